Background: an optimization exercise with open tools, aiming at small area, a short achievable clock period and few clock cycles per item. Do not read the settings as production practice.
Only simulation tests tie the RTL to the original design; equivalence was not proved.
Order is by start time. A run may have started before the one above it ended, and the first run may already hold edits.
The series may have gaps, and a smaller design here may also do less where the tests do not look.
Power figures rest on the tool's default switching activity, not on a simulated workload.

===== flow/config.mk =====
export PLATFORM = sky130hd
export DESIGN_NAME = binomial_coefficient_unit
export DESIGN_NICKNAME = binomial_coefficient_unit
export VERILOG_FILES = /design/flow/design.v
export SDC_FILE = /design/flow/constraint.sdc
export NUM_CORES = 4
export LEC_CHECK = 0
export CAP_MARGIN = 20
export CORE_MARGIN = 2
export CORE_UTILIZATION = 40
export SLEW_MARGIN = 20

===== flow/constraint.sdc =====
create_clock -name core_clock -period 7.0 [get_ports {clk_i}]
set_input_delay 1.4000 -clock core_clock [delete_from_list [all_inputs] [get_ports {clk_i}]]
set_output_delay 1.4000 -clock core_clock [all_outputs]
set_load 0.01 [all_outputs]

===== flow/design.v =====
package bcu_pkg;
  localparam int unsigned ResultWidthDef = 64;
  localparam int unsigned CoefWidth      = 64;
  localparam int unsigned ArgWidth       = 8;
  localparam int unsigned StatusWidth    = 2;
  typedef enum logic [StatusWidth-1:0] {
    StOk       = 2'd0,
    StRange    = 2'd1,
    StOverflow = 2'd2
  } status_e;
  typedef struct packed {
    logic done;
    logic ovf;
  } md_stat_t;
endpackage
module bcu_muldiv #(
  parameter int unsigned RESULT_WIDTH = bcu_pkg::ResultWidthDef
) (
  input  logic                    clk_i,
  input  logic                    rst_ni,
  input  logic                    start_i,
  input  logic [RESULT_WIDTH-1:0] value_i,
  input  logic [bcu_pkg::ArgWidth-1:0]     mul_i,
  input  logic [bcu_pkg::ArgWidth-1:0]     div_i,
  output logic [RESULT_WIDTH-1:0] quot_o,
  output bcu_pkg::md_stat_t                stat_o
);
  localparam int unsigned ProdWidth = RESULT_WIDTH + bcu_pkg::ArgWidth;
  localparam int unsigned DvdWidth  = ProdWidth + (ProdWidth % 2);
  localparam int unsigned Steps     = DvdWidth / 2;
  localparam int unsigned CntWidth  = $clog2(Steps);
  typedef enum logic [2:0] {
    MdIdle = 3'b001,
    MdMul  = 3'b010,
    MdDiv  = 3'b100
  } md_state_e;
  md_state_e             state_q, state_d;
  logic                  done_q, done_d;
  logic [CntWidth-1:0]   cnt_q, cnt_d;
  logic [RESULT_WIDTH-1:0] value_q, value_d;
  logic [bcu_pkg::ArgWidth-1:0]   mul_q, mul_d;
  logic [bcu_pkg::ArgWidth-1:0]   div_q, div_d;
  logic [DvdWidth-1:0]   dvd_q, dvd_d;
  logic [bcu_pkg::ArgWidth-1:0]   rem_q, rem_d;
  logic [ProdWidth-1:0]  prod;
  logic [DvdWidth-1:0]   dvd_step;
  logic [bcu_pkg::ArgWidth-1:0]   rem_step;
  assign prod = ProdWidth'(value_q) * ProdWidth'(mul_q);
  always_comb begin
    logic [bcu_pkg::ArgWidth:0]   trial;
    logic [bcu_pkg::ArgWidth-1:0] r;
    logic [DvdWidth-1:0] d;
    r = rem_q;
    d = dvd_q;
    for (int j = 0; j < 2; j++) begin
      trial = {r, d[DvdWidth-1]};
      if (trial >= {1'b0, div_q}) begin
        r = bcu_pkg::ArgWidth'(trial - {1'b0, div_q});
        d = {d[DvdWidth-2:0], 1'b1};
      end else begin
        r = trial[bcu_pkg::ArgWidth-1:0];
        d = {d[DvdWidth-2:0], 1'b0};
      end
    end
    rem_step = r;
    dvd_step = d;
  end
  always_comb begin
    state_d = state_q;
    done_d  = 1'b0;
    cnt_d   = cnt_q;
    value_d = value_q;
    mul_d   = mul_q;
    div_d   = div_q;
    dvd_d   = dvd_q;
    rem_d   = rem_q;
    case (state_q)
      MdIdle: begin
        if (start_i) begin
          value_d = value_i;
          mul_d   = mul_i;
          div_d   = div_i;
          state_d = MdMul;
        end
      end
      MdMul: begin
        dvd_d   = DvdWidth'(prod);
        rem_d   = '0;
        cnt_d   = CntWidth'(Steps - 1);
        state_d = MdDiv;
      end
      MdDiv: begin
        dvd_d = dvd_step;
        rem_d = rem_step;
        cnt_d = cnt_q - 1'b1;
        if (cnt_q == '0) begin
          done_d  = 1'b1;
          state_d = MdIdle;
        end
      end
      default: begin
        state_d = MdIdle;
      end
    endcase
  end
  always_ff @(posedge clk_i or negedge rst_ni) begin
    if (!rst_ni) begin
      state_q <= MdIdle;
      done_q  <= 1'b0;
      cnt_q   <= '0;
    end else begin
      state_q <= state_d;
      done_q  <= done_d;
      cnt_q   <= cnt_d;
    end
  end
  always_ff @(posedge clk_i) begin
    value_q <= value_d;
    mul_q   <= mul_d;
    div_q   <= div_d;
    dvd_q   <= dvd_d;
    rem_q   <= rem_d;
  end
  assign quot_o      = dvd_q[RESULT_WIDTH-1:0];
  assign stat_o.done = done_q;
  assign stat_o.ovf  = |dvd_q[DvdWidth-1:RESULT_WIDTH];
endmodule
module binomial_coefficient_unit #(
  parameter int unsigned RESULT_WIDTH = bcu_pkg::ResultWidthDef
) (
  input  logic                   clk_i,
  input  logic                   rst_ni,
  input  logic                   req_valid_i,
  output logic                   req_ready_o,
  input  logic [bcu_pkg::ArgWidth-1:0]    req_total_n_i,
  input  logic [bcu_pkg::ArgWidth-1:0]    req_choose_k_i,
  output logic                   rsp_valid_o,
  input  logic                   rsp_ready_i,
  output logic [bcu_pkg::CoefWidth-1:0]   rsp_coefficient_o,
  output logic [bcu_pkg::StatusWidth-1:0] rsp_status_o
);
  typedef enum logic [4:0] {
    SqIdle  = 5'b00001,
    SqCheck = 5'b00010,
    SqStep  = 5'b00100,
    SqWait  = 5'b01000,
    SqResp  = 5'b10000
  } sq_state_e;
  sq_state_e               state_q, state_d;
  logic [bcu_pkg::ArgWidth-1:0]     n_q, n_d;
  logic [bcu_pkg::ArgWidth-1:0]     k_q, k_d;
  logic [bcu_pkg::ArgWidth-1:0]     i_q, i_d;
  logic [RESULT_WIDTH-1:0] r_q, r_d;
  logic [bcu_pkg::CoefWidth-1:0]    coef_q, coef_d;
  bcu_pkg::status_e                 status_q, status_d;
  logic [bcu_pkg::ArgWidth-1:0]     n_minus_k;
  logic                    md_start;
  logic [RESULT_WIDTH-1:0] md_quot;
  bcu_pkg::md_stat_t                md_stat;
  assign n_minus_k = n_q - k_q;
  assign md_start  = (state_q == SqStep) && (i_q != k_q);
  bcu_muldiv #(
    .RESULT_WIDTH(RESULT_WIDTH)
  ) u_muldiv (
    .clk_i  (clk_i),
    .rst_ni (rst_ni),
    .start_i(md_start),
    .value_i(r_q),
    .mul_i  (n_q - i_q),
    .div_i  (i_q + 1'b1),
    .quot_o (md_quot),
    .stat_o (md_stat)
  );
  always_comb begin
    state_d  = state_q;
    n_d      = n_q;
    k_d      = k_q;
    i_d      = i_q;
    r_d      = r_q;
    coef_d   = coef_q;
    status_d = status_q;
    case (state_q)
      SqIdle: begin
        if (req_valid_i) begin
          n_d     = req_total_n_i;
          k_d     = req_choose_k_i;
          state_d = SqCheck;
        end
      end
      SqCheck: begin
        if (k_q > n_q) begin
          coef_d   = '0;
          status_d = bcu_pkg::StRange;
          state_d  = SqResp;
        end else begin
          if (k_q > n_minus_k) begin
            k_d = n_minus_k;
          end
          i_d     = '0;
          r_d     = RESULT_WIDTH'(1);
          state_d = SqStep;
        end
      end
      SqStep: begin
        if (i_q == k_q) begin
          coef_d   = bcu_pkg::CoefWidth'(r_q);
          status_d = bcu_pkg::StOk;
          state_d  = SqResp;
        end else begin
          state_d = SqWait;
        end
      end
      SqWait: begin
        if (md_stat.done) begin
          if (md_stat.ovf) begin
            coef_d   = '0;
            status_d = bcu_pkg::StOverflow;
            state_d  = SqResp;
          end else begin
            r_d     = md_quot;
            i_d     = i_q + 1'b1;
            state_d = SqStep;
          end
        end
      end
      SqResp: begin
        if (rsp_ready_i) begin
          state_d = SqIdle;
        end
      end
      default: begin
        state_d = SqIdle;
      end
    endcase
  end
  always_ff @(posedge clk_i or negedge rst_ni) begin
    if (!rst_ni) begin
      state_q <= SqIdle;
    end else begin
      state_q <= state_d;
    end
  end
  always_ff @(posedge clk_i) begin
    n_q      <= n_d;
    k_q      <= k_d;
    i_q      <= i_d;
    r_q      <= r_d;
    coef_q   <= coef_d;
    status_q <= status_d;
  end
  assign req_ready_o     = (state_q == SqIdle);
  assign rsp_valid_o     = (state_q == SqResp);
  assign rsp_coefficient_o = coef_q;
  assign rsp_status_o    = status_q;
endmodule

===== flow/run.sh =====
#!/bin/bash
# synth_recipe.tcl (not shown) runs the flow's synth.tcl, then flattens the netlist and writes it again
# the make line also repeats each setting of config.mk as NAME=value (left out here)
make -C /OpenROAD-flow-scripts/flow DESIGN_CONFIG=/design/flow/config.mk WORK_HOME=/design/flow/orfs CLKGATE_MAP_FILE= SYNTH_SCRIPT=/design/flow/synth_recipe.tcl finish

==> flow_metrics.py, run 1 <==
metrics = {
    "sta": {
        "holdWs_ns": 0.4396,
        "fin_crit_ns": 6.088,
        "timing.fmax_mhz": 164.2,
        "slew_headroom_pct": 27.96,
        "post-route-period-util_pct": 86.98,
        "worst_pin_slew_ns": 1.081,
        "finClkSkew_ns": 0.03087,
        "hold_viol": 0,
        "fin_ws_ns": 0.9117,
        "report.final.slew_viol_count": 0,
        "rsz0062_at_grt": "false",
        "finalSetupViolations": 0,
        "setup_tns_ns": 0,
    },
    "cts": {
        "cts_resized": 0,
        "hold_buffers": 0,
        "clockBufferDepth": 3,
        "cts_made_buffers": 40,
        "clkLatencyLatePin_ns": 0.59,
        "cts_setup_buffers": 0,
        "cts-root-buf": "clkbuf_16",
        "cts_num_sinks": 329,
        "path_clk_slew_ns": 0.06,
        "h-tree-depth": 2,
        "cts_tree": "done",
    },
    "pwr": {
        "p_sw_share_pct": 38.19,
        "p_clk_share_pct": 25.3,
        "leakagePower_nw": 13.87,
        "p_sw_mw": 3.331,
        "p_per_area_nw_per_um2": 264.3,
        "ir_drop_v": 0.0002216,
        "finalPower_mw": 8.723,
        "power_frac_seq_pct": 29.3,
        "p_comb_share_pct": 45.4,
        "p_int_mw": 5.392,
    },
    "finish": {
        "fin_nets": 3381,
        "drive_gt1_share_pct": 4.232,
        "final_common_cell": "and2_1",
        "area_delta_synth_final_pct": 11.03,
        "final_cell_mix": "547 x and2_1, 376 x fa_1, 323 x inv_1",
    },
    "yosys": {
        "syn_area_um2": 29720,
        "syn_nets": 3352,
        "postSynthAreaPerCell_um2": 10.53,
        "synth_warnings": 2,
        "synthCells": 2822,
        "synth_ff_type": "edfxtp_1",
        "ys_seq_elements": 329,
        "synthArstFlopShare_pct": 4.559,
        "ys_types": 75,
        "seq_area_frac_synth_pct": 32.99,
        "synth_edf_count": 314,
    },
    "worst_setup_path": {
        "path_max_fanout": 34,
        "cp-end-kind": "register",
        "cp.arrival_ns": 6.43,
        "critical_path_class": "register to register",
        "startpoint": "u_muldiv.mul_q[2]$_DFFE_PP_",
        "start_kind": "register",
        "r2r_start": "u_muldiv.mul_q[2]$_DFFE_PP_",
        "required_ns": 7.34,
        "reg2reg_setup_slack_ns": 0.91,
    },
    "place": {
        "port_buffers": 87,
        "dp_slack_ns": 0.7127,
        "place_hpwl_um": 56920,
        "gp_congestion": 0.9319,
    },
    "worst_hold_path": {
        "holdCritPathClass": "register to register",
        "holdCritStartpoint": "r_q[16]$_SDFFCE_PP0P_",
    },
    "floorplan": {
        "core_um2": 73210,
        "rows": 99,
        "io_pins": 88,
        "die-area_um2": 76510,
        "die_y_um": 276.6,
        "start_util_pct": 40.60,
        "die_x_um": 276.6,
    },
    "global_route": {
        "grt_start_max_net_pins": 78,
        "grt-ovfl-total": 0,
        "grt_usage_pct": 20.14,
        "grt_pass1_vias": 21986,
        "antenna_found_initial": 2,
        "grt_pass1_wl_um": 122600,
    },
    "detailed_routing": {
        "antenna_left": 0,
        "drt_iter0_drc": 1253,
        "via_per_inst": 5.277,
        "drcViolationCount": 0,
        "routed_wl_um": 75370,
        "drt-pass1-iter-count": 5,
        "wl_per_cell_um": 19.61,
        "via_count": 20278,
    },
    "job": {
        "max_cap_violations": 0,
    },
    "run_status": {
        "status": "timing/DRC/antenna clean",
    },
}
[cells in the mapped netlist (13+ instances only)]
cell type  count  area share (%)
and2_1       547              12
fa_1         376              25
inv_1        323             4.1
edfxtp_1     314              32
nand2_1      229             2.9
a21oi_1      150             2.5
ha_1         134             5.6
clkbuf_1     115             1.5
nor2_1       107             1.4
o21ai_0       68             1.1
xnor2_1       67             2.0
nand4_1       31            0.65
a21o_1        29            0.73
nand3_1       29            0.49
xor2_1        28            0.83
o21ai_1       25            0.42
o21bai_1      25            0.63
nor3_1        18            0.30
nor2b_1       14            0.29
a31oi_1       13            0.27
dfrtp_1       13             1.1
o21a_1        13            0.33
[layer usage]
metal / global-route usage [%] / routed length, um / vias to the layer above
li1: - / - / 9283
met1: 27.30 / 33440 / 10404
met2: 34.42 / 37040 / 500
met3: 2.742 / 3599 / 91
met4: 4.400 / 1291 / 0
met5: 0 / 0 / -
[power by group through the flow]
stage	Clock, mW	Combinational (mW)	Sequential [mW]
final	2.21	3.96	2.56
after global routing	2.33	4.41	2.58
after CTS	2.27	3.96	2.57
after detailed placement	0	3.93	2.60
after global placement	0	3.89	2.60
after floorplan	0	2.81	2.61
[critical path, cell delays in order, from the launching register on]
cell	delay, ns
edfxtp_1	0.46
buf_4	0.29
buf_4	0.30
and2_1	0.20
fa_1	0.45
fa_1	0.51
inv_1	0.06
fa_1	0.49
fa_1	0.49
inv_1	0.04
ha_1	0.37
o21ai_1	0.18
o211ai_1	0.25
nand2_1	0.14
o41ai_1	0.44
o21ai_1	0.18
nand2_1	0.16
o21ai_1	0.20
o21ai_1	0.34
mux2i_1	0.23
nor2_1	0.06
[cells by family (layout without fill, tap and decap cells)]
group | Yosys count | after routing | synth area share (%)
AOI/OAI and AO/OA | 384 | 384 | 7.871
xor gates and xnor gates | 95 | 95 | 2.799
adders and majority gates | 510 | 510 | 30.96
buffers and inverters | 450 | 511 | 5.720
DFF | 329 | 329 | 32.99
muxes | 19 | 19 | 0.6693
other | 0 | 1 | 0
and+or+nand+nor | 1035 | 1035 | 18.98
[stage by stage]
step / util [%] / instances / cell area [um2]
global placement: 43.12 / 3765 / 31570
CTS: 45.04 / 3840 / 32970
finish: 45.08 / 3843 / 33000
floorplan: - / 2822 / 29730
global route: 45.08 / 3842 / 33000
detailed placement: 43.16 / 3766 / 31590
[layout make-up]
type / count / area (um2)
Antenna cell: 1 / 2.502
Clock buffer: 50 / 1060
Sequential cell: 329 / 9807
Fill cell: 6796 / 40200
Tap cell: 959 / 1200
Clock inverter: 24 / 319.1
Multi-Input combinational cell: 2043 / 18280
Timing Repair Buffer: 114 / 1121
Inverter: 323 / 1212
[sequential cells by signal (all words and copies together) (netlist names)]
name,cells
u_muldiv.div_q,8
state_q,5
u_muldiv.cnt_q,6
coef_q,64
u_muldiv.mul_q,8
u_muldiv.rem_q,8
n_q,8
r_q,64
status_q,2
u_muldiv.dvd_q,72
i_q,8
u_muldiv.done_q,1
u_muldiv.value_q,64
u_muldiv.state_q,3
k_q,8
[worst paths after layout]
path,endpoint,cells past startpoint
setup / recovery,u_muldiv.dvd_q[60]$_DFFE_PP_,20
hold / removal,u_muldiv.value_q[16]$_DFFE_PP_,0
setup reg to reg,u_muldiv.dvd_q[60]$_DFFE_PP_,20
hold reg to reg,u_muldiv.value_q[16]$_DFFE_PP_,0
max in group asynchronous,u_muldiv.cnt_q[3]$_DFFE_PN0P_,1
min in group asynchronous,state_q[2]$_DFFE_PN0P_,1
Testbench counts, summed over its fixed seeds: cycles 502,040, requests 1,280.
==> inputs of run 2 (changes only) <==
==> flow/design.v (replaced) <==
package bcu_pkg;
  localparam int unsigned CoefWidth   = 64;
  localparam int unsigned ArgWidth    = 8;
  localparam int unsigned StatusWidth = 2;
  typedef enum logic [StatusWidth-1:0] {
    StOk       = 2'd0,
    StRange    = 2'd1,
    StOverflow = 2'd2
  } status_e;
  function automatic logic [7:0] max_n(input logic [5:0] k);
    case (k)
      6'd12: max_n = 8'd218;
      6'd13: max_n = 8'd177;
      6'd14: max_n = 8'd150;
      6'd15: max_n = 8'd130;
      6'd16: max_n = 8'd116;
      6'd17: max_n = 8'd105;
      6'd18: max_n = 8'd97;
      6'd19: max_n = 8'd91;
      6'd20: max_n = 8'd86;
      6'd21: max_n = 8'd82;
      6'd22: max_n = 8'd78;
      6'd23: max_n = 8'd76;
      6'd24: max_n = 8'd74;
      6'd25: max_n = 8'd72;
      6'd26: max_n = 8'd71;
      6'd27: max_n = 8'd70;
      6'd28: max_n = 8'd69;
      6'd29: max_n = 8'd68;
      6'd30: max_n = 8'd68;
      6'd31: max_n = 8'd67;
      6'd32: max_n = 8'd67;
      6'd33: max_n = 8'd67;
      default: max_n = 8'd255;
    endcase
  endfunction
  function automatic logic [7:0] big_term(input logic [7:0] x);
    case (x)
      8'd0: big_term = 8'd0;
      8'd1: big_term = 8'd0;
      8'd2: big_term = 8'd0;
      8'd3: big_term = 8'd0;
      8'd4: big_term = 8'd0;
      8'd5: big_term = 8'd0;
      8'd6: big_term = 8'd0;
      8'd7: big_term = 8'd0;
      8'd8: big_term = 8'd0;
      8'd9: big_term = 8'd0;
      8'd10: big_term = 8'd0;
      8'd11: big_term = 8'd0;
      8'd12: big_term = 8'd0;
      8'd13: big_term = 8'd0;
      8'd14: big_term = 8'd0;
      8'd15: big_term = 8'd0;
      8'd16: big_term = 8'd0;
      8'd17: big_term = 8'd0;
      8'd18: big_term = 8'd0;
      8'd19: big_term = 8'd0;
      8'd20: big_term = 8'd0;
      8'd21: big_term = 8'd0;
      8'd22: big_term = 8'd0;
      8'd23: big_term = 8'd0;
      8'd24: big_term = 8'd0;
      8'd25: big_term = 8'd0;
      8'd26: big_term = 8'd0;
      8'd27: big_term = 8'd0;
      8'd28: big_term = 8'd0;
      8'd29: big_term = 8'd0;
      8'd30: big_term = 8'd0;
      8'd31: big_term = 8'd0;
      8'd32: big_term = 8'd0;
      8'd33: big_term = 8'd0;
      8'd34: big_term = 8'd0;
      8'd35: big_term = 8'd0;
      8'd36: big_term = 8'd0;
      8'd37: big_term = 8'd37;
      8'd38: big_term = 8'd37;
      8'd39: big_term = 8'd37;
      8'd40: big_term = 8'd37;
      8'd41: big_term = 8'd41;
      8'd42: big_term = 8'd41;
      8'd43: big_term = 8'd43;
      8'd44: big_term = 8'd43;
      8'd45: big_term = 8'd43;
      8'd46: big_term = 8'd43;
      8'd47: big_term = 8'd47;
      8'd48: big_term = 8'd47;
      8'd49: big_term = 8'd47;
      8'd50: big_term = 8'd47;
      8'd51: big_term = 8'd47;
      8'd52: big_term = 8'd47;
      8'd53: big_term = 8'd53;
      8'd54: big_term = 8'd53;
      8'd55: big_term = 8'd53;
      8'd56: big_term = 8'd53;
      8'd57: big_term = 8'd53;
      8'd58: big_term = 8'd53;
      8'd59: big_term = 8'd59;
      8'd60: big_term = 8'd59;
      8'd61: big_term = 8'd61;
      8'd62: big_term = 8'd61;
      8'd63: big_term = 8'd61;
      8'd64: big_term = 8'd61;
      8'd65: big_term = 8'd61;
      8'd66: big_term = 8'd61;
      8'd67: big_term = 8'd67;
      8'd68: big_term = 8'd67;
      8'd69: big_term = 8'd67;
      8'd70: big_term = 8'd67;
      8'd71: big_term = 8'd71;
      8'd72: big_term = 8'd71;
      8'd73: big_term = 8'd73;
      8'd74: big_term = 8'd74;
      8'd75: big_term = 8'd74;
      8'd76: big_term = 8'd74;
      8'd77: big_term = 8'd74;
      8'd78: big_term = 8'd74;
      8'd79: big_term = 8'd79;
      8'd80: big_term = 8'd79;
      8'd81: big_term = 8'd79;
      8'd82: big_term = 8'd82;
      8'd83: big_term = 8'd83;
      8'd84: big_term = 8'd83;
      8'd85: big_term = 8'd83;
      8'd86: big_term = 8'd86;
      8'd87: big_term = 8'd86;
      8'd88: big_term = 8'd86;
      8'd89: big_term = 8'd89;
      8'd90: big_term = 8'd89;
      8'd91: big_term = 8'd89;
      8'd92: big_term = 8'd89;
      8'd93: big_term = 8'd89;
      8'd94: big_term = 8'd94;
      8'd95: big_term = 8'd94;
      8'd96: big_term = 8'd94;
      8'd97: big_term = 8'd97;
      8'd98: big_term = 8'd97;
      8'd99: big_term = 8'd97;
      8'd100: big_term = 8'd97;
      8'd101: big_term = 8'd101;
      8'd102: big_term = 8'd101;
      8'd103: big_term = 8'd103;
      8'd104: big_term = 8'd103;
      8'd105: big_term = 8'd103;
      8'd106: big_term = 8'd106;
      8'd107: big_term = 8'd107;
      8'd108: big_term = 8'd107;
      8'd109: big_term = 8'd109;
      8'd110: big_term = 8'd109;
      8'd111: big_term = 8'd111;
      8'd112: big_term = 8'd111;
      8'd113: big_term = 8'd113;
      8'd114: big_term = 8'd113;
      8'd115: big_term = 8'd113;
      8'd116: big_term = 8'd113;
      8'd117: big_term = 8'd113;
      8'd118: big_term = 8'd118;
      8'd119: big_term = 8'd118;
      8'd120: big_term = 8'd118;
      8'd121: big_term = 8'd118;
      8'd122: big_term = 8'd122;
      8'd123: big_term = 8'd123;
      8'd124: big_term = 8'd123;
      8'd125: big_term = 8'd123;
      8'd126: big_term = 8'd123;
      8'd127: big_term = 8'd127;
      8'd128: big_term = 8'd127;
      8'd129: big_term = 8'd129;
      8'd130: big_term = 8'd129;
      8'd131: big_term = 8'd131;
      8'd132: big_term = 8'd131;
      8'd133: big_term = 8'd131;
      8'd134: big_term = 8'd134;
      8'd135: big_term = 8'd134;
      8'd136: big_term = 8'd134;
      8'd137: big_term = 8'd137;
      8'd138: big_term = 8'd137;
      8'd139: big_term = 8'd139;
      8'd140: big_term = 8'd139;
      8'd141: big_term = 8'd141;
      8'd142: big_term = 8'd142;
      8'd143: big_term = 8'd142;
      8'd144: big_term = 8'd142;
      8'd145: big_term = 8'd142;
      8'd146: big_term = 8'd146;
      8'd147: big_term = 8'd146;
      8'd148: big_term = 8'd148;
      8'd149: big_term = 8'd149;
      8'd150: big_term = 8'd149;
      8'd151: big_term = 8'd151;
      8'd152: big_term = 8'd151;
      8'd153: big_term = 8'd151;
      8'd154: big_term = 8'd151;
      8'd155: big_term = 8'd151;
      8'd156: big_term = 8'd151;
      8'd157: big_term = 8'd157;
      8'd158: big_term = 8'd158;
      8'd159: big_term = 8'd159;
      8'd160: big_term = 8'd159;
      8'd161: big_term = 8'd159;
      8'd162: big_term = 8'd159;
      8'd163: big_term = 8'd163;
      8'd164: big_term = 8'd164;
      8'd165: big_term = 8'd164;
      8'd166: big_term = 8'd166;
      8'd167: big_term = 8'd167;
      8'd168: big_term = 8'd167;
      8'd169: big_term = 8'd167;
      8'd170: big_term = 8'd167;
      8'd171: big_term = 8'd167;
      8'd172: big_term = 8'd172;
      8'd173: big_term = 8'd173;
      8'd174: big_term = 8'd173;
      8'd175: big_term = 8'd173;
      8'd176: big_term = 8'd173;
      8'd177: big_term = 8'd177;
      8'd178: big_term = 8'd178;
      8'd179: big_term = 8'd179;
      8'd180: big_term = 8'd179;
      8'd181: big_term = 8'd181;
      8'd182: big_term = 8'd181;
      8'd183: big_term = 8'd183;
      8'd184: big_term = 8'd183;
      8'd185: big_term = 8'd185;
      8'd186: big_term = 8'd185;
      8'd187: big_term = 8'd185;
      8'd188: big_term = 8'd188;
      8'd189: big_term = 8'd188;
      8'd190: big_term = 8'd188;
      8'd191: big_term = 8'd191;
      8'd192: big_term = 8'd191;
      8'd193: big_term = 8'd193;
      8'd194: big_term = 8'd194;
      8'd195: big_term = 8'd194;
      8'd196: big_term = 8'd194;
      8'd197: big_term = 8'd197;
      8'd198: big_term = 8'd197;
      8'd199: big_term = 8'd199;
      8'd200: big_term = 8'd199;
      8'd201: big_term = 8'd201;
      8'd202: big_term = 8'd202;
      8'd203: big_term = 8'd202;
      8'd204: big_term = 8'd202;
      8'd205: big_term = 8'd205;
      8'd206: big_term = 8'd206;
      8'd207: big_term = 8'd206;
      8'd208: big_term = 8'd206;
      8'd209: big_term = 8'd206;
      8'd210: big_term = 8'd206;
      8'd211: big_term = 8'd211;
      8'd212: big_term = 8'd212;
      8'd213: big_term = 8'd213;
      8'd214: big_term = 8'd214;
      8'd215: big_term = 8'd215;
      8'd216: big_term = 8'd215;
      8'd217: big_term = 8'd215;
      8'd218: big_term = 8'd218;
      8'd219: big_term = 8'd219;
      8'd220: big_term = 8'd219;
      8'd221: big_term = 8'd219;
      8'd222: big_term = 8'd222;
      8'd223: big_term = 8'd223;
      8'd224: big_term = 8'd223;
      8'd225: big_term = 8'd223;
      8'd226: big_term = 8'd226;
      8'd227: big_term = 8'd227;
      8'd228: big_term = 8'd227;
      8'd229: big_term = 8'd229;
      8'd230: big_term = 8'd229;
      8'd231: big_term = 8'd229;
      8'd232: big_term = 8'd229;
      8'd233: big_term = 8'd233;
      8'd234: big_term = 8'd233;
      8'd235: big_term = 8'd235;
      8'd236: big_term = 8'd236;
      8'd237: big_term = 8'd237;
      8'd238: big_term = 8'd237;
      8'd239: big_term = 8'd239;
      8'd240: big_term = 8'd239;
      8'd241: big_term = 8'd241;
      8'd242: big_term = 8'd241;
      8'd243: big_term = 8'd241;
      8'd244: big_term = 8'd244;
      8'd245: big_term = 8'd244;
      8'd246: big_term = 8'd246;
      8'd247: big_term = 8'd246;
      8'd248: big_term = 8'd246;
      8'd249: big_term = 8'd249;
      8'd250: big_term = 8'd249;
      8'd251: big_term = 8'd251;
      8'd252: big_term = 8'd251;
      8'd253: big_term = 8'd251;
      8'd254: big_term = 8'd254;
      8'd255: big_term = 8'd254;
      default: big_term = 8'd0;
    endcase
  endfunction
  function automatic logic [7:0] big_prime(input logic [7:0] m);
    case (m)
      8'd37: big_prime = 8'd37;
      8'd41: big_prime = 8'd41;
      8'd43: big_prime = 8'd43;
      8'd47: big_prime = 8'd47;
      8'd53: big_prime = 8'd53;
      8'd59: big_prime = 8'd59;
      8'd61: big_prime = 8'd61;
      8'd67: big_prime = 8'd67;
      8'd71: big_prime = 8'd71;
      8'd73: big_prime = 8'd73;
      8'd74: big_prime = 8'd37;
      8'd79: big_prime = 8'd79;
      8'd82: big_prime = 8'd41;
      8'd83: big_prime = 8'd83;
      8'd86: big_prime = 8'd43;
      8'd89: big_prime = 8'd89;
      8'd94: big_prime = 8'd47;
      8'd97: big_prime = 8'd97;
      8'd101: big_prime = 8'd101;
      8'd103: big_prime = 8'd103;
      8'd106: big_prime = 8'd53;
      8'd107: big_prime = 8'd107;
      8'd109: big_prime = 8'd109;
      8'd111: big_prime = 8'd37;
      8'd113: big_prime = 8'd113;
      8'd118: big_prime = 8'd59;
      8'd122: big_prime = 8'd61;
      8'd123: big_prime = 8'd41;
      8'd127: big_prime = 8'd127;
      8'd129: big_prime = 8'd43;
      8'd131: big_prime = 8'd131;
      8'd134: big_prime = 8'd67;
      8'd137: big_prime = 8'd137;
      8'd139: big_prime = 8'd139;
      8'd141: big_prime = 8'd47;
      8'd142: big_prime = 8'd71;
      8'd146: big_prime = 8'd73;
      8'd148: big_prime = 8'd37;
      8'd149: big_prime = 8'd149;
      8'd151: big_prime = 8'd151;
      8'd157: big_prime = 8'd157;
      8'd158: big_prime = 8'd79;
      8'd159: big_prime = 8'd53;
      8'd163: big_prime = 8'd163;
      8'd164: big_prime = 8'd41;
      8'd166: big_prime = 8'd83;
      8'd167: big_prime = 8'd167;
      8'd172: big_prime = 8'd43;
      8'd173: big_prime = 8'd173;
      8'd177: big_prime = 8'd59;
      8'd178: big_prime = 8'd89;
      8'd179: big_prime = 8'd179;
      8'd181: big_prime = 8'd181;
      8'd183: big_prime = 8'd61;
      8'd185: big_prime = 8'd37;
      8'd188: big_prime = 8'd47;
      8'd191: big_prime = 8'd191;
      8'd193: big_prime = 8'd193;
      8'd194: big_prime = 8'd97;
      8'd197: big_prime = 8'd197;
      8'd199: big_prime = 8'd199;
      8'd201: big_prime = 8'd67;
      8'd202: big_prime = 8'd101;
      8'd205: big_prime = 8'd41;
      8'd206: big_prime = 8'd103;
      8'd211: big_prime = 8'd211;
      8'd212: big_prime = 8'd53;
      8'd213: big_prime = 8'd71;
      8'd214: big_prime = 8'd107;
      8'd215: big_prime = 8'd43;
      8'd218: big_prime = 8'd109;
      8'd219: big_prime = 8'd73;
      8'd222: big_prime = 8'd37;
      8'd223: big_prime = 8'd223;
      8'd226: big_prime = 8'd113;
      8'd227: big_prime = 8'd227;
      8'd229: big_prime = 8'd229;
      8'd233: big_prime = 8'd233;
      8'd235: big_prime = 8'd47;
      8'd236: big_prime = 8'd59;
      8'd237: big_prime = 8'd79;
      8'd239: big_prime = 8'd239;
      8'd241: big_prime = 8'd241;
      8'd244: big_prime = 8'd61;
      8'd246: big_prime = 8'd41;
      8'd249: big_prime = 8'd83;
      8'd251: big_prime = 8'd251;
      8'd254: big_prime = 8'd127;
      default: big_prime = 8'd1;
    endcase
  endfunction
endpackage
module bcu_muldiv (
  input  logic [bcu_pkg::CoefWidth-1:0] value_i,
  input  logic [bcu_pkg::ArgWidth-1:0]  mul_i,
  output logic [bcu_pkg::CoefWidth-1:0] prod_o
);
  assign prod_o = value_i * bcu_pkg::CoefWidth'(mul_i);
endmodule
module binomial_coefficient_unit (
  input  logic                            clk_i,
  input  logic                            rst_ni,
  input  logic                            req_valid_i,
  output logic                            req_ready_o,
  input  logic [bcu_pkg::ArgWidth-1:0]    req_total_n_i,
  input  logic [bcu_pkg::ArgWidth-1:0]    req_choose_k_i,
  output logic                            rsp_valid_o,
  input  logic                            rsp_ready_i,
  output logic [bcu_pkg::CoefWidth-1:0]   rsp_coefficient_o,
  output logic [bcu_pkg::StatusWidth-1:0] rsp_status_o
);
  typedef enum logic [1:0] {
    StIdle = 2'd0,
    StRun  = 2'd1,
    StResp = 2'd2
  } state_e;
  state_e                         state_q, state_d;
  logic [7:0]                     n_q, n_d;       
  logic [5:0]                     k_q, k_d;       
  logic [7:0]                     lo_q, lo_d;     
  logic [7:0]                     x_q, x_d;       
  logic [9:0]                     used_q, used_d;  
  logic                           first_q, first_d;
  logic [7:0]                     f_q, f_d;       
  logic [bcu_pkg::CoefWidth-1:0]  coef_q, coef_d;
  bcu_pkg::status_e               status_q, status_d;
  logic       take;
  logic [7:0] rq_n, rq_k, rq_nk, rq_kp;
  logic       rq_range, rq_ovf;
  assign req_ready_o = (state_q == StIdle) || ((state_q == StResp) && rsp_ready_i);
  assign take        = req_valid_i && req_ready_o;
  always_comb begin
    rq_n     = req_total_n_i;
    rq_k     = req_choose_k_i;
    rq_nk    = rq_n - rq_k;
    rq_range = rq_k > rq_n;
    rq_kp    = (rq_k > rq_nk) ? rq_nk : rq_k;
    rq_ovf   = (rq_kp > 8'd33) || (rq_n > bcu_pkg::max_n(rq_kp[5:0]));
  end
  logic [2:0] e2, e3;
  logic [1:0] e5, e7, e11, e13;
  logic [4:0] e_hi;             
  logic [7:0] nk;
  function automatic logic lt(input logic [7:0] a, input logic [7:0] b);
    lt = a < b;
  endfunction
  function automatic logic [3:0] ones(input logic [7:0] a);
    ones = '0;
    for (int i = 0; i < 8; i++) ones = ones + 4'(a[i]);
  endfunction
  always_comb begin
    logic [7:0] kk;
    kk  = 8'(k_q);
    nk  = n_q - kk;
    e2  = 3'(ones(kk) + ones(nk) - ones(n_q));
    e3  = 3'(lt(n_q % 8'd3, kk % 8'd3)) + 3'(lt(n_q % 8'd9, kk % 8'd9))
        + 3'(lt(n_q % 8'd27, kk % 8'd27)) + 3'(lt(n_q % 8'd81, kk))
        + 3'(lt(n_q % 8'd243, kk));
    e5  = 2'(lt(n_q % 8'd5, kk % 8'd5)) + 2'(lt(n_q % 8'd25, kk % 8'd25))
        + 2'(lt(n_q % 8'd125, kk));
    e7  = 2'(lt(n_q % 8'd7, kk % 8'd7)) + 2'(lt(n_q % 8'd49, kk));
    e11 = 2'(lt(n_q % 8'd11, kk % 8'd11)) + 2'(lt(n_q % 8'd121, kk));
    e13 = 2'(lt(n_q % 8'd13, kk % 8'd13)) + 2'(lt(n_q % 8'd169, kk));
    e_hi = {lt(n_q % 8'd31, kk % 8'd31), lt(n_q % 8'd29, kk % 8'd29),
            lt(n_q % 8'd23, kk % 8'd23), lt(n_q % 8'd19, kk % 8'd19),
            lt(n_q % 8'd17, kk % 8'd17)};
  end
  logic [9:0] pend;
  logic [7:0] pval [10];
  always_comb begin
    pend[0] = (e3 != '0);
    pend[1] = (e5 != '0);
    pend[2] = (e7 != '0);
    pend[3] = (e11 != '0);
    pend[4] = (e13 != '0);
    pend[9:5] = e_hi;
    pend = pend & ~used_q;
    case (e3)
      3'd1: pval[0] = 8'd3;
      3'd2: pval[0] = 8'd9;
      3'd3: pval[0] = 8'd27;
      3'd4: pval[0] = 8'd81;
      default: pval[0] = 8'd243;
    endcase
    case (e5)
      2'd1: pval[1] = 8'd5;
      2'd2: pval[1] = 8'd25;
      default: pval[1] = 8'd125;
    endcase
    pval[2] = (e7 == 2'd1) ? 8'd7 : 8'd49;
    pval[3] = (e11 == 2'd1) ? 8'd11 : 8'd121;
    pval[4] = (e13 == 2'd1) ? 8'd13 : 8'd169;
    pval[5] = 8'd17;
    pval[6] = 8'd19;
    pval[7] = 8'd23;
    pval[8] = 8'd29;
    pval[9] = 8'd31;
  end
  logic [7:0] big_m;
  logic       have_big;
  logic       have_next;
  logic [7:0] next_f;
  logic [9:0] next_used;
  always_comb begin
    big_m     = bcu_pkg::big_term(x_q);
    have_big  = big_m > lo_q;
    have_next = have_big || (pend != '0);
    next_f    = bcu_pkg::big_prime(big_m);
    next_used = used_q;
    if (!have_big) begin
      next_f = 8'd1;
      for (int i = 9; i >= 0; i--) begin
        if (pend[i]) begin
          next_f    = pval[i];
          next_used = used_q | (10'd1 << i);
        end
      end
    end
  end
  logic [bcu_pkg::CoefWidth-1:0] prod;
  bcu_muldiv u_muldiv (
    .value_i(coef_q),
    .mul_i  (f_q),
    .prod_o (prod)
  );
  always_comb begin
    state_d  = state_q;
    n_d      = n_q;
    k_d      = k_q;
    lo_d     = lo_q;
    x_d      = x_q;
    used_d   = used_q;
    first_d  = first_q;
    f_d      = f_q;
    coef_d   = coef_q;
    status_d = status_q;
    case (state_q)
      StRun: begin
        if (first_q) begin
          coef_d = bcu_pkg::CoefWidth'(1) << e2;
        end else begin
          coef_d = prod;
        end
        first_d = 1'b0;
        f_d     = next_f;
        used_d  = next_used;
        if (have_big) begin
          x_d = big_m - 8'd1;
        end
        if (!have_next) begin
          state_d = StResp;
        end
      end
      StResp: begin
        if (rsp_ready_i) begin
          state_d = StIdle;
        end
      end
      StIdle: ;
      default: state_d = StIdle;
    endcase
    if (take) begin
      n_d     = rq_n;
      k_d     = rq_kp[5:0];
      lo_d    = rq_n - rq_kp;
      x_d     = rq_n;
      used_d  = '0;
      first_d = 1'b1;
      state_d = StResp;
      if (rq_range) begin
        status_d = bcu_pkg::StRange;
        coef_d   = '0;
      end else if (rq_ovf) begin
        status_d = bcu_pkg::StOverflow;
        coef_d   = '0;
      end else begin
        status_d = bcu_pkg::StOk;
        if (rq_kp == 8'd0) begin
          coef_d = bcu_pkg::CoefWidth'(1);
        end else if (rq_kp == 8'd1) begin
          coef_d = bcu_pkg::CoefWidth'(rq_n);
        end else begin
          state_d = StRun;
        end
      end
    end
  end
  always_ff @(posedge clk_i or negedge rst_ni) begin
    if (!rst_ni) begin
      state_q <= StIdle;
    end else begin
      state_q <= state_d;
    end
  end
  always_ff @(posedge clk_i) begin
    n_q      <= n_d;
    k_q      <= k_d;
    lo_q     <= lo_d;
    x_q      <= x_d;
    used_q   <= used_d;
    first_q  <= first_d;
    f_q      <= f_d;
    coef_q   <= coef_d;
    status_q <= status_d;
  end
  assign rsp_valid_o       = (state_q == StResp);
  assign rsp_coefficient_o = coef_q;
  assign rsp_status_o      = status_q;
endmodule
==> flow_metrics.py, run 2 <==
metrics = {
    "detailed_routing": {
        "antenna_left": 0,
        "wl_per_cell_um": 20.77,
        "via_per_inst": 5.927,
        "drcViolationCount": 0,
        "drt-pass1-iter-count": 6,
        "drt_iter0_drc": 4536,
        "routed_wl_um": 163500,
        "via_count": 46654,
    },
    "global_route": {
        "grt_pass1_wl_um": 255600,
        "grt_usage_pct": 28.26,
        "grt-ovfl-total": 0,
        "antenna_found_initial": 2,
        "grt_pass1_vias": 45287,
        "grt_start_max_net_pins": 92,
    },
    "worst_setup_path": {
        "critical_path_class": "register to register",
        "reg2regPathDepth": 32,
        "reg2reg_setup_slack_ns": 0.13,
        "r2r_start": "k_q[4]$_DFFE_PP_",
        "cp_slowest_cell": "or4_4",
        "slowest_delay_ns": 0.52,
        "cp.arrival_ns": 7.22,
        "crit_top_cell": "nor2_4",
        "required_ns": 7.35,
        "start_kind": "register",
        "cp-end-kind": "register",
        "path_max_fanout": 6,
        "timing.rr.end": "state_q[0]$_DFFE_PN0P_",
    },
    "sta": {
        "slew_headroom_pct": 29.20,
        "worst_pin_slew_ns": 1.032,
        "fin_crit_ns": 6.872,
        "report.final.slew_viol_count": 0,
        "holdWs_ns": 0.4951,
        "post-route-period-util_pct": 98.17,
        "hold_viol": 0,
        "rsz0062_at_grt": "true",
        "finClkSkew_ns": 0.01538,
        "finalSetupViolations": 0,
        "timing.fmax_mhz": 145.5,
    },
    "pwr": {
        "p_sw_share_pct": 52.73,
        "ir_drop_v": 0.0006005,
        "finalPower_mw": 19.93,
        "power_frac_seq_pct": 5.2,
        "leakagePower_nw": 24.18,
        "p_clk_share_pct": 4.4,
        "p_comb_share_pct": 90.3,
        "p_int_mw": 9.419,
        "p_sw_mw": 10.51,
        "p_per_area_nw_per_um2": 374.7,
    },
    "yosys": {
        "synthArstFlopShare_pct": 1.613,
        "ys_types": 130,
        "synth.largest_area_cell": "fa_1",
        "synth_ff_type": "dfxtp_1",
        "seq_area_frac_synth_pct": 6.556,
        "yosysTopAreaCellShare_pct": 16.75,
        "synth_warnings": 2,
        "postSynthAreaPerCell_um2": 7.379,
        "yosysMostFrequentCell": "nand2_1",
        "synthCells": 5959,
        "synth_edf_count": 39,
        "synth_area_leaders": "fa_1 17%, ha_1 10%, nand2_1 6.4%",
        "synthTopCellsByCount": "751 x nand2_1, 518 x inv_1, 401 x a21oi_1",
        "syn_nets": 6712,
        "ys_seq_elements": 124,
        "syn_area_um2": 43970,
    },
    "worst_hold_path": {
        "min_to": "used_q[8]$_SDFFE_PP0P_",
        "holdCritPathClass": "register to register",
        "min_path_cells": 1,
        "holdCritStartpoint": "used_q[8]$_SDFFE_PP0P_",
    },
    "cts": {
        "h-tree-depth": 4,
        "cts_made_buffers": 17,
        "clockBufferDepth": 2,
        "hold_buffers": 0,
        "cts_tree": "done",
        "path_clk_slew_ns": 0.08,
        "cts-root-buf": "clkbuf_16",
        "cts_num_sinks": 124,
        "clkLatencyLatePin_ns": 0.46,
    },
    "finish": {
        "top_regs": "coef_q: 64 flops, used_q: 10 flops",
        "drive_gt1_share_pct": 18.91,
        "utilization_pct": 48.79,
        "largest_reg_flops": 64,
        "final_cell_mix": "714 x nand2_1, 710 x buf_4, 502 x inv_1",
        "fin_cells": 7871,
        "regMostFlops": "coef_q",
        "fin_area_um2": 53180,
        "final_common_cell": "nand2_1",
        "area_delta_synth_final_pct": 20.94,
        "fin_nets": 7196,
    },
    "job": {
        "max_cap_violations": 0,
    },
    "floorplan": {
        "start_util_pct": 40.34,
        "io_pins": 88,
        "die_y_um": 335.6,
        "rows": 121,
        "core_um2": 109000,
        "die-area_um2": 112600,
        "die_x_um": 335.6,
    },
    "place": {
        "gp_congestion": 0.9854,
        "port_buffers": 87,
        "place_hpwl_um": 124000,
        "placedCellCount": 7780,
        "placed_area_um2": 50700,
    },
    "run_status": {
        "status": "timing/DRC/antenna clean",
    },
}
==> run 2: changes by cell type after synthesis, moves of 114 or more <==
cell      before  now
a21oi_1      150  401
and2_1       547  239
clkbuf_1     115  257
edfxtp_1     314   39
ha_1         134  365
inv_1        323  518
nand2_1      229  751
nand3_1       29  143
nor2_1       107  363
o21ai_0       68  387
xnor2_1       67  217
==> run 2: metal layers <==
metal,vias up,track usage (%),routed length [um]
met5,-,0,0
met4,0,8.759,5765
met3,306,3.713,12260
met2,1860,46.15,74350
met1,22649,38.59,71070
li1,21839,-,-
==> run 2: per-stage QoR <==
stage                     setup WS (ns)  setup TNS (ns)
after floorplan                 -0.2076          -3.121
after global placement          -0.6564          -43.44
after detailed placement        -0.7551          -50.26
after CTS                     -0.003753       -0.003753
after global routing            -0.2212          -10.36
final                            0.1279               0
==> run 2: worst max path at each step <==
stage | from | cells after the start | end
5_1_grt | req_total_n_i[0] | 38 | coef_q[29]$_DFF_P_
3_5_place_dp | req_choose_k_i[1] | 38 | coef_q[18]$_DFF_P_
2_1_floorplan | k_q[3]$_DFFE_PP_ | 39 | state_q[0]$_DFFE_PN0P_
6_report | k_q[4]$_DFFE_PP_ | 32 | state_q[0]$_DFFE_PN0P_
3_3_place_gp | req_choose_k_i[1] | 39 | coef_q[16]$_DFF_P_
4_1_cts | n_q[4]$_DFFE_PP_ | 38 | used_q[6]$_SDFFE_PP0P_
==> run 2: layout make-up <==
class	count	area (um2)
Antenna cell	1	2.502
Clock buffer	17	425.4
Clock inverter	15	127.6
Fill cell	10811	55820
Inverter	522	1992
Multi-Input combinational cell	4916	38700
Sequential cell	124	2884
Tap cell	1414	1769
Timing Repair Buffer	862	7286
==> run 2: critical path, delay by kind of cell (launching register included) <==
family                     cells  cell delay (ns)
xor gates and xnor gates       1             0.21
adders and majority gates      6             1.68
AOI/OAI and AO/OA              7             1.25
buffers and inverters          2             0.26
and+or+nand+nor               13             2.10
muxes                          3             0.75
DFF                            1             0.51
==> run 2: logic make-up (layout without fill, tap and decap cells) <==
logic type | count (synthesis) | count (layout) | synth area share (%)
AO/OA/AOI/OAI | 1699 | 1699 | 25.79
AND/OR/NAND/NOR | 2045 | 2045 | 22.58
XOR/XNOR | 323 | 323 | 6.467
adder cells (fa/ha/maj) | 734 | 734 | 27.16
buffers and inverters | 919 | 1416 | 8.624
multiplexers | 115 | 115 | 2.823
other | 0 | 1 | 0
flip-flops | 124 | 124 | 6.556
==> run 2: repair_timing <==
action	CTS	global route
setup endpoints to repair	73	83
resized for setup	75	249
setup buffers	22	28
pin swaps	35	91
cloned	5	5
==> run 2: power by group through the flow <==
stage / logic, mW / clock network [mW] / registers, mW
final: 18.0 / 0.880 / 1.04
after global routing: 19.6 / 0.921 / 1.05
after CTS: 16.7 / 0.885 / 1.04
after detailed placement: 16.3 / 0 / 1.06
after global placement: 16.1 / 0 / 1.06
after floorplan: 10.4 / 0 / 1.04
Testbench counts for the RTL of run 2, summed over its fixed seeds: cycles 7,508, requests 1,280.
## Run 3: large edit since run 2, in outline
flow/design.v: 608 -> 4247 lines; modules unchanged: 0
  bcu_muldiv: edited, 7 -> 7 lines
  bcu_kummer: new, 3399 lines, shown in part
  binomial_coefficient_unit: edited, 210 -> 284 lines
  code outside the modules changed too, not shown
==> module bcu_muldiv as of run 3 <==
module bcu_muldiv (
  input  logic [63:0] value_i,
  input  logic [7:0]  mul_i,
  output logic [63:0] prod_o
);
  assign prod_o = value_i * 64'(mul_i);
endmodule
==> module bcu_kummer as of run 3, first 87 of 3399 lines <==
module bcu_kummer(n_i, k_i, e2_o, e3_o, e5_o, e7_o, e11_o, e13_o, ehi_o);
  input [7:0] n_i;
  wire [7:0] n_i;
  input [5:0] k_i;
  wire [5:0] k_i;
  output [2:0] e2_o;
  wire [2:0] e2_o;
  output [2:0] e3_o;
  wire [2:0] e3_o;
  output [1:0] e5_o;
  wire [1:0] e5_o;
  output [1:0] e7_o;
  wire [1:0] e7_o;
  output [1:0] e11_o;
  wire [1:0] e11_o;
  output [1:0] e13_o;
  wire [1:0] e13_o;
  output [4:0] ehi_o;
  wire [4:0] ehi_o;
  wire kummer_0;
  wire kummer_1;
  wire kummer_10;
  wire kummer_100;
  wire kummer_1000;
  wire kummer_1001;
  wire kummer_1002;
  wire kummer_1003;
  wire kummer_1004;
  wire kummer_1005;
  wire kummer_1006;
  wire kummer_1007;
  wire kummer_1008;
  wire kummer_1009;
  wire kummer_101;
  wire kummer_1010;
  wire kummer_1011;
  wire kummer_1012;
  wire kummer_1013;
  wire kummer_1014;
  wire kummer_1015;
  wire kummer_1016;
  wire kummer_1017;
  wire kummer_1018;
  wire kummer_1019;
  wire kummer_102;
  wire kummer_1020;
  wire kummer_1021;
  wire kummer_1022;
  wire kummer_1023;
  wire kummer_1024;
  wire kummer_1025;
  wire kummer_1026;
  wire kummer_1027;
  wire kummer_1028;
  wire kummer_1029;
  wire kummer_103;
  wire kummer_1030;
  wire kummer_1031;
  wire kummer_1032;
  wire kummer_1033;
  wire kummer_1034;
  wire kummer_1035;
  wire kummer_1036;
  wire kummer_1037;
  wire kummer_1038;
  wire kummer_1039;
  wire kummer_104;
  wire kummer_1040;
  wire kummer_1041;
  wire kummer_1042;
  wire kummer_1043;
  wire kummer_1044;
  wire kummer_1045;
  wire kummer_1046;
  wire kummer_1047;
  wire kummer_1048;
  wire kummer_1049;
  wire kummer_105;
  wire kummer_1050;
  wire kummer_1051;
  wire kummer_1052;
  wire kummer_1053;
  wire kummer_1054;
  wire kummer_1055;
  wire kummer_1056;
  wire kummer_1057;
  wire kummer_1058;
==> module binomial_coefficient_unit as of run 3 <==
module binomial_coefficient_unit (
  input  logic                            clk_i,
  input  logic                            rst_ni,
  input  logic                            req_valid_i,
  output logic                            req_ready_o,
  input  logic [bcu_pkg::ArgWidth-1:0]    req_total_n_i,
  input  logic [bcu_pkg::ArgWidth-1:0]    req_choose_k_i,
  output logic                            rsp_valid_o,
  input  logic                            rsp_ready_i,
  output logic [bcu_pkg::CoefWidth-1:0]   rsp_coefficient_o,
  output logic [bcu_pkg::StatusWidth-1:0] rsp_status_o
);
  typedef enum logic [1:0] {
    StIdle  = 2'd0,
    StFirst = 2'd1,
    StMul   = 2'd2,
    StResp  = 2'd3
  } state_e;
  state_e                         state_q, state_d;
  logic [7:0]                     n_q, n_d;       
  logic [5:0]                     k_q, k_d;       
  logic [7:0]                     lo_q, lo_d;     
  logic [7:0]                     x_q, x_d;       
  logic [2:0]                     e3_q, e3_d;     
  logic [1:0]                     e5_q, e5_d;     
  logic [1:0]                     e7_q, e7_d;
  logic [1:0]                     e11_q, e11_d;
  logic [1:0]                     e13_q, e13_d;
  logic [4:0]                     ehi_q, ehi_d;   
  logic [7:0]                     f_q, f_d;       
  logic [7:0]                     nb_q, nb_d;     
  logic [bcu_pkg::CoefWidth-1:0]  coef_q, coef_d;
  bcu_pkg::status_e               status_q, status_d;
  logic       take;
  logic [7:0] rq_n, rq_k, rq_nk, rq_kp, rq_lo;
  logic       rq_range, rq_ovf, rq_k0, rq_k1;
  assign req_ready_o = (state_q == StIdle) || ((state_q == StResp) && rsp_ready_i);
  assign take        = req_valid_i && req_ready_o;
  logic [7:0] rq_maxk;
  logic       rq_kle;           
  always_comb begin
    rq_n     = req_total_n_i;
    rq_k     = req_choose_k_i;
    rq_nk    = rq_n - rq_k;
    rq_range = rq_k > rq_n;
    rq_kle   = rq_k <= rq_nk;
    rq_kp    = rq_kle ? rq_k : rq_nk;
    rq_lo    = rq_kle ? rq_nk : rq_k;
    rq_maxk  = bcu_pkg::max_k(rq_n);
    rq_ovf   = (rq_k > rq_maxk) && (rq_nk > rq_maxk);
    rq_k0    = (rq_k == 8'd0) || (rq_nk == 8'd0);
    rq_k1    = (rq_k == 8'd1) || (rq_nk == 8'd1);
  end
  logic [2:0] ke2, ke3;
  logic [1:0] ke5, ke7, ke11, ke13;
  logic [4:0] kehi;
  bcu_kummer u_kummer (
    .n_i  (n_q),
    .k_i  (k_q),
    .e2_o (ke2),
    .e3_o (ke3),
    .e5_o (ke5),
    .e7_o (ke7),
    .e11_o(ke11),
    .e13_o(ke13),
    .ehi_o(kehi)
  );
  function automatic logic [9:0] pend_of(input logic [2:0] e3, input logic [1:0] e5,
                                         input logic [1:0] e7, input logic [1:0] e11,
                                         input logic [1:0] e13, input logic [4:0] ehi);
    pend_of = {ehi, (e13 != '0), (e11 != '0), (e7 != '0), (e5 != '0), (e3 != '0)};
  endfunction
  function automatic logic [7:0] pval_of(input logic [9:0] sel, input logic [2:0] e3,
                                         input logic [1:0] e5, input logic [1:0] e7,
                                         input logic [1:0] e11, input logic [1:0] e13);
    logic [7:0] v [10];
    case (e3)
      3'd1: v[0] = 8'd3;
      3'd2: v[0] = 8'd9;
      3'd3: v[0] = 8'd27;
      3'd4: v[0] = 8'd81;
      default: v[0] = 8'd243;
    endcase
    case (e5)
      2'd1: v[1] = 8'd5;
      2'd2: v[1] = 8'd25;
      default: v[1] = 8'd125;
    endcase
    v[2] = (e7 == 2'd1) ? 8'd7 : 8'd49;
    v[3] = (e11 == 2'd1) ? 8'd11 : 8'd121;
    v[4] = (e13 == 2'd1) ? 8'd13 : 8'd169;
    v[5] = 8'd17;
    v[6] = 8'd19;
    v[7] = 8'd23;
    v[8] = 8'd29;
    v[9] = 8'd31;
    pval_of = '0;
    for (int i = 0; i < 10; i++) begin
      pval_of = pval_of | (sel[i] ? v[i] : 8'd0);
    end
  endfunction
  logic [9:0] kpend, ksel;
  logic [7:0] kval;
  logic [2:0] e2;
  function automatic logic [2:0] ones8(input logic [7:0] a);
    ones8 = '0;
    for (int i = 0; i < 8; i++) ones8 = ones8 + 3'(a[i]);
  endfunction
  assign e2 = ones8(n_q ^ 8'(k_q) ^ lo_q);
  always_comb begin
    kpend = pend_of(ke3, ke5, ke7, ke11, ke13, kehi);
    ksel  = '0;
    for (int i = 0; i < 10; i++) begin
      if (kpend[i]) ksel = 10'd1 << i;
    end
    kval  = pval_of(ksel, ke3, ke5, ke7, ke11, ke13);
  end
  logic       gen_on;
  logic [7:0] tab_in, tab_m, tab_p;
  logic       tab_hit;
  assign gen_on = (state_q == StFirst) || (state_q == StMul);
  always_comb begin
    tab_in = gen_on ? x_q : rq_n;
    tab_m  = bcu_pkg::big_term(tab_in);
    tab_p  = bcu_pkg::big_prime(tab_m);
    if (gen_on) begin
      tab_hit = tab_m > lo_q;
    end else begin
      tab_hit = (tab_m > rq_k) && (tab_m > rq_nk);
    end
  end
  logic [9:0] pend;
  assign pend = pend_of(e3_q, e5_q, e7_q, e11_q, e13_q, ehi_q);
  logic [9:0]  sel1, sel2;      
  logic [7:0]  v1, v2, other;
  logic        have_big, have1, have2, fits;
  logic [15:0] pair;
  logic        gen_any;
  logic [7:0]  gen_f;
  logic [9:0]  gen_clr;         
  logic        gen_big;         
  always_comb begin
    logic [9:0] rest;
    sel1 = pend & (~pend + 10'd1);
    rest = pend & ~sel1;
    sel2 = rest & (~rest + 10'd1);
    have1 = (pend != '0);
    have2 = (rest != '0);
    have_big = (nb_q != '0);
    v1 = pval_of(sel1, e3_q, e5_q, e7_q, e11_q, e13_q);
    v2 = pval_of(sel2, e3_q, e5_q, e7_q, e11_q, e13_q);
    other    = have2 ? v2 : nb_q;
    pair     = 16'(v1) * 16'(other);
    fits     = (pair[15:8] == '0) && (have2 || have_big);
    gen_any  = have1 || have_big;
    gen_clr  = '0;
    gen_big  = 1'b0;
    if (have1) begin
      gen_clr = sel1;
      if (fits) begin
        gen_f = pair[7:0];
        if (have2) begin
          gen_clr = sel1 | sel2;
        end else begin
          gen_big = 1'b1;
        end
      end else begin
        gen_f = v1;
      end
    end else begin
      gen_f   = nb_q;
      gen_big = have_big;
    end
  end
  logic [bcu_pkg::CoefWidth-1:0] prod;
  bcu_muldiv u_muldiv (
    .value_i(coef_q),
    .mul_i  (f_q),
    .prod_o (prod)
  );
  always_comb begin
    state_d  = state_q;
    n_d      = n_q;
    k_d      = k_q;
    lo_d     = lo_q;
    x_d      = x_q;
    e3_d     = e3_q;
    e5_d     = e5_q;
    e7_d     = e7_q;
    e11_d    = e11_q;
    e13_d    = e13_q;
    ehi_d    = ehi_q;
    f_d      = f_q;
    nb_d     = nb_q;
    coef_d   = coef_q;
    status_d = status_q;
    case (state_q)
      StFirst: begin
        coef_d = bcu_pkg::CoefWidth'(f_q) << e2;
        e3_d   = ksel[0] ? '0 : ke3;
        e5_d   = ksel[1] ? '0 : ke5;
        e7_d   = ksel[2] ? '0 : ke7;
        e11_d  = ksel[3] ? '0 : ke11;
        e13_d  = ksel[4] ? '0 : ke13;
        ehi_d  = kehi & ~ksel[9:5];
        nb_d   = tab_hit ? tab_p : 8'd0;
        x_d    = tab_hit ? (tab_m - 8'd1) : 8'd0;
        f_d    = (kpend != '0) ? kval : 8'd1;
        state_d = ((kpend != '0) || tab_hit) ? StMul : StResp;
      end
      StMul: begin
        coef_d = prod;
        f_d    = gen_f;
        if (gen_clr[0]) e3_d  = '0;
        if (gen_clr[1]) e5_d  = '0;
        if (gen_clr[2]) e7_d  = '0;
        if (gen_clr[3]) e11_d = '0;
        if (gen_clr[4]) e13_d = '0;
        ehi_d = ehi_q & ~gen_clr[9:5];
        if (gen_big) begin
          nb_d = tab_hit ? tab_p : 8'd0;
          x_d  = tab_hit ? (tab_m - 8'd1) : 8'd0;
        end
        state_d = gen_any ? StMul : StResp;
      end
      StResp: begin
        if (rsp_ready_i) begin
          state_d = StIdle;
        end
      end
      default: ;
    endcase
    if (take) begin
      n_d     = rq_n;
      k_d     = rq_kp[5:0];
      lo_d    = rq_lo;
      x_d     = tab_hit ? (tab_m - 8'd1) : 8'd0;
      f_d     = tab_hit ? tab_p : 8'd1;
      state_d = StResp;
      if (rq_range) begin
        status_d = bcu_pkg::StRange;
        coef_d   = '0;
      end else if (rq_ovf) begin
        status_d = bcu_pkg::StOverflow;
        coef_d   = '0;
      end else begin
        status_d = bcu_pkg::StOk;
        if (rq_k0) begin
          coef_d = bcu_pkg::CoefWidth'(1);
        end else if (rq_k1) begin
          coef_d = bcu_pkg::CoefWidth'(rq_n);
        end else begin
          state_d = StFirst;
        end
      end
    end
  end
  always_ff @(posedge clk_i or negedge rst_ni) begin
    if (!rst_ni) begin
      state_q <= StIdle;
    end else begin
      state_q <= state_d;
    end
  end
  always_ff @(posedge clk_i) begin
    n_q      <= n_d;
    k_q      <= k_d;
    lo_q     <= lo_d;
    x_q      <= x_d;
    e3_q     <= e3_d;
    e5_q     <= e5_d;
    e7_q     <= e7_d;
    e11_q    <= e11_d;
    e13_q    <= e13_d;
    ehi_q    <= ehi_d;
    f_q      <= f_d;
    nb_q     <= nb_d;
    coef_q   <= coef_d;
    status_q <= status_d;
  end
  assign rsp_valid_o       = (state_q == StResp);
  assign rsp_coefficient_o = coef_q;
  assign rsp_status_o      = status_q;
endmodule
==> flow_metrics.py, run 3 <==
metrics = {
    "floorplan": {
        "die-area_um2": 99460,
        "die_x_um": 315.4,
        "rows": 114,
        "core_um2": 96420,
        "die_y_um": 315.4,
        "io_pins": 88,
        "start_util_pct": 40.22,
    },
    "detailed_routing": {
        "drt-pass1-iter-count": 6,
        "via_per_inst": 5.916,
        "via_count": 39112,
        "wl_per_cell_um": 20.61,
        "routed_wl_um": 136200,
        "drcViolationCount": 0,
        "antenna_left": 0,
        "drt_iter0_drc": 3796,
    },
    "cts": {
        "h-tree-depth": 4,
        "clkLatencyLatePin_ns": 0.51,
        "cts_made_buffers": 17,
        "cts_num_sinks": 130,
        "clockBufferDepth": 2,
        "path_clk_slew_ns": 0.07,
        "cts-root-buf": "clkbuf_16",
        "cts_tree": "done",
    },
    "sta": {
        "hold_viol": 0,
        "holdWs_ns": 0.5458,
        "report.final.slew_viol_count": 0,
        "rsz0062_at_grt": "true",
        "slew_headroom_pct": 35.53,
        "finalSetupViolations": 10,
        "fin_crit_ns": 7.333,
        "finClkSkew_ns": 0.01923,
        "timing.fmax_mhz": 136.4,
        "worst_pin_slew_ns": 0.9670,
        "setup_tns_ns": -2.360,
        "fin_ws_ns": -0.3331,
        "post-route-period-util_pct": 104.8,
    },
    "yosys": {
        "synthCells": 5124,
        "synthTopCellsByCount": "685 x nand2_1, 450 x inv_1, 395 x fa_1",
        "yosysMostFrequentCell": "nand2_1",
        "ys_seq_elements": 130,
        "synth_area_leaders": "fa_1 20%, ha_1 10%, nand2_1 6.6%",
        "syn_nets": 5861,
        "synth_edf_count": 64,
        "postSynthAreaPerCell_um2": 7.568,
        "syn_area_um2": 38780,
        "synthArstFlopShare_pct": 1.538,
        "synth.largest_area_cell": "fa_1",
        "seq_area_frac_synth_pct": 8.389,
        "synth_ff_type": "edfxtp_1",
        "yosysTopAreaCellShare_pct": 20.39,
        "synth_warnings": 4,
        "ys_types": 112,
    },
    "finish": {
        "final_cell_mix": "674 x nand2_1, 443 x inv_1, 410 x buf_4",
        "drive_gt1_share_pct": 13.51,
        "area_delta_synth_final_pct": 15.67,
        "diodes": 0,
        "regMostFlops": "coef_q",
        "final_common_cell": "nand2_1",
        "largest_reg_flops": 64,
        "fin_nets": 6059,
    },
    "worst_setup_path": {
        "critical_path_class": "register to register",
        "crit_top_cell": "nor2_2",
        "cp.arrival_ns": 7.59,
        "path_delay_family": "adder cells",
        "required_ns": 7.26,
        "path_max_fanout": 3,
        "start_kind": "register",
        "slowest_delay_ns": 0.51,
        "cp_slowest_cell": "fa_1",
        "cp-end-kind": "register",
        "cp_num_buf_inv": 3,
    },
    "run_status": {
        "so_faults": "negative setup slack",
        "status": "complete, but fails checks",
    },
    "global_route": {
        "grt_usage_pct": 26.95,
        "grt_start_max_net_pins": 51,
        "antenna_found_initial": 2,
        "grt-ovfl-total": 0,
        "grt_pass1_wl_um": 213700,
        "grt_pass1_vias": 37630,
    },
    "job": {
        "max_cap_violations": 0,
    },
    "place": {
        "gp_congestion": 0.9524,
        "place_hpwl_um": 104600,
        "port_buffers": 87,
    },
    "worst_hold_path": {
        "holdCritPathClass": "register to register",
    },
}
-- run 3: cells by family after synthesis --
family / Yosys count / synth area share (%)
AO/OA/AOI/OAI: 1349 / 23.17
XOR/XNOR: 163 / 3.681
adder cells (fa/ha/maj): 756 / 31.79
buffers and inverters: 818 / 8.243
flip-flops: 130 / 8.389
multiplexers: 73 / 2.023
AND/OR/NAND/NOR: 1835 / 22.70
-- run 3: path summary, 6_finish.rpt --
path	cells after the start	end	slack, ns	from
max	38	f_q[4]$_DFFE_PP_	-0.33	n_q[4]$_DFFE_PP_
min	2	coef_q[62]$_DFF_P_	0.55	coef_q[62]$_DFF_P_
max in group asynchronous	1	state_q[1]$_DFFE_PN0P_	5.71	rst_ni
max reg2reg	38	f_q[4]$_DFFE_PP_	-0.33	n_q[4]$_DFFE_PP_
min in group asynchronous	1	state_q[0]$_DFFE_PN0P_	1.11	rst_ni
min reg2reg	2	coef_q[62]$_DFF_P_	0.55	coef_q[62]$_DFF_P_
-- run 3: per-stage QoR --
stage                     util, %  cells  setup WS [ns]  area, um2
after floorplan                 -   5124        -0.8564      39030
after global placement      44.63   6518        -0.4124      43030
after detailed placement    44.63   6518        -0.4856      43030
after CTS                   45.54   6573        -0.2197      43910
after global routing        46.52   6611        -0.6140      44860
final                       46.52   6611        -0.3331      44860
-- run 3: worst min-delay path, cell delays in order (launching register included) --
cell and delay (ns):
dfxtp_1 0.36, nand2_1 0.07, o21ai_0 0.06
-- run 3: layer usage --
layer	global-route usage (%)	routed length, um
met5	0	0
met4	7.852	3490
met1	38.24	60260
met2	43.07	62050
met3	3.168	10440
-- run 3: what timing repair did --
item	CTS	global route
cloned	0	2
hold buffers	0	0
resized for setup	32	145
setup buffers	24	39
endpoints found under the setup margin	47	49
pin swaps	24	67
-- run 3: layout make-up --
| type | instances | area [um2] |
|---|---|---|
| clock buffers | 18 | 429.2 |
| clock inverters | 14 | 145.1 |
| fillers | 9676 | 51570 |
| inverters | 466 | 1769 |
| multi-input cells | 4176 | 33160 |
| flip-flops and latches | 130 | 3253 |
| well taps | 1276 | 1597 |
| repair buffers | 531 | 4501 |
Testbench counts for the RTL of run 3, summed over its fixed seeds: cycles 6,106, requests 1,280.
Power of run 3 is not shown: default switching activity piles up to over one toggle a cycle in this logic, so the estimate is an artifact.
==> inputs of run 4 (changes only) <==
--- a/flow/config.mk
+++ b/flow/config.mk
@@ -5,6 +5,7 @@
 export SDC_FILE = /design/flow/constraint.sdc
 export NUM_CORES = 4
 export LEC_CHECK = 0
+export ABC_AREA = 1
 export CAP_MARGIN = 20
 export CORE_MARGIN = 2
 export CORE_UTILIZATION = 40
==> flow_metrics.py, run 4 <==
metrics = {
    "finish": {
        "fin_cells": 6845,
        "area_delta_synth_final_pct": 13.94,
        "final_common_cell": "nand2_1",
        "final_cell_mix": "1402 x nand2_1, 1017 x inv_1, 426 x nor2_1",
        "diodes": 0,
        "regMostFlops": "coef_q",
        "drive_gt1_share_pct": 10.95,
        "largest_reg_flops": 64,
        "nFillCells": 9325,
        "fin_nets": 6393,
    },
    "yosys": {
        "yosysTopAreaCellShare_pct": 21.91,
        "synth_edf_count": 64,
        "ys_types": 82,
        "synthArstFlopShare_pct": 1.538,
        "synthTopCellsByCount": "1413 x nand2_1, 1036 x inv_1, 442 x nor2_1",
        "synth_ff_type": "edfxtp_1",
        "ys_seq_elements": 130,
        "synth.largest_area_cell": "fa_1",
        "seq_area_frac_synth_pct": 9.012,
        "syn_area_um2": 36100,
        "synthCells": 5441,
        "postSynthAreaPerCell_um2": 6.634,
        "yosysMostFrequentCell": "nand2_1",
        "synth_area_leaders": "fa_1 22%, nand2_1 15%, ha_1 11%",
        "syn_nets": 6178,
        "synth_warnings": 4,
    },
    "place": {
        "place_hpwl_um": 94600,
        "dp_slack_ns": -0.4205,
        "port_buffers": 87,
        "placedCellCount": 6746,
        "gp_congestion": 0.9580,
    },
    "worst_setup_path": {
        "critical_path_class": "register to register",
        "start_kind": "register",
        "reg2reg_setup_slack_ns": -0.37,
        "path_max_fanout": 5,
        "cp-end-kind": "register",
        "cp_slowest_cell": "fa_1",
        "required_ns": 7.33,
        "crit_top_cell": "buf_4",
        "slowest_delay_ns": 0.55,
        "cp.arrival_ns": 7.69,
    },
    "cts": {
        "h-tree-depth": 4,
        "clkLatencyLatePin_ns": 0.50,
        "cts_made_buffers": 17,
        "cts_tree": "done",
        "cts-root-buf": "clkbuf_16",
        "clockBufferDepth": 2,
        "path_clk_slew_ns": 0.08,
        "cts_num_sinks": 130,
        "hold_buffers": 0,
    },
    "floorplan": {
        "die_x_um": 304.4,
        "die-area_um2": 92660,
        "core_um2": 89740,
        "die_y_um": 304.4,
        "io_pins": 88,
        "rows": 110,
        "start_util_pct": 40.23,
    },
    "detailed_routing": {
        "wl_per_cell_um": 17.48,
        "routed_wl_um": 119600,
        "via_count": 36437,
        "antenna_left": 0,
        "drt_iter0_drc": 3147,
        "via_per_inst": 5.323,
        "drcViolationCount": 0,
        "drt-pass1-iter-count": 8,
    },
    "run_status": {
        "status": "complete, but fails checks",
        "so_faults": "negative setup slack",
    },
    "sta": {
        "finalSetupViolations": 36,
        "holdWs_ns": 0.5645,
        "hold_viol": 0,
        "finClkSkew_ns": 0.03425,
        "slew_headroom_pct": 32.15,
        "worst_pin_slew_ns": 1.017,
        "fin_crit_ns": 7.368,
        "report.final.slew_viol_count": 0,
        "post-route-period-util_pct": 105.3,
        "timing.fmax_mhz": 135.7,
        "fin_ws_ns": -0.3683,
        "rsz0062_at_grt": "true",
    },
    "job": {
        "max_cap_violations": 0,
    },
    "global_route": {
        "grt_pass1_vias": 35948,
        "grt_start_max_net_pins": 67,
        "grt_usage_pct": 25.99,
        "antenna_found_initial": 0,
        "grt-ovfl-total": 0,
        "grt_pass1_wl_um": 194000,
    },
    "worst_hold_path": {
        "holdCritPathClass": "register to register",
    },
}
run 4: layout make-up:
type / count / area [um2] / area share (%)
multi-input combinational: 4016 / 28400 / 69.04
clock buffer: 21 / 473.0 / 1.150
timing repair inverter: 1 / 7.507 / 0.01825
sequential: 130 / 3253 / 7.909
tap: 1176 / 1471 / 3.577
inverter: 1081 / 4066 / 9.887
clock inverter: 11 / 92.59 / 0.2251
timing repair buffer: 409 / 3369 / 8.192
run 4: what timing repair did:
item / CTS / global route
endpoints found under the hold margin: 0 / 0
gates resized for setup: 74 / 70
setup buffers: 48 / 19
cloned: 1 / 0
endpoints found under the setup margin: 36 / 56
pin swaps: 39 / 28
run 4: path summary, 6_finish.rpt:
check                                       from                      to  depth (start not counted)
setup / recovery           e3_q[0]$_SDFFCE_PP0P_        f_q[6]$_DFFE_PP_                         43
hold / removal                coef_q[63]$_DFF_P_      coef_q[63]$_DFF_P_                          2
setup reg to reg           e3_q[0]$_SDFFCE_PP0P_        f_q[6]$_DFFE_PP_                         43
hold reg to reg               coef_q[63]$_DFF_P_      coef_q[63]$_DFF_P_                          2
max in group asynchronous                 rst_ni  state_q[1]$_DFFE_PN0P_                          1
min in group asynchronous                 rst_ni  state_q[0]$_DFFE_PN0P_                          1
run 4: per-layer routing:
layer  up-vias  track usage [%]  share of wire, %
met1     17488            34.82                44
li1      17544                -                 -
met2      1216            44.54                48
met5         -                0                 0
met4         0            7.380               2.5
met3       189            2.424               5.7
run 4: metrics by stage:
stage,area [um2],setup TNS (ns),util (%)
floorplan,36200,0,-
global placement,39540,-11.49,44.07
detailed placement,39540,-11.85,44.07
CTS,40690,-4.038,45.34
global route,41130,-25.51,45.84
finish,41130,-8.739,45.84
run 4: cell families (layout without fill, tap and decap cells):
| kind of cell | Yosys count | in the layout | synth area share, % |
|---|---|---|---|
| buffers and inverters | 1295 | 1523 | 13.77 |
| adder cells (fa/ha/maj) | 723 | 723 | 33.23 |
| multiplexers | 3 | 3 | 0.08319 |
| XOR/XNOR | 116 | 116 | 2.815 |
| AO/OA/AOI/OAI | 947 | 947 | 15.40 |
| AND/OR/NAND/NOR | 2227 | 2227 | 25.69 |
| flip-flops | 130 | 130 | 9.012 |
run 4: worst max-delay path: cells and delay by family, from the launching register on:
| family | cells | cell delay [ns] |
|---|---|---|
| compound gates | 12 | 1.83 |
| xor+xnor | 1 | 0.16 |
| fa+ha+maj | 5 | 2.09 |
| buf+inv | 14 | 1.61 |
| flops | 1 | 0.42 |
| simple gates | 11 | 1.11 |
Power of run 4 is left out for the same reason.
## Run 5: large edit since run 4, in outline
flow/design.v: 4247 -> 4098 lines; modules unchanged: 1
  bcu_kummer: edited, 3399 -> 3157 lines, shown in part
  binomial_coefficient_unit: edited, 284 -> 329 lines
  code outside the modules changed too, not shown
==> module bcu_kummer, changes in run 5, first 81 of 3454 lines <==
@@ -1,22 +1,20 @@
-module bcu_kummer(n_i, k_i, e2_o, e3_o, e5_o, e7_o, e11_o, e13_o, ehi_o);
+module bcu_kummer(n_i, k_i, f3_o, f5_o, f7_o, f11_o, f13_o, fhi_o);
   input [7:0] n_i;
   wire [7:0] n_i;
   input [5:0] k_i;
   wire [5:0] k_i;
-  output [2:0] e2_o;
-  wire [2:0] e2_o;
-  output [2:0] e3_o;
-  wire [2:0] e3_o;
-  output [1:0] e5_o;
-  wire [1:0] e5_o;
-  output [1:0] e7_o;
-  wire [1:0] e7_o;
-  output [1:0] e11_o;
-  wire [1:0] e11_o;
-  output [1:0] e13_o;
-  wire [1:0] e13_o;
-  output [4:0] ehi_o;
-  wire [4:0] ehi_o;
+  output [4:0] f3_o;
+  wire [4:0] f3_o;
+  output [2:0] f5_o;
+  wire [2:0] f5_o;
+  output [1:0] f7_o;
+  wire [1:0] f7_o;
+  output [1:0] f11_o;
+  wire [1:0] f11_o;
+  output [1:0] f13_o;
+  wire [1:0] f13_o;
+  output [4:0] fhi_o;
+  wire [4:0] fhi_o;
   wire kummer_0;
   wire kummer_1;
   wire kummer_10;
@@ -642,138 +640,18 @@
   wire kummer_1558;
   wire kummer_1559;
   wire kummer_156;
-  wire kummer_1560;
-  wire kummer_1561;
-  wire kummer_1562;
-  wire kummer_1563;
-  wire kummer_1564;
-  wire kummer_1565;
-  wire kummer_1566;
-  wire kummer_1567;
-  wire kummer_1568;
-  wire kummer_1569;
   wire kummer_157;
-  wire kummer_1570;
-  wire kummer_1571;
-  wire kummer_1572;
-  wire kummer_1573;
-  wire kummer_1574;
-  wire kummer_1575;
-  wire kummer_1576;
-  wire kummer_1577;
-  wire kummer_1578;
-  wire kummer_1579;
   wire kummer_158;
-  wire kummer_1580;
-  wire kummer_1581;
-  wire kummer_1582;
-  wire kummer_1583;
-  wire kummer_1584;
-  wire kummer_1585;
-  wire kummer_1586;
-  wire kummer_1587;
-  wire kummer_1588;
-  wire kummer_1589;
   wire kummer_159;
-  wire kummer_1590;
-  wire kummer_1591;
-  wire kummer_1592;
-  wire kummer_1593;
-  wire kummer_1594;
-  wire kummer_1595;
-  wire kummer_1596;
-  wire kummer_1597;
==> module binomial_coefficient_unit as of run 5 <==
module binomial_coefficient_unit (
  input  logic                            clk_i,
  input  logic                            rst_ni,
  input  logic                            req_valid_i,
  output logic                            req_ready_o,
  input  logic [bcu_pkg::ArgWidth-1:0]    req_total_n_i,
  input  logic [bcu_pkg::ArgWidth-1:0]    req_choose_k_i,
  output logic                            rsp_valid_o,
  input  logic                            rsp_ready_i,
  output logic [bcu_pkg::CoefWidth-1:0]   rsp_coefficient_o,
  output logic [bcu_pkg::StatusWidth-1:0] rsp_status_o
);
  typedef enum logic [1:0] {
    StIdle  = 2'd0,
    StFirst = 2'd1,
    StMul   = 2'd2,
    StResp  = 2'd3
  } state_e;
  state_e                         state_q, state_d;
  logic [7:0]                     n_q, n_d;       
  logic [5:0]                     k_q, k_d;       
  logic [7:0]                     lo_q, lo_d;     
  logic [7:0]                     x_q, x_d;       
  logic [2:0]                     e3_q, e3_d;     
  logic [1:0]                     e5_q, e5_d;     
  logic [1:0]                     e7_q, e7_d;
  logic [1:0]                     e11_q, e11_d;
  logic [1:0]                     e13_q, e13_d;
  logic [9:0]                     pm_q, pm_d;     
  logic [7:0]                     f_q, f_d;       
  logic [7:0]                     nb_q, nb_d;     
  logic [7:0]                     nblg_q, nblg_d;  
  logic [bcu_pkg::CoefWidth-1:0]  coef_q, coef_d;
  bcu_pkg::status_e               status_q, status_d;
  logic       take;
  logic [7:0] rq_n, rq_k, rq_nk, rq_kp, rq_lo;
  logic       rq_range, rq_ovf, rq_k0, rq_k1;
  assign req_ready_o = (state_q == StIdle) || ((state_q == StResp) && rsp_ready_i);
  assign take        = req_valid_i && req_ready_o;
  logic [7:0] rq_maxk;
  logic       rq_kle;           
  always_comb begin
    rq_n     = req_total_n_i;
    rq_k     = req_choose_k_i;
    rq_nk    = rq_n - rq_k;
    rq_range = rq_k > rq_n;
    rq_kle   = rq_k <= rq_nk;
    rq_kp    = rq_kle ? rq_k : rq_nk;
    rq_lo    = rq_kle ? rq_nk : rq_k;
    rq_maxk  = bcu_pkg::max_k(rq_n);
    rq_ovf   = (rq_k > rq_maxk) && (rq_nk > rq_maxk);
    rq_k0    = (rq_k == 8'd0) || (rq_nk == 8'd0);
    rq_k1    = (rq_k == 8'd1) || (rq_nk == 8'd1);
  end
  logic [4:0] kf3, kfhi;
  logic [2:0] kf5;
  logic [1:0] kf7, kf11, kf13;
  bcu_kummer u_kummer (
    .n_i  (n_q),
    .k_i  (k_q),
    .f3_o (kf3),
    .f5_o (kf5),
    .f7_o (kf7),
    .f11_o(kf11),
    .f13_o(kf13),
    .fhi_o(kfhi)
  );
  function automatic logic [9:0] pend_of(input logic [4:0] f3, input logic [2:0] f5,
                                         input logic [1:0] f7, input logic [1:0] f11,
                                         input logic [1:0] f13, input logic [4:0] fhi);
    pend_of = {fhi, (f13 != '0), (f11 != '0), (f7 != '0), (f5 != '0), (f3 != '0)};
  endfunction
  function automatic logic [2:0] cnt5(input logic [4:0] f);
    cnt5 = '0;
    for (int i = 0; i < 5; i++) cnt5 = cnt5 + 3'(f[i]);
  endfunction
  function automatic logic [1:0] cnt3(input logic [2:0] f);
    cnt3 = 2'(f[0]) + 2'(f[1]) + 2'(f[2]);
  endfunction
  function automatic logic [7:0] pval_of(input logic [9:0] sel, input logic [2:0] e3,
                                         input logic [1:0] e5, input logic [1:0] e7,
                                         input logic [1:0] e11, input logic [1:0] e13);
    logic [7:0] v [10];
    case (e3)
      3'd1: v[0] = 8'd3;
      3'd2: v[0] = 8'd9;
      3'd3: v[0] = 8'd27;
      3'd4: v[0] = 8'd81;
      default: v[0] = 8'd243;
    endcase
    case (e5)
      2'd1: v[1] = 8'd5;
      2'd2: v[1] = 8'd25;
      default: v[1] = 8'd125;
    endcase
    v[2] = (e7 == 2'd1) ? 8'd7 : 8'd49;
    v[3] = (e11 == 2'd1) ? 8'd11 : 8'd121;
    v[4] = (e13 == 2'd1) ? 8'd13 : 8'd169;
    v[5] = 8'd17;
    v[6] = 8'd19;
    v[7] = 8'd23;
    v[8] = 8'd29;
    v[9] = 8'd31;
    pval_of = '0;
    for (int i = 0; i < 10; i++) begin
      pval_of = pval_of | (sel[i] ? v[i] : 8'd0);
    end
  endfunction
  function automatic logic [7:0] lg_of(input logic [9:0] sel, input logic [2:0] e3,
                                       input logic [1:0] e5, input logic [1:0] e7,
                                       input logic [1:0] e11, input logic [1:0] e13);
    logic [7:0] v [10];
    case (e3)
      3'd1: v[0] = 8'd25;
      3'd2: v[0] = 8'd51;
      3'd3: v[0] = 8'd76;
      3'd4: v[0] = 8'd101;
      default: v[0] = 8'd127;
    endcase
    case (e5)
      2'd1: v[1] = 8'd37;
      2'd2: v[1] = 8'd74;
      default: v[1] = 8'd111;
    endcase
    v[2] = (e7 == 2'd1) ? 8'd45 : 8'd90;
    v[3] = (e11 == 2'd1) ? 8'd55 : 8'd111;
    v[4] = (e13 == 2'd1) ? 8'd59 : 8'd118;
    v[5] = 8'd65;
    v[6] = 8'd68;
    v[7] = 8'd72;
    v[8] = 8'd78;
    v[9] = 8'd79;
    lg_of = '0;
    for (int i = 0; i < 10; i++) begin
      lg_of = lg_of | (sel[i] ? v[i] : 8'd0);
    end
  endfunction
  logic [9:0] kpend, ksel;
  logic [7:0] kval;
  logic [2:0] e2;
  function automatic logic [2:0] ones8(input logic [7:0] a);
    ones8 = '0;
    for (int i = 0; i < 8; i++) ones8 = ones8 + 3'(a[i]);
  endfunction
  assign e2 = ones8(n_q ^ 8'(k_q) ^ lo_q);
  logic [2:0] ke3;
  logic [1:0] ke5, ke7, ke11, ke13;
  always_comb begin
    ke3   = cnt5(kf3);
    ke5   = cnt3(kf5);
    ke7   = 2'(kf7[0]) + 2'(kf7[1]);
    ke11  = 2'(kf11[0]) + 2'(kf11[1]);
    ke13  = 2'(kf13[0]) + 2'(kf13[1]);
    kpend = pend_of(kf3, kf5, kf7, kf11, kf13, kfhi);
    ksel  = '0;
    for (int i = 0; i < 10; i++) begin
      if (kpend[i]) ksel = 10'd1 << i;
    end
    kval  = pval_of(ksel, ke3, ke5, ke7, ke11, ke13);
  end
  logic       gen_on;
  logic [7:0] tab_in, tab_m, tab_p;
  logic       tab_hit;
  assign gen_on = (state_q == StFirst) || (state_q == StMul);
  always_comb begin
    tab_in = gen_on ? x_q : rq_n;
    tab_m  = bcu_pkg::big_term(tab_in);
    tab_p  = bcu_pkg::big_prime(tab_m);
    if (gen_on) begin
      tab_hit = tab_m > lo_q;
    end else begin
      tab_hit = (tab_m > rq_k) && (tab_m > rq_nk);
    end
  end
  logic [9:0]  selb, selt;      
  logic [7:0]  vb, vt, lgb, lgt, other, lgo;
  logic        have_big, have1, have2, fits;
  logic [8:0]  lgsum;
  logic [7:0]  pair;
  logic        gen_any;
  logic [7:0]  gen_f;
  logic [9:0]  gen_clr;         
  logic        gen_big;         
  always_comb begin
    for (int i = 0; i < 10; i++) begin
      selb[i] = pm_q[i] && ((pm_q & ((10'd1 << i) - 10'd1)) == '0);
      selt[i] = pm_q[i] && ((pm_q & ~((10'd2 << i) - 10'd1)) == '0);
    end
    have1    = (pm_q != '0);
    have2    = ((pm_q & ~selb) != '0);
    have_big = (nb_q != '0);
    vb    = pval_of(selb, e3_q, e5_q, e7_q, e11_q, e13_q);
    vt    = pval_of(selt, e3_q, e5_q, e7_q, e11_q, e13_q);
    lgb   = lg_of(selb, e3_q, e5_q, e7_q, e11_q, e13_q);
    lgt   = lg_of(selt, e3_q, e5_q, e7_q, e11_q, e13_q);
    other = have2 ? vt : nb_q;
    lgo   = have2 ? lgt : nblg_q;
    lgsum = 9'(lgb) + 9'(lgo);
    fits  = (lgsum <= 9'd127) && (have2 || have_big);
    pair  = vb * other;
    gen_any = have1 || have_big;
    gen_clr = '0;
    gen_big = 1'b0;
    if (have1) begin
      gen_clr = selb;
      if (fits) begin
        gen_f = pair;
        if (have2) begin
          gen_clr = selb | selt;
        end else begin
          gen_big = 1'b1;
        end
      end else begin
        gen_f = vb;
      end
    end else begin
      gen_f   = nb_q;
      gen_big = have_big;
    end
  end
  logic [bcu_pkg::CoefWidth-1:0] prod;
  bcu_muldiv u_muldiv (
    .value_i(coef_q),
    .mul_i  (f_q),
    .prod_o (prod)
  );
  always_comb begin
    state_d  = state_q;
    n_d      = n_q;
    k_d      = k_q;
    lo_d     = lo_q;
    x_d      = x_q;
    e3_d     = e3_q;
    e5_d     = e5_q;
    e7_d     = e7_q;
    e11_d    = e11_q;
    e13_d    = e13_q;
    pm_d     = pm_q;
    f_d      = f_q;
    nb_d     = nb_q;
    nblg_d   = nblg_q;
    coef_d   = coef_q;
    status_d = status_q;
    case (state_q)
      StFirst: begin
        coef_d = bcu_pkg::CoefWidth'(f_q) << e2;
        e3_d   = ke3;
        e5_d   = ke5;
        e7_d   = ke7;
        e11_d  = ke11;
        e13_d  = ke13;
        pm_d   = kpend & ~ksel;
        nb_d   = tab_hit ? tab_p : 8'd0;
        nblg_d = bcu_pkg::big_lg(tab_p);
        x_d    = tab_hit ? (tab_m - 8'd1) : 8'd0;
        f_d    = (kpend != '0) ? kval : 8'd1;
        state_d = ((kpend != '0) || tab_hit) ? StMul : StResp;
      end
      StMul: begin
        coef_d = prod;
        f_d    = gen_f;
        pm_d   = pm_q & ~gen_clr;
        if (gen_big) begin
          nb_d   = tab_hit ? tab_p : 8'd0;
          nblg_d = bcu_pkg::big_lg(tab_p);
          x_d    = tab_hit ? (tab_m - 8'd1) : 8'd0;
        end
        state_d = gen_any ? StMul : StResp;
      end
      StResp: begin
        if (rsp_ready_i) begin
          state_d = StIdle;
        end
      end
      default: ;
    endcase
    if (take) begin
      n_d     = rq_n;
      k_d     = rq_kp[5:0];
      lo_d    = rq_lo;
      x_d     = tab_hit ? (tab_m - 8'd1) : 8'd0;
      f_d     = tab_hit ? tab_p : 8'd1;
      state_d = StResp;
      if (rq_range) begin
        status_d = bcu_pkg::StRange;
        coef_d   = '0;
      end else if (rq_ovf) begin
        status_d = bcu_pkg::StOverflow;
        coef_d   = '0;
      end else begin
        status_d = bcu_pkg::StOk;
        if (rq_k0) begin
          coef_d = bcu_pkg::CoefWidth'(1);
        end else if (rq_k1) begin
          coef_d = bcu_pkg::CoefWidth'(rq_n);
        end else begin
          state_d = StFirst;
        end
      end
    end
  end
  always_ff @(posedge clk_i or negedge rst_ni) begin
    if (!rst_ni) begin
      state_q <= StIdle;
    end else begin
      state_q <= state_d;
    end
  end
  always_ff @(posedge clk_i) begin
    n_q      <= n_d;
    k_q      <= k_d;
    lo_q     <= lo_d;
    x_q      <= x_d;
    e3_q     <= e3_d;
    e5_q     <= e5_d;
    e7_q     <= e7_d;
    e11_q    <= e11_d;
    e13_q    <= e13_d;
    pm_q     <= pm_d;
    f_q      <= f_d;
    nb_q     <= nb_d;
    nblg_q   <= nblg_d;
    coef_q   <= coef_d;
    status_q <= status_d;
  end
  assign rsp_valid_o       = (state_q == StResp);
  assign rsp_coefficient_o = coef_q;
  assign rsp_status_o      = status_q;
endmodule
==> flow_metrics.py, run 5 <==
metrics = {
    "worst_setup_path": {
        "critical_path_class": "register to register",
        "required_ns": 7.24,
        "cp-end-kind": "register",
        "path_max_fanout": 7,
        "slowest_delay_ns": 0.55,
        "start_kind": "register",
        "cp_slowest_cell": "fa_1",
        "r2r_start": "n_q[7]$_DFFE_PP_",
        "cp.arrival_ns": 6.84,
        "startpoint": "n_q[7]$_DFFE_PP_",
    },
    "run_status": {
        "status": "timing/DRC/antenna clean",
    },
    "sta": {
        "fin_crit_ns": 6.601,
        "worst_pin_slew_ns": 1.075,
        "holdWs_ns": 0.5036,
        "slew_headroom_pct": 27.60,
        "post-route-period-util_pct": 94.30,
        "report.final.slew_viol_count": 0,
        "timing.fmax_mhz": 151.5,
        "hold_viol": 0,
        "finalSetupViolations": 0,
        "finClkSkew_ns": 0.02247,
    },
    "finish": {
        "final_cell_mix": "1549 x nand2_1, 1004 x inv_1, 491 x nor2_1",
        "drive_gt1_share_pct": 5.867,
        "largest_reg_flops": 64,
        "diodes": 0,
        "area_delta_synth_final_pct": 9.231,
        "nFillCells": 9454,
        "top_regs": "coef_q: 64 flops, pm_q: 10 flops",
        "fin_cells": 6886,
        "final_common_cell": "nand2_1",
        "regMostFlops": "coef_q",
        "fin_nets": 6384,
    },
    "detailed_routing": {
        "drcViolationCount": 0,
        "wl_per_cell_um": 18.22,
        "routed_wl_um": 125400,
        "drt-pass1-iter-count": 7,
        "antenna_left": 0,
        "drt_iter0_drc": 3611,
        "via_per_inst": 5.386,
        "via_count": 37085,
    },
    "floorplan": {
        "core_um2": 90150,
        "die_y_um": 305.9,
        "rows": 110,
        "die_x_um": 305.9,
        "start_util_pct": 40.44,
        "die-area_um2": 93580,
        "io_pins": 88,
    },
    "yosys": {
        "synth_area_leaders": "fa_1 20%, nand2_1 16%, inv_1 10%",
        "yosysMostFrequentCell": "nand2_1",
        "synth_comb_area_leader": "adder cells",
        "synthCells": 5660,
        "ys_seq_elements": 143,
        "syn_nets": 6347,
        "synth_edf_count": 77,
        "syn_area_um2": 36460,
        "synthArstFlopShare_pct": 1.399,
        "synth_simple_gate_area_share_pct": 27.34,
        "synthTopCellsByCount": "1552 x nand2_1, 1007 x inv_1, 494 x nor2_1",
        "synthAdderAreaFrac_pct": 30.69,
        "synth.largest_area_cell": "fa_1",
        "synth_xor_area_share_pct": 2.979,
        "synthMuxAreaShare_pct": 0.05491,
        "seq_area_frac_synth_pct": 9.993,
        "synth_warnings": 6,
        "ys_types": 74,
        "yosysTopAreaCellShare_pct": 20.37,
        "synth_ff_type": "edfxtp_1",
        "postSynthAreaPerCell_um2": 6.441,
        "synth_compound_area_share_pct": 15.54,
    },
    "place": {
        "gp_congestion": 0.9622,
        "port_buffers": 87,
        "placedCellCount": 6844,
        "place_hpwl_um": 100600,
    },
    "cts": {
        "clockBufferDepth": 2,
        "cts_num_sinks": 143,
        "cts_made_buffers": 17,
        "cts-root-buf": "clkbuf_16",
        "clkLatencyLatePin_ns": 0.49,
        "path_clk_slew_ns": 0.08,
        "hold_buffers": 0,
        "cts_tree": "done",
        "h-tree-depth": 4,
    },
    "worst_hold_path": {
        "holdCritPathClass": "register to register",
        "holdCritStartpoint": "coef_q[63]$_DFF_P_",
    },
    "job": {
        "max_cap_violations": 0,
    },
    "global_route": {
        "antenna_found_initial": 2,
        "grt_pass1_vias": 35505,
        "grt_start_max_net_pins": 66,
        "grt_usage_pct": 26.63,
        "grt-ovfl-total": 0,
        "grt_pass1_wl_um": 198600,
    },
}
-- run 5: cell count changes in the layout (fill, tap and decap cells not counted), sizes merged, moves of 10 or more --
cell	delta
o21a	-10
o21ai	+39
nor2	+48
inv	-26
nand3	+44
ha	-26
a31oi	+11
buf	-170
nand2	+124
a21oi	+27
edfxtp	+13
fa	-24
-- run 5: repair_timing --
| item | in CTS | in global routing |
|---|---|---|
| gates resized for setup | 0 | 51 |
| setup buffers | 0 | 10 |
| setup endpoints to repair | 0 | 18 |
-- run 5: final cells by class --
cell class	count	area [um2]	area share, %
Tap cell	1176	1471	3.695
Sequential cell	143	3646	9.155
Clock inverter	13	152.6	0.3833
Multi-Input combinational cell	4243	28080	70.51
Inverter	1053	3955	9.931
Timing Repair Buffer	239	2044	5.134
Clock buffer	19	475.5	1.194
-- run 5: path summary, 6_finish.rpt --
check | endpoint | slack, ns | cells past startpoint
setup / recovery | f_q[6]$_DFFE_PP_ | 0.40 | 38
hold / removal | coef_q[63]$_DFF_P_ | 0.50 | 2
min in group asynchronous | state_q[0]$_DFFE_PN0P_ | 1.09 | 1
max in group asynchronous | state_q[1]$_DFFE_PN0P_ | 5.75 | 1
setup reg to reg | f_q[6]$_DFFE_PP_ | 0.40 | 38
hold reg to reg | coef_q[63]$_DFF_P_ | 0.50 | 2
-- run 5: cells by family (layout without fill, tap and decap cells) --
family / after synthesis / in the layout
compound gates: 991 / 991
simple gates: 2453 / 2453
mux: 2 / 2
buf+inv: 1274 / 1324
flops: 143 / 143
xor+xnor: 124 / 124
fa+ha+maj: 673 / 673
-- run 5: metal layers --
metal	share of wire, %	up-vias	wire [um]	global-route usage (%)
met1	47	17559	58380	38.38
met4	2.1	0	2686	6.587
li1	-	17919	-	-
met2	44	1452	54910	41.68
met5	0	-	0	0
met3	7.6	155	9474	3.947
-- run 5: worst max-delay path, delay by kind of cell (launching register included) --
family | cells | cell delay, ns
AOI/OAI and AO/OA | 8 | 1.15
adders and majority gates | 8 | 2.39
DFF | 1 | 0.54
and+or+nand+nor | 14 | 1.63
buffers and inverters | 8 | 0.61
-- run 5: metrics by stage --
stage	instance area [um2]	worst slack [ns]	utilization [%]	setup TNS [ns]
6_report	39820	0.3991	44.18	0
4_1_cts	39610	0.08429	43.94	0
3_3_place_gp	38980	0.1313	43.24	0
5_1_grt	39820	-0.01994	44.18	-0.01994
2_1_floorplan	36460	0.7154	-	0
3_5_place_dp	38980	0.07831	43.24	0
Testbench counts for the RTL of run 5, summed over its fixed seeds: cycles 6,069, requests 1,280.
Power of run 5 is left out for the same reason.
==> inputs of run 6 (changes only) <==
--- a/flow/config.mk
+++ b/flow/config.mk
@@ -5,7 +5,6 @@
 export SDC_FILE = /design/flow/constraint.sdc
 export NUM_CORES = 4
 export LEC_CHECK = 0
-export ABC_AREA = 1
 export CAP_MARGIN = 20
 export CORE_MARGIN = 2
 export CORE_UTILIZATION = 40
==> flow_metrics.py, run 6 <==
metrics = {
    "run_status": {
        "status": "timing/DRC/antenna clean",
    },
    "yosys": {
        "synthArstFlopShare_pct": 1.399,
        "synth_edf_count": 77,
        "ys_types": 129,
        "postSynthAreaPerCell_um2": 7.607,
        "synth_area_leaders": "fa_1 19%, ha_1 9.5%, nand2_1 6.4%",
        "synth_xor_area_share_pct": 4.226,
        "ys_seq_elements": 143,
        "yosysMostFrequentCell": "nand2_1",
        "yosysTopAreaCellShare_pct": 18.98,
        "synth_simple_gate_area_share_pct": 22.73,
        "seq_area_frac_synth_pct": 9.309,
        "syn_area_um2": 39140,
        "synth_warnings": 6,
        "synthAdderAreaFrac_pct": 29.23,
        "syn_nets": 5832,
        "synth_comb_area_leader": "adder cells",
        "synthTopCellsByCount": "672 x nand2_1, 404 x inv_1, 396 x nor2_1",
        "synth_compound_area_share_pct": 24.40,
        "synthCells": 5145,
        "synth.largest_area_cell": "fa_1",
        "synthMuxAreaShare_pct": 2.142,
        "synth_ff_type": "edfxtp_1",
    },
    "global_route": {
        "use_met1_pct": 37.73,
        "grt_pass1_vias": 38124,
        "grt_start_max_net_pins": 101,
        "grt-ovfl-total": 0,
        "grtUsageMet2_pct": 44.14,
        "grt_pass1_wl_um": 220100,
        "grt_usage_pct": 27.73,
        "busiest_layer": "met2",
        "antenna_found_initial": 3,
        "met3_usage_pct": 4.232,
    },
    "cts": {
        "cts-root-buf": "clkbuf_16",
        "clkLatencyLatePin_ns": 0.50,
        "path_clk_slew_ns": 0.07,
        "clockBufferDepth": 2,
        "cts_tree": "done",
        "cts_num_sinks": 143,
        "h-tree-depth": 4,
        "cts_made_buffers": 17,
    },
    "finish": {
        "fin_nets": 6018,
        "largest_reg_flops": 64,
        "final_common_cell": "nand2_1",
        "utilization_pct": 46.22,
        "regMostFlops": "coef_q",
        "final_cell_mix": "668 x nand2_1, 410 x buf_4, 399 x inv_1",
        "drive_gt1_share_pct": 12.78,
        "fin_cells": 6621,
        "area_delta_synth_final_pct": 14.37,
        "top_regs": "coef_q: 64 flops, pm_q: 10 flops",
    },
    "worst_setup_path": {
        "start_kind": "register",
        "cp_slowest_cell": "fa_2",
        "critical_path_class": "register to register",
        "slowest_delay_ns": 0.65,
        "r2r_start": "n_q[4]$_DFFE_PP_",
        "required_ns": 7.22,
        "reg2regPathDepth": 33,
        "cp.arrival_ns": 6.95,
        "reg2reg_setup_slack_ns": 0.27,
        "cp-end-kind": "register",
        "crit_end": "f_q[6]$_DFFE_PP_",
        "startpoint": "n_q[4]$_DFFE_PP_",
        "path_max_fanout": 7,
        "timing.rr.end": "f_q[6]$_DFFE_PP_",
        "crit_top_cell": "o21ai_1",
    },
    "floorplan": {
        "core_um2": 96850,
        "rows": 114,
        "die_x_um": 316.8,
        "die_y_um": 316.8,
        "die-area_um2": 100400,
        "io_pins": 88,
        "start_util_pct": 40.41,
    },
    "worst_hold_path": {
        "holdCritPathClass": "register to register",
    },
    "sta": {
        "holdWs_ns": 0.5968,
        "report.final.slew_viol_count": 0,
        "setup_tns_ns": 0,
        "worst_pin_slew_ns": 1.108,
        "hold_viol": 0,
        "post-route-period-util_pct": 96.18,
        "slew_headroom_pct": 26.12,
        "finalSetupViolations": 0,
        "rsz0062_at_grt": "true",
        "timing.fmax_mhz": 148.5,
        "fin_crit_ns": 6.733,
        "finClkSkew_ns": 0.02640,
    },
    "detailed_routing": {
        "drt-pass1-iter-count": 6,
        "antenna_left": 0,
        "wl_per_cell_um": 21.52,
        "via_per_inst": 6.015,
        "via_count": 39826,
        "routed_wl_um": 142500,
        "drcViolationCount": 0,
        "drt_iter0_drc": 4260,
    },
    "job": {
        "max_cap_violations": 0,
    },
    "place": {
        "gp_congestion": 0.9990,
        "placedCellCount": 6552,
        "port_buffers": 87,
        "place_hpwl_um": 110000,
    },
}
[run 6: changes by cell type after synthesis, sizes merged, moves of 51 or more]
cell,previous run,this run
nand2,1574,678
a21o,7,99
mux2i,2,53
inv,1046,413
nor2b,0,62
xnor2,48,131
nand3,217,115
o21ai,383,298
nor2,514,401
nand2b,0,52
buf,78,166
and2,0,229
[run 6: kinds of logic after synthesis]
logic type / Yosys count
xor gates and xnor gates: 188
DFF: 143
AOI/OAI and AO/OA: 1409
and+or+nand+nor: 1852
muxes: 79
buffers and inverters: 776
adders and majority gates: 698
[run 6: area by class of cell]
type                       count  area (um2)
sequential                   143        3643
fill                        9561       52090
inverter                     419        1573
clock inverter                15       183.9
multi-input combinational   4226       32860
timing repair buffer         524        4478
clock buffer                  17       425.4
tap                         1276        1597
antenna                        1       2.502
[run 6: worst min-delay path by stage]
stage	from	endpoint	depth (start not counted)
finish	coef_q[63]$_DFF_P_	coef_q[63]$_DFF_P_	1
global route	coef_q[13]$_DFF_P_	coef_q[13]$_DFF_P_	2
CTS	coef_q[13]$_DFF_P_	coef_q[13]$_DFF_P_	2
detailed placement	coef_q[13]$_DFF_P_	coef_q[13]$_DFF_P_	2
global placement	coef_q[13]$_DFF_P_	coef_q[13]$_DFF_P_	2
floorplan	coef_q[63]$_DFF_P_	coef_q[63]$_DFF_P_	1
[run 6: layer usage]
metal / vias up / part of all wire [%] / wire length (um)
li1: 18408 / - / -
met1: 19512 / 44 / 62020
met2: 1618 / 45 / 64100
met3: 284 / 7.3 / 10410
met4: 4 / 4.1 / 5904
met5: - / 0.016 / 23
[run 6: metrics by stage]
step,area (um2),worst slack [ns]
after floorplan,39230,-0.009515
final,44760,0.2674
after CTS,44000,0.004089
after detailed placement,43390,-0.1480
after global routing,44760,-0.06615
after global placement,43390,-0.02412
[run 6: critical path: cells and delay by family (launching register included)]
kind	cells	cell delay, ns
xor gates and xnor gates	1	0.16
AOI/OAI and AO/OA	11	1.31
adders and majority gates	9	3.02
and+or+nand+nor	9	1.10
buffers and inverters	3	0.39
DFF	1	0.47
[run 6: what timing repair did]
action / CTS / global route
hold buffers: 0 / 0
setup buffers: 0 / 32
resized for setup: 0 / 107
hold endpoints to repair: 0 / 0
endpoints found under the setup margin: 0 / 21
Power of run 6 is left out for the same reason.
==> inputs of run 7 (changes only) <==
--- a/flow/config.mk
+++ b/flow/config.mk
@@ -5,7 +5,9 @@
 export SDC_FILE = /design/flow/constraint.sdc
 export NUM_CORES = 4
 export LEC_CHECK = 0
+export ABC_AREA = 1
 export CAP_MARGIN = 20
 export CORE_MARGIN = 2
 export CORE_UTILIZATION = 40
+export SETUP_SLACK_MARGIN = 0.8
 export SLEW_MARGIN = 20
==> flow_metrics.py, run 7 <==
metrics = {
    "yosys": {
        "yosysMostFrequentCell": "nand2_1",
        "synth_ff_type": "edfxtp_1",
        "syn_nets": 6347,
        "syn_area_um2": 36460,
        "synth_edf_count": 77,
        "synth_area_leaders": "fa_1 20%, nand2_1 16%, inv_1 10%",
        "synthArstFlopShare_pct": 1.399,
        "seq_area_frac_synth_pct": 9.993,
        "synth.largest_area_cell": "fa_1",
        "postSynthAreaPerCell_um2": 6.441,
        "ys_types": 74,
        "yosysTopAreaCellShare_pct": 20.37,
        "synth_warnings": 6,
        "ys_seq_elements": 143,
        "synthTopCellsByCount": "1552 x nand2_1, 1007 x inv_1, 494 x nor2_1",
        "synthCells": 5660,
    },
    "place": {
        "place_hpwl_um": 99550,
        "port_buffers": 87,
        "gp_congestion": 1.003,
    },
    "finish": {
        "multi_input_area_um2": 28940,
        "regArea_um2": 3646,
        "fin_nets": 6447,
        "nFillCells": 9307,
        "drive_gt1_share_pct": 9.839,
        "top_regs": "coef_q: 64 flops, pm_q: 10 flops",
        "largest_reg_flops": 64,
        "regMostFlops": "coef_q",
        "area_delta_synth_final_pct": 12.96,
        "final_cell_mix": "1509 x nand2_1, 988 x inv_1, 469 x nor2_1",
        "final_common_cell": "nand2_1",
    },
    "detailed_routing": {
        "drcViolationCount": 0,
        "drt_iter0_drc": 3532,
        "routed_wl_um": 126400,
        "via_per_inst": 5.396,
        "via_count": 37504,
        "drt-pass1-iter-count": 9,
        "antenna_left": 0,
        "wl_per_cell_um": 18.18,
    },
    "worst_setup_path": {
        "slowest_delay_ns": 0.48,
        "cp-end-kind": "register",
        "crit_top_cell": "nand2_1",
        "path_max_fanout": 8,
        "start_kind": "register",
        "path_delay_family": "adder cells",
        "required_ns": 7.35,
        "critical_path_class": "register to register",
        "cp_slowest_cell": "fa_1",
        "cp_num_buf_inv": 12,
        "cp.arrival_ns": 6.57,
    },
    "cts": {
        "cts_num_sinks": 143,
        "cts_made_buffers": 17,
        "clockBufferDepth": 2,
        "path_clk_slew_ns": 0.07,
        "h-tree-depth": 4,
        "clkLatencyLatePin_ns": 0.51,
        "cts-root-buf": "clkbuf_16",
        "cts_tree": "done",
    },
    "sta": {
        "hold_viol": 0,
        "finalSetupViolations": 0,
        "slew_headroom_pct": 32.86,
        "setup_tns_ns": 0,
        "timing.fmax_mhz": 160.9,
        "worst_pin_slew_ns": 0.9817,
        "fin_crit_ns": 6.216,
        "post-route-period-util_pct": 88.80,
        "rsz0062_at_grt": "true",
        "report.final.slew_viol_count": 0,
        "finClkSkew_ns": 0.02682,
        "holdWs_ns": 0.5085,
    },
    "floorplan": {
        "start_util_pct": 40.44,
        "core_um2": 90150,
        "die_y_um": 305.9,
        "die-area_um2": 93580,
        "io_pins": 88,
        "die_x_um": 305.9,
        "rows": 110,
    },
    "global_route": {
        "grt_pass1_wl_um": 198700,
        "grt_pass1_vias": 35689,
        "antenna_found_initial": 1,
        "grt_start_max_net_pins": 66,
        "grt_usage_pct": 26.58,
        "grt-ovfl-total": 0,
    },
    "job": {
        "max_cap_violations": 0,
    },
    "run_status": {
        "status": "timing/DRC/antenna clean",
    },
    "worst_hold_path": {
        "holdCritPathClass": "register to register",
    },
}
==> run 7: final timing paths <==
check                                        start                     end  slack [ns]  depth (start not counted)
worst max-delay path              n_q[7]$_DFFE_PP_        f_q[1]$_DFFE_PP_        0.78                         45
worst min-delay path            coef_q[63]$_DFF_P_      coef_q[63]$_DFF_P_        0.51                          2
worst max register to register    n_q[7]$_DFFE_PP_        f_q[1]$_DFFE_PP_        0.78                         45
worst min register to register  coef_q[63]$_DFF_P_      coef_q[63]$_DFF_P_        0.51                          2
max in group asynchronous                   rst_ni  state_q[1]$_DFFE_PN0P_        5.82                          1
min in group asynchronous                   rst_ni  state_q[0]$_DFFE_PN0P_        1.06                          1
==> run 7: logic make-up (layout without fill, tap and decap cells) <==
group	Yosys count	in the layout	share of synthesized area, %
xor+xnor	124	124	2.979
simple gates	2453	2454	27.34
fa+ha+maj	673	673	30.69
mux	2	2	0.05491
other cells	0	1	0
compound gates	991	991	15.54
flops	143	143	9.993
buf+inv	1274	1386	13.39
==> run 7: metal layers <==
metal | vias up | GRT usage, % | wire [um]
met2 | 1424 | 41.72 | 55850
met3 | 158 | 3.892 | 9567
met4 | 0 | 6.461 | 2348
met1 | 17872 | 38.27 | 58590
li1 | 18050 | - | -
met5 | - | 0 | 0
==> run 7: worst register-to-register path: cells and delay by family (launching register included) <==
family	cells	cell delay, ns
and+or+nand+nor	15	1.25
DFF	1	0.40
xor gates and xnor gates	2	0.32
buffers and inverters	12	1.14
AOI/OAI and AO/OA	6	0.75
adders and majority gates	10	2.26
==> run 7: repair_timing <==
action,CTS,global route
resized for setup,103,193
pin swaps,36,75
setup endpoints to repair,24,48
setup buffers,34,47
hold buffers,0,0
gates cloned,0,1
==> run 7: through the flow <==
| step | utilization [%] | setup WS [ns] | instance area, um2 | std cells |
|---|---|---|---|---|
| 2_1_floorplan | - | 0.8545 | 36460 | 5660 |
| 3_3_place_gp | 43.15 | 0.1301 | 38900 | 6835 |
| 3_5_place_dp | 43.15 | 0.1982 | 38900 | 6835 |
| 4_1_cts | 44.45 | 0.7979 | 40070 | 6901 |
| 5_1_grt | 45.68 | 0.4445 | 41180 | 6949 |
| 6_report | 45.68 | 0.7837 | 41180 | 6950 |
==> run 7: layout make-up <==
type,count,area share (%)
Multi-Input combinational cell,4244,70.28
Clock inverter,15,0.3585
Clock buffer,17,1.033
Timing Repair Buffer,301,6.253
Antenna cell,1,0.006076
Sequential cell,143,8.853
Inverter,1053,9.640
Tap cell,1176,3.573
Power of run 7 is left out for the same reason.
## Run 8: large edit since run 7, in outline
flow/design.v: 4098 -> 7942 lines; modules unchanged: 2
  bcu_muldiv: edited, 7 -> 33 lines
  bcu_mulcsa: new, 3818 lines, shown in part
==> module bcu_muldiv as of run 8 <==
module bcu_muldiv (
  input  logic [63:0] value_i,
  input  logic [7:0]  mul_i,
  output logic [63:0] prod_o
);
  logic [63:0] x, y, p, g, gg, pg;
  bcu_mulcsa u_csa (
    .value_i(value_i),
    .mul_i  (mul_i),
    .s_o    (x),
    .c_o    (y)
  );
  always_comb begin
    p  = x ^ y;
    g  = x & y;
    gg = g;
    pg = p;
    for (int l = 0; l < 6; l++) begin
      logic [63:0] ng, np;
      ng = gg;
      np = pg;
      for (int i = 0; i < 64; i++) begin
        if (((i >> l) & 1) == 1) begin
          ng[i] = gg[i] | (pg[i] & gg[((i >> l) << l) - 1]);
          np[i] = pg[i] & pg[((i >> l) << l) - 1];
        end
      end
      gg = ng;
      pg = np;
    end
    prod_o = p ^ {gg[62:0], 1'b0};
  end
endmodule
==> module bcu_mulcsa as of run 8, first 89 of 3818 lines <==
module bcu_mulcsa(value_i, mul_i, s_o, c_o);
  input [63:0] value_i;
  wire [63:0] value_i;
  input [7:0] mul_i;
  wire [7:0] mul_i;
  output [63:0] s_o;
  wire [63:0] s_o;
  output [63:0] c_o;
  wire [63:0] c_o;
  wire mulcsa_0;
  wire mulcsa_1;
  wire mulcsa_10;
  wire mulcsa_100;
  wire mulcsa_1000;
  wire mulcsa_1001;
  wire mulcsa_1002;
  wire mulcsa_1003;
  wire mulcsa_1004;
  wire mulcsa_1005;
  wire mulcsa_1006;
  wire mulcsa_1007;
  wire mulcsa_1008;
  wire mulcsa_1009;
  wire mulcsa_101;
  wire mulcsa_1010;
  wire mulcsa_1011;
  wire mulcsa_1012;
  wire mulcsa_1013;
  wire mulcsa_1014;
  wire mulcsa_1015;
  wire mulcsa_1016;
  wire mulcsa_1017;
  wire mulcsa_1018;
  wire mulcsa_1019;
  wire mulcsa_102;
  wire mulcsa_1020;
  wire mulcsa_1021;
  wire mulcsa_1022;
  wire mulcsa_1023;
  wire mulcsa_1024;
  wire mulcsa_1025;
  wire mulcsa_1026;
  wire mulcsa_1027;
  wire mulcsa_1028;
  wire mulcsa_1029;
  wire mulcsa_103;
  wire mulcsa_1030;
  wire mulcsa_1031;
  wire mulcsa_1032;
  wire mulcsa_1033;
  wire mulcsa_1034;
  wire mulcsa_1035;
  wire mulcsa_1036;
  wire mulcsa_1037;
  wire mulcsa_1038;
  wire mulcsa_1039;
  wire mulcsa_104;
  wire mulcsa_1040;
  wire mulcsa_1041;
  wire mulcsa_1042;
  wire mulcsa_1043;
  wire mulcsa_1044;
  wire mulcsa_1045;
  wire mulcsa_1046;
  wire mulcsa_1047;
  wire mulcsa_1048;
  wire mulcsa_1049;
  wire mulcsa_105;
  wire mulcsa_1050;
  wire mulcsa_1051;
  wire mulcsa_1052;
  wire mulcsa_1053;
  wire mulcsa_1054;
  wire mulcsa_1055;
  wire mulcsa_1056;
  wire mulcsa_1057;
  wire mulcsa_1058;
  wire mulcsa_1059;
  wire mulcsa_106;
  wire mulcsa_1060;
  wire mulcsa_1061;
  wire mulcsa_1062;
  wire mulcsa_1063;
  wire mulcsa_1064;
  wire mulcsa_1065;
  wire mulcsa_1066;
  wire mulcsa_1067;
  wire mulcsa_1068;
  wire mulcsa_1069;
--- a/flow/config.mk
+++ b/flow/config.mk
@@ -9,5 +9,4 @@
 export CAP_MARGIN = 20
 export CORE_MARGIN = 2
 export CORE_UTILIZATION = 40
-export SETUP_SLACK_MARGIN = 0.8
 export SLEW_MARGIN = 20
==> flow_metrics.py, run 8 <==
metrics = {
    "run_status": {
        "status": "timing/DRC/antenna clean",
    },
    "detailed_routing": {
        "drcViolationCount": 0,
        "via_per_inst": 5.542,
        "wl_per_cell_um": 18.40,
        "drt_iter0_drc": 3804,
        "routed_wl_um": 127200,
        "antenna_left": 0,
        "via_count": 38327,
        "drt-pass1-iter-count": 6,
    },
    "cts": {
        "cts_tree": "done",
        "path_clk_slew_ns": 0.07,
        "clockBufferDepth": 2,
        "clkLatencyLatePin_ns": 0.52,
        "cts-root-buf": "clkbuf_16",
        "cts_made_buffers": 17,
        "hold_buffers": 0,
        "cts_num_sinks": 143,
        "h-tree-depth": 4,
    },
    "worst_hold_path": {
        "min_path_cells": 4,
        "holdCritPathClass": "register to register",
    },
    "finish": {
        "regMostFlops": "coef_q",
        "final_cell_mix": "1273 x nand2_1, 818 x inv_1, 602 x nor2_1",
        "final_common_cell": "nand2_1",
        "top_regs": "coef_q: 64 flops, pm_q: 10 flops",
        "diodes": 0,
        "largest_reg_flops": 64,
        "drive_gt1_share_pct": 6.677,
        "fin_cells": 6916,
        "fin_nets": 6363,
        "area_delta_synth_final_pct": 10.46,
    },
    "sta": {
        "worst_pin_slew_ns": 1.028,
        "holdWs_ns": 0.6234,
        "timing.fmax_mhz": 149.5,
        "finalSetupViolations": 0,
        "fin_crit_ns": 6.687,
        "report.final.slew_viol_count": 0,
        "finClkSkew_ns": 0.02251,
        "hold_viol": 0,
        "slew_headroom_pct": 31.16,
        "post-route-period-util_pct": 95.53,
    },
    "yosys": {
        "syn_area_um2": 35410,
        "yosysMostFrequentCell": "nand2_1",
        "synth_warnings": 7,
        "synth_ff_type": "edfxtp_1",
        "synthArstFlopShare_pct": 1.399,
        "synth.largest_area_cell": "ha_1",
        "synth_edf_count": 77,
        "synth_area_leaders": "ha_1 14%, nand2_1 14%, fa_1 11%",
        "synthCells": 5680,
        "syn_nets": 6305,
        "seq_area_frac_synth_pct": 10.29,
        "ys_types": 73,
        "postSynthAreaPerCell_um2": 6.234,
        "ys_seq_elements": 143,
        "synthTopCellsByCount": "1281 x nand2_1, 819 x inv_1, 614 x nor2_1",
        "yosysTopAreaCellShare_pct": 14.35,
    },
    "worst_setup_path": {
        "start_kind": "register",
        "cp.arrival_ns": 6.93,
        "reg2regPathDepth": 44,
        "crit_top_cell": "nand2_1",
        "slowest_delay_ns": 0.52,
        "cp-end-kind": "register",
        "path_max_fanout": 6,
        "cp_slowest_cell": "edfxtp_1",
        "required_ns": 7.25,
        "critical_path_class": "register to register",
    },
    "global_route": {
        "antenna_found_initial": 3,
        "grt-ovfl-total": 0,
        "grt_start_max_net_pins": 108,
        "grt_pass1_wl_um": 200800,
        "grt_usage_pct": 27.75,
        "grt_pass1_vias": 35872,
    },
    "floorplan": {
        "rows": 109,
        "die_x_um": 301.5,
        "start_util_pct": 40.19,
        "die_y_um": 301.5,
        "die-area_um2": 90910,
        "io_pins": 88,
        "core_um2": 88100,
    },
    "place": {
        "gp_congestion": 0.9972,
        "placedCellCount": 6869,
        "place_hpwl_um": 101200,
        "port_buffers": 87,
    },
    "job": {
        "max_cap_violations": 0,
    },
}
[run 8: cell count changes after synthesis, moves of 17 or more]
cell | before | now
clkbuf_1 | 141 | 177
a21oi_1 | 338 | 383
inv_1 | 1007 | 819
ha_1 | 296 | 406
nor2_1 | 494 | 614
o22ai_1 | 31 | 50
clkbuf_2 | 2 | 19
a221oi_1 | 4 | 52
nand3_1 | 216 | 307
o21ai_0 | 332 | 539
fa_1 | 371 | 199
nand2_1 | 1552 | 1281
buf_1 | 39 | 20
[run 8: cell families after synthesis]
family | count (synthesis) | share of synthesized area, %
compound gates | 1312 | 21.21
xor+xnor | 120 | 2.968
fa+ha+maj | 610 | 25.74
buf+inv | 1107 | 12.07
flops | 143 | 10.29
mux | 1 | 0.03180
simple gates | 2387 | 27.68
[run 8: through the flow]
step	setup TNS [ns]	setup slack, ns	cell area, um2	util, %
final	0	0.3131	39110	44.39
after global routing	-0.2393	-0.08176	39110	44.39
after CTS	0	0.03956	38820	44.07
after detailed placement	0	0.009340	38220	43.38
after global placement	0	0.08761	38220	43.38
after floorplan	0	0.3480	35410	-
[run 8: timing repair]
item	CTS	global route
resized for setup	1	53
hold endpoints to repair	0	0
cloned	0	0
setup buffers	0	15
endpoints found under the setup margin	1	9
pin swaps	0	20
[run 8: routing by layer]
layer | global-route usage [%] | vias up | routed length [um]
li1 | - | 18892 | -
met1 | 38.15 | 17871 | 57740
met2 | 45.60 | 1363 | 57810
met3 | 3.725 | 197 | 8791
met4 | 7.237 | 4 | 2863
met5 | 0 | - | 25
[run 8: cell type report]
| type | count | area [um2] |
|---|---|---|
| sequential | 143 | 3643 |
| inverter | 857 | 3219 |
| fill | 9367 | 48990 |
| clock buffer | 20 | 436.7 |
| tap | 1165 | 1458 |
| timing repair buffer | 289 | 2482 |
| multi-input combinational | 4430 | 27710 |
| clock inverter | 12 | 160.2 |
[run 8: worst paths after layout]
path | startpoint | end | slack, ns
min in group asynchronous | rst_ni | state_q[1]$_DFFE_PN0P_ | 1.10
worst min-delay path | coef_q[62]$_DFF_P_ | coef_q[62]$_DFF_P_ | 0.62
max in group asynchronous | rst_ni | state_q[0]$_DFFE_PN0P_ | 5.73
worst max register to register | n_q[5]$_DFFE_PP_ | f_q[1]$_DFFE_PP_ | 0.31
worst max-delay path | n_q[5]$_DFFE_PP_ | f_q[1]$_DFFE_PP_ | 0.31
worst min register to register | coef_q[62]$_DFF_P_ | coef_q[62]$_DFF_P_ | 0.62
[run 8: critical path: cells and delay by family (launching register included)]
| family | cells | cell delay, ns |
|---|---|---|
| compound gates | 7 | 0.69 |
| buf+inv | 7 | 0.64 |
| fa+ha+maj | 10 | 2.47 |
| flops | 1 | 0.52 |
| simple gates | 18 | 1.83 |
| xor+xnor | 2 | 0.27 |
Testbench counts for the RTL of run 8, summed over its fixed seeds: cycles 6,069, requests 1,280.
Power of run 8 is left out for the same reason.
==> inputs of run 9 (changes only) <==
==> flow/design.v: back to that of run 5 <==
--- a/flow/config.mk
+++ b/flow/config.mk
@@ -9,4 +9,5 @@
 export CAP_MARGIN = 20
 export CORE_MARGIN = 2
 export CORE_UTILIZATION = 40
+export SETUP_SLACK_MARGIN = 1.5
 export SLEW_MARGIN = 20
==> flow_metrics.py, run 9 <==
metrics = {
    "floorplan": {
        "die-area_um2": 93580,
        "start_util_pct": 40.44,
        "io_pins": 88,
        "rows": 110,
        "die_x_um": 305.9,
        "die_y_um": 305.9,
        "core_um2": 90150,
    },
    "yosys": {
        "syn_area_um2": 36460,
        "syn_nets": 6347,
        "postSynthAreaPerCell_um2": 6.441,
        "synthMuxAreaShare_pct": 0.05491,
        "ys_seq_elements": 143,
        "synthAdderAreaFrac_pct": 30.69,
        "synth_edf_count": 77,
        "yosysTopAreaCellShare_pct": 20.37,
        "synth_simple_gate_area_share_pct": 27.34,
        "ys_types": 74,
        "synthTopCellsByCount": "1552 x nand2_1, 1007 x inv_1, 494 x nor2_1",
        "synth_warnings": 6,
        "synth_area_leaders": "fa_1 20%, nand2_1 16%, inv_1 10%",
        "seq_area_frac_synth_pct": 9.993,
        "synth.largest_area_cell": "fa_1",
        "synthArstFlopShare_pct": 1.399,
        "synthCells": 5660,
        "synth_xor_area_share_pct": 2.979,
        "synth_ff_type": "edfxtp_1",
        "yosysMostFrequentCell": "nand2_1",
        "synth_comb_area_leader": "adder cells",
        "synth_compound_area_share_pct": 15.54,
    },
    "sta": {
        "worst_pin_slew_ns": 0.9755,
        "slew_headroom_pct": 33.29,
        "hold_viol": 0,
        "finClkSkew_ns": 0.01222,
        "post-route-period-util_pct": 88.20,
        "setup_tns_ns": 0,
        "finalSetupViolations": 0,
        "fin_crit_ns": 6.174,
        "rsz0062_at_grt": "true",
        "report.final.slew_viol_count": 0,
        "timing.fmax_mhz": 162.0,
    },
    "cts": {
        "clockBufferDepth": 2,
        "cts_tree": "done",
        "h-tree-depth": 4,
        "hold_buffers": 0,
        "cts_num_sinks": 143,
        "cts-root-buf": "clkbuf_16",
        "path_clk_slew_ns": 0.07,
        "clkLatencyLatePin_ns": 0.48,
        "cts_made_buffers": 17,
    },
    "worst_setup_path": {
        "cp.arrival_ns": 6.52,
        "path_max_fanout": 4,
        "reg2regPathDepth": 42,
        "crit_top_cell": "nand2_2",
        "slowest_delay_ns": 0.60,
        "critical_path_class": "register to register",
        "cp-end-kind": "register",
        "cp_slowest_cell": "fa_2",
        "start_kind": "register",
        "required_ns": 7.34,
    },
    "detailed_routing": {
        "routed_wl_um": 132900,
        "drt-pass1-iter-count": 6,
        "wl_per_cell_um": 18.64,
        "via_count": 38909,
        "drt_iter0_drc": 3877,
        "antenna_left": 0,
        "drcViolationCount": 0,
        "via_per_inst": 5.456,
    },
    "global_route": {
        "grt-ovfl-total": 0,
        "grt_start_max_net_pins": 65,
        "antenna_found_initial": 0,
        "grt_usage_pct": 27.65,
        "grt_pass1_vias": 37374,
        "grt_pass1_wl_um": 206500,
    },
    "finish": {
        "drive_gt1_share_pct": 17.05,
        "area_delta_synth_final_pct": 21.98,
        "final_common_cell": "nand2_1",
        "regMostFlops": "coef_q",
        "top_regs": "coef_q: 64 flops, pm_q: 10 flops",
        "nFillCells": 8966,
        "fin_nets": 6628,
        "largest_reg_flops": 64,
        "final_cell_mix": "1444 x nand2_1, 950 x inv_1, 439 x nor2_1",
        "multi_input_area_um2": 30350,
        "regArea_um2": 3650,
    },
    "place": {
        "gp_congestion": 1.006,
        "port_buffers": 87,
        "place_hpwl_um": 100200,
    },
    "run_status": {
        "status": "timing/DRC/antenna clean",
    },
    "job": {
        "max_cap_violations": 0,
    },
    "worst_hold_path": {
        "holdCritPathClass": "register to register",
        "min_path_cells": 2,
    },
}
run 9: changes by cell type in the layout (fill, tap and decap cells not counted), moves of 43 or more:
cell / change
a21oi_1: -94
a21oi_2: +43
a221oi_1: -48
buf_4: +109
buf_6: +65
fa_1: +170
ha_1: -144
inv_1: +132
inv_2: +46
nand2_1: +171
nand2_2: +68
nand3_1: -118
nor2_1: -163
o21ai_0: -283
run 9: metal layers:
layer,share of wire [%],global-route usage (%),vias to the layer above
met5,0,0,-
met4,3.0,8.523,0
met3,7.1,2.675,266
met2,44,44.03,1548
met1,45,39.50,18632
li1,-,-,18463
run 9: final timing paths:
path                                     from                      to  slack [ns]
max                          n_q[5]$_DFFE_PP_        f_q[1]$_DFFE_PP_        0.83
min                        coef_q[63]$_DFF_P_      coef_q[63]$_DFF_P_        0.51
max reg2reg                  n_q[5]$_DFFE_PP_        f_q[1]$_DFFE_PP_        0.83
min reg2reg                coef_q[63]$_DFF_P_      coef_q[63]$_DFF_P_        0.51
max in group asynchronous              rst_ni  state_q[1]$_DFFE_PN0P_        5.61
min in group asynchronous              rst_ni  state_q[0]$_DFFE_PN0P_        1.17
run 9: cells by family (layout without fill, tap and decap cells):
group / Yosys count / after routing
xor+xnor: 124 / 124
fa+ha+maj: 673 / 673
compound gates: 991 / 991
simple gates: 2453 / 2454
mux: 2 / 2
buf+inv: 1274 / 1567
other cells: 0 / 1
flops: 143 / 143
run 9: what timing repair did:
action                                  in CTS  in global routing
gates cloned                                 1                  4
pin swaps                                  112                206
endpoints found under the setup margin      98                129
resized for setup                          275                462
setup buffers                              154                108
run 9: cell type report:
| class | instances | share of cell area [%] |
|---|---|---|
| multi-input cells | 4244 | 68.24 |
| repair buffers | 481 | 9.805 |
| inverters | 1053 | 9.073 |
| flip-flops and latches | 143 | 8.207 |
| well taps | 1176 | 3.309 |
| clock buffers | 18 | 0.9650 |
| clock inverters | 14 | 0.3742 |
| repair inverters | 1 | 0.01969 |
| diodes | 1 | 0.005627 |
run 9: stage by stage:
step / utilization, % / area (um2) / hold WS [ns] / instances / worst slack [ns]
CTS: 46.44 / 41870 / 0.5031 / 7018 / 0.8605
global route: 49.33 / 44470 / 0.5393 / 7130 / 0.4785
finish: 49.33 / 44470 / 0.5058 / 7131 / 0.8258
detailed placement: 43.39 / 39110 / 0.4924 / 6831 / 0.4536
global placement: 43.39 / 39110 / 0.4974 / 6831 / 0.5216
floorplan: - / 36740 / 0.5022 / 5660 / 1.217
run 9: worst max-delay path, delay by kind of cell, from the launching register on:
kind                     cells  cell delay, ns
AO/OA/AOI/OAI                7            0.85
XOR/XNOR                     2            0.28
buffers and inverters        7            0.50
flip-flops                   1            0.52
AND/OR/NAND/NOR             17            1.40
adder cells (fa/ha/maj)      9            2.45
Testbench counts for the RTL of run 9, summed over its fixed seeds: cycles 6,069, requests 1,280.
Power of run 9 is left out for the same reason.
--- run 10: outline of the changes from run 9 ---
flow/design.v: 4098 -> 7991 lines; modules unchanged: 1
  bcu_muldiv: edited, 7 -> 33 lines
  bcu_mulcsa: new, 3818 lines, shown in part
  binomial_coefficient_unit: edited, 329 -> 378 lines
==> module bcu_muldiv as of run 10 <==
module bcu_muldiv (
  input  logic [63:0] value_i,
  input  logic [7:0]  mul_i,
  output logic [63:0] prod_o
);
  logic [63:0] x, y, p, g, gg, pg;
  bcu_mulcsa u_csa (
    .value_i(value_i),
    .mul_i  (mul_i),
    .s_o    (x),
    .c_o    (y)
  );
  always_comb begin
    p  = x ^ y;
    g  = x & y;
    gg = g;
    pg = p;
    for (int l = 0; l < 6; l++) begin
      logic [63:0] ng, np;
      ng = gg;
      np = pg;
      for (int i = 0; i < 64; i++) begin
        if (((i >> l) & 1) == 1) begin
          ng[i] = gg[i] | (pg[i] & gg[((i >> l) << l) - 1]);
          np[i] = pg[i] & pg[((i >> l) << l) - 1];
        end
      end
      gg = ng;
      pg = np;
    end
    prod_o = p ^ {gg[62:0], 1'b0};
  end
endmodule
==> module bcu_mulcsa as of run 10, first 89 of 3818 lines <==
module bcu_mulcsa(value_i, mul_i, s_o, c_o);
  input [63:0] value_i;
  wire [63:0] value_i;
  input [7:0] mul_i;
  wire [7:0] mul_i;
  output [63:0] s_o;
  wire [63:0] s_o;
  output [63:0] c_o;
  wire [63:0] c_o;
  wire mulcsa_0;
  wire mulcsa_1;
  wire mulcsa_10;
  wire mulcsa_100;
  wire mulcsa_1000;
  wire mulcsa_1001;
  wire mulcsa_1002;
  wire mulcsa_1003;
  wire mulcsa_1004;
  wire mulcsa_1005;
  wire mulcsa_1006;
  wire mulcsa_1007;
  wire mulcsa_1008;
  wire mulcsa_1009;
  wire mulcsa_101;
  wire mulcsa_1010;
  wire mulcsa_1011;
  wire mulcsa_1012;
  wire mulcsa_1013;
  wire mulcsa_1014;
  wire mulcsa_1015;
  wire mulcsa_1016;
  wire mulcsa_1017;
  wire mulcsa_1018;
  wire mulcsa_1019;
  wire mulcsa_102;
  wire mulcsa_1020;
  wire mulcsa_1021;
  wire mulcsa_1022;
  wire mulcsa_1023;
  wire mulcsa_1024;
  wire mulcsa_1025;
  wire mulcsa_1026;
  wire mulcsa_1027;
  wire mulcsa_1028;
  wire mulcsa_1029;
  wire mulcsa_103;
  wire mulcsa_1030;
  wire mulcsa_1031;
  wire mulcsa_1032;
  wire mulcsa_1033;
  wire mulcsa_1034;
  wire mulcsa_1035;
  wire mulcsa_1036;
  wire mulcsa_1037;
  wire mulcsa_1038;
  wire mulcsa_1039;
  wire mulcsa_104;
  wire mulcsa_1040;
  wire mulcsa_1041;
  wire mulcsa_1042;
  wire mulcsa_1043;
  wire mulcsa_1044;
  wire mulcsa_1045;
  wire mulcsa_1046;
  wire mulcsa_1047;
  wire mulcsa_1048;
  wire mulcsa_1049;
  wire mulcsa_105;
  wire mulcsa_1050;
  wire mulcsa_1051;
  wire mulcsa_1052;
  wire mulcsa_1053;
  wire mulcsa_1054;
  wire mulcsa_1055;
  wire mulcsa_1056;
  wire mulcsa_1057;
  wire mulcsa_1058;
  wire mulcsa_1059;
  wire mulcsa_106;
  wire mulcsa_1060;
  wire mulcsa_1061;
  wire mulcsa_1062;
  wire mulcsa_1063;
  wire mulcsa_1064;
  wire mulcsa_1065;
  wire mulcsa_1066;
  wire mulcsa_1067;
  wire mulcsa_1068;
  wire mulcsa_1069;
==> module binomial_coefficient_unit, changes in run 10 <==
@@ -10,11 +10,13 @@
   output logic [bcu_pkg::CoefWidth-1:0]   rsp_coefficient_o,
   output logic [bcu_pkg::StatusWidth-1:0] rsp_status_o
 );
-  typedef enum logic [1:0] {
-    StIdle  = 2'd0,
-    StFirst = 2'd1,
-    StMul   = 2'd2,
-    StResp  = 2'd3
+  typedef enum logic [2:0] {
+    StIdle  = 3'd0,
+    StFirst = 3'd1,    
+    StMul   = 3'd2,    
+    StResp  = 3'd3,    
+    StRespF = 3'd4,    
+    StRespT = 3'd5     
   } state_e;
   state_e                         state_q, state_d;
   logic [7:0]                     n_q, n_d;       
@@ -31,11 +33,14 @@
   logic [7:0]                     nb_q, nb_d;     
   logic [7:0]                     nblg_q, nblg_d;  
   logic [bcu_pkg::CoefWidth-1:0]  coef_q, coef_d;
+  logic [1:0]                     tk_q, tk_d;     
   bcu_pkg::status_e               status_q, status_d;
   logic       take;
   logic [7:0] rq_n, rq_k, rq_nk, rq_kp, rq_lo;
   logic       rq_range, rq_ovf, rq_k0, rq_k1;
-  assign req_ready_o = (state_q == StIdle) || ((state_q == StResp) && rsp_ready_i);
+  logic       last_mul;
+  assign req_ready_o = (state_q == StIdle) || ((state_q == StResp) && rsp_ready_i) ||
+                       last_mul;
   assign take        = req_valid_i && req_ready_o;
   logic [7:0] rq_maxk;
   logic       rq_kle;           
@@ -161,7 +166,9 @@
   logic       gen_on;
   logic [7:0] tab_in, tab_m, tab_p;
   logic       tab_hit;
-  assign gen_on = (state_q == StFirst) || (state_q == StMul);
+  assign gen_on   = (state_q == StFirst) || (state_q == StRespF) ||
+                    ((state_q == StMul) && gen_any);
+  assign last_mul = (state_q == StMul) && !gen_any;
   always_comb begin
     tab_in = gen_on ? x_q : rq_n;
     tab_m  = bcu_pkg::big_term(tab_in);
@@ -224,6 +231,7 @@
     .mul_i  (f_q),
     .prod_o (prod)
   );
+  logic first;
   always_comb begin
     state_d  = state_q;
     n_d      = n_q;
@@ -241,21 +249,24 @@
     nblg_d   = nblg_q;
     coef_d   = coef_q;
     status_d = status_q;
+    tk_d     = tk_q;
+    first    = (state_q == StFirst) || ((state_q == StRespF) && rsp_ready_i);
+    if (first) begin
+      coef_d   = bcu_pkg::CoefWidth'(f_q) << e2;
+      status_d = bcu_pkg::StOk;
+      e3_d     = ke3;
+      e5_d     = ke5;
+      e7_d     = ke7;
+      e11_d    = ke11;
+      e13_d    = ke13;
+      pm_d     = kpend & ~ksel;
+      nb_d     = tab_hit ? tab_p : 8'd0;
+      nblg_d   = bcu_pkg::big_lg(tab_p);
+      x_d      = tab_hit ? (tab_m - 8'd1) : 8'd0;
+      f_d      = (kpend != '0) ? kval : 8'd1;
+      state_d  = ((kpend != '0) || tab_hit) ? StMul : StResp;
+    end
     case (state_q)
-      StFirst: begin
-        coef_d = bcu_pkg::CoefWidth'(f_q) << e2;
-        e3_d   = ke3;
-        e5_d   = ke5;
-        e7_d   = ke7;
-        e11_d  = ke11;
-        e13_d  = ke13;
-        pm_d   = kpend & ~ksel;
-        nb_d   = tab_hit ? tab_p : 8'd0;
-        nblg_d = bcu_pkg::big_lg(tab_p);
-        x_d    = tab_hit ? (tab_m - 8'd1) : 8'd0;
-        f_d    = (kpend != '0) ? kval : 8'd1;
-        state_d = ((kpend != '0) || tab_hit) ? StMul : StResp;
-      end
       StMul: begin
         coef_d = prod;
         f_d    = gen_f;
@@ -272,6 +283,29 @@
           state_d = StIdle;
         end
       end
+      StRespT: begin
+        if (rsp_ready_i) begin
+          state_d = StResp;
+          case (tk_q)
+            2'd0: begin
+              status_d = bcu_pkg::StRange;
+              coef_d   = '0;
+            end
+            2'd1: begin
+              status_d = bcu_pkg::StOverflow;
+              coef_d   = '0;
+            end
+            2'd2: begin
+              status_d = bcu_pkg::StOk;
+              coef_d   = bcu_pkg::CoefWidth'(1);
+            end
+            default: begin
+              status_d = bcu_pkg::StOk;
+              coef_d   = bcu_pkg::CoefWidth'(n_q);
+            end
+          endcase
+        end
+      end
       default: ;
     endcase
     if (take) begin
@@ -280,21 +314,34 @@
       lo_d    = rq_lo;
       x_d     = tab_hit ? (tab_m - 8'd1) : 8'd0;
       f_d     = tab_hit ? tab_p : 8'd1;
-      state_d = StResp;
       if (rq_range) begin
-        status_d = bcu_pkg::StRange;
-        coef_d   = '0;
+        tk_d = 2'd0;
       end else if (rq_ovf) begin
-        status_d = bcu_pkg::StOverflow;
-        coef_d   = '0;
+        tk_d = 2'd1;
+      end else if (rq_k0) begin
+        tk_d = 2'd2;
+      end else begin
+        tk_d = 2'd3;
+      end
+      if (last_mul) begin
+        state_d = (rq_range || rq_ovf || rq_k0 || rq_k1) ? StRespT : StRespF;
       end else begin
-        status_d = bcu_pkg::StOk;
-        if (rq_k0) begin
-          coef_d = bcu_pkg::CoefWidth'(1);
-        end else if (rq_k1) begin
-          coef_d = bcu_pkg::CoefWidth'(rq_n);
+        state_d = StResp;
+        if (rq_range) begin
+          status_d = bcu_pkg::StRange;
+          coef_d   = '0;
+        end else if (rq_ovf) begin
+          status_d = bcu_pkg::StOverflow;
+          coef_d   = '0;
         end else begin
-          state_d = StFirst;
+          status_d = bcu_pkg::StOk;
+          if (rq_k0) begin
+            coef_d = bcu_pkg::CoefWidth'(1);
+          end else if (rq_k1) begin
+            coef_d = bcu_pkg::CoefWidth'(rq_n);
+          end else begin
+            state_d = StFirst;
+          end
         end
       end
     end
@@ -321,9 +368,11 @@
     nb_q     <= nb_d;
     nblg_q   <= nblg_d;
     coef_q   <= coef_d;
+    tk_q     <= tk_d;
     status_q <= status_d;
   end
-  assign rsp_valid_o       = (state_q == StResp);
+  assign rsp_valid_o       = (state_q == StResp) || (state_q == StRespF) ||
+                             (state_q == StRespT);
   assign rsp_coefficient_o = coef_q;
   assign rsp_status_o      = status_q;
 endmodule
--- a/flow/config.mk
+++ b/flow/config.mk
@@ -9,5 +9,5 @@
 export CAP_MARGIN = 20
 export CORE_MARGIN = 2
 export CORE_UTILIZATION = 40
-export SETUP_SLACK_MARGIN = 1.5
+export SETUP_SLACK_MARGIN = 0.8
 export SLEW_MARGIN = 20
==> flow_metrics.py, run 10 <==
metrics = {
    "run_status": {
        "status": "timing/DRC/antenna clean",
    },
    "yosys": {
        "synthTopCellsByCount": "1362 x nand2_1, 861 x inv_1, 630 x nor2_1",
        "ys_types": 75,
        "synth_edf_count": 53,
        "synthCells": 5864,
        "synth_ff_type": "dfxtp_1",
        "syn_area_um2": 36200,
        "synthArstFlopShare_pct": 2.055,
        "synth_area_leaders": "nand2_1 14%, ha_1 14%, fa_1 11%",
        "yosysTopAreaCellShare_pct": 14.12,
        "syn_nets": 6483,
        "synth_warnings": 7,
        "yosysMostFrequentCell": "nand2_1",
        "synth.largest_area_cell": "nand2_1",
        "seq_area_frac_synth_pct": 9.582,
        "postSynthAreaPerCell_um2": 6.173,
        "ys_seq_elements": 146,
    },
    "worst_setup_path": {
        "reg2regPathDepth": 42,
        "r2r_start": "n_q[7]$_DFFE_PP_",
        "reg2reg_setup_slack_ns": 0.51,
        "path_max_fanout": 5,
        "cp.arrival_ns": 6.85,
        "timing.rr.end": "f_q[4]$_DFFE_PP_",
        "start_kind": "register",
        "slowest_delay_ns": 0.51,
        "cp-end-kind": "register",
        "cp_slowest_cell": "fa_1",
        "critical_path_class": "register to register",
        "required_ns": 7.36,
    },
    "finish": {
        "final_common_cell": "nand2_1",
        "fin_nets": 6637,
        "top_regs": "coef_q: 64 flops, pm_q: 10 flops",
        "drive_gt1_share_pct": 12.63,
        "utilization_pct": 46.96,
        "regArea_um2": 3470,
        "largest_reg_flops": 64,
        "diodes": 0,
        "regMostFlops": "coef_q",
        "nFillCells": 9457,
        "area_delta_synth_final_pct": 16.58,
        "final_cell_mix": "1300 x nand2_1, 840 x inv_1, 587 x nor2_1",
        "multi_input_area_um2": 29670,
    },
    "sta": {
        "fin_crit_ns": 6.488,
        "worst_pin_slew_ns": 1.016,
        "slew_headroom_pct": 32.19,
        "post-route-period-util_pct": 92.69,
        "finClkSkew_ns": 0.01639,
        "hold_viol": 0,
        "rsz0062_at_grt": "true",
        "setup_tns_ns": 0,
        "timing.fmax_mhz": 154.1,
        "finalSetupViolations": 0,
        "report.final.slew_viol_count": 0,
        "holdWs_ns": 0.4701,
        "fin_ws_ns": 0.5117,
    },
    "cts": {
        "cts-root-buf": "clkbuf_16",
        "h-tree-depth": 4,
        "clkLatencyLatePin_ns": 0.51,
        "cts_made_buffers": 17,
        "clockBufferDepth": 2,
        "cts_tree": "done",
        "cts_num_sinks": 146,
        "path_clk_slew_ns": 0.08,
    },
    "job": {
        "max_cap_violations": 0,
    },
    "detailed_routing": {
        "routed_wl_um": 135200,
        "drt-pass1-iter-count": 6,
        "wl_per_cell_um": 18.76,
        "drcViolationCount": 0,
        "via_count": 40375,
        "antenna_left": 0,
        "drt_iter0_drc": 3329,
        "via_per_inst": 5.602,
    },
    "floorplan": {
        "start_util_pct": 40.28,
        "rows": 110,
        "die_y_um": 304.8,
        "core_um2": 89870,
        "io_pins": 88,
        "die_x_um": 304.8,
        "die-area_um2": 92920,
    },
    "worst_hold_path": {
        "holdCritPathClass": "register to register",
        "min_path_cells": 2,
        "holdCritStartpoint": "nblg_q[2]$_DFF_P_",
        "min_to": "nblg_q[2]$_DFF_P_",
    },
    "place": {
        "port_buffers": 87,
        "place_hpwl_um": 102600,
        "gp_congestion": 0.9747,
        "dp_slack_ns": 0.1176,
    },
    "global_route": {
        "grt_start_max_net_pins": 80,
        "grt_pass1_wl_um": 208600,
        "grt_pass1_vias": 37454,
        "antenna_found_initial": 0,
        "grt-ovfl-total": 0,
        "grt_usage_pct": 27.98,
    },
}
## run 10: layout make-up
type | instances | area share, %
tap | 1176 | 3.487
multi-input combinational | 4566 | 70.30
timing repair buffer | 394 | 8.521
clock inverter | 14 | 0.4121
sequential | 146 | 8.222
clock buffer | 18 | 1.017
inverter | 893 | 8.038
## run 10: worst max-delay path: cells and delay by family (launching register included)
kind | cells | cell delay, ns
AOI/OAI and AO/OA | 6 | 0.91
xor gates and xnor gates | 2 | 0.31
adders and majority gates | 9 | 2.26
DFF | 1 | 0.49
and+or+nand+nor | 17 | 1.63
buffers and inverters | 8 | 0.72
## run 10: routing by layer
| metal | wire length (um) | global-route usage (%) |
|---|---|---|
| met5 | 0 | 0 |
| met4 | 4261 | 8.427 |
| met3 | 10050 | 2.955 |
| met2 | 61860 | 46.08 |
| met1 | 59030 | 38.43 |
## run 10: kinds of logic (layout without fill, tap and decap cells)
logic type / after synthesis / in the layout / synth area share (%)
multiplexers: 1 / 1 / 0.02765
AND/OR/NAND/NOR: 2538 / 2538 / 29.44
XOR/XNOR: 132 / 132 / 3.194
flip-flops: 146 / 146 / 9.582
adder cells (fa/ha/maj): 605 / 605 / 25.00
buffers and inverters: 1152 / 1319 / 12.30
AO/OA/AOI/OAI: 1290 / 1290 / 20.45
## run 10: stage by stage
stage	std cells	cell area, um2
finish	7207	42200
global route	7207	42200
CTS	7133	40380
detailed placement	7034	38770
global placement	7034	38770
floorplan	5864	36240
## run 10: how the worst max path moves through the flow
stage | start | to | slack (ns) | cells after the start
4_1_cts | pm_q[2]$_DFFE_PP_ | f_q[7]$_DFFE_PP_ | 0.77 | 32
3_5_place_dp | pm_q[2]$_DFFE_PP_ | f_q[7]$_DFFE_PP_ | 0.12 | 30
2_1_floorplan | n_q[7]$_DFFE_PP_ | f_q[4]$_DFFE_PP_ | 0.80 | 41
3_3_place_gp | pm_q[8]$_DFFE_PP_ | f_q[7]$_DFFE_PP_ | 0.1 | 29
5_1_grt | n_q[7]$_DFFE_PP_ | f_q[1]$_DFFE_PP_ | 0.21 | 40
6_report | n_q[7]$_DFFE_PP_ | f_q[4]$_DFFE_PP_ | 0.51 | 42
## run 10: repair_timing
item                                    4_1_cts  5_1_grt
gates resized for setup                     140      299
pin swaps                                    46       95
setup buffers                                67       69
hold buffers                                  0        0
endpoints found under the hold margin         0        0
gates cloned                                  0        5
endpoints found under the setup margin       38       57
Testbench counts for the RTL of run 10, summed over its fixed seeds: cycles 5,631, requests 1,280.
Power of run 10 is left out for the same reason.
==> inputs of run 11 (changes only) <==
--- a/flow/config.mk
+++ b/flow/config.mk
@@ -8,6 +8,7 @@
 export ABC_AREA = 1
 export CAP_MARGIN = 20
 export CORE_MARGIN = 2
-export CORE_UTILIZATION = 40
+export CORE_UTILIZATION = 55
+export PLACE_DENSITY = 0.7
 export SETUP_SLACK_MARGIN = 0.8
 export SLEW_MARGIN = 20
==> flow_metrics.py, run 11 <==
metrics = {
    "worst_setup_path": {
        "cp_slowest_cell": "fa_2",
        "slowest_delay_ns": 0.64,
        "required_ns": 7.24,
        "reg2regPathDepth": 38,
        "critical_path_class": "register to register",
        "start_kind": "register",
        "cp.arrival_ns": 6.76,
        "cp-end-kind": "register",
        "path_max_fanout": 7,
    },
    "job": {
        "max_cap_violations": 0,
    },
    "yosys": {
        "synth_warnings": 7,
        "synth_ff_type": "dfxtp_1",
        "seq_area_frac_synth_pct": 9.582,
        "synthTopCellsByCount": "1362 x nand2_1, 861 x inv_1, 630 x nor2_1",
        "yosysTopAreaCellShare_pct": 14.12,
        "synth_edf_count": 53,
        "ys_types": 75,
        "syn_area_um2": 36200,
        "synthCells": 5864,
        "yosysMostFrequentCell": "nand2_1",
        "synth_area_leaders": "nand2_1 14%, ha_1 14%, fa_1 11%",
        "ys_seq_elements": 146,
        "postSynthAreaPerCell_um2": 6.173,
        "synthArstFlopShare_pct": 2.055,
        "syn_nets": 6483,
        "synth.largest_area_cell": "nand2_1",
    },
    "global_route": {
        "grt_start_max_net_pins": 62,
        "grt-ovfl-total": 0,
        "grt_usage_pct": 37.03,
        "grt_pass1_vias": 37153,
        "antenna_found_initial": 2,
        "grt_pass1_wl_um": 200200,
    },
    "cts": {
        "cts_num_sinks": 146,
        "clockBufferDepth": 2,
        "clkLatencyLatePin_ns": 0.50,
        "path_clk_slew_ns": 0.07,
        "h-tree-depth": 4,
        "hold_buffers": 0,
        "cts_tree": "done",
        "cts_made_buffers": 17,
        "cts-root-buf": "clkbuf_16",
    },
    "floorplan": {
        "rows": 94,
        "die-area_um2": 67880,
        "die_y_um": 260.5,
        "core_um2": 65510,
        "die_x_um": 260.5,
        "io_pins": 88,
        "start_util_pct": 55.25,
    },
    "finish": {
        "fin_nets": 6634,
        "drive_gt1_share_pct": 12.13,
        "fin_area_um2": 41450,
        "nFillCells": 6419,
        "final_common_cell": "nand2_1",
        "largest_reg_flops": 64,
        "final_cell_mix": "1303 x nand2_1, 839 x inv_1, 587 x nor2_1",
        "regMostFlops": "coef_q",
        "top_regs": "coef_q: 64 flops, pm_q: 10 flops",
        "area_delta_synth_final_pct": 14.52,
    },
    "worst_hold_path": {
        "min_path_cells": 2,
        "holdCritPathClass": "register to register",
    },
    "detailed_routing": {
        "drt_iter0_drc": 4564,
        "drt-pass1-iter-count": 6,
        "via_count": 40398,
        "wl_per_cell_um": 18.76,
        "antenna_left": 0,
        "routed_wl_um": 129300,
        "via_per_inst": 5.861,
        "drcViolationCount": 0,
    },
    "run_status": {
        "status": "timing/DRC/antenna clean",
    },
    "sta": {
        "fin_crit_ns": 6.522,
        "hold_viol": 0,
        "fin_ws_ns": 0.4785,
        "timing.fmax_mhz": 153.3,
        "finalSetupViolations": 0,
        "holdWs_ns": 0.4705,
        "setup_tns_ns": 0,
        "slew_headroom_pct": 33.51,
        "post-route-period-util_pct": 93.16,
        "finClkSkew_ns": 0.01935,
        "worst_pin_slew_ns": 0.9963,
        "report.final.slew_viol_count": 0,
        "rsz0062_at_grt": "true",
    },
    "place": {
        "dp_slack_ns": 0.2565,
        "place_hpwl_um": 99560,
        "gp_congestion": 1.021,
        "port_buffers": 87,
        "placed_area_um2": 38450,
    },
}
==> run 11: worst paths after layout <==
check	from	slack [ns]	to
min in group asynchronous	rst_ni	1.18	state_q[2]$_DFF_PN0_
worst max-delay path	n_q[7]$_DFFE_PP_	0.48	f_q[1]$_DFFE_PP_
worst max register to register	n_q[7]$_DFFE_PP_	0.48	f_q[1]$_DFFE_PP_
worst min-delay path	x_q[6]$_DFF_P_	0.47	x_q[6]$_DFF_P_
worst min register to register	x_q[6]$_DFF_P_	0.47	x_q[6]$_DFF_P_
max in group asynchronous	rst_ni	5.57	state_q[0]$_DFF_PN0_
==> run 11: kinds of logic after synthesis <==
group,Yosys count,synth area share (%)
AND/OR/NAND/NOR,2538,29.44
AO/OA/AOI/OAI,1290,20.45
buffers and inverters,1152,12.30
adder cells (fa/ha/maj),605,25.00
flip-flops,146,9.582
XOR/XNOR,132,3.194
multiplexers,1,0.02765
==> run 11: routing by layer <==
metal | global-route usage, % | wire length, um
met1 | 48.66 | 53460
met2 | 60.67 | 59540
met3 | 5.614 | 11260
met4 | 15.35 | 5081
met5 | 0 | 13
==> run 11: worst max-delay path: cells and delay by family, from the launching register on <==
kind,cells,cell delay [ns]
AOI/OAI and AO/OA,9,1.15
xor gates and xnor gates,2,0.26
adders and majority gates,9,2.47
buffers and inverters,4,0.28
DFF,1,0.54
and+or+nand+nor,14,1.56
==> run 11: layout make-up <==
cell class	instances	area, um2	area share [%]
inverters	893	3398	8.198
flip-flops and latches	146	3470	8.370
clock buffers	19	452.9	1.093
clock inverters	13	120.1	0.2898
multi-input cells	4566	29560	71.31
repair buffers	391	3367	8.123
diodes	1	2.502	0.006037
well taps	864	1081	2.608
==> run 11: stage by stage <==
stage	cells	util, %
after CTS	6805	60.67
final	6893	63.28
after global routing	6892	63.27
after global placement	6732	58.70
after detailed placement	6732	58.70
after floorplan	5864	-
==> run 11: what timing repair did <==
action,4_1_cts,5_1_grt
endpoints found under the setup margin,44,59
resized for setup,107,274
pin swaps,48,114
setup buffers,41,84
gates cloned,0,3
Power of run 11 is left out for the same reason.
==> inputs of run 12 (changes only) <==
--- a/flow/config.mk
+++ b/flow/config.mk
@@ -8,7 +8,6 @@
 export ABC_AREA = 1
 export CAP_MARGIN = 20
 export CORE_MARGIN = 2
-export CORE_UTILIZATION = 55
-export PLACE_DENSITY = 0.7
-export SETUP_SLACK_MARGIN = 0.8
+export CORE_UTILIZATION = 40
+export SETUP_SLACK_MARGIN = 1.1
 export SLEW_MARGIN = 20
==> flow_metrics.py, run 12 <==
metrics = {
    "yosys": {
        "synth_area_leaders": "nand2_1 14%, ha_1 14%, fa_1 11%",
        "postSynthAreaPerCell_um2": 6.173,
        "synthCells": 5864,
        "synth_warnings": 7,
        "synth_ff_type": "dfxtp_1",
        "synth.largest_area_cell": "nand2_1",
        "synthArstFlopShare_pct": 2.055,
        "ys_types": 75,
        "synth_edf_count": 53,
        "syn_area_um2": 36200,
        "seq_area_frac_synth_pct": 9.582,
        "ys_seq_elements": 146,
        "synthTopCellsByCount": "1362 x nand2_1, 861 x inv_1, 630 x nor2_1",
        "syn_nets": 6483,
        "yosysMostFrequentCell": "nand2_1",
        "yosysTopAreaCellShare_pct": 14.12,
    },
    "global_route": {
        "use_met1_pct": 37.88,
        "grtUsageMet2_pct": 46.15,
        "grt_usage_pct": 28.10,
        "grt_pass1_vias": 38072,
        "met3_usage_pct": 3.797,
        "grt_pass1_wl_um": 210400,
        "grt_start_max_net_pins": 107,
        "busiest_layer": "met2",
        "grt-ovfl-total": 0,
        "antenna_found_initial": 0,
    },
    "worst_hold_path": {
        "min_path_cells": 2,
        "holdCritPathClass": "register to register",
        "min_to": "nblg_q[1]$_DFF_P_",
        "holdCritStartpoint": "nblg_q[1]$_DFF_P_",
    },
    "run_status": {
        "status": "timing/DRC/antenna clean",
    },
    "sta": {
        "worst_pin_slew_ns": 0.9421,
        "hold_viol": 0,
        "fin_crit_ns": 6.402,
        "finClkSkew_ns": 0.02076,
        "finalSetupViolations": 0,
        "timing.fmax_mhz": 156.2,
        "report.final.slew_viol_count": 0,
        "setup_tns_ns": 0,
        "post-route-period-util_pct": 91.46,
        "rsz0062_at_grt": "true",
        "slew_headroom_pct": 36.53,
    },
    "detailed_routing": {
        "wl_per_cell_um": 18.97,
        "routed_wl_um": 138200,
        "drcViolationCount": 0,
        "drt_iter0_drc": 3476,
        "via_per_inst": 5.592,
        "drt-pass1-iter-count": 6,
        "antenna_left": 0,
        "via_count": 40732,
    },
    "finish": {
        "final_cell_mix": "1265 x nand2_1, 828 x inv_1, 576 x nor2_1",
        "area_delta_synth_final_pct": 21.25,
        "regMostFlops": "coef_q",
        "fin_cells": 7284,
        "fin_nets": 6713,
        "drive_gt1_share_pct": 15.70,
        "top_regs": "coef_q: 64 flops, pm_q: 10 flops",
        "multi_input_area_um2": 30450,
        "nFillCells": 9217,
        "regArea_um2": 3471,
        "largest_reg_flops": 64,
        "final_common_cell": "nand2_1",
    },
    "worst_setup_path": {
        "start_kind": "register",
        "timing.rr.end": "f_q[7]$_DFFE_PP_",
        "r2r_start": "e3_q[2]$_DFFE_PP_",
        "slowest_delay_ns": 0.51,
        "cp-end-kind": "register",
        "critical_path_class": "register to register",
        "reg2reg_setup_slack_ns": 0.60,
        "cp.arrival_ns": 6.66,
        "cp_num_buf_inv": 5,
        "path_delay_family": "adder cells",
        "cp_slowest_cell": "fa_1",
        "reg2regPathDepth": 30,
        "required_ns": 7.25,
        "startpoint": "e3_q[2]$_DFFE_PP_",
        "path_max_fanout": 4,
    },
    "floorplan": {
        "core_um2": 89870,
        "start_util_pct": 40.28,
        "die-area_um2": 92920,
        "die_x_um": 304.8,
        "io_pins": 88,
        "rows": 110,
        "die_y_um": 304.8,
    },
    "place": {
        "place_hpwl_um": 102400,
        "gp_congestion": 0.9654,
        "placedCellCount": 7018,
        "port_buffers": 87,
    },
    "cts": {
        "h-tree-depth": 4,
        "cts_tree": "done",
        "hold_buffers": 0,
        "clockBufferDepth": 2,
        "path_clk_slew_ns": 0.07,
        "cts-root-buf": "clkbuf_16",
        "cts_made_buffers": 17,
        "cts_num_sinks": 146,
        "clkLatencyLatePin_ns": 0.51,
    },
    "job": {
        "max_cap_violations": 0,
    },
}
## run 12: cell counts after synthesis
No cell type changed its count.
## run 12: tightest hold or removal path: stages (launching register included)
cell	delay, ns
dfxtp_1	0.32
nand2_1	0.06
nand2_1	0.05
## run 12: logic make-up (layout without fill, tap and decap cells)
| family | count (synthesis) | after routing | share of synthesized area (%) |
|---|---|---|---|
| compound gates | 1290 | 1290 | 20.45 |
| xor+xnor | 132 | 132 | 3.194 |
| fa+ha+maj | 605 | 605 | 25.00 |
| buf+inv | 1152 | 1395 | 12.30 |
| flops | 146 | 146 | 9.582 |
| mux | 1 | 1 | 0.02765 |
| other cells | 0 | 1 | 0 |
| simple gates | 2538 | 2538 | 29.44 |
## run 12: cell type report
type / instances / share of cell area (%)
Sequential cell: 146 / 7.908
Antenna cell: 1 / 0.005702
Multi-Input combinational cell: 4566 / 69.38
Clock buffer: 18 / 0.9779
Timing Repair Buffer: 469 / 10.25
Tap cell: 1176 / 3.353
Inverter: 893 / 7.740
Clock inverter: 14 / 0.3763
Timing Repair inverter: 1 / 0.01425
## run 12: per-layer routing
layer	share of wire (%)	up-vias	wire length, um
met2	46	1621	63750
li1	-	19744	-
met3	7.2	299	9901
met4	3.6	0	4965
met1	43	19068	59590
met5	0	-	0
## run 12: what timing repair did
item                       4_1_cts  5_1_grt
pin swaps                       78      190
cloned                           2       11
setup endpoints to repair       53       80
gates resized for setup        216      443
setup buffers                  110      110
## run 12: how the worst max path moves through the flow
stage                        to  slack, ns  cells past startpoint
2_1_floorplan  f_q[7]$_DFFE_PP_       1.09                     43
3_3_place_gp   f_q[7]$_DFFE_PP_       0.24                     30
3_5_place_dp   f_q[7]$_DFFE_PP_       0.18                     28
4_1_cts        f_q[7]$_DFFE_PP_       0.66                     30
5_1_grt        f_q[7]$_DFFE_PP_       0.24                     43
6_report       f_q[7]$_DFFE_PP_       0.60                     30
## run 12: stage by stage
step / util [%] / worst slack (ns) / cell area [um2] / hold WS [ns]
6_report: 48.83 / 0.5981 / 43890 / 0.4721
5_1_grt: 48.83 / 0.2436 / 43890 / 0.5011
4_1_cts: 45.73 / 0.6615 / 41100 / 0.4707
3_5_place_dp: 43.15 / 0.1818 / 38780 / 0.4504
3_3_place_gp: 43.12 / 0.2378 / 38750 / 0.4429
2_1_floorplan: - / 1.089 / 36390 / 0.4206
Power of run 12 is left out for the same reason.
## Run 13: large edit since run 12, in outline
flow/design.v: 7991 -> 8381 lines; modules unchanged: 3
  bcu_kummer: edited, 3157 -> 3547 lines, shown in part
==> module bcu_kummer, changes in run 13, first 86 of 3580 lines <==
@@ -640,27 +640,222 @@
   wire kummer_1558;
   wire kummer_1559;
   wire kummer_156;
+  wire kummer_1560;
+  wire kummer_1561;
+  wire kummer_1562;
+  wire kummer_1563;
+  wire kummer_1564;
+  wire kummer_1565;
+  wire kummer_1566;
+  wire kummer_1567;
+  wire kummer_1568;
+  wire kummer_1569;
   wire kummer_157;
+  wire kummer_1570;
+  wire kummer_1571;
+  wire kummer_1572;
+  wire kummer_1573;
+  wire kummer_1574;
+  wire kummer_1575;
+  wire kummer_1576;
+  wire kummer_1577;
+  wire kummer_1578;
+  wire kummer_1579;
   wire kummer_158;
+  wire kummer_1580;
+  wire kummer_1581;
+  wire kummer_1582;
+  wire kummer_1583;
+  wire kummer_1584;
+  wire kummer_1585;
+  wire kummer_1586;
+  wire kummer_1587;
+  wire kummer_1588;
+  wire kummer_1589;
   wire kummer_159;
+  wire kummer_1590;
+  wire kummer_1591;
+  wire kummer_1592;
+  wire kummer_1593;
+  wire kummer_1594;
+  wire kummer_1595;
+  wire kummer_1596;
+  wire kummer_1597;
+  wire kummer_1598;
+  wire kummer_1599;
   wire kummer_16;
   wire kummer_160;
+  wire kummer_1600;
+  wire kummer_1601;
+  wire kummer_1602;
+  wire kummer_1603;
+  wire kummer_1604;
+  wire kummer_1605;
+  wire kummer_1606;
+  wire kummer_1607;
+  wire kummer_1608;
+  wire kummer_1609;
   wire kummer_161;
+  wire kummer_1610;
+  wire kummer_1611;
+  wire kummer_1612;
+  wire kummer_1613;
+  wire kummer_1614;
+  wire kummer_1615;
+  wire kummer_1616;
+  wire kummer_1617;
+  wire kummer_1618;
+  wire kummer_1619;
   wire kummer_162;
+  wire kummer_1620;
+  wire kummer_1621;
+  wire kummer_1622;
+  wire kummer_1623;
+  wire kummer_1624;
+  wire kummer_1625;
+  wire kummer_1626;
+  wire kummer_1627;
+  wire kummer_1628;
+  wire kummer_1629;
   wire kummer_163;
+  wire kummer_1630;
+  wire kummer_1631;
+  wire kummer_1632;
+  wire kummer_1633;
--- a/flow/config.mk
+++ b/flow/config.mk
@@ -9,5 +9,5 @@
 export CAP_MARGIN = 20
 export CORE_MARGIN = 2
 export CORE_UTILIZATION = 40
-export SETUP_SLACK_MARGIN = 1.1
+export SETUP_SLACK_MARGIN = 0.8
 export SLEW_MARGIN = 20
==> flow_metrics.py, run 13 <==
metrics = {
    "place": {
        "place_hpwl_um": 103300,
        "gp_congestion": 0.9840,
        "dp_slack_ns": 0.2314,
        "port_buffers": 87,
    },
    "worst_setup_path": {
        "startpoint": "n_q[4]$_DFFE_PP_",
        "critical_path_class": "register to register",
        "cp_slowest_cell": "edfxtp_1",
        "slowest_delay_ns": 0.49,
        "cp-end-kind": "register",
        "path_delay_family": "adder cells",
        "reg2reg_setup_slack_ns": 1.01,
        "path_max_fanout": 8,
        "crit_end": "f_q[7]$_DFFE_PP_",
        "required_ns": 7.23,
        "r2r_start": "n_q[4]$_DFFE_PP_",
        "timing.rr.end": "f_q[7]$_DFFE_PP_",
        "start_kind": "register",
        "cp.arrival_ns": 6.22,
        "cp_num_buf_inv": 6,
        "reg2regPathDepth": 37,
        "crit_cells": 37,
    },
    "floorplan": {
        "rows": 111,
        "core_um2": 91660,
        "die-area_um2": 94930,
        "io_pins": 88,
        "die_y_um": 308.1,
        "start_util_pct": 40.36,
        "die_x_um": 308.1,
    },
    "detailed_routing": {
        "drt_iter0_drc": 3498,
        "antenna_left": 0,
        "wl_per_cell_um": 18.64,
        "drt-pass1-iter-count": 8,
        "via_count": 40120,
        "via_per_inst": 5.544,
        "drcViolationCount": 0,
        "routed_wl_um": 134900,
    },
    "cts": {
        "hold_buffers": 0,
        "clkLatencyLatePin_ns": 0.51,
        "cts_tree": "done",
        "cts_made_buffers": 17,
        "path_clk_slew_ns": 0.08,
        "clockBufferDepth": 2,
        "cts_num_sinks": 146,
        "cts-root-buf": "clkbuf_16",
        "h-tree-depth": 4,
    },
    "yosys": {
        "synth_warnings": 7,
        "syn_area_um2": 36990,
        "synth.largest_area_cell": "nand2_1",
        "synthCells": 5988,
        "synth_ff_type": "dfxtp_1",
        "yosysMostFrequentCell": "nand2_1",
        "syn_nets": 6620,
        "postSynthAreaPerCell_um2": 6.178,
        "yosysTopAreaCellShare_pct": 14.39,
        "synth_edf_count": 53,
        "synth_area_leaders": "nand2_1 14%, ha_1 14%, fa_1 11%",
        "ys_seq_elements": 146,
        "seq_area_frac_synth_pct": 9.376,
        "ys_types": 73,
        "synthTopCellsByCount": "1418 x nand2_1, 860 x inv_1, 623 x nor2_1",
        "synthArstFlopShare_pct": 2.055,
    },
    "sta": {
        "fin_crit_ns": 5.988,
        "finalSetupViolations": 0,
        "holdWs_ns": 0.4475,
        "rsz0062_at_grt": "true",
        "post-route-period-util_pct": 85.55,
        "hold_viol": 0,
        "worst_pin_slew_ns": 0.7957,
        "fin_ws_ns": 1.012,
        "report.final.slew_viol_count": 0,
        "slew_headroom_pct": 46.95,
        "timing.fmax_mhz": 167.0,
        "finClkSkew_ns": 0.01903,
        "setup_tns_ns": 0,
    },
    "finish": {
        "largest_reg_flops": 64,
        "drive_gt1_share_pct": 10.05,
        "final_common_cell": "nand2_1",
        "regMostFlops": "coef_q",
        "area_delta_synth_final_pct": 12.57,
        "fin_nets": 6669,
        "utilization_pct": 45.43,
        "diodes": 0,
        "top_regs": "coef_q: 64 flops, pm_q: 10 flops",
        "final_cell_mix": "1378 x nand2_1, 837 x inv_1, 576 x nor2_1",
    },
    "job": {
        "max_cap_violations": 0,
    },
    "global_route": {
        "grt_start_max_net_pins": 76,
        "grt_usage_pct": 27.63,
        "grt_pass1_wl_um": 208800,
        "antenna_found_initial": 0,
        "grt_pass1_vias": 37350,
        "grt-ovfl-total": 0,
    },
    "run_status": {
        "status": "timing/DRC/antenna clean",
    },
    "worst_hold_path": {
        "holdCritPathClass": "register to register",
        "holdCritStartpoint": "nblg_q[5]$_DFF_P_",
    },
}
-- run 13: through the flow --
stage | instances | area (um2)
finish | 7236 | 41640
global route | 7236 | 41640
CTS | 7165 | 40020
detailed placement | 7122 | 39150
global placement | 7122 | 39150
floorplan | 5988 | 37010
-- run 13: timing repair --
item                       in CTS  in global routing
setup endpoints to repair      38                 66
cloned                          1                  6
resized for setup              68                276
setup buffers                  10                 65
pin swaps                      11                 79
-- run 13: cell type report --
cell class                      count  area [um2]
Clock buffer                       17       425.4
Clock inverter                     15       152.6
Fill cell                        9693       50020
Inverter                          892        3381
Multi-Input combinational cell   4690       30010
Sequential cell                   146        3471
Tap cell                         1186        1484
Timing Repair Buffer              290        2720
-- run 13: tightest hold or removal path, cell delays in order, from the launching register on --
cell	delay, ns
dfxtp_1	0.31
nand2_1	0.06
nand2_1	0.04
-- run 13: cell families (layout without fill, tap and decap cells) --
kind of cell | count (synthesis) | count (layout) | synth area share (%)
AOI/OAI and AO/OA | 1285 | 1285 | 19.82
xor gates and xnor gates | 125 | 125 | 2.959
adders and majority gates | 612 | 612 | 24.74
buffers and inverters | 1153 | 1214 | 12.30
DFF | 146 | 146 | 9.376
muxes | 3 | 3 | 0.08456
and+or+nand+nor | 2664 | 2665 | 30.73
-- run 13: how the worst min path moves through the flow --
stage	to	slack, ns	cells past startpoint
after floorplan	nblg_q[0]$_DFF_P_	0.42	2
after global placement	nblg_q[4]$_DFF_P_	0.44	2
after detailed placement	nblg_q[5]$_DFF_P_	0.44	2
after CTS	nblg_q[5]$_DFF_P_	0.45	2
after global routing	nblg_q[5]$_DFF_P_	0.46	2
final	nblg_q[5]$_DFF_P_	0.45	2
-- run 13: per-layer routing --
| metal | GRT usage (%) | up-vias | share of wire (%) |
|---|---|---|---|
| li1 | - | 19791 | - |
| met1 | 36.33 | 18574 | 43 |
| met2 | 46.45 | 1495 | 46 |
| met3 | 3.848 | 260 | 7.3 |
| met4 | 8.985 | 0 | 3.2 |
| met5 | 0 | - | 0 |
Testbench counts for the RTL of run 13, summed over its fixed seeds: cycles 5,631, requests 1,280.
Power of run 13 is left out for the same reason.
==> inputs of run 14 (changes only) <==
--- a/flow/design.v
+++ b/flow/design.v
@@ -8019,13 +8019,18 @@
     StMul   = 3'd2,    
     StResp  = 3'd3,    
     StRespF = 3'd4,    
-    StRespT = 3'd5     
+    StRespT = 3'd5,    
+    StRespM = 3'd6     
   } state_e;
   state_e                         state_q, state_d;
   logic [7:0]                     n_q, n_d;       
   logic [5:0]                     k_q, k_d;       
   logic [7:0]                     lo_q, lo_d;     
   logic [7:0]                     x_q, x_d;       
+  logic [7:0]                     lo2_q, lo2_d;   
+  logic [7:0]                     x2_q, x2_d;     
+  logic [14:0]                    f2_q, f2_d;     
+  logic                           w_q, w_d;       
   logic [2:0]                     e3_q, e3_d;     
   logic [1:0]                     e5_q, e5_d;     
   logic [1:0]                     e7_q, e7_d;
@@ -8036,14 +8041,22 @@
   logic [7:0]                     nb_q, nb_d;     
   logic [7:0]                     nblg_q, nblg_d;  
   logic [bcu_pkg::CoefWidth-1:0]  coef_q, coef_d;
-  logic [1:0]                     tk_q, tk_d;     
+  typedef enum logic [2:0] {
+    TkRange = 3'd0,    
+    TkOvf   = 3'd1,    
+    TkOne   = 3'd2,    
+    TkN     = 3'd3,    
+    TkMul   = 3'd4     
+  } tk_e;
+  tk_e                            tk_q, tk_d;     
   bcu_pkg::status_e               status_q, status_d;
   logic       take;
   logic [7:0] rq_n, rq_k, rq_nk, rq_kp, rq_lo;
   logic       rq_range, rq_ovf, rq_k0, rq_k1;
-  logic       last_mul;
+  logic       last_mul, mul_take;
+  assign mul_take    = (state_q == StMul) && !w_q && (last_mul || (nb_q == '0));
   assign req_ready_o = (state_q == StIdle) || ((state_q == StResp) && rsp_ready_i) ||
-                       last_mul;
+                       mul_take;
   assign take        = req_valid_i && req_ready_o;
   logic [7:0] rq_maxk;
   logic       rq_kle;           
@@ -8150,7 +8163,7 @@
     ones8 = '0;
     for (int i = 0; i < 8; i++) ones8 = ones8 + 3'(a[i]);
   endfunction
-  assign e2 = ones8(n_q ^ 8'(k_q) ^ lo_q);
+  assign e2 = ones8(n_q ^ 8'(k_q) ^ lo2_q);
   logic [2:0] ke3;
   logic [1:0] ke5, ke7, ke11, ke13;
   always_comb begin
@@ -8166,17 +8179,22 @@
     end
     kval  = pval_of(ksel, ke3, ke5, ke7, ke11, ke13);
   end
-  logic       gen_on;
+  logic       tab_first, tab_gen;
   logic [7:0] tab_in, tab_m, tab_p;
   logic       tab_hit;
-  assign gen_on   = (state_q == StFirst) || (state_q == StRespF) ||
-                    ((state_q == StMul) && gen_any);
-  assign last_mul = (state_q == StMul) && !gen_any;
+  logic       hidden_first;     
+  assign last_mul     = (state_q == StMul) && !gen_any;
+  assign hidden_first = last_mul && w_q && (tk_q == TkMul);
+  assign tab_first    = (state_q == StFirst) || (state_q == StRespF) || hidden_first;
+  assign tab_gen      = ((state_q == StMul) && !mul_take && !hidden_first) ||
+                        (state_q == StRespM);
   always_comb begin
-    tab_in = gen_on ? x_q : rq_n;
+    tab_in = tab_first ? x2_q : (tab_gen ? x_q : rq_n);
     tab_m  = bcu_pkg::big_term(tab_in);
     tab_p  = bcu_pkg::big_prime(tab_m);
-    if (gen_on) begin
+    if (tab_first) begin
+      tab_hit = tab_m > lo2_q;
+    end else if (tab_gen) begin
       tab_hit = tab_m > lo_q;
     end else begin
       tab_hit = (tab_m > rq_k) && (tab_m > rq_nk);
@@ -8203,44 +8221,54 @@
     vt    = pval_of(selt, e3_q, e5_q, e7_q, e11_q, e13_q);
     lgb   = lg_of(selb, e3_q, e5_q, e7_q, e11_q, e13_q);
     lgt   = lg_of(selt, e3_q, e5_q, e7_q, e11_q, e13_q);
-    other = have2 ? vt : nb_q;
-    lgo   = have2 ? lgt : nblg_q;
+    other = have_big ? nb_q : vt;
+    lgo   = have_big ? nblg_q : lgt;
     lgsum = 9'(lgb) + 9'(lgo);
-    fits  = (lgsum <= 9'd127) && (have2 || have_big);
+    fits  = (lgsum <= 9'd127) && have1 && (have2 || have_big);
     pair  = vb * other;
     gen_any = have1 || have_big;
     gen_clr = '0;
     gen_big = 1'b0;
-    if (have1) begin
+    if (have_big) begin
+      gen_big = 1'b1;
+      if (fits) begin
+        gen_f   = pair;
+        gen_clr = selb;
+      end else begin
+        gen_f   = nb_q;
+      end
+    end else if (have1) begin
       gen_clr = selb;
       if (fits) begin
-        gen_f = pair;
-        if (have2) begin
-          gen_clr = selb | selt;
-        end else begin
-          gen_big = 1'b1;
-        end
+        gen_f   = pair;
+        gen_clr = selb | selt;
       end else begin
         gen_f = vb;
       end
     end else begin
-      gen_f   = nb_q;
-      gen_big = have_big;
+      gen_f = nb_q;
     end
   end
   logic [bcu_pkg::CoefWidth-1:0] prod;
+  logic [bcu_pkg::CoefWidth-1:0] mul_in;
+  assign mul_in = (state_q == StRespM) ? bcu_pkg::CoefWidth'(f2_q) : coef_q;
   bcu_muldiv u_muldiv (
-    .value_i(coef_q),
+    .value_i(mul_in),
     .mul_i  (f_q),
     .prod_o (prod)
   );
-  logic first;
+  logic first;    
+  logic mul;      
   always_comb begin
     state_d  = state_q;
     n_d      = n_q;
     k_d      = k_q;
     lo_d     = lo_q;
     x_d      = x_q;
+    lo2_d    = lo2_q;
+    x2_d     = x2_q;
+    f2_d     = f2_q;
+    w_d      = w_q;
     e3_d     = e3_q;
     e5_d     = e5_q;
     e7_d     = e7_q;
@@ -8251,12 +8279,30 @@
     nb_d     = nb_q;
     nblg_d   = nblg_q;
     coef_d   = coef_q;
-    status_d = status_q;
     tk_d     = tk_q;
-    first    = (state_q == StFirst) || ((state_q == StRespF) && rsp_ready_i);
-    if (first) begin
-      coef_d   = bcu_pkg::CoefWidth'(f_q) << e2;
+    status_d = status_q;
+    mul      = (state_q == StMul) || ((state_q == StRespM) && rsp_ready_i);
+    first    = (state_q == StFirst) || ((state_q == StRespF) && rsp_ready_i) ||
+               hidden_first;
+    if (mul) begin
+      coef_d   = prod;
       status_d = bcu_pkg::StOk;
+      f_d      = gen_f;
+      pm_d     = pm_q & ~gen_clr;
+      if (gen_big) begin
+        nb_d   = tab_hit ? tab_p : 8'd0;
+        nblg_d = bcu_pkg::big_lg(tab_p);
+        x_d    = tab_hit ? (tab_m - 8'd1) : 8'd0;
+      end
+      state_d = gen_any ? StMul : StResp;
+    end
+    if (first) begin
+      if (!hidden_first) begin
+        coef_d   = bcu_pkg::CoefWidth'(f2_q[7:0]) << e2;
+        status_d = bcu_pkg::StOk;
+      end else begin
+        f2_d     = 15'(f2_q[7:0]) << e2;
+      end
       e3_d     = ke3;
       e5_d     = ke5;
       e7_d     = ke7;
@@ -8266,21 +8312,20 @@
       nb_d     = tab_hit ? tab_p : 8'd0;
       nblg_d   = bcu_pkg::big_lg(tab_p);
       x_d      = tab_hit ? (tab_m - 8'd1) : 8'd0;
+      lo_d     = lo2_q;
+      w_d      = 1'b0;
       f_d      = (kpend != '0) ? kval : 8'd1;
-      state_d  = ((kpend != '0) || tab_hit) ? StMul : StResp;
+      if (hidden_first) begin
+        state_d = StRespM;
+      end else begin
+        state_d = ((kpend != '0) || tab_hit) ? StMul : StResp;
+      end
+    end
+    if (last_mul && w_q && (tk_q != TkMul)) begin
+      w_d     = 1'b0;
+      state_d = StRespT;
     end
     case (state_q)
-      StMul: begin
-        coef_d = prod;
-        f_d    = gen_f;
-        pm_d   = pm_q & ~gen_clr;
-        if (gen_big) begin
-          nb_d   = tab_hit ? tab_p : 8'd0;
-          nblg_d = bcu_pkg::big_lg(tab_p);
-          x_d    = tab_hit ? (tab_m - 8'd1) : 8'd0;
-        end
-        state_d = gen_any ? StMul : StResp;
-      end
       StResp: begin
         if (rsp_ready_i) begin
           state_d = StIdle;
@@ -8290,15 +8335,15 @@
         if (rsp_ready_i) begin
           state_d = StResp;
           case (tk_q)
-            2'd0: begin
+            TkRange: begin
               status_d = bcu_pkg::StRange;
               coef_d   = '0;
             end
-            2'd1: begin
+            TkOvf: begin
               status_d = bcu_pkg::StOverflow;
               coef_d   = '0;
             end
-            2'd2: begin
+            TkOne: begin
               status_d = bcu_pkg::StOk;
               coef_d   = bcu_pkg::CoefWidth'(1);
             end
@@ -8312,22 +8357,28 @@
       default: ;
     endcase
     if (take) begin
-      n_d     = rq_n;
-      k_d     = rq_kp[5:0];
-      lo_d    = rq_lo;
-      x_d     = tab_hit ? (tab_m - 8'd1) : 8'd0;
-      f_d     = tab_hit ? tab_p : 8'd1;
+      n_d   = rq_n;
+      k_d   = rq_kp[5:0];
+      lo2_d = rq_lo;
+      x2_d  = tab_hit ? (tab_m - 8'd1) : 8'd0;
+      f2_d  = tab_hit ? 15'(tab_p) : 15'd1;
       if (rq_range) begin
-        tk_d = 2'd0;
+        tk_d = TkRange;
       end else if (rq_ovf) begin
-        tk_d = 2'd1;
+        tk_d = TkOvf;
       end else if (rq_k0) begin
-        tk_d = 2'd2;
+        tk_d = TkOne;
+      end else if (rq_k1) begin
+        tk_d = TkN;
       end else begin
-        tk_d = 2'd3;
+        tk_d = TkMul;
       end
-      if (last_mul) begin
-        state_d = (rq_range || rq_ovf || rq_k0 || rq_k1) ? StRespT : StRespF;
+      if (state_q == StMul) begin
+        if (last_mul) begin
+          state_d = (rq_range || rq_ovf || rq_k0 || rq_k1) ? StRespT : StRespF;
+        end else begin
+          w_d = 1'b1;
+        end
       end else begin
         state_d = StResp;
         if (rq_range) begin
@@ -8352,14 +8403,19 @@
   always_ff @(posedge clk_i or negedge rst_ni) begin
     if (!rst_ni) begin
       state_q <= StIdle;
+      w_q     <= 1'b0;
     end else begin
       state_q <= state_d;
+      w_q     <= w_d;
     end
   end
   always_ff @(posedge clk_i) begin
     n_q      <= n_d;
     k_q      <= k_d;
     lo_q     <= lo_d;
+    lo2_q    <= lo2_d;
+    x2_q     <= x2_d;
+    f2_q     <= f2_d;
     x_q      <= x_d;
     e3_q     <= e3_d;
     e5_q     <= e5_d;
@@ -8375,7 +8431,7 @@
     status_q <= status_d;
   end
   assign rsp_valid_o       = (state_q == StResp) || (state_q == StRespF) ||
-                             (state_q == StRespT);
+                             (state_q == StRespT) || (state_q == StRespM);
   assign rsp_coefficient_o = coef_q;
   assign rsp_status_o      = status_q;
 endmodule
==> flow_metrics.py, run 14 <==
metrics = {
    "run_status": {
        "status": "timing/DRC/antenna clean",
    },
    "detailed_routing": {
        "routed_wl_um": 139600,
        "via_per_inst": 5.525,
        "drt-pass1-iter-count": 7,
        "drcViolationCount": 0,
        "antenna_left": 0,
        "wl_per_cell_um": 18.36,
        "via_count": 42019,
        "drt_iter0_drc": 3545,
    },
    "yosys": {
        "synthTopCellsByCount": "1445 x nand2_1, 901 x inv_1, 738 x nor2_1",
        "yosysMostFrequentCell": "nand2_1",
        "synth_ff_type": "edfxtp_1",
        "synth.largest_area_cell": "nand2_1",
        "postSynthAreaPerCell_um2": 6.285,
        "ys_seq_elements": 179,
        "synth_edf_count": 109,
        "synth_warnings": 7,
        "synthArstFlopShare_pct": 2.235,
        "ys_types": 76,
        "yosysTopAreaCellShare_pct": 14.10,
        "synthCells": 6120,
        "syn_nets": 6756,
        "synth_area_leaders": "nand2_1 14%, ha_1 14%, fa_1 10%",
        "seq_area_frac_synth_pct": 12.20,
        "syn_area_um2": 38470,
    },
    "place": {
        "port_buffers": 87,
        "gp_congestion": 0.9695,
        "dp_slack_ns": 0.07762,
        "placedCellCount": 7457,
        "place_hpwl_um": 109300,
    },
    "sta": {
        "finClkSkew_ns": 0.01759,
        "setup_tns_ns": 0,
        "finalSetupViolations": 0,
        "fin_ws_ns": 0.7071,
        "worst_pin_slew_ns": 0.9810,
        "rsz0062_at_grt": "true",
        "timing.fmax_mhz": 158.9,
        "holdWs_ns": 0.4540,
        "post-route-period-util_pct": 89.90,
        "slew_headroom_pct": 33.77,
        "hold_viol": 0,
        "report.final.slew_viol_count": 0,
        "fin_crit_ns": 6.293,
    },
    "floorplan": {
        "io_pins": 88,
        "rows": 113,
        "start_util_pct": 40.43,
        "die_y_um": 314.1,
        "die_x_um": 314.1,
        "core_um2": 95150,
        "die-area_um2": 98670,
    },
    "global_route": {
        "grt_pass1_vias": 39059,
        "grt-ovfl-total": 0,
        "grt_usage_pct": 27.39,
        "antenna_found_initial": 2,
        "grt_start_max_net_pins": 61,
        "grt_pass1_wl_um": 216300,
    },
    "worst_setup_path": {
        "reg2regPathDepth": 42,
        "critical_path_class": "register to register",
        "cp_slowest_cell": "fa_1",
        "crit_top_cell": "nand2_2",
        "reg2reg_setup_slack_ns": 0.71,
        "start_kind": "register",
        "required_ns": 7.37,
        "cp-end-kind": "register",
        "r2r_start": "state_q[1]$_DFF_PN0_",
        "timing.rr.end": "coef_q[51]$_DFF_P_",
        "slowest_delay_ns": 0.54,
        "path_max_fanout": 6,
        "cp.arrival_ns": 6.67,
    },
    "cts": {
        "cts-root-buf": "clkbuf_16",
        "cts_num_sinks": 179,
        "clockBufferDepth": 2,
        "path_clk_slew_ns": 0.07,
        "h-tree-depth": 4,
        "clkLatencyLatePin_ns": 0.52,
        "cts_made_buffers": 17,
        "hold_buffers": 0,
        "cts_tree": "done",
    },
    "job": {
        "max_cap_violations": 0,
    },
    "finish": {
        "area_delta_synth_final_pct": 16.61,
        "top_regs": "coef_q: 64 flops, f2_q: 15 flops, pm_q: 10 flops",
        "final_cell_mix": "1339 x nand2_1, 862 x inv_1, 692 x nor2_1",
        "largest_reg_flops": 64,
        "drive_gt1_share_pct": 13.30,
        "regMostFlops": "coef_q",
        "fin_nets": 6961,
        "final_common_cell": "nand2_1",
        "fin_cells": 7605,
    },
    "worst_hold_path": {
        "holdCritPathClass": "register to register",
        "min_path_cells": 0,
        "min_to": "lo_q[2]$_DFFE_PN_",
        "holdCritStartpoint": "lo2_q[2]$_DFFE_PP_",
    },
}
[run 14: final cells by class]
class	count	area, um2
clock buffers	19	442.9
repair buffers	405	3492
well taps	1265	1583
repair inverters	1	16.27
clock inverters	13	138.9
inverters	936	3555
flip-flops and latches	179	4695
diodes	2	5.005
fillers	9886	50300
multi-input cells	4785	30930
[run 14: critical path: cells and delay by family, from the launching register on]
kind	cells	cell delay, ns
adders and majority gates	4	1.88
and+or+nand+nor	20	1.66
AOI/OAI and AO/OA	8	1.25
buffers and inverters	9	0.85
DFF	1	0.37
xor gates and xnor gates	1	0.11
[run 14: per-stage QoR]
step	area, um2	utilization (%)
finish	44860	47.14
floorplan	38530	-
global route	44850	47.14
CTS	42750	44.93
detailed placement	41660	43.78
global placement	41660	43.78
[run 14: timing repair]
action | in CTS | in global routing
setup buffers | 23 | 89
setup endpoints to repair | 55 | 95
resized for setup | 101 | 396
cloned | 0 | 2
pin swaps | 21 | 112
endpoints found under the hold margin | 0 | 0
[run 14: worst max-delay path by stage]
stage,from,end,slack (ns),cells past startpoint
floorplan,state_q[1]$_DFF_PN0_,coef_q[47]$_DFF_P_,0.79,43
global placement,state_q[1]$_DFF_PN0_,coef_q[63]$_DFF_P_,0.14,36
detailed placement,state_q[1]$_DFF_PN0_,coef_q[63]$_DFF_P_,0.08,36
CTS,f_q[3]$_DFFE_PP_,coef_q[63]$_DFF_P_,0.79,31
global route,state_q[1]$_DFF_PN0_,coef_q[47]$_DFF_P_,0.36,42
finish,state_q[1]$_DFF_PN0_,coef_q[51]$_DFF_P_,0.71,42
[run 14: per-layer routing]
metal  up-vias  track usage [%]  wire, um
met1     19525            36.71     60370
met2      1678            46.46     65710
li1      20572                -         -
met4         0            7.514      3764
met3       244            3.123      9781
met5         -                0         0
[run 14: cell families after synthesis]
kind of cell	synth area share, %
XOR/XNOR	3.097
AND/OR/NAND/NOR	30.21
multiplexers	0.1594
AO/OA/AOI/OAI	18.83
adder cells (fa/ha/maj)	23.92
flip-flops	12.20
buffers and inverters	11.59
Testbench counts for the RTL of run 14, summed over its fixed seeds: cycles 5,189, requests 1,280.
Power of run 14 is left out for the same reason.
==> inputs of run 15 (changes only) <==
--- a/flow/design.v
+++ b/flow/design.v
@@ -8019,18 +8019,13 @@
     StMul   = 3'd2,    
     StResp  = 3'd3,    
     StRespF = 3'd4,    
-    StRespT = 3'd5,    
-    StRespM = 3'd6     
+    StRespT = 3'd5     
   } state_e;
   state_e                         state_q, state_d;
   logic [7:0]                     n_q, n_d;       
   logic [5:0]                     k_q, k_d;       
   logic [7:0]                     lo_q, lo_d;     
   logic [7:0]                     x_q, x_d;       
-  logic [7:0]                     lo2_q, lo2_d;   
-  logic [7:0]                     x2_q, x2_d;     
-  logic [14:0]                    f2_q, f2_d;     
-  logic                           w_q, w_d;       
   logic [2:0]                     e3_q, e3_d;     
   logic [1:0]                     e5_q, e5_d;     
   logic [1:0]                     e7_q, e7_d;
@@ -8041,22 +8036,14 @@
   logic [7:0]                     nb_q, nb_d;     
   logic [7:0]                     nblg_q, nblg_d;  
   logic [bcu_pkg::CoefWidth-1:0]  coef_q, coef_d;
-  typedef enum logic [2:0] {
-    TkRange = 3'd0,    
-    TkOvf   = 3'd1,    
-    TkOne   = 3'd2,    
-    TkN     = 3'd3,    
-    TkMul   = 3'd4     
-  } tk_e;
-  tk_e                            tk_q, tk_d;     
+  logic [1:0]                     tk_q, tk_d;     
   bcu_pkg::status_e               status_q, status_d;
   logic       take;
   logic [7:0] rq_n, rq_k, rq_nk, rq_kp, rq_lo;
   logic       rq_range, rq_ovf, rq_k0, rq_k1;
-  logic       last_mul, mul_take;
-  assign mul_take    = (state_q == StMul) && !w_q && (last_mul || (nb_q == '0));
+  logic       last_mul;
   assign req_ready_o = (state_q == StIdle) || ((state_q == StResp) && rsp_ready_i) ||
-                       mul_take;
+                       last_mul;
   assign take        = req_valid_i && req_ready_o;
   logic [7:0] rq_maxk;
   logic       rq_kle;           
@@ -8163,7 +8150,7 @@
     ones8 = '0;
     for (int i = 0; i < 8; i++) ones8 = ones8 + 3'(a[i]);
   endfunction
-  assign e2 = ones8(n_q ^ 8'(k_q) ^ lo2_q);
+  assign e2 = ones8(n_q ^ 8'(k_q) ^ lo_q);
   logic [2:0] ke3;
   logic [1:0] ke5, ke7, ke11, ke13;
   always_comb begin
@@ -8179,22 +8166,17 @@
     end
     kval  = pval_of(ksel, ke3, ke5, ke7, ke11, ke13);
   end
-  logic       tab_first, tab_gen;
+  logic       gen_on;
   logic [7:0] tab_in, tab_m, tab_p;
   logic       tab_hit;
-  logic       hidden_first;     
-  assign last_mul     = (state_q == StMul) && !gen_any;
-  assign hidden_first = last_mul && w_q && (tk_q == TkMul);
-  assign tab_first    = (state_q == StFirst) || (state_q == StRespF) || hidden_first;
-  assign tab_gen      = ((state_q == StMul) && !mul_take && !hidden_first) ||
-                        (state_q == StRespM);
+  assign gen_on   = (state_q == StFirst) || (state_q == StRespF) ||
+                    ((state_q == StMul) && gen_any);
+  assign last_mul = (state_q == StMul) && !gen_any;
   always_comb begin
-    tab_in = tab_first ? x2_q : (tab_gen ? x_q : rq_n);
+    tab_in = gen_on ? x_q : rq_n;
     tab_m  = bcu_pkg::big_term(tab_in);
     tab_p  = bcu_pkg::big_prime(tab_m);
-    if (tab_first) begin
-      tab_hit = tab_m > lo2_q;
-    end else if (tab_gen) begin
+    if (gen_on) begin
       tab_hit = tab_m > lo_q;
     end else begin
       tab_hit = (tab_m > rq_k) && (tab_m > rq_nk);
@@ -8250,25 +8232,18 @@
     end
   end
   logic [bcu_pkg::CoefWidth-1:0] prod;
-  logic [bcu_pkg::CoefWidth-1:0] mul_in;
-  assign mul_in = (state_q == StRespM) ? bcu_pkg::CoefWidth'(f2_q) : coef_q;
   bcu_muldiv u_muldiv (
-    .value_i(mul_in),
+    .value_i(coef_q),
     .mul_i  (f_q),
     .prod_o (prod)
   );
-  logic first;    
-  logic mul;      
+  logic first;
   always_comb begin
     state_d  = state_q;
     n_d      = n_q;
     k_d      = k_q;
     lo_d     = lo_q;
     x_d      = x_q;
-    lo2_d    = lo2_q;
-    x2_d     = x2_q;
-    f2_d     = f2_q;
-    w_d      = w_q;
     e3_d     = e3_q;
     e5_d     = e5_q;
     e7_d     = e7_q;
@@ -8279,30 +8254,12 @@
     nb_d     = nb_q;
     nblg_d   = nblg_q;
     coef_d   = coef_q;
-    tk_d     = tk_q;
     status_d = status_q;
-    mul      = (state_q == StMul) || ((state_q == StRespM) && rsp_ready_i);
-    first    = (state_q == StFirst) || ((state_q == StRespF) && rsp_ready_i) ||
-               hidden_first;
-    if (mul) begin
-      coef_d   = prod;
-      status_d = bcu_pkg::StOk;
-      f_d      = gen_f;
-      pm_d     = pm_q & ~gen_clr;
-      if (gen_big) begin
-        nb_d   = tab_hit ? tab_p : 8'd0;
-        nblg_d = bcu_pkg::big_lg(tab_p);
-        x_d    = tab_hit ? (tab_m - 8'd1) : 8'd0;
-      end
-      state_d = gen_any ? StMul : StResp;
-    end
+    tk_d     = tk_q;
+    first    = (state_q == StFirst) || ((state_q == StRespF) && rsp_ready_i);
     if (first) begin
-      if (!hidden_first) begin
-        coef_d   = bcu_pkg::CoefWidth'(f2_q[7:0]) << e2;
-        status_d = bcu_pkg::StOk;
-      end else begin
-        f2_d     = 15'(f2_q[7:0]) << e2;
-      end
+      coef_d   = bcu_pkg::CoefWidth'(f_q) << e2;
+      status_d = bcu_pkg::StOk;
       e3_d     = ke3;
       e5_d     = ke5;
       e7_d     = ke7;
@@ -8312,20 +8269,21 @@
       nb_d     = tab_hit ? tab_p : 8'd0;
       nblg_d   = bcu_pkg::big_lg(tab_p);
       x_d      = tab_hit ? (tab_m - 8'd1) : 8'd0;
-      lo_d     = lo2_q;
-      w_d      = 1'b0;
       f_d      = (kpend != '0) ? kval : 8'd1;
-      if (hidden_first) begin
-        state_d = StRespM;
-      end else begin
-        state_d = ((kpend != '0) || tab_hit) ? StMul : StResp;
-      end
-    end
-    if (last_mul && w_q && (tk_q != TkMul)) begin
-      w_d     = 1'b0;
-      state_d = StRespT;
+      state_d  = ((kpend != '0) || tab_hit) ? StMul : StResp;
     end
     case (state_q)
+      StMul: begin
+        coef_d = prod;
+        f_d    = gen_f;
+        pm_d   = pm_q & ~gen_clr;
+        if (gen_big) begin
+          nb_d   = tab_hit ? tab_p : 8'd0;
+          nblg_d = bcu_pkg::big_lg(tab_p);
+          x_d    = tab_hit ? (tab_m - 8'd1) : 8'd0;
+        end
+        state_d = gen_any ? StMul : StResp;
+      end
       StResp: begin
         if (rsp_ready_i) begin
           state_d = StIdle;
@@ -8335,15 +8293,15 @@
         if (rsp_ready_i) begin
           state_d = StResp;
           case (tk_q)
-            TkRange: begin
+            2'd0: begin
               status_d = bcu_pkg::StRange;
               coef_d   = '0;
             end
-            TkOvf: begin
+            2'd1: begin
               status_d = bcu_pkg::StOverflow;
               coef_d   = '0;
             end
-            TkOne: begin
+            2'd2: begin
               status_d = bcu_pkg::StOk;
               coef_d   = bcu_pkg::CoefWidth'(1);
             end
@@ -8357,28 +8315,22 @@
       default: ;
     endcase
     if (take) begin
-      n_d   = rq_n;
-      k_d   = rq_kp[5:0];
-      lo2_d = rq_lo;
-      x2_d  = tab_hit ? (tab_m - 8'd1) : 8'd0;
-      f2_d  = tab_hit ? 15'(tab_p) : 15'd1;
+      n_d     = rq_n;
+      k_d     = rq_kp[5:0];
+      lo_d    = rq_lo;
+      x_d     = tab_hit ? (tab_m - 8'd1) : 8'd0;
+      f_d     = tab_hit ? tab_p : 8'd1;
       if (rq_range) begin
-        tk_d = TkRange;
+        tk_d = 2'd0;
       end else if (rq_ovf) begin
-        tk_d = TkOvf;
+        tk_d = 2'd1;
       end else if (rq_k0) begin
-        tk_d = TkOne;
-      end else if (rq_k1) begin
-        tk_d = TkN;
+        tk_d = 2'd2;
       end else begin
-        tk_d = TkMul;
+        tk_d = 2'd3;
       end
-      if (state_q == StMul) begin
-        if (last_mul) begin
-          state_d = (rq_range || rq_ovf || rq_k0 || rq_k1) ? StRespT : StRespF;
-        end else begin
-          w_d = 1'b1;
-        end
+      if (last_mul) begin
+        state_d = (rq_range || rq_ovf || rq_k0 || rq_k1) ? StRespT : StRespF;
       end else begin
         state_d = StResp;
         if (rq_range) begin
@@ -8403,19 +8355,14 @@
   always_ff @(posedge clk_i or negedge rst_ni) begin
     if (!rst_ni) begin
       state_q <= StIdle;
-      w_q     <= 1'b0;
     end else begin
       state_q <= state_d;
-      w_q     <= w_d;
     end
   end
   always_ff @(posedge clk_i) begin
     n_q      <= n_d;
     k_q      <= k_d;
     lo_q     <= lo_d;
-    lo2_q    <= lo2_d;
-    x2_q     <= x2_d;
-    f2_q     <= f2_d;
     x_q      <= x_d;
     e3_q     <= e3_d;
     e5_q     <= e5_d;
@@ -8431,7 +8378,7 @@
     status_q <= status_d;
   end
   assign rsp_valid_o       = (state_q == StResp) || (state_q == StRespF) ||
-                             (state_q == StRespT) || (state_q == StRespM);
+                             (state_q == StRespT);
   assign rsp_coefficient_o = coef_q;
   assign rsp_status_o      = status_q;
 endmodule
==> flow_metrics.py, run 15 <==
metrics = {
    "finish": {
        "regArea_um2": 3470,
        "largest_reg_flops": 64,
        "fin_cells": 7416,
        "drive_gt1_share_pct": 11.02,
        "final_common_cell": "nand2_1",
        "area_delta_synth_final_pct": 14.63,
        "fin_nets": 6792,
        "multi_input_area_um2": 30270,
        "final_cell_mix": "1399 x nand2_1, 847 x inv_1, 588 x nor2_1",
        "nFillCells": 9742,
        "regMostFlops": "coef_q",
        "diodes": 0,
        "top_regs": "coef_q: 64 flops, pm_q: 10 flops",
    },
    "run_status": {
        "status": "timing/DRC/antenna clean",
    },
    "sta": {
        "finalSetupViolations": 0,
        "fin_ws_ns": 0.8871,
        "report.final.slew_viol_count": 0,
        "slew_headroom_pct": 44.10,
        "setup_tns_ns": 0,
        "rsz0062_at_grt": "true",
        "fin_crit_ns": 6.113,
        "post-route-period-util_pct": 87.33,
        "worst_pin_slew_ns": 0.8281,
        "finClkSkew_ns": 0.01485,
        "timing.fmax_mhz": 163.6,
        "hold_viol": 0,
    },
    "floorplan": {
        "core_um2": 91940,
        "io_pins": 88,
        "start_util_pct": 40.48,
        "die_y_um": 309.0,
        "die-area_um2": 95490,
        "die_x_um": 309.0,
        "rows": 111,
    },
    "yosys": {
        "synth_ff_type": "dfxtp_1",
        "ys_types": 74,
        "yosysMostFrequentCell": "nand2_1",
        "syn_area_um2": 37210,
        "synth.largest_area_cell": "nand2_1",
        "seq_area_frac_synth_pct": 9.320,
        "ys_seq_elements": 146,
        "synth_area_leaders": "nand2_1 14%, ha_1 14%, fa_1 11%",
        "synth_edf_count": 53,
        "synth_warnings": 7,
        "postSynthAreaPerCell_um2": 6.143,
        "syn_nets": 6690,
        "yosysTopAreaCellShare_pct": 14.46,
        "synthCells": 6058,
        "synthTopCellsByCount": "1434 x nand2_1, 881 x inv_1, 634 x nor2_1",
        "synthArstFlopShare_pct": 2.055,
    },
    "detailed_routing": {
        "drt_iter0_drc": 3924,
        "m1WireLength_um": 60710,
        "dr_wl_met2_um": 63680,
        "drcViolationCount": 0,
        "via_per_inst": 5.520,
        "wl_met3_um": 9218,
        "via_count": 40937,
        "wl_per_cell_um": 18.71,
        "top_layer": "met5",
        "routed_wl_um": 138700,
        "drt-pass1-iter-count": 6,
        "antenna_left": 0,
    },
    "worst_hold_path": {
        "holdCritPathClass": "register to register",
    },
    "place": {
        "place_hpwl_um": 106100,
        "dp_slack_ns": 0.02906,
        "gp_congestion": 0.9587,
        "port_buffers": 87,
        "placedCellCount": 7277,
    },
    "global_route": {
        "grt_start_max_net_pins": 77,
        "grt_usage_pct": 28.51,
        "grt_pass1_vias": 38693,
        "grt-ovfl-total": 0,
        "antenna_found_initial": 2,
        "grt_pass1_wl_um": 215800,
    },
    "cts": {
        "cts_tree": "done",
        "clockBufferDepth": 2,
        "cts_num_sinks": 146,
        "clkLatencyLatePin_ns": 0.51,
        "h-tree-depth": 4,
        "cts-root-buf": "clkbuf_16",
        "hold_buffers": 0,
        "path_clk_slew_ns": 0.07,
        "cts_made_buffers": 17,
    },
    "worst_setup_path": {
        "cp_slowest_cell": "fa_1",
        "path_max_fanout": 4,
        "cp-end-kind": "register",
        "required_ns": 7.24,
        "slowest_delay_ns": 0.55,
        "start_kind": "register",
        "critical_path_class": "register to register",
        "cp.arrival_ns": 6.36,
    },
    "job": {
        "max_cap_violations": 0,
    },
}
[run 15: cells by family after synthesis]
group / count (synthesis) / synth area share, %
AND/OR/NAND/NOR: 2702 / 30.86
AO/OA/AOI/OAI: 1293 / 19.85
buffers and inverters: 1175 / 12.31
adder cells (fa/ha/maj): 612 / 24.59
flip-flops: 146 / 9.320
XOR/XNOR: 126 / 2.965
multiplexers: 4 / 0.1110
[run 15: cell type report]
| cell class | instances | area share [%] |
|---|---|---|
| clock buffers | 17 | 0.9973 |
| clock inverters | 15 | 0.4283 |
| inverters | 915 | 8.190 |
| multi-input cells | 4737 | 70.97 |
| flip-flops and latches | 146 | 8.134 |
| well taps | 1243 | 3.646 |
| repair buffers | 343 | 7.632 |
[run 15: worst max-delay path, delay by kind of cell (launching register included)]
family	cells	cell delay, ns
flip-flops	1	0.47
buffers and inverters	7	0.58
XOR/XNOR	4	0.63
adder cells (fa/ha/maj)	5	2.01
AND/OR/NAND/NOR	8	1.17
AO/OA/AOI/OAI	7	0.95
[run 15: metal layers]
metal	up-vias	global-route usage [%]
met4	2	10.52
met5	-	0
met2	1527	47.37
met1	19002	37.80
li1	20133	-
met3	273	3.515
[run 15: final timing paths]
kind	from	to	slack, ns	cells after the start
min in group asynchronous	rst_ni	state_q[1]$_DFF_PN0_	1.10	1
max reg2reg	pm_q[3]$_DFFE_PP_	f_q[7]$_DFFE_PP_	0.89	31
max	pm_q[3]$_DFFE_PP_	f_q[7]$_DFFE_PP_	0.89	31
min	nblg_q[1]$_DFF_P_	nblg_q[1]$_DFF_P_	0.46	2
max in group asynchronous	rst_ni	state_q[0]$_DFF_PN0_	5.71	1
min reg2reg	nblg_q[1]$_DFF_P_	nblg_q[1]$_DFF_P_	0.46	2
[run 15: metrics by stage]
step                      cell area [um2]  hold slack (ns)  util [%]
after floorplan                     37210           0.4265         -
after global placement              39710           0.4448     43.20
after detailed placement            39710           0.4523     43.20
after CTS                           40850           0.4655     44.43
after global routing                42660           0.4850     46.39
final                               42660           0.4635     46.39
[run 15: repair_timing]
| item | 4_1_cts | 5_1_grt |
|---|---|---|
| gates cloned | 1 | 7 |
| setup endpoints to repair | 33 | 57 |
| pin swaps | 17 | 101 |
| setup buffers | 27 | 72 |
| resized for setup | 79 | 313 |
Testbench counts for the RTL of run 15, summed over its fixed seeds: cycles 5,560, requests 1,280.
Power of run 15 is left out for the same reason.
## Run 16: large edit since run 15, in outline
flow/design.v: 8384 -> 8607 lines; modules unchanged: 1
  bcu_muldiv: edited, 33 -> 33 lines
  bcu_mulcsa: edited, 3818 -> 4040 lines, shown in part
  binomial_coefficient_unit: edited, 381 -> 382 lines
  code outside the modules changed too, not shown
==> module bcu_muldiv, changes in run 16 <==
@@ -1,6 +1,6 @@
 module bcu_muldiv (
   input  logic [63:0] value_i,
-  input  logic [7:0]  mul_i,
+  input  logic [8:0]  mul_i,
   output logic [63:0] prod_o
 );
   logic [63:0] x, y, p, g, gg, pg;
==> module bcu_mulcsa, changes in run 16, first 84 of 4136 lines <==
@@ -1,8 +1,8 @@
 module bcu_mulcsa(value_i, mul_i, s_o, c_o);
   input [63:0] value_i;
   wire [63:0] value_i;
-  input [7:0] mul_i;
-  wire [7:0] mul_i;
+  input [8:0] mul_i;
+  wire [8:0] mul_i;
   output [63:0] s_o;
   wire [63:0] s_o;
   output [63:0] c_o;
@@ -944,18 +944,129 @@
   wire mulcsa_1839;
   wire mulcsa_184;
   wire mulcsa_1840;
+  wire mulcsa_1841;
+  wire mulcsa_1842;
+  wire mulcsa_1843;
+  wire mulcsa_1844;
+  wire mulcsa_1845;
+  wire mulcsa_1846;
+  wire mulcsa_1847;
+  wire mulcsa_1848;
+  wire mulcsa_1849;
   wire mulcsa_185;
+  wire mulcsa_1850;
+  wire mulcsa_1851;
+  wire mulcsa_1852;
+  wire mulcsa_1853;
+  wire mulcsa_1854;
+  wire mulcsa_1855;
+  wire mulcsa_1856;
+  wire mulcsa_1857;
+  wire mulcsa_1858;
+  wire mulcsa_1859;
   wire mulcsa_186;
+  wire mulcsa_1860;
+  wire mulcsa_1861;
+  wire mulcsa_1862;
+  wire mulcsa_1863;
+  wire mulcsa_1864;
+  wire mulcsa_1865;
+  wire mulcsa_1866;
+  wire mulcsa_1867;
+  wire mulcsa_1868;
+  wire mulcsa_1869;
   wire mulcsa_187;
+  wire mulcsa_1870;
+  wire mulcsa_1871;
+  wire mulcsa_1872;
+  wire mulcsa_1873;
+  wire mulcsa_1874;
+  wire mulcsa_1875;
+  wire mulcsa_1876;
+  wire mulcsa_1877;
+  wire mulcsa_1878;
+  wire mulcsa_1879;
   wire mulcsa_188;
+  wire mulcsa_1880;
+  wire mulcsa_1881;
+  wire mulcsa_1882;
+  wire mulcsa_1883;
+  wire mulcsa_1884;
+  wire mulcsa_1885;
+  wire mulcsa_1886;
+  wire mulcsa_1887;
+  wire mulcsa_1888;
+  wire mulcsa_1889;
   wire mulcsa_189;
+  wire mulcsa_1890;
+  wire mulcsa_1891;
+  wire mulcsa_1892;
+  wire mulcsa_1893;
+  wire mulcsa_1894;
+  wire mulcsa_1895;
+  wire mulcsa_1896;
+  wire mulcsa_1897;
+  wire mulcsa_1898;
+  wire mulcsa_1899;
   wire mulcsa_19;
   wire mulcsa_190;
+  wire mulcsa_1900;
+  wire mulcsa_1901;
+  wire mulcsa_1902;
==> module binomial_coefficient_unit, changes in run 16 <==
@@ -29,9 +29,9 @@
   logic [1:0]                     e11_q, e11_d;
   logic [1:0]                     e13_q, e13_d;
   logic [9:0]                     pm_q, pm_d;     
-  logic [7:0]                     f_q, f_d;       
+  logic [8:0]                     f_q, f_d;       
   logic [7:0]                     nb_q, nb_d;     
-  logic [7:0]                     nblg_q, nblg_d;  
+  logic [9:0]                     nblg_q, nblg_d;  
   logic [bcu_pkg::CoefWidth-1:0]  coef_q, coef_d;
   logic [1:0]                     tk_q, tk_d;     
   bcu_pkg::status_e               status_q, status_d;
@@ -111,33 +111,33 @@
       pval_of = pval_of | (sel[i] ? v[i] : 8'd0);
     end
   endfunction
-  function automatic logic [7:0] lg_of(input logic [9:0] sel, input logic [2:0] e3,
+  function automatic logic [9:0] lg_of(input logic [9:0] sel, input logic [2:0] e3,
                                        input logic [1:0] e5, input logic [1:0] e7,
                                        input logic [1:0] e11, input logic [1:0] e13);
-    logic [7:0] v [10];
+    logic [9:0] v [10];
     case (e3)
-      3'd1: v[0] = 8'd25;
-      3'd2: v[0] = 8'd51;
-      3'd3: v[0] = 8'd76;
-      3'd4: v[0] = 8'd101;
-      default: v[0] = 8'd127;
+      3'd1: v[0] = 10'd203;
+      3'd2: v[0] = 10'd406;
+      3'd3: v[0] = 10'd609;
+      3'd4: v[0] = 10'd812;
+      default: v[0] = 10'd1014;
     endcase
     case (e5)
-      2'd1: v[1] = 8'd37;
-      2'd2: v[1] = 8'd74;
-      default: v[1] = 8'd111;
+      2'd1: v[1] = 10'd297;
+      2'd2: v[1] = 10'd594;
+      default: v[1] = 10'd892;
     endcase
-    v[2] = (e7 == 2'd1) ? 8'd45 : 8'd90;
-    v[3] = (e11 == 2'd1) ? 8'd55 : 8'd111;
-    v[4] = (e13 == 2'd1) ? 8'd59 : 8'd118;
-    v[5] = 8'd65;
-    v[6] = 8'd68;
-    v[7] = 8'd72;
-    v[8] = 8'd78;
-    v[9] = 8'd79;
+    v[2] = (e7 == 2'd1) ? 10'd359 : 10'd719;
+    v[3] = (e11 == 2'd1) ? 10'd443 : 10'd886;
+    v[4] = (e13 == 2'd1) ? 10'd474 : 10'd947;
+    v[5] = 10'd523;
+    v[6] = 10'd544;
+    v[7] = 10'd579;
+    v[8] = 10'd622;
+    v[9] = 10'd634;
     lg_of = '0;
     for (int i = 0; i < 10; i++) begin
-      lg_of = lg_of | (sel[i] ? v[i] : 8'd0);
+      lg_of = lg_of | (sel[i] ? v[i] : 10'd0);
     end
   endfunction
   logic [9:0] kpend, ksel;
@@ -180,12 +180,13 @@
     end
   end
   logic [9:0]  selb, selt;      
-  logic [7:0]  vb, vt, lgb, lgt, other, lgo;
+  logic [7:0]  vb, vt, other;
+  logic [9:0]  lgb, lgt, lgo;
   logic        have_big, have1, have2, fits;
-  logic [8:0]  lgsum;
-  logic [7:0]  pair;
+  logic [10:0] lgsum;
+  logic [8:0]  pair;
   logic        gen_any;
-  logic [7:0]  gen_f;
+  logic [8:0]  gen_f;
   logic [9:0]  gen_clr;         
   logic        gen_big;         
   always_comb begin
@@ -202,9 +203,9 @@
     lgt   = lg_of(selt, e3_q, e5_q, e7_q, e11_q, e13_q);
     other = have_big ? nb_q : vt;
     lgo   = have_big ? nblg_q : lgt;
-    lgsum = 9'(lgb) + 9'(lgo);
-    fits  = (lgsum <= 9'd127) && have1 && (have2 || have_big);
-    pair  = vb * other;
+    lgsum = 11'(lgb) + 11'(lgo);
+    fits  = (lgsum <= 11'd1151) && have1 && (have2 || have_big);
+    pair  = 9'(vb) * 9'(other);
     gen_any = have1 || have_big;
     gen_clr = '0;
     gen_big = 1'b0;
@@ -214,7 +215,7 @@
         gen_f   = pair;
         gen_clr = selb;
       end else begin
-        gen_f   = nb_q;
+        gen_f   = 9'(nb_q);
       end
     end else if (have1) begin
       gen_clr = selb;
@@ -222,10 +223,10 @@
         gen_f   = pair;
         gen_clr = selb | selt;
       end else begin
-        gen_f = vb;
+        gen_f = 9'(vb);
       end
     end else begin
-      gen_f = nb_q;
+      gen_f = 9'(nb_q);
     end
   end
   logic [bcu_pkg::CoefWidth-1:0] prod;
@@ -266,7 +267,7 @@
       nb_d     = tab_hit ? tab_p : 8'd0;
       nblg_d   = bcu_pkg::big_lg(tab_p);
       x_d      = tab_hit ? (tab_m - 8'd1) : 8'd0;
-      f_d      = (kpend != '0) ? kval : 8'd1;
+      f_d      = (kpend != '0) ? 9'(kval) : 9'd1;
       state_d  = ((kpend != '0) || tab_hit) ? StMul : StResp;
     end
     case (state_q)
@@ -316,7 +317,7 @@
       k_d     = rq_kp[5:0];
       lo_d    = rq_lo;
       x_d     = tab_hit ? (tab_m - 8'd1) : 8'd0;
-      f_d     = tab_hit ? tab_p : 8'd1;
+      f_d     = tab_hit ? 9'(tab_p) : 9'd1;
       if (rq_range) begin
         tk_d = 2'd0;
       end else if (rq_ovf) begin
==> flow_metrics.py, run 16 <==
metrics = {
    "finish": {
        "fin_area_um2": 43170,
        "drive_gt1_share_pct": 9.294,
        "final_cell_mix": "1467 x nand2_1, 849 x inv_1, 636 x nor2_1",
        "final_common_cell": "nand2_1",
        "regMostFlops": "coef_q",
        "largest_reg_flops": 64,
        "fin_nets": 6949,
        "diodes": 0,
        "top_regs": "coef_q: 64 flops, nblg_q: 10 flops, pm_q: 10 flops",
        "area_delta_synth_final_pct": 11.70,
    },
    "yosys": {
        "syn_area_um2": 38650,
        "postSynthAreaPerCell_um2": 6.175,
        "synth_area_leaders": "nand2_1 14%, ha_1 13%, fa_1 11%",
        "ys_seq_elements": 149,
        "seq_area_frac_synth_pct": 9.155,
        "synthCells": 6259,
        "synthTopCellsByCount": "1490 x nand2_1, 863 x inv_1, 672 x nor2_1",
        "synthArstFlopShare_pct": 2.013,
        "synth_edf_count": 54,
        "yosysMostFrequentCell": "nand2_1",
        "synth_ff_type": "dfxtp_1",
        "syn_nets": 6894,
        "yosysTopAreaCellShare_pct": 14.47,
        "synth_warnings": 7,
        "ys_types": 79,
        "synth.largest_area_cell": "nand2_1",
    },
    "place": {
        "dp_slack_ns": 0.2542,
        "port_buffers": 87,
        "gp_congestion": 0.9939,
        "place_hpwl_um": 113800,
        "placed_area_um2": 41360,
    },
    "floorplan": {
        "die_x_um": 314.8,
        "rows": 114,
        "io_pins": 88,
        "die-area_um2": 99120,
        "die_y_um": 314.8,
        "start_util_pct": 40.14,
        "core_um2": 96280,
    },
    "worst_setup_path": {
        "crit_top_cell": "nand2_2",
        "path_max_fanout": 4,
        "reg2reg_setup_slack_ns": 0.82,
        "cp.arrival_ns": 6.45,
        "cp_slowest_cell": "fa_1",
        "critical_path_class": "register to register",
        "cp-end-kind": "register",
        "required_ns": 7.27,
        "start_kind": "register",
        "slowest_delay_ns": 0.55,
    },
    "detailed_routing": {
        "drt-pass1-iter-count": 6,
        "via_count": 42871,
        "via_per_inst": 5.639,
        "top_layer": "met5",
        "drcViolationCount": 0,
        "drt_iter0_drc": 4104,
        "antenna_left": 0,
        "wl_met3_um": 11610,
        "dr_wl_met2_um": 65840,
        "routed_wl_um": 146900,
        "m1WireLength_um": 63470,
        "wl_per_cell_um": 19.32,
    },
    "worst_hold_path": {
        "holdCritPathClass": "register to register",
    },
    "sta": {
        "finalSetupViolations": 0,
        "slew_headroom_pct": 29.86,
        "hold_viol": 0,
        "worst_pin_slew_ns": 1.051,
        "fin_crit_ns": 6.185,
        "rsz0062_at_grt": "true",
        "report.final.slew_viol_count": 0,
        "setup_tns_ns": 0,
        "post-route-period-util_pct": 88.35,
        "fin_ws_ns": 0.8152,
        "timing.fmax_mhz": 161.7,
        "finClkSkew_ns": 0.01554,
    },
    "global_route": {
        "grt_pass1_vias": 40135,
        "grt-ovfl-total": 0,
        "grt_usage_pct": 29.05,
        "grt_pass1_wl_um": 227500,
        "grt_start_max_net_pins": 98,
        "antenna_found_initial": 4,
    },
    "cts": {
        "path_clk_slew_ns": 0.07,
        "cts_tree": "done",
        "clockBufferDepth": 2,
        "clkLatencyLatePin_ns": 0.52,
        "cts_made_buffers": 17,
        "h-tree-depth": 4,
        "cts_num_sinks": 149,
        "cts-root-buf": "clkbuf_16",
        "hold_buffers": 0,
    },
    "job": {
        "max_cap_violations": 0,
    },
    "run_status": {
        "status": "timing/DRC/antenna clean",
    },
}
run 16: cell count changes after synthesis, moves of 38 or more:
cell,delta
a21oi_1,-48
nand2_1,+56
nor2_1,+38
o211ai_1,+38
o22ai_1,+52
xnor2_1,+38
run 16: logic make-up after synthesis:
kind of cell             after synthesis  share of synthesized area [%]
AO/OA/AOI/OAI                       1320                          19.72
buffers and inverters               1164                          11.71
XOR/XNOR                             168                          3.807
flip-flops                           149                          9.155
AND/OR/NAND/NOR                     2838                          31.58
adder cells (fa/ha/maj)              616                          23.92
multiplexers                           4                         0.1068
run 16: area by class of cell:
type                       count  area [um2]
tap                         1276        1597
sequential                   149        3541
clock inverter                14       147.6
inverter                     916        3502
multi-input combinational   4946       31370
fill                       10231       53110
timing repair inverter         1       8.758
clock buffer                  18       450.4
timing repair buffer         283        2556
run 16: routing by layer:
layer | GRT usage [%] | vias up
met4 | 11.84 | 4
met3 | 4.177 | 295
met2 | 46.61 | 1805
li1 | - | 20744
met1 | 39.06 | 20023
met5 | 0 | -
run 16: what timing repair did:
action | 4_1_cts | 5_1_grt
setup buffers | 9 | 40
gates resized for setup | 44 | 197
endpoints found under the setup margin | 40 | 66
cloned | 0 | 2
pin swaps | 12 | 49
run 16: path summary, 6_finish.rpt:
kind	from	to	cells past startpoint
setup / recovery	n_q[5]$_DFFE_PP_	f_q[5]$_DFFE_PP_	40
hold reg to reg	nblg_q[2]$_DFF_P_	nblg_q[2]$_DFF_P_	2
hold / removal	nblg_q[2]$_DFF_P_	nblg_q[2]$_DFF_P_	2
min in group asynchronous	rst_ni	state_q[1]$_DFF_PN0_	1
max in group asynchronous	rst_ni	state_q[2]$_DFF_PN0_	1
setup reg to reg	n_q[5]$_DFFE_PP_	f_q[5]$_DFFE_PP_	40
run 16: worst max-delay path: cells and delay by family (launching register included):
family | cells | cell delay [ns]
AND/OR/NAND/NOR | 18 | 1.86
adder cells (fa/ha/maj) | 6 | 1.80
buffers and inverters | 7 | 0.62
AO/OA/AOI/OAI | 6 | 0.53
multiplexers | 2 | 0.53
flip-flops | 1 | 0.44
XOR/XNOR | 1 | 0.13
run 16: stage by stage:
stage          cells  hold slack [ns]  utilization [%]
6_report        7603           0.4630            44.84
5_1_grt         7603           0.4920            44.84
4_1_cts         7561           0.4644            43.78
3_5_place_dp    7520           0.4510            42.95
3_3_place_gp    7520           0.4451            42.95
2_1_floorplan   6259           0.4206                -
Testbench counts for the RTL of run 16, summed over its fixed seeds: cycles 5,261, requests 1,280.
Power of run 16 is left out for the same reason.
--- run 17: outline of the changes from run 16 ---
flow/design.v: 8607 -> 8724 lines; modules unchanged: 1
  bcu_muldiv: edited, 33 -> 33 lines
  bcu_mulcsa: edited, 4040 -> 4144 lines, shown in part
  binomial_coefficient_unit: edited, 382 -> 395 lines
==> module bcu_muldiv, changes in run 17 <==
@@ -1,12 +1,12 @@
 module bcu_muldiv (
   input  logic [63:0] value_i,
-  input  logic [8:0]  mul_i,
+  input  logic [14:0] sel_i,
   output logic [63:0] prod_o
 );
   logic [63:0] x, y, p, g, gg, pg;
   bcu_mulcsa u_csa (
     .value_i(value_i),
-    .mul_i  (mul_i),
+    .sel_i  (sel_i),
     .s_o    (x),
     .c_o    (y)
   );
==> module bcu_mulcsa, changes in run 17, first 82 of 4268 lines <==
@@ -1,8 +1,8 @@
-module bcu_mulcsa(value_i, mul_i, s_o, c_o);
+module bcu_mulcsa(value_i, sel_i, s_o, c_o);
   input [63:0] value_i;
   wire [63:0] value_i;
-  input [8:0] mul_i;
-  wire [8:0] mul_i;
+  input [14:0] sel_i;
+  wire [14:0] sel_i;
   output [63:0] s_o;
   wire [63:0] s_o;
   output [63:0] c_o;
@@ -1067,13 +1067,65 @@
   wire mulcsa_195;
   wire mulcsa_1950;
   wire mulcsa_1951;
+  wire mulcsa_1952;
+  wire mulcsa_1953;
+  wire mulcsa_1954;
+  wire mulcsa_1955;
+  wire mulcsa_1956;
+  wire mulcsa_1957;
+  wire mulcsa_1958;
+  wire mulcsa_1959;
   wire mulcsa_196;
+  wire mulcsa_1960;
+  wire mulcsa_1961;
+  wire mulcsa_1962;
+  wire mulcsa_1963;
+  wire mulcsa_1964;
+  wire mulcsa_1965;
+  wire mulcsa_1966;
+  wire mulcsa_1967;
+  wire mulcsa_1968;
+  wire mulcsa_1969;
   wire mulcsa_197;
+  wire mulcsa_1970;
+  wire mulcsa_1971;
+  wire mulcsa_1972;
+  wire mulcsa_1973;
+  wire mulcsa_1974;
+  wire mulcsa_1975;
+  wire mulcsa_1976;
+  wire mulcsa_1977;
+  wire mulcsa_1978;
+  wire mulcsa_1979;
   wire mulcsa_198;
+  wire mulcsa_1980;
+  wire mulcsa_1981;
+  wire mulcsa_1982;
+  wire mulcsa_1983;
+  wire mulcsa_1984;
+  wire mulcsa_1985;
+  wire mulcsa_1986;
+  wire mulcsa_1987;
+  wire mulcsa_1988;
+  wire mulcsa_1989;
   wire mulcsa_199;
+  wire mulcsa_1990;
+  wire mulcsa_1991;
+  wire mulcsa_1992;
+  wire mulcsa_1993;
+  wire mulcsa_1994;
+  wire mulcsa_1995;
+  wire mulcsa_1996;
+  wire mulcsa_1997;
+  wire mulcsa_1998;
+  wire mulcsa_1999;
   wire mulcsa_2;
   wire mulcsa_20;
   wire mulcsa_200;
+  wire mulcsa_2000;
+  wire mulcsa_2001;
+  wire mulcsa_2002;
+  wire mulcsa_2003;
   wire mulcsa_201;
   wire mulcsa_202;
   wire mulcsa_203;
@@ -1959,2082 +2011,2134 @@
   wire mulcsa_997;
   wire mulcsa_998;
   wire mulcsa_999;
==> module binomial_coefficient_unit, changes in run 17 <==
@@ -30,6 +30,7 @@
   logic [1:0]                     e13_q, e13_d;
   logic [9:0]                     pm_q, pm_d;     
   logic [8:0]                     f_q, f_d;       
+  logic [14:0]                    fs_q;           
   logic [7:0]                     nb_q, nb_d;     
   logic [9:0]                     nblg_q, nblg_d;  
   logic [bcu_pkg::CoefWidth-1:0]  coef_q, coef_d;
@@ -230,9 +231,20 @@
     end
   end
   logic [bcu_pkg::CoefWidth-1:0] prod;
+  function automatic logic [14:0] booth_sel(input logic [8:0] f);
+    logic [10:0] fx;
+    logic [2:0]  g;
+    fx = {1'b0, f, 1'b0};
+    for (int j = 0; j < 5; j++) begin
+      g = fx[2*j +: 3];
+      booth_sel[3*j]   = g[0] ^ g[1];
+      booth_sel[3*j+1] = (g == 3'b011) || (g == 3'b100);
+      booth_sel[3*j+2] = g[2];
+    end
+  endfunction
   bcu_muldiv u_muldiv (
     .value_i(coef_q),
-    .mul_i  (f_q),
+    .sel_i  (fs_q),
     .prod_o (prod)
   );
   logic first;
@@ -369,6 +381,7 @@
     e13_q    <= e13_d;
     pm_q     <= pm_d;
     f_q      <= f_d;
+    fs_q     <= booth_sel(f_d);
     nb_q     <= nb_d;
     nblg_q   <= nblg_d;
     coef_q   <= coef_d;
==> flow_metrics.py, run 17 <==
metrics = {
    "cts": {
        "cts_num_sinks": 158,
        "cts-root-buf": "clkbuf_16",
        "cts_made_buffers": 17,
        "clkLatencyLatePin_ns": 0.52,
        "clockBufferDepth": 2,
        "h-tree-depth": 4,
        "cts_tree": "done",
        "hold_buffers": 0,
        "path_clk_slew_ns": 0.08,
    },
    "finish": {
        "top_regs": "coef_q: 64 flops, nblg_q: 10 flops, pm_q: 10 flops",
        "fin_nets": 6569,
        "area_delta_synth_final_pct": 14.87,
        "nFillCells": 9649,
        "final_cell_mix": "1126 x nand2_1, 829 x inv_1, 483 x nor2_1",
        "multi_input_area_um2": 29890,
        "regArea_um2": 3645,
        "drive_gt1_share_pct": 12.17,
        "largest_reg_flops": 64,
        "final_common_cell": "nand2_1",
        "regMostFlops": "coef_q",
    },
    "yosys": {
        "synthCells": 5799,
        "synth_ff_type": "dfxtp_1",
        "synth.largest_area_cell": "ha_1",
        "syn_area_um2": 37160,
        "yosysMostFrequentCell": "nand2_1",
        "synthTopCellsByCount": "1179 x nand2_1, 863 x inv_1, 521 x nor2_1",
        "ys_types": 68,
        "synth_area_leaders": "ha_1 12%, nand2_1 12%, fa_1 11%",
        "synth_compound_area_share_pct": 19.11,
        "yosysTopAreaCellShare_pct": 12.39,
        "syn_nets": 6392,
        "synth_simple_gate_area_share_pct": 26.89,
        "seq_area_frac_synth_pct": 9.765,
        "synthArstFlopShare_pct": 1.899,
        "synthAdderAreaFrac_pct": 23.44,
        "ys_seq_elements": 158,
        "synth_xor_area_share_pct": 8.321,
        "synth_comb_area_leader": "simple AND/OR/NAND/NOR gates",
        "synth_warnings": 7,
        "synthMuxAreaShare_pct": 0.1953,
        "postSynthAreaPerCell_um2": 6.407,
        "synth_edf_count": 45,
    },
    "worst_setup_path": {
        "path_delay_family": "adder cells",
        "path_max_fanout": 7,
        "slowest_delay_ns": 0.51,
        "crit_top_cell": "nand2_2",
        "cp_slowest_cell": "edfxtp_1",
        "cp.arrival_ns": 6.65,
        "start_kind": "register",
        "required_ns": 7.40,
        "cp_num_buf_inv": 5,
        "critical_path_class": "register to register",
        "cp-end-kind": "register",
    },
    "detailed_routing": {
        "routed_wl_um": 136200,
        "via_count": 40318,
        "drcViolationCount": 0,
        "drt_iter0_drc": 3629,
        "antenna_left": 0,
        "wl_per_cell_um": 18.83,
        "drt-pass1-iter-count": 8,
        "via_per_inst": 5.573,
    },
    "sta": {
        "finalSetupViolations": 0,
        "worst_pin_slew_ns": 0.9088,
        "setup_tns_ns": 0,
        "rsz0062_at_grt": "true",
        "hold_viol": 0,
        "slew_headroom_pct": 39.01,
        "timing.fmax_mhz": 160.0,
        "report.final.slew_viol_count": 0,
        "fin_crit_ns": 6.250,
        "finClkSkew_ns": 0.02022,
        "post-route-period-util_pct": 89.29,
    },
    "global_route": {
        "grt-ovfl-total": 0,
        "grt_pass1_wl_um": 211900,
        "antenna_found_initial": 3,
        "grt_pass1_vias": 38357,
        "grt_start_max_net_pins": 55,
        "grt_usage_pct": 27.93,
    },
    "floorplan": {
        "rows": 111,
        "start_util_pct": 40.48,
        "die-area_um2": 95350,
        "die_x_um": 308.8,
        "core_um2": 91800,
        "die_y_um": 308.8,
        "io_pins": 88,
    },
    "place": {
        "gp_congestion": 0.9971,
        "place_hpwl_um": 104900,
        "port_buffers": 87,
    },
    "run_status": {
        "status": "timing/DRC/antenna clean",
    },
    "job": {
        "max_cap_violations": 0,
    },
    "worst_hold_path": {
        "holdCritPathClass": "register to register",
    },
}
-- run 17: changes by cell type after synthesis, sizes merged, moves of 38 or more --
cell   before   now
o21ai     611   408
ha        410   368
xor2       89   314
o22ai     115   341
nand3     400   349
xnor2      79    39
a21oi     311   272
nor2      713   550
nand2    1539  1223
o31ai      47     9
-- run 17: area by class of cell --
class,instances,area share (%)
well taps,1243,3.644
clock buffers,18,1.055
clock inverters,14,0.3987
inverters,946,8.452
multi-input cells,4464,70.03
flip-flops and latches,158,8.540
repair buffers,389,7.868
diodes,2,0.01173
-- run 17: kinds of logic (layout without fill, tap and decap cells) --
group | count (synthesis) | after routing
adders and majority gates | 573 | 573
xor gates and xnor gates | 353 | 353
DFF | 158 | 158
other | 0 | 2
AOI/OAI and AO/OA | 1221 | 1221
muxes | 7 | 7
buffers and inverters | 1177 | 1367
and+or+nand+nor | 2310 | 2310
-- run 17: final timing paths --
path	from	to	slack (ns)	depth (start not counted)
max	n_q[7]$_DFFE_PP_	fs_q[10]$_DFF_P_	0.75	42
min	nblg_q[2]$_DFF_P_	nblg_q[2]$_DFF_P_	0.46	2
max reg2reg	n_q[7]$_DFFE_PP_	fs_q[10]$_DFF_P_	0.75	42
min reg2reg	nblg_q[2]$_DFF_P_	nblg_q[2]$_DFF_P_	0.46	2
max in group asynchronous	rst_ni	state_q[1]$_DFF_PN0_	5.61	1
min in group asynchronous	rst_ni	state_q[0]$_DFF_PN0_	1.14	1
-- run 17: through the flow --
stage	hold slack (ns)	std cells	setup slack (ns)	util [%]	cell area, um2
after floorplan	0.4206	5799	0.8264	-	37180
after global placement	0.4396	7109	0.3514	43.82	40230
after detailed placement	0.4438	7109	0.2712	43.82	40230
after CTS	0.4577	7161	0.7640	44.87	41190
after global routing	0.4720	7232	0.4681	46.49	42680
final	0.4563	7234	0.7499	46.49	42680
-- run 17: timing repair --
action | 4_1_cts | 5_1_grt
pin swaps | 13 | 76
cloned | 0 | 2
endpoints found under the setup margin | 53 | 70
setup buffers | 20 | 69
gates resized for setup | 66 | 295
-- run 17: per-layer routing --
metal	vias to the layer above	wire, um	GRT usage (%)	share of wire [%]
met4	0	4167	8.474	3.1
li1	19488	-	-	-
met1	19061	59000	37.00	43
met2	1527	63350	47.11	47
met5	-	0	0	0
met3	242	9676	3.713	7.1
-- run 17: worst min-delay path, delay by kind of cell, from the launching register on --
family | cells | cell delay, ns
DFF | 1 | 0.32
and+or+nand+nor | 2 | 0.10
Testbench counts for the RTL of run 17, summed over its fixed seeds: cycles 5,261, requests 1,280.
Power of run 17 is left out for the same reason.
==> inputs of run 18 (changes only) <==
--- a/flow/config.mk
+++ b/flow/config.mk
@@ -9,5 +9,5 @@
 export CAP_MARGIN = 20
 export CORE_MARGIN = 2
 export CORE_UTILIZATION = 40
-export SETUP_SLACK_MARGIN = 0.8
+export SETUP_SLACK_MARGIN = 1.0
 export SLEW_MARGIN = 20
==> flow_metrics.py, run 18 <==
metrics = {
    "detailed_routing": {
        "via_count": 40305,
        "drt_iter0_drc": 3596,
        "wl_per_cell_um": 18.76,
        "routed_wl_um": 135600,
        "via_per_inst": 5.576,
        "drcViolationCount": 0,
        "antenna_left": 0,
        "drt-pass1-iter-count": 6,
    },
    "yosys": {
        "synth_area_leaders": "ha_1 12%, nand2_1 12%, fa_1 11%",
        "synth_ff_type": "dfxtp_1",
        "yosysMostFrequentCell": "nand2_1",
        "synthTopCellsByCount": "1179 x nand2_1, 863 x inv_1, 521 x nor2_1",
        "ys_seq_elements": 158,
        "synth_edf_count": 45,
        "syn_area_um2": 37160,
        "synthCells": 5799,
        "postSynthAreaPerCell_um2": 6.407,
        "synth.largest_area_cell": "ha_1",
        "syn_nets": 6392,
        "seq_area_frac_synth_pct": 9.765,
        "yosysTopAreaCellShare_pct": 12.39,
        "ys_types": 68,
        "synthArstFlopShare_pct": 1.899,
        "synth_warnings": 7,
    },
    "global_route": {
        "grt_start_max_net_pins": 56,
        "grt-ovfl-total": 0,
        "grt_pass1_vias": 38514,
        "antenna_found_initial": 5,
        "grt_usage_pct": 27.96,
        "grt_pass1_wl_um": 212900,
    },
    "finish": {
        "regMostFlops": "coef_q",
        "fin_nets": 6563,
        "top_regs": "coef_q: 64 flops, nblg_q: 10 flops, pm_q: 10 flops",
        "largest_reg_flops": 64,
        "final_cell_mix": "1116 x nand2_1, 830 x inv_1, 470 x nor2_1",
        "nFillCells": 9591,
        "area_delta_synth_final_pct": 15.49,
        "drive_gt1_share_pct": 12.94,
        "final_common_cell": "nand2_1",
    },
    "cts": {
        "cts_num_sinks": 158,
        "h-tree-depth": 4,
        "clockBufferDepth": 2,
        "clkLatencyLatePin_ns": 0.51,
        "path_clk_slew_ns": 0.08,
        "cts_tree": "done",
        "cts_made_buffers": 17,
        "cts-root-buf": "clkbuf_16",
    },
    "floorplan": {
        "rows": 111,
        "io_pins": 88,
        "die-area_um2": 95350,
        "die_x_um": 308.8,
        "core_um2": 91800,
        "die_y_um": 308.8,
        "start_util_pct": 40.48,
    },
    "place": {
        "gp_congestion": 0.9868,
        "place_hpwl_um": 103600,
        "port_buffers": 87,
    },
    "worst_setup_path": {
        "cp.arrival_ns": 6.58,
        "cp_slowest_cell": "fa_1",
        "path_max_fanout": 9,
        "critical_path_class": "register to register",
        "required_ns": 7.40,
        "slowest_delay_ns": 0.55,
        "start_kind": "register",
        "cp-end-kind": "register",
        "crit_top_cell": "nand2_1",
    },
    "sta": {
        "setup_tns_ns": 0,
        "slew_headroom_pct": 45.36,
        "hold_viol": 0,
        "rsz0062_at_grt": "true",
        "post-route-period-util_pct": 88.33,
        "worst_pin_slew_ns": 0.8196,
        "finClkSkew_ns": 0.01669,
        "timing.fmax_mhz": 161.7,
        "report.final.slew_viol_count": 0,
        "fin_crit_ns": 6.183,
        "finalSetupViolations": 0,
    },
    "worst_hold_path": {
        "holdCritPathClass": "register to register",
    },
    "job": {
        "max_cap_violations": 0,
    },
    "run_status": {
        "status": "timing/DRC/antenna clean",
    },
}
run 18: cell count changes in the layout (fill, tap and decap cells not counted), moves of 6 or more:
cell / previous run / this run
nand3_1: 324 / 318
nor2_2: 40 / 51
nand2_1: 1126 / 1116
ha_1: 352 / 344
buf_4: 266 / 259
o21ai_2: 18 / 24
nor2_1: 483 / 470
run 18: critical path, delay by kind of cell (launching register included):
| kind | cells | cell delay [ns] |
|---|---|---|
| flops | 1 | 0.47 |
| fa+ha+maj | 10 | 2.53 |
| mux | 1 | 0.19 |
| xor+xnor | 1 | 0.16 |
| buf+inv | 5 | 0.43 |
| simple gates | 23 | 1.98 |
| compound gates | 3 | 0.31 |
run 18: worst paths after layout:
path	start	to	slack (ns)	cells past startpoint
max	n_q[4]$_DFFE_PP_	fs_q[10]$_DFF_P_	0.82	43
min	nblg_q[0]$_DFF_P_	nblg_q[0]$_DFF_P_	0.46	2
max reg2reg	n_q[4]$_DFFE_PP_	fs_q[10]$_DFF_P_	0.82	43
min reg2reg	nblg_q[0]$_DFF_P_	nblg_q[0]$_DFF_P_	0.46	2
max in group asynchronous	rst_ni	state_q[2]$_DFF_PN0_	5.62	1
min in group asynchronous	rst_ni	state_q[0]$_DFF_PN0_	1.14	1
run 18: cells by family after synthesis:
family | Yosys count | synth area share [%]
buf+inv | 1177 | 12.28
flops | 158 | 9.765
compound gates | 1221 | 19.11
mux | 7 | 0.1953
simple gates | 2310 | 26.89
xor+xnor | 353 | 8.321
fa+ha+maj | 573 | 23.44
run 18: through the flow:
| step | std cells | setup WS [ns] | util [%] | area [um2] | hold WS, ns |
|---|---|---|---|---|---|
| after floorplan | 5799 | 0.9744 | - | 37210 | 0.4206 |
| after global placement | 7071 | 0.3417 | 43.52 | 39950 | 0.4415 |
| after detailed placement | 7071 | 0.3178 | 43.52 | 39950 | 0.4435 |
| after CTS | 7170 | 0.9128 | 45.19 | 41490 | 0.4616 |
| after global routing | 7227 | 0.4494 | 46.74 | 42910 | 0.4892 |
| final | 7228 | 0.8172 | 46.74 | 42910 | 0.4625 |
run 18: cell type report:
cell class | count | area (um2) | share of cell area, %
Antenna cell | 2 | 5.005 | 0.01166
Clock buffer | 17 | 425.4 | 0.9913
Clock inverter | 15 | 165.2 | 0.3849
Tap cell | 1243 | 1555 | 3.624
Inverter | 946 | 3610 | 8.412
Timing Repair Buffer | 383 | 3327 | 7.753
Multi-Input combinational cell | 4464 | 30180 | 70.32
Sequential cell | 158 | 3647 | 8.499
run 18: layer usage:
metal / part of all wire [%] / up-vias / GRT usage [%]
met5: 0 / - / 0
met4: 3.7 / 0 / 10.26
met3: 7.1 / 276 / 3.761
met2: 46 / 1550 / 46.29
met1: 43 / 19026 / 37.06
li1: - / 19453 / -
run 18: timing repair:
| action | 4_1_cts | 5_1_grt |
|---|---|---|
| gates cloned | 1 | 2 |
| hold buffers | 0 | 0 |
| pin swaps | 44 | 77 |
| setup endpoints to repair | 66 | 70 |
| gates resized for setup | 140 | 289 |
| setup buffers | 66 | 54 |
Power of run 18 is left out for the same reason.

==> port drivers added, routing unchanged <==
In the flow no input, the clock included, has a driving cell. The finished layouts below were timed again as built, in two steps.
Step 1: set_driving_cell puts a clkbuf_16 on clk_i and a buf_2 on each other input, an assumption about the parent block.
Step 2 also shifts input and output timing later by t, the mid clock arrival at the registers, as if the neighbouring blocks saw the same clock.
Three values: ideal, step 1, step 2; two values: the first two.
| run | shift t [ns] | setup slack, ns | clock arrival spread, ns | pins driven straight from the clock port |
|---|---|---|---|---|
| run 1 | 0.637 | 0.912 / 0.912 / 0.912 | 0.034 / 0.035 | 1 |
| run 2 | 0.513 | 0.128 / 0.128 / -0.311 | 0.016 / 0.016 | 1 |
| run 3 | 0.554 | -0.333 / -0.333 / -0.333 | 0.019 / 0.019 | 1 |
| run 4 | 0.548 | -0.368 / -0.368 / -0.368 | 0.034 / 0.034 | 1 |
| run 5 | 0.552 | 0.399 / 0.399 / 0.323 | 0.026 / 0.025 | 1 |
| run 6 | 0.559 | 0.267 / 0.267 / -0.233 | 0.029 / 0.029 | 1 |
| run 7 | 0.570 | 0.784 / 0.784 / 0.568 | 0.027 / 0.027 | 1 |
| run 8 | 0.583 | 0.313 / 0.313 / 0.313 | 0.023 / 0.023 | 1 |
| run 9 | 0.540 | 0.826 / 0.826 / 0.826 | 0.016 / 0.017 | 1 |
| run 10 | 0.563 | 0.512 / 0.512 / 0.512 | 0.018 / 0.018 | 1 |
| run 11 | 0.558 | 0.478 / 0.478 / 0.478 | 0.019 / 0.020 | 1 |
| run 12 | 0.564 | 0.598 / 0.598 / 0.598 | 0.020 / 0.021 | 1 |
| run 13 | 0.566 | 1.012 / 1.012 / 0.689 | 0.019 / 0.019 | 1 |
| run 14 | 0.577 | 0.707 / 0.707 / 0.623 | 0.019 / 0.019 | 1 |
| run 15 | 0.579 | 0.887 / 0.887 / 0.672 | 0.015 / 0.015 | 1 |
| run 16 | 0.573 | 0.815 / 0.815 / 0.485 | 0.016 / 0.015 | 1 |
| run 17 | 0.575 | 0.750 / 0.750 / 0.511 | 0.020 / 0.020 | 1 |
| run 18 | 0.573 | 0.817 / 0.817 / 0.817 | 0.017 / 0.017 | 1 |
Met with ideal ports but missed after step 2: setup timing in run 2 and run 6. For run 6, which loses most, drivers alone change the setup slack by 0.000 ns; drivers and shift together by -0.500 ns.
